What follows belongs to an exercise in optimizing a design on an open flow for small area and a short achievable clock period; a production flow would make more cautious choices.
The RTL was checked by simulation tests, not by an equivalence proof against the original design.
Order is by start time. A run may have started before the one above it ended, and the first run may already hold edits.
The series may have gaps, and a smaller design here may also do less where the tests do not look.

--- design.v ---
module dmem_responder #(
  parameter int DEPTH       = 32,
  parameter int WAIT_CYCLES = 2
) (
  input  logic              Clk,
  input  logic              Rst,
  input  logic              reqValid,
  output logic              reqReady,
  input  logic              reqWrite,
  input  logic [63:0]       reqAddr,
  input  logic [1:0]        reqSize,
  input  logic [63:0]       reqWData,
  output logic              respValid,
  input  logic              respReady,
  output logic [63:0]       respRData,
  output logic              respErr,
  output logic [63:0]       dMemOut
);
  localparam int AW = (DEPTH > 1) ? $clog2(DEPTH) : 1;
  typedef enum logic [1:0] {IDLE, BUSY, RESP} state_t;
  state_t      state, state_next;
  logic [7:0]  cnt, cnt_next;
  logic [63:0] addr_q;
  logic [1:0]  size_q;
  logic        write_q;
  logic [63:0] wdata_q;
  logic [63:0] mem [DEPTH];
  logic [63:0] cur_addr;
  logic [1:0]  cur_size;
  logic        cur_write;
  logic [63:0] cur_wdata;
  logic        cur_err;
  logic [2:0]  align_mask;
  logic [63:0] size_mask;
  logic [63:0] lane_mask;
  logic [5:0]  lane_shift;
  logic [AW-1:0] word_idx;
  logic [63:0] old_word;
  logic [63:0] merged_word;
  logic [63:0] load_data;
  logic        accept;
  logic        enter_resp;
  logic        commit;
  assign reqReady  = (state == IDLE);
  assign respValid = (state == RESP);
  assign accept        = (state == IDLE) && reqValid;
  assign cur_addr  = (state == IDLE) ? reqAddr  : addr_q;
  assign cur_size  = (state == IDLE) ? reqSize  : size_q;
  assign cur_write = (state == IDLE) ? reqWrite : write_q;
  assign cur_wdata = (state == IDLE) ? reqWData : wdata_q;
  always_comb begin
    align_mask = 3'b000;
    size_mask  = 64'h0000_0000_0000_00FF;
    case (cur_size)
      2'b00: begin align_mask = 3'b000; size_mask = 64'h0000_0000_0000_00FF; end
      2'b01: begin align_mask = 3'b001; size_mask = 64'h0000_0000_0000_FFFF; end
      2'b10: begin align_mask = 3'b011; size_mask = 64'h0000_0000_FFFF_FFFF; end
      default: begin align_mask = 3'b111; size_mask = 64'hFFFF_FFFF_FFFF_FFFF; end
    endcase
  end
  assign cur_err = ((cur_addr[2:0] & align_mask) != 3'b000) ||
                   ({3'b000, cur_addr[63:3]} >= 64'(DEPTH));
  assign lane_shift  = {cur_addr[2:0], 3'b000};
  assign lane_mask   = size_mask << lane_shift;
  assign word_idx    = cur_addr[AW+2:3];
  assign old_word    = mem[word_idx];
  assign merged_word = (old_word & ~lane_mask) | ((cur_wdata << lane_shift) & lane_mask);
  assign load_data   = (old_word >> lane_shift) & size_mask;
  assign enter_resp = ((state == IDLE) && accept && (WAIT_CYCLES == 0)) ||
                      ((state == BUSY) && (cnt == 8'd0));
  assign commit     = enter_resp && cur_write && !cur_err && !Rst;
  always_comb begin
    state_next = state;
    cnt_next   = cnt;
    case (state)
      IDLE: begin
        if (accept) begin
          if (WAIT_CYCLES == 0) begin
            state_next = RESP;
          end else begin
            state_next = BUSY;
            cnt_next   = 8'(WAIT_CYCLES - 1);
          end
        end
      end
      BUSY: begin
        if (cnt == 8'd0) state_next = RESP;
        else             cnt_next   = cnt - 8'd1;
      end
      RESP: begin
        if (respReady) state_next = IDLE;
      end
      default: state_next = IDLE;
    endcase
  end
  always_ff @(posedge Clk or posedge Rst) begin
    if (Rst) begin
      state         <= IDLE;
      cnt           <= 8'd0;
      addr_q        <= 64'd0;
      size_q        <= 2'b00;
      write_q       <= 1'b0;
      wdata_q       <= 64'd0;
      respRData <= 64'd0;
      respErr   <= 1'b0;
      dMemOut       <= 64'd0;
    end else begin
      state <= state_next;
      cnt   <= cnt_next;
      if (accept) begin
        addr_q  <= reqAddr;
        size_q  <= reqSize;
        write_q <= reqWrite;
        wdata_q <= reqWData;
      end
      if (enter_resp) begin
        respErr   <= cur_err;
        respRData <= (cur_err || cur_write) ? 64'd0 : load_data;
        if (cur_write && !cur_err) dMemOut <= merged_word;
      end
    end
  end
  always_ff @(posedge Clk) begin
    if (commit) mem[word_idx] <= merged_word;
  end
endmodule
--- run.sh ---
#!/bin/bash
# synth_recipe.tcl (not shown) runs the flow's synth.tcl, then flattens the netlist and writes it again
# the make line also repeats each setting of config.mk as NAME=value (left out here)
make -C /OpenROAD-flow-scripts/flow DESIGN_CONFIG=/design/flow/config.mk WORK_HOME=/design/flow/orfs CLKGATE_MAP_FILE= SYNTH_SCRIPT=/design/flow/synth_recipe.tcl finish
--- config.mk ---
export PLATFORM = sky130hd
export DESIGN_NAME = dmem_responder
export DESIGN_NICKNAME = dmem_responder
export VERILOG_FILES = /design/flow/design.v
export SDC_FILE = /design/flow/constraint.sdc
export NUM_CORES = 4
export LEC_CHECK = 0
export CAP_MARGIN = 20
export CORE_MARGIN = 2
export CORE_UTILIZATION = 40
export SLEW_MARGIN = 20
--- constraint.sdc ---
create_clock -name core_clock -period 5.0 [get_ports {Clk}]
set_input_delay 1.0000 -clock core_clock [delete_from_list [all_inputs] [get_ports {Clk}]]
set_output_delay 1.0000 -clock core_clock [all_outputs]
set_load 0.01 [all_outputs]
==> summary.txt, run 1 <==
Logic synthesis
  – Synth top cells by count: 2,048 x edfxtp_1, 478 x nand2_1, 426 x a22oi_1
  – Register area share after synthesis: 0.762
  – Adder-Cell Fraction of Synth Area: 0.000279
  – Simple-gate area share of the yosys netlist: 0.0442
  – Async SR Flop Fraction: 0.116
  – Cell area after synthesis: about 90,000 µm²
  – Syn_nets: 5,738
  – Cells after Synth: 5,601
  – Avg Cell Area, Syn: 16.0 µm²
  – Synth top area share: 0.687
  – Xor/xnor share of the synthesized area: 0.000587
  – Register bit total from synthesis: 2,318
  – Main combinational cell family by area after synthesis: compound AO/OA/AOI/OAI gates
  – Post-synthesis mux area share: 0.0259
  – Yosys warns: 1
  – Area contributors post-synth: edfxtp_1 69%, dfrtp_1 7.5%, a22oi_1 3.6%
  – Synth Flop Type: edfxtp_1
  – Synth area leader: edfxtp_1
  – Post-synthesis compound-gate area fraction: 0.146
  – Netlist cell types: 60
  – Number of synthesized flops with an enable pin: 2,048
  – Top-count cell post-synth: edfxtp_1

Worst setup path
  – Cells along the critical path: clkdlybuf4s50_1 > or4_1 > nor4_1 > a22oi_1 > or4_1 > buf_4 > buf_4 > nor4b_2 > buf_4 > buf_12 > mux2_2
  – CP endpoint kind: flop
  – Data required, critical path: around 5.7 ns
  – Worst Path Max Fanout: 19
  – CP startpoint kind: input pin
  – Setup CP Type: input pin to flop
  – CP max-delay cell: nor4b_2
  – CP most frequent cell: buf_4
  – WP data arrival: ~5.3 ns
  – Delay of the slowest critical-path stage: 1.04 ns

Min path
  – Min-Delay Path Class: input pin to async pin

Die
  – Die ar.: 228,000 µm²
  – Site row count: 173
  – Ports: 266
  – Initial core utilization: 0.403
  – Die X: between 400 and 500 µm
  – Die Ht: 477 µm
  – Total core area: 223,000 µm²

Flow run
  – Max-Cap Viols: 0

Clock tree
  – Clock buffer count from CTS: 227
  – Hold Buf Count CTS: 0
  – H-tree levels: 4
  – CTS resizes: 0
  – Clk sinks: 2,318
  – Number of buffers added for setup after CTS: 0
  – Clk buf depth: 3
  – CTS tree: done
  – Later-pin clock latency in the skew report: 0.89 ns
  – Worst-path clk slew: 0.06 ns
  – Root Buffer: clkbuf_16

Timing
  – Period minus WS final: 4.57 ns
  – Setup TNS: 0 ns
  – Final clock skew: 0.0434 ns
  – Final worst slack: 0.429 ns
  – Final max-slew violation count: 0
  – Period utilization: 0.914
  – Final setup vio count: 0
  – Max Freq: ~220 MHz
  – Fin. Hold Viols: 0
  – Slew @ Worst Pin: 1.27 ns
  – RSZ-0062 raised after global routing: no
  – Slew HR: 0.151

Outcome
  – Status: timing/DRC/antenna clean

Detailed routing
  – Routed WL: slightly above 300,000 µm
  – Drt pass-1 iters: 6
  – DRT antenna net count: 0
  – Via count: between 50,000 and 60,000
  – Drt via density: 6.19
  – DRC viols: 0
  – DR WL/cell: 32.2 µm
  – DR iter-0 viols: between 8,000 and 9,000

Placed design
  – Port Buffer Count: between 200 and 300
  – Detailed Place HPWL: 203,000 µm
  – Dpl ws: -0.406 ns
  – RePlAce Congestion: just over 0.9

Final layout
  – Share of layout cells above drive strength 1: 0.198
  – Finished Core Util: 0.496
  – Nets: 6,540
  – Area grow syn2layout: 23.1%

Global route
  – Wire length of the first global-routing pass: 435,000 µm
  – Total grt overflow: 0
  – Largest net degree at the start of global routing: 124
  – Initial antenna violation count: 10
  – Gr usage total: 0.264
  – Vias in the first global route: roughly 57,000
-- metrics by stage --
| stage | instances | instance area (µm²) | hold slack, ns |
|---|---|---|---|
| after global routing | 9579 | 110000 | 0.402 |
| after floorplan | 5601 | 89700 | 0.437 |
| after CTS | 9577 | 110000 | 0.374 |
| final | 9582 | 110000 | 0.398 |
| after global placement | 9147 | 103000 | 0.451 |
| after detailed placement | 9147 | 103000 | 0.457 |
-- kinds of logic after synthesis --
kind of cell,Yosys count
AOI/OAI and AO/OA,1781
DFF,2318
muxes,217
adders and majority gates,2
xor gates and xnor gates,6
and+or+nand+nor,864
buffers and inverters,413
-- worst max-delay path: cells and delay by family --
kind	cells	cell delay [ns]
compound gates	1	0.15
buf+inv	5	1.29
mux	1	0.36
simple gates	4	2.44
-- layout make-up --
type,instances,area (µm²)
diodes,3,7.51
clock buffers,292,6050
clock inverters,138,1450
fillers,18500,112000
inverters,5,35.0
multi-input cells,2870,20100
flip-flops and latches,2318,68300
well taps,2975,3720
repair buffers,981,10600
-- cell usage in the layout, fill, tap and decap left out, types with 9 or more instances in the layout --
master / instances
a21oi_2: 36
clkinv_2: 40
clkbuf_16: 228
bufinv_16: 20
o22ai_1: 158
edfxtp_1: 2048
a31oi_2: 16
buf_4: 507
clkinvlp_4: 15
a221oi_1: 312
a22oi_1: 426
nand3_1: 33
nor2_4: 33
a21o_1: 9
o21ai_0: 84
a211oi_1: 56
clkbuf_1: 54
clkdlybuf4s50_1: 264
or4_1: 50
o211ai_1: 45
a21oi_1: 261
nor4_1: 60
mux2i_1: 96
and3_1: 9
clkbuf_8: 10
o21a_1: 9
a22o_1: 330
o21ai_1: 10
nand2_1: 470
nand4_1: 11
clkinv_1: 42
mux2_2: 118
nor2_1: 108
dfrtp_1: 269
buf_12: 208
nor2b_1: 43
-- sequential cells by signal, summed over array words and instances, names as in the netlist --
name       flops
state          2
write_q        1
cnt            8
size_q         2
addr_q        64
wdata_q       64
respErr        1
respRData     64
dMemOut       64
mem         2048
-- layer usage --
metal,track usage,vias to the layer above,part of all wire
li1,-,24500,-
met1,0.376,30500,0.41
met2,0.396,3819,0.44
met3,0.0598,561,0.11
met4,0.0973,8,0.041
met5,0,-,0.00019
-- path summary, 6_finish.rpt --
kind / start / end / slack (ns) / cells past startpoint
setup / recovery: reqAddr[10] / dMemOut[7] / 0.43 / 11
hold / removal: Rst / dMemOut[41] / 0.40 / 2
setup reg to reg: state[0] / dMemOut[7] / 0.66 / 11
hold reg to reg: addr_q[53] / addr_q[53] / 0.47 / 2
max in group asynchronous: Rst / dMemOut[5] / 2.71 / 4
min in group core_clock: addr_q[53] / addr_q[53] / 0.47 / 2
Power of run 1 is not shown: the default activity estimate is doubtful for this run.
==> run 2: changes to the inputs <==
==> design.v (replaced) <==
module dmem_responder #(
  parameter int DEPTH       = 32,
  parameter int WAIT_CYCLES = 2
) (
  input  logic              Clk,
  input  logic              Rst,
  input  logic              reqValid,
  output logic              reqReady,
  input  logic              reqWrite,
  input  logic [63:0]       reqAddr,
  input  logic [1:0]        reqSize,
  input  logic [63:0]       reqWData,
  output logic              respValid,
  input  logic              respReady,
  output logic [63:0]       respRData,
  output logic              respErr,
  output logic [63:0]       dMemOut
);
  logic s_idle, s_w1, s_w2, s_resp;
  logic [2:0]  off_q;
  logic [4:0]  idx_q;
  logic [1:0]  size_q;
  logic        err_q;
  logic        st_ok_q;    
  logic        ld_ok_q;    
  logic [63:0] mem [DEPTH];
  assign reqReady  = s_idle;
  assign respValid = s_resp;
  assign respErr   = err_q;
  logic       req_err;
  logic [2:0] req_amask;
  always_comb begin
    case (reqSize)
      2'd0:    req_amask = 3'b000;
      2'd1:    req_amask = 3'b001;
      2'd2:    req_amask = 3'b011;
      default: req_amask = 3'b111;
    endcase
  end
  assign req_err = ((reqAddr[2:0] & req_amask) != 3'b000) || (reqAddr[63:8] != 56'd0);
  logic [63:0] wrep;
  always_comb begin
    for (int l = 0; l < 8; l++) begin
      case (reqSize)
        2'd0:    wrep[8*l +: 8] = reqWData[7:0];
        2'd1:    wrep[8*l +: 8] = reqWData[8*(l%2) +: 8];
        2'd2:    wrep[8*l +: 8] = reqWData[8*(l%4) +: 8];
        default: wrep[8*l +: 8] = reqWData[8*l +: 8];
      endcase
    end
  end
  logic [7:0] lmask;
  always_comb begin
    for (int l = 0; l < 8; l++) begin
      case (size_q)
        2'd0:    lmask[l] = st_ok_q & (3'(l) == off_q);
        2'd1:    lmask[l] = st_ok_q & (2'(l >> 1) == off_q[2:1]);
        2'd2:    lmask[l] = st_ok_q & (1'(l >> 2) == off_q[2]);
        default: lmask[l] = st_ok_q;
      endcase
    end
  end
  logic [63:0] ldata;
  logic [7:0]  b0, b1, b2, b3;
  always_comb begin
    b0 = respRData[8*off_q +: 8];
    b1 = respRData[8*{off_q[2:1], 1'b1} +: 8];
    b2 = respRData[8*{off_q[2], 2'b10} +: 8];
    b3 = respRData[8*{off_q[2], 2'b11} +: 8];
    ldata = {
      (size_q == 2'd3) ? respRData[63:32] : 32'd0,
      (size_q[1])      ? {b3, b2}        : 16'd0,
      (size_q != 2'd0) ? b1              : 8'd0,
      b0
    };
    if (!ld_ok_q) ldata = 64'd0;
  end
  logic [DEPTH-1:0] wsel;
  logic [63:0]      rword;
  always_comb
    for (int w = 0; w < DEPTH; w++) wsel[w] = (idx_q == 5'(w));
  for (genvar b = 0; b < 64; b++) begin : g_rd
    logic [DEPTH-1:0] col;
    for (genvar w = 0; w < DEPTH; w++) begin : g_col
      assign col[w] = mem[w][b];
    end
    dmem_rd_bit #(.N(DEPTH)) u_rd (.d(col), .sel(wsel), .q(rword[b]));
  end
  always_ff @(posedge Clk or posedge Rst) begin
    if (Rst) begin
      s_idle <= 1'b1;
      s_w1   <= 1'b0;
      s_w2   <= 1'b0;
      s_resp <= 1'b0;
    end else begin
      s_idle <= (s_idle & ~reqValid) | (s_resp & respReady);
      s_w1   <= s_idle & reqValid;
      s_w2   <= s_w1;
      s_resp <= s_w2 | (s_resp & ~respReady);
    end
  end
  always_ff @(posedge Clk) begin
    if (s_idle) begin
      off_q   <= reqAddr[2:0];
      idx_q   <= reqAddr[7:3];
      size_q  <= reqSize;
      err_q   <= req_err;
      st_ok_q <= reqWrite & ~req_err;
      ld_ok_q <= ~reqWrite & ~req_err;
    end
  end
  always_ff @(posedge Clk) begin
    if (s_idle) begin
      respRData <= wrep;
    end else if (s_w1) begin
      for (int l = 0; l < 8; l++)
        respRData[8*l +: 8] <= lmask[l] ? respRData[8*l +: 8] : rword[8*l +: 8];
    end else if (s_w2) begin
      respRData <= ldata;
    end
  end
  always_ff @(posedge Clk or posedge Rst) begin
    if (Rst)                    dMemOut <= 64'd0;
    else if (s_w2 && st_ok_q)   dMemOut <= respRData;
  end
  always_ff @(posedge Clk) begin
    if (s_w2 && st_ok_q) mem[idx_q] <= respRData;
  end
endmodule
module dmem_rd_bit #(
  parameter int N = 32
) (
  input  logic [N-1:0] d,
  input  logic [N-1:0] sel,
  output logic         q
);
  assign q = |(d & sel);
endmodule
--- a/config.mk
+++ b/config.mk
@@ -9,3 +9,5 @@
 export CORE_MARGIN = 2
 export CORE_UTILIZATION = 40
 export SLEW_MARGIN = 20
+export SYNTH_HIERARCHICAL = 1
+export SYNTH_MINIMUM_KEEP_SIZE = 0
==> run 2 against run 1 <==
Global-route usage is 0.41 points lower. First-iteration DRC count is 19% lower. Clock skew is 0.035 ns higher. Still clean on timing, DRC and antenna. Fmax is 21% higher. Sequential cell count is 125 lower. Sequential share of layout area is 7.5 points higher. Cell area is 14% lower. Routed wire length is 13% lower. Non-clock buffer count is 507 lower. Highest routed layer unchanged. Critical path type is now flop to flop.
==> summary.txt, run 2 <==
Outcome
  – Status: timing/DRC/antenna clean (unchanged)

Clock tree
  – Clk sinks: 2,193 (was 2,318)
  – Later-pin clock latency in the skew report: 0.90 ns (was 0.89 ns)
  – Clk buf depth: 3 (unchanged)
  – CTS resizes: 0 (unchanged)
  – Number of buffers added for setup after CTS: 0 (unchanged)
  – CTS tree: done (unchanged)
  – Worst-path clk slew: 0.06 ns (about the same)
  – Root Buffer: clkbuf_16 (unchanged)
  – H-tree levels: 4 (unchanged)
  – Hold Buf Count CTS: 0 (unchanged)
  – Clock buffer count from CTS: 215 (was 227)

Final layout
  – Nets: 4,881 (was 6,540)
  – Design area: 94,400 µm² (was 110,000 µm²)
  – Leading cell types in the layout, fill and taps excluded: 2,125 x edfxtp_1, 984 x a22oi_1, 265 x clkdlybuf4s50_1 (was 2,048 x edfxtp_1, 507 x buf_4, 470 x nand2_1)
  – Max reg flops: 2,048 (unchanged)
  – Largest Register: mem (unchanged)
  – Post-route insts no fill: 7,554 (was 9,582)
  – Commonest non-fill, non-tap cell in the layout: edfxtp_1 (unchanged)
  – Largest regs: mem x2048, dMemOut x64, respRData x64
  – Fillers: 16,300 (was 18,500)
  – Area grow syn2layout: 18.9% (was 23.1%)
  – Share of layout cells above drive strength 1: 0.150 (was 0.198)

Global route
  – Total grt overflow: 0 (unchanged)
  – Largest net degree at the start of global routing: 65 (was 124)
  – Wire length of the first global-routing pass: 369,000 µm (was 435,000 µm)
  – Initial antenna violation count: 15 (was 10)
  – Vias in the first global route: 46,000 (was 57,100)
  – Gr usage total: 0.260 (was 0.264)

Logic synthesis
  – Syn_nets: 4,240 (was 5,738)
  – Register area share after synthesis: 0.825 (was 0.762)
  – Async SR Flop Fraction: 0.0310 (was 0.116)
  – Synth Flop Type: edfxtp_1 (unchanged)
  – Register bit total from synthesis: 2,193 (was 2,318)
  – Area contributors post-synth: edfxtp_1 80%, a22oi_1 9.3%, dfrtp_1 2.1% (was edfxtp_1 69%, dfrtp_1 7.5%, a22oi_1 3.6%)
  – Netlist cell types: 44 (was 60)
  – Synth top area share: 0.804 (was 0.687)
  – Number of synthesized flops with an enable pin: 2,125 (was 2,048)
  – Yosys warns: 7 (was 1)
  – Top-count cell post-synth: edfxtp_1 (unchanged)
  – Synth area leader: edfxtp_1 (unchanged)
  – Avg Cell Area, Syn: 19.4 µm² (was 16.0 µm²)
  – Cells after Synth: 4,100 (was 5,601)
  – Synth top cells by count: 2,125 x edfxtp_1, 984 x a22oi_1, 260 x nand4_1 (was 2,048 x edfxtp_1, 478 x nand2_1, 426 x a22oi_1)
  – Cell area after synthesis: 79,400 µm² (was 89,600 µm²)

Worst setup path
  – CP startpoint kind: flop (was input pin)
  – Register-to-Register Path Depth: 9 (was 11)
  – Setup CP Type: flop to flop (was input pin to flop)
  – Cells along the critical path: nor2b_1 > nand2_1 > nor2_4 > buf_4 > a22oi_1 > nand4_1 > or4_1 > a22oi_1 > o21ai_0 (was clkdlybuf4s50_1 > or4_1 > nor4_1 > a22oi_1 > or4_1 > buf_4 > buf_4 > nor4b_2 > buf_4 > buf_12 > mux2_2)
  – Worst Path Max Fanout: 38 (was 19)
  – Delay of the slowest critical-path stage: 0.89 ns (was 1.04 ns)
  – CP endpoint kind: flop (unchanged)
  – CP most frequent cell: a22oi_1 (was buf_4)
  – Data required, critical path: 5.72 ns (was 5.74 ns)
  – CP max-delay cell: nor2_4 (was nor4b_2)
  – WP data arrival: 4.49 ns (was 5.31 ns)

Detailed routing
  – Drt pass-1 iters: 6 (unchanged)
  – DRT antenna net count: 0 (unchanged)
  – DR iter-0 viols: 7,118 (was 8,750)
  – Routed WL: 269,000 µm (was 308,000 µm)
  – Via count: 47,900 (was 59,300)
  – DR WL/cell: 35.6 µm (was 32.2 µm)
  – DRC viols: 0 (unchanged)
  – Drt via density: 6.34 (was 6.19)

Die
  – Initial core utilization: 0.402 (was 0.403)
  – Die X: 449 µm (was 477 µm)
  – Site row count: 163 (was 173)
  – Ports: 266 (unchanged)
  – Die Ht: 449 µm (was 477 µm)
  – Total core area: 197,000 µm² (was 223,000 µm²)
  – Die ar.: 202,000 µm² (was 228,000 µm²)

Placed design
  – RePlAce Congestion: 0.902 (was 0.920)
  – Placed inst area: 87,600 µm² (was 103,000 µm²)
  – Detailed Place HPWL: 153,000 µm (was 203,000 µm)
  – Port Buffer Count: 265 (unchanged)
  – Placed insts: 7,164 (was 9,147)

Min path
  – Min-Delay Path Class: flop to flop (was input pin to async pin)
  – Hold path depth: 1

Timing
  – Final max-slew violation count: 0 (unchanged)
  – Setup TNS: 0 ns (unchanged)
  – Final setup vio count: 0 (unchanged)
  – Period utilization: 0.754 (was 0.914)
  – Slew @ Worst Pin: 1.20 ns (was 1.27 ns)
  – Slew HR: 0.196 (was 0.151)
  – Fin. Hold Viols: 0 (unchanged)
  – RSZ-0062 raised after global routing: no (unchanged)
  – Period minus WS final: 3.77 ns (was 4.57 ns)
  – Final clock skew: 0.0781 ns (was 0.0434 ns)
  – Max Freq: 265 MHz (was 219 MHz)

Flow run
  – Max-Cap Viols: 0 (unchanged)
==> run 2: cell count changes in the layout (fill, tap and decap cells not counted), sizes merged, moves of 249 or more <==
cell / delta
a22oi: +622
buf: -506
nand2: -428
a22o: -306
a221oi: -305
a21oi: -258
nand4: +249
==> run 2: stage by stage <==
step                      hold slack [ns]  utilization  worst slack (ns)
after floorplan                     0.441            -            0.0363
after global placement              0.487        0.444             0.730
after detailed placement            0.491        0.444             0.766
after CTS                           0.505        0.479              1.26
after global routing                0.521        0.479              1.16
final                               0.503        0.479              1.23
==> run 2: path summary, 6_finish.rpt <==
check / slack [ns] / from / end
setup / recovery: 1.23 / idx_q[1] / respRData[7]
hold / removal: 0.50 / dMemOut[11] / dMemOut[11]
setup reg to reg: 1.23 / idx_q[1] / respRData[7]
hold reg to reg: 0.50 / dMemOut[11] / dMemOut[11]
max in group asynchronous: 3.34 / Rst / dMemOut[22]
min in group asynchronous: 0.55 / Rst / dMemOut[33]
==> run 2: area by class of cell <==
type / instances / area [µm²] / area share
Multi-Input combinational cell: 1832 / 14100 / 0.149
Antenna cell: 1 / 2.50 / 0.0000265
Tap cell: 2640 / 3300 / 0.0350
Sequential cell: 2193 / 65500 / 0.694
Clock inverter: 124 / 1220 / 0.0129
Timing Repair Buffer: 474 / 4570 / 0.0484
Clock buffer: 265 / 5620 / 0.0595
Inverter: 25 / 96.3 / 0.00102
==> run 2: metal layers <==
metal / global-route usage / vias up / part of all wire
li1: - / 19100 / -
met1: 0.338 / 24800 / 0.37
met2: 0.408 / 3229 / 0.46
met3: 0.0596 / 692 / 0.11
met4: 0.137 / 6 / 0.062
met5: 0 / - / 0.00015
==> run 2: worst max-delay path: cells and delay by family, from the launching register on <==
kind / cells / cell delay [ns]
AO/OA/AOI/OAI: 3 / 0.44
buffers and inverters: 1 / 0.83
flip-flops: 1 / 0.49
AND/OR/NAND/NOR: 5 / 1.86
==> run 2: kinds of logic (layout without fill, tap and decap cells) <==
logic type / count (synthesis) / after routing / share of synthesized area
adders and majority gates: 5 / 5 / 0.000788
other: 0 / 1 / 0
muxes: 112 / 112 / 0.0167
and+or+nand+nor: 512 / 512 / 0.0370
AOI/OAI and AO/OA: 1203 / 1203 / 0.116
buffers and inverters: 75 / 888 / 0.00388
DFF: 2193 / 2193 / 0.825
Power of run 2 is not shown: the default activity estimate is doubtful for this run.
==> run 3: changes to the inputs <==
--- a/design.v
+++ b/design.v
@@ -16,6 +16,8 @@
   output logic              respErr,
   output logic [63:0]       dMemOut
 );
+  localparam int NS  = 32;   
+  localparam int GAP = 3;    
   logic s_idle, s_w1, s_w2, s_resp;
   logic [2:0]  off_q;
   logic [4:0]  idx_q;
@@ -23,12 +25,19 @@
   logic        err_q;
   logic        st_ok_q;    
   logic        ld_ok_q;    
-  logic [63:0] mem [DEPTH];
+  logic [NS-1:0] rsel_q;   
+  logic [4:0]  cnt;
+  logic [63:0] wb;
+  logic [4:0]  wb_idx;
+  logic        wb_pend;    
+  logic        commit;
   assign reqReady  = s_idle;
   assign respValid = s_resp;
   assign respErr   = err_q;
+  assign commit    = s_w2 & st_ok_q;
   logic       req_err;
   logic [2:0] req_amask;
+  logic [4:0] req_slot;
   always_comb begin
     case (reqSize)
       2'd0:    req_amask = 3'b000;
@@ -37,7 +46,8 @@
       default: req_amask = 3'b111;
     endcase
   end
-  assign req_err = ((reqAddr[2:0] & req_amask) != 3'b000) || (reqAddr[63:8] != 56'd0);
+  assign req_err  = ((reqAddr[2:0] & req_amask) != 3'b000) || (reqAddr[63:8] != 56'd0);
+  assign req_slot = reqAddr[7:3] + cnt + 5'd1;
   logic [63:0] wrep;
   always_comb begin
     for (int l = 0; l < 8; l++) begin
@@ -75,17 +85,38 @@
     };
     if (!ld_ok_q) ldata = 64'd0;
   end
-  logic [DEPTH-1:0] wsel;
-  logic [63:0]      rword;
-  always_comb
-    for (int w = 0; w < DEPTH; w++) wsel[w] = (idx_q == 5'(w));
+  logic [63:0] slot_q [NS];
+  logic [4:0]  wb_slot;    
+  logic        wb_hit;     
+  logic [NS-1:0] ins;
+  assign wb_slot = wb_idx + cnt + 5'd1;
+  always_comb begin
+    wb_hit = 1'b0;
+    for (int j = 0; j < NS; j++) begin
+      ins[j] = (j % GAP == 0) && wb_pend && (wb_slot == 5'(j));
+      wb_hit = wb_hit | ins[j];
+    end
+  end
+  for (genvar j = 0; j < NS; j++) begin : g_slot
+    logic [63:0] q;
+    if (j % GAP == 0) begin : g_ld
+      always_ff @(posedge Clk) q <= ins[j] ? wb : g_slot[(j + NS - 1) % NS].q;
+    end else begin : g_sh
+      always_ff @(posedge Clk) q <= g_slot[(j + NS - 1) % NS].q;
+    end
+    assign slot_q[j] = q;
+  end
+  logic [63:0] rraw, rword;
+  logic        fwd;
   for (genvar b = 0; b < 64; b++) begin : g_rd
-    logic [DEPTH-1:0] col;
-    for (genvar w = 0; w < DEPTH; w++) begin : g_col
-      assign col[w] = mem[w][b];
+    logic [NS-1:0] col;
+    for (genvar j = 0; j < NS; j++) begin : g_col
+      assign col[j] = slot_q[j][b];
     end
-    dmem_rd_bit #(.N(DEPTH)) u_rd (.d(col), .sel(wsel), .q(rword[b]));
+    dmem_rd_bit #(.N(NS)) u_rd (.d(col), .sel(rsel_q), .q(rraw[b]));
   end
+  assign fwd   = wb_pend & (wb_idx == idx_q);
+  assign rword = fwd ? wb : rraw;
   always_ff @(posedge Clk or posedge Rst) begin
     if (Rst) begin
       s_idle <= 1'b1;
@@ -110,6 +141,10 @@
     end
   end
   always_ff @(posedge Clk) begin
+    cnt <= cnt + 5'd1;
+    for (int j = 0; j < NS; j++) rsel_q[j] <= (req_slot == 5'(j));
+  end
+  always_ff @(posedge Clk) begin
     if (s_idle) begin
       respRData <= wrep;
     end else if (s_w1) begin
@@ -119,12 +154,16 @@
       respRData <= ldata;
     end
   end
+  always_ff @(posedge Clk) begin
+    if (commit) begin
+      wb     <= respRData;
+      wb_idx <= idx_q;
+    end
+    wb_pend <= commit | (wb_pend & ~wb_hit);
+  end
   always_ff @(posedge Clk or posedge Rst) begin
-    if (Rst)                    dMemOut <= 64'd0;
-    else if (s_w2 && st_ok_q)   dMemOut <= respRData;
-  end
-  always_ff @(posedge Clk) begin
-    if (s_w2 && st_ok_q) mem[idx_q] <= respRData;
+    if (Rst)         dMemOut <= 64'd0;
+    else if (commit) dMemOut <= respRData;
   end
 endmodule
 module dmem_rd_bit #(
==> run 3 against run 2 <==
Still clean on timing, DRC and antenna. Setup slack lost 0.074 ns. Via count grew 2.8%. Fmax shrank 1.9%. Hold slack lost 0.18 ns. Cell area shrank 9.6%. Routed wire length grew 1.9%. Sequential share of layout area shrank 13 points. Critical endpoint is now g_slot[3].q[6].
==> summary.txt, run 3 <==
Outcome
  – Status: timing/DRC/antenna clean (unchanged)

Logic synthesis
  – Netlist cell types: 65 (was 44)
  – Area contributors post-synth: dfxtp_1 58%, mux2_2 12%, a22oi_1 10% (was edfxtp_1 80%, a22oi_1 9.3%, dfrtp_1 2.1%)
  – Number of synthesized flops with an enable pin: 146 (was 2,125)
  – Cells after Synth: 5,165 (was 4,100)
  – Syn_nets: 5,315 (was 4,240)
  – Register bit total from synthesis: 2,300 (was 2,193)
  – Synth top area share: 0.583 (was 0.804)
  – Register area share after synthesis: 0.668 (was 0.825)
  – Avg Cell Area, Syn: 13.9 µm² (was 19.4 µm²)
  – Cell area after synthesis: 71,600 µm² (was 79,400 µm²)
  – Top-count cell post-synth: dfxtp_1 (was edfxtp_1)
  – Synth area leader: dfxtp_1 (was edfxtp_1)
  – Synth top cells by count: 2,086 x dfxtp_1, 971 x a22oi_1, 750 x mux2_2 (was 2,125 x edfxtp_1, 984 x a22oi_1, 260 x nand4_1)
  – Async SR Flop Fraction: 0.0296 (was 0.0310)
  – Synth Flop Type: dfxtp_1 (was edfxtp_1)
  – Yosys warns: 8 (was 7)

Worst setup path
  – CP top delay family: simple AND/OR/NAND/NOR gates (unchanged)
  – Worst reg2reg startpoint: cnt[0] (was idx_q[1])
  – Worst Path Max Fanout: 22 (was 38)
  – Data required, critical path: 5.73 ns (was 5.72 ns)
  – Setup CP Type: flop to flop (unchanged)
  – CP endpoint kind: flop (unchanged)
  – CP max-delay cell: nand3_4 (was nor2_4)
  – Delay of the slowest critical-path stage: 0.60 ns (was 0.89 ns)
  – Reg2reg end: g_slot[3].q[6] (was respRData[7])
  – WP data arrival: 4.58 ns (was 4.49 ns)
  – R2R setup slack: 1.16 ns (was 1.23 ns)
  – Buf/Inv on CP: 2 (was 1)
  – CP startpoint kind: flop (unchanged)
  – Register-to-Register Path Depth: 10 (was 9)
  – Cells along the critical path: inv_1 > ha_1 > fa_1 > nand2b_4 > a21oi_2 > xnor2_2 > nor2_1 > nand3_4 > buf_4 > mux2_2 (was nor2b_1 > nand2_1 > nor2_4 > buf_4 > a22oi_1 > nand4_1 > or4_1 > a22oi_1 > o21ai_0)

Clock tree
  – Worst-path clk slew: 0.07 ns (was 0.06 ns)
  – CTS tree: done (unchanged)
  – CTS resizes: 0 (unchanged)
  – Clock buffer count from CTS: 220 (was 215)
  – Number of buffers added for setup after CTS: 0 (unchanged)
  – Clk buf depth: 3 (unchanged)
  – H-tree levels: 4 (unchanged)
  – Clk sinks: 2,300 (was 2,193)
  – Hold Buf Count CTS: 0 (unchanged)
  – Later-pin clock latency in the skew report: 0.89 ns (was 0.90 ns)
  – Root Buffer: clkbuf_16 (unchanged)

Detailed routing
  – DR iter-0 viols: 5,595 (was 7,118)
  – Drt via density: 6.05 (was 6.34)
  – DRC viols: 0 (unchanged)
  – Routed WL: 274,000 µm (was 269,000 µm)
  – DR WL/cell: 33.7 µm (was 35.6 µm)
  – DRT antenna net count: 0 (unchanged)
  – Drt pass-1 iters: 6 (unchanged)
  – Via count: 49,200 (was 47,900)

Final layout
  – Fillers: 15,600 (was 16,300)
  – Commonest non-fill, non-tap cell in the layout: dfxtp_1 (was edfxtp_1)
  – Area grow syn2layout: 19.1% (was 18.9%)
  – Largest Register: g_slot.q (was mem)
  – Leading cell types in the layout, fill and taps excluded: 2,054 x dfxtp_1, 971 x a22oi_1, 750 x mux2_2 (was 2,125 x edfxtp_1, 984 x a22oi_1, 265 x clkdlybuf4s50_1)
  – Share of layout cells above drive strength 1: 0.236 (was 0.150)
  – Nets: 5,719 (was 4,881)
  – Max reg flops: 2,048 (unchanged)

Global route
  – Gr usage total: 0.292 (was 0.260)
  – Total grt overflow: 0 (unchanged)
  – Vias in the first global route: 49,400 (was 46,000)
  – Initial antenna violation count: 16 (was 15)
  – Wire length of the first global-routing pass: 377,000 µm (was 369,000 µm)
  – Largest net degree at the start of global routing: 77 (was 65)

Timing
  – Slew @ Worst Pin: 1.15 ns (was 1.20 ns)
  – RSZ-0062 raised after global routing: no (unchanged)
  – Period minus WS final: 3.84 ns (was 3.77 ns)
  – Fin. Hold Viols: 0 (unchanged)
  – Period utilization: 0.768 (was 0.754)
  – Max Freq: 260 MHz (was 265 MHz)
  – Final setup vio count: 0 (unchanged)
  – Slew HR: 0.233 (was 0.196)
  – Setup TNS: 0 ns (unchanged)
  – Final clock skew: 0.0413 ns (was 0.0781 ns)
  – Final worst slack: 1.16 ns (was 1.23 ns)
  – Final max-slew violation count: 0 (unchanged)

Placed design
  – RePlAce Congestion: 1.01 (was 0.902)
  – Port Buffer Count: 265 (unchanged)
  – Dpl ws: 1.24 ns (was 0.766 ns)
  – Detailed Place HPWL: 163,000 µm (was 153,000 µm)

Die
  – Ports: 266 (unchanged)
  – Initial core utilization: 0.402 (about the same)
  – Die Ht: 427 µm (was 449 µm)
  – Total core area: 178,000 µm² (was 197,000 µm²)
  – Site row count: 155 (was 163)
  – Die ar.: 182,000 µm² (was 202,000 µm²)
  – Die X: 427 µm (was 449 µm)

Min path
  – Min-Delay Path Class: flop to flop (unchanged)
  – Hold path depth: 0 (was 1)
  – Hold path endpoint: g_slot[31].q[51] (was dMemOut[11])
  – Min-Delay Startpoint: g_slot[30].q[51] (was dMemOut[11])

Flow run
  – Max-Cap Viols: 0 (unchanged)
[run 3: cell types whose count changed after synthesis, sizes merged, moves of 24 or more]
cell	delta
edfxtp	-1979
mux2i	+67
dfxtp	+2086
o22ai	+25
mux2	+696
clkbuf	+76
a21oi	-24
nor2	-31
buf	+66
a22o	-24
[run 3: kinds of logic (layout without fill, tap and decap cells)]
family	Yosys count	in the layout	share of synthesized area
and+or+nand+nor	527	527	0.0442
xor gates and xnor gates	21	21	0.00267
other	0	7	0
AOI/OAI and AO/OA	1216	1216	0.130
buffers and inverters	211	810	0.0147
DFF	2300	2300	0.668
muxes	875	875	0.137
adders and majority gates	15	15	0.00283
[run 3: metrics by stage]
step                      area (µm²)  cells   util  hold WS (ns)
final                          85300   8126  0.479         0.322
after global routing           85300   8123  0.479         0.323
after CTS                      85300   8118  0.479         0.322
after detailed placement       77500   7701  0.435         0.335
after global placement         77500   7701  0.435         0.334
after floorplan                71600   5165      -         0.332
[run 3: worst max-delay path by stage]
stage,slack [ns],to,from,cells past startpoint
after floorplan,1.60,dMemOut[30],s_w2,4
after global placement,1.24,respRData[17],reqSize[1],6
after detailed placement,1.24,g_slot[3].q[60],cnt[0],10
after CTS,1.22,g_slot[3].q[54],cnt[0],10
after global routing,1.11,g_slot[30].q[4],wb_idx[0],9
final,1.16,g_slot[3].q[6],cnt[0],10
[run 3: worst register-to-register path, delay by kind of cell, from the launching register on]
family / cells / cell delay, ns
AOI/OAI and AO/OA: 1 / 0.18
xor gates and xnor gates: 1 / 0.28
DFF: 1 / 0.36
adders and majority gates: 2 / 0.75
and+or+nand+nor: 3 / 1.23
buffers and inverters: 2 / 0.62
muxes: 1 / 0.28
[run 3: layout make-up]
class	count	area (µm²)	share of cell area
antenna	7	17.5	0.000205
clock buffer	317	6520	0.0764
clock inverter	100	1280	0.0150
inverter	19	77.6	0.000909
multi-input combinational	2654	22800	0.267
sequential	2300	48000	0.562
tap	2355	2950	0.0345
timing repair buffer	374	3710	0.0435
[run 3: per-layer routing]
layer  part of all wire  GRT usage
met5            0.00017          0
met4              0.075      0.192
met3              0.090     0.0625
met2               0.46      0.466
met1               0.38      0.357
Power of run 3 is not shown: the default activity estimate is doubtful for this run.
==> run 4: changes to the inputs <==
--- a/design.v
+++ b/design.v
@@ -25,7 +25,8 @@
   logic        err_q;
   logic        st_ok_q;    
   logic        ld_ok_q;    
-  logic [NS-1:0] rsel_q;   
+  logic [NS/2-1:0] rsel_q;  
+  logic        late_q;     
   logic [4:0]  cnt;
   logic [63:0] wb;
   logic [4:0]  wb_idx;
@@ -38,6 +39,7 @@
   logic       req_err;
   logic [2:0] req_amask;
   logic [4:0] req_slot;
+  logic [4:0] req_rslot;
   always_comb begin
     case (reqSize)
       2'd0:    req_amask = 3'b000;
@@ -47,7 +49,8 @@
     endcase
   end
   assign req_err  = ((reqAddr[2:0] & req_amask) != 3'b000) || (reqAddr[63:8] != 56'd0);
-  assign req_slot = reqAddr[7:3] + cnt + 5'd1;
+  assign req_slot  = reqAddr[7:3] + cnt + 5'd1;
+  assign req_rslot = req_slot + 5'(req_slot[0]);
   logic [63:0] wrep;
   always_comb begin
     for (int l = 0; l < 8; l++) begin
@@ -70,26 +73,10 @@
       endcase
     end
   end
-  logic [63:0] ldata;
-  logic [7:0]  b0, b1, b2, b3;
-  always_comb begin
-    b0 = respRData[8*off_q +: 8];
-    b1 = respRData[8*{off_q[2:1], 1'b1} +: 8];
-    b2 = respRData[8*{off_q[2], 2'b10} +: 8];
-    b3 = respRData[8*{off_q[2], 2'b11} +: 8];
-    ldata = {
-      (size_q == 2'd3) ? respRData[63:32] : 32'd0,
-      (size_q[1])      ? {b3, b2}        : 16'd0,
-      (size_q != 2'd0) ? b1              : 8'd0,
-      b0
-    };
-    if (!ld_ok_q) ldata = 64'd0;
-  end
   logic [63:0] slot_q [NS];
   logic [4:0]  wb_slot;    
   logic        wb_hit;     
   logic [NS-1:0] ins;
-  assign wb_slot = wb_idx + cnt + 5'd1;
   always_comb begin
     wb_hit = 1'b0;
     for (int j = 0; j < NS; j++) begin
@@ -109,14 +96,35 @@
   logic [63:0] rraw, rword;
   logic        fwd;
   for (genvar b = 0; b < 64; b++) begin : g_rd
-    logic [NS-1:0] col;
-    for (genvar j = 0; j < NS; j++) begin : g_col
-      assign col[j] = slot_q[j][b];
+    logic [NS/2-1:0] col;
+    for (genvar j = 0; j < NS/2; j++) begin : g_col
+      assign col[j] = slot_q[2*j][b];
     end
-    dmem_rd_bit #(.N(NS)) u_rd (.d(col), .sel(rsel_q), .q(rraw[b]));
+    dmem_rd_bit u_rd (.d(col), .sel(rsel_q), .q(rraw[b]));
   end
   assign fwd   = wb_pend & (wb_idx == idx_q);
   assign rword = fwd ? wb : rraw;
+  logic        rd_now;
+  logic [63:0] word;
+  assign rd_now = late_q ? s_w2 : s_w1;
+  always_comb
+    for (int l = 0; l < 8; l++)
+      word[8*l +: 8] = (rd_now & ~lmask[l]) ? rword[8*l +: 8] : respRData[8*l +: 8];
+  logic [63:0] ldata;
+  logic [7:0]  b0, b1, b2, b3;
+  always_comb begin
+    b0 = word[8*off_q +: 8];
+    b1 = word[8*{off_q[2:1], 1'b1} +: 8];
+    b2 = word[8*{off_q[2], 2'b10} +: 8];
+    b3 = word[8*{off_q[2], 2'b11} +: 8];
+    ldata = {
+      (size_q == 2'd3) ? word[63:32] : 32'd0,
+      (size_q[1])      ? {b3, b2}   : 16'd0,
+      (size_q != 2'd0) ? b1         : 8'd0,
+      b0
+    };
+    if (!ld_ok_q) ldata = 64'd0;
+  end
   always_ff @(posedge Clk or posedge Rst) begin
     if (Rst) begin
       s_idle <= 1'b1;
@@ -138,40 +146,51 @@
       err_q   <= req_err;
       st_ok_q <= reqWrite & ~req_err;
       ld_ok_q <= ~reqWrite & ~req_err;
+      late_q  <= req_slot[0];
+      for (int j = 0; j < NS/2; j++) rsel_q[j] <= (req_rslot[4:1] == 4'(j));
     end
   end
   always_ff @(posedge Clk) begin
     cnt <= cnt + 5'd1;
-    for (int j = 0; j < NS; j++) rsel_q[j] <= (req_slot == 5'(j));
   end
   always_ff @(posedge Clk) begin
     if (s_idle) begin
       respRData <= wrep;
     end else if (s_w1) begin
-      for (int l = 0; l < 8; l++)
-        respRData[8*l +: 8] <= lmask[l] ? respRData[8*l +: 8] : rword[8*l +: 8];
+      respRData <= word;
     end else if (s_w2) begin
       respRData <= ldata;
     end
   end
   always_ff @(posedge Clk) begin
     if (commit) begin
-      wb     <= respRData;
+      wb     <= word;
       wb_idx <= idx_q;
     end
+    wb_slot <= (commit ? idx_q : wb_idx) + cnt + 5'd2;
     wb_pend <= commit | (wb_pend & ~wb_hit);
   end
   always_ff @(posedge Clk or posedge Rst) begin
     if (Rst)         dMemOut <= 64'd0;
-    else if (commit) dMemOut <= respRData;
+    else if (commit) dMemOut <= word;
   end
 endmodule
-module dmem_rd_bit #(
-  parameter int N = 32
-) (
-  input  logic [N-1:0] d,
-  input  logic [N-1:0] sel,
-  output logic         q
+module dmem_rd_bit (
+  input  logic [15:0] d,
+  input  logic [15:0] sel,
+  output logic [0:0]  q
 );
-  assign q = |(d & sel);
+  logic [5:0] grp_n;
+  for (genvar g = 0; g < 5; g++) begin : g_grp
+    dmem_aoi222 u_aoi (.d(d[3*g +: 3]), .s(sel[3*g +: 3]), .y(grp_n[g]));
+  end
+  assign grp_n[5] = ~(d[15] & sel[15]);
+  assign q = ~&grp_n;
 endmodule
+module dmem_aoi222 (
+  input  logic [2:0] d,
+  input  logic [2:0] s,
+  output logic       y
+);
+  assign y = ~|(d & s);
+endmodule
--- a/config.mk
+++ b/config.mk
@@ -7,7 +7,10 @@
 export LEC_CHECK = 0
 export CAP_MARGIN = 20
 export CORE_MARGIN = 2
-export CORE_UTILIZATION = 40
+export CORE_UTILIZATION = 60
+export CTS_CLUSTER_DIAMETER = 60
+export CTS_CLUSTER_SIZE = 30
+export SETUP_SLACK_MARGIN = 2.5
 export SLEW_MARGIN = 20
 export SYNTH_HIERARCHICAL = 1
 export SYNTH_MINIMUM_KEEP_SIZE = 0
==> run 4 against run 3 <==
Count of clock-buffer cells in the layout fell by 163. Via count fell by 13%. First-iteration DRC count rose by 5.3%. Sequential share of layout area rose by 3.7 points. Global-route usage rose by 7.2 points. Area after synthesis fell by 7.0%. Register-to-register slack improved by 0.69 ns. Die area fell by 38%. Non-clock buffer count rose by 223. Critical endpoint is now respRData[10]. Largest cell class unchanged.
==> summary.txt, run 4 <==
Outcome
  – Status: timing/DRC/antenna clean (unchanged)

Worst setup path
  – CP endpoint kind: flop (unchanged)
  – Data required, critical path: 5.54 ns (was 5.73 ns)
  – CP Launch Point: rsel_q[9] (was cnt[0])
  – CP startpoint kind: flop (unchanged)
  – CP most frequent cell: buf_12
  – Cells along the critical path: buf_12 > buf_12 > buf_8 > a222oi_1 > and3_1 > nand4_1 > nand2_1 > a31oi_1 > buf_4 > mux4_2 > a221o_1 (was inv_1 > ha_1 > fa_1 > nand2b_4 > a21oi_2 > xnor2_2 > nor2_1 > nand3_4 > buf_4 > mux2_2)
  – CP max-delay cell: mux4_2 (was nand3_4)
  – WP data arrival: 3.69 ns (was 4.58 ns)
  – Delay of the slowest critical-path stage: 0.45 ns (was 0.60 ns)
  – Register-to-Register Path Depth: 11 (was 10)
  – Worst reg2reg startpoint: rsel_q[9] (was cnt[0])
  – Worst Path Max Fanout: 7 (was 22)
  – Setup CP Type: flop to flop (unchanged)

Logic synthesis
  – Syn_nets: 4,743 (was 5,315)
  – Netlist cell types: 77 (was 65)
  – Cell area after synthesis: 66,700 µm² (was 71,600 µm²)
  – Async SR Flop Fraction: 0.0297 (was 0.0296)
  – Register bit total from synthesis: 2,290 (was 2,300)
  – Top-count cell post-synth: dfxtp_1 (unchanged)
  – Cells after Synth: 4,589 (was 5,165)
  – Synth top area share: 0.620 (was 0.583)
  – Number of synthesized flops with an enable pin: 158 (was 146)
  – Yosys warns: 8 (unchanged)
  – Area contributors post-synth: dfxtp_1 62%, mux2_2 13%, edfxtp_1 7.1% (was dfxtp_1 58%, mux2_2 12%, a22oi_1 10%)
  – Synth Flop Type: dfxtp_1 (unchanged)
  – Avg Cell Area, Syn: 14.5 µm² (was 13.9 µm²)
  – Synth top cells by count: 2,064 x dfxtp_1, 766 x mux2_2, 320 x a222oi_1 (was 2,086 x dfxtp_1, 971 x a22oi_1, 750 x mux2_2)
  – Synth area leader: dfxtp_1 (unchanged)
  – Register area share after synthesis: 0.717 (was 0.668)

Clock tree
  – Clock buffer count from CTS: 132 (was 220)
  – Later-pin clock latency in the skew report: 0.78 ns (was 0.89 ns)
  – Worst-path clk slew: 0.10 ns (was 0.07 ns)
  – Hold Buf Count CTS: 0 (unchanged)
  – Clk buf depth: 3 (unchanged)
  – Clk sinks: 2,290 (was 2,300)
  – CTS tree: done (unchanged)
  – Root Buffer: clkbuf_16 (unchanged)
  – H-tree levels: 4 (unchanged)

Final layout
  – Commonest non-fill, non-tap cell in the layout: dfxtp_1 (unchanged)
  – Leading cell types in the layout, fill and taps excluded: 2,064 x dfxtp_1, 750 x mux2_2, 320 x a222oi_1 (was 2,054 x dfxtp_1, 971 x a22oi_1, 750 x mux2_2)
  – Nets: 5,253 (was 5,719)
  – Max reg flops: 2,048 (unchanged)
  – Reg area: 47,800 µm² (was 48,000 µm²)
  – Design area: 79,800 µm² (was 85,300 µm²)
  – Area grow syn2layout: 19.8% (was 19.1%)
  – Multi-input logic area: 19,400 µm² (was 22,800 µm²)
  – Fillers: 7,582 (was 15,600)
  – Largest Register: g_slot.q (unchanged)
  – Share of layout cells above drive strength 1: 0.321 (was 0.236)

Die
  – Die Ht: 337 µm (was 427 µm)
  – Die ar.: 114,000 µm² (was 182,000 µm²)
  – Die X: 337 µm (was 427 µm)
  – Total core area: 110,000 µm² (was 178,000 µm²)
  – Ports: 266 (unchanged)
  – Site row count: 122 (was 155)
  – Initial core utilization: 0.604 (was 0.402)

Timing
  – Final setup vio count: 0 (unchanged)
  – Period utilization: 0.630 (was 0.768)
  – Final clock skew: 0.0367 ns (was 0.0413 ns)
  – Slew @ Worst Pin: 1.11 ns (was 1.15 ns)
  – Final max-slew violation count: 0 (unchanged)
  – Setup TNS: 0 ns (unchanged)
  – Max Freq: 317 MHz (was 260 MHz)
  – Period minus WS final: 3.15 ns (was 3.84 ns)
  – Slew HR: 0.263 (was 0.233)
  – Fin. Hold Viols: 0 (unchanged)
  – RSZ-0062 raised after global routing: yes (was no)

Placed design
  – RePlAce Congestion: 0.950 (was 1.01)
  – Placed inst area: 71,700 µm² (was 77,500 µm²)
  – Port Buffer Count: 265 (unchanged)
  – Detailed Place HPWL: 126,000 µm (was 163,000 µm)

Detailed routing
  – DRC viols: 0 (unchanged)
  – Drt pass-1 iters: 8 (was 6)
  – DR iter-0 viols: 5,894 (was 5,595)
  – Drt via density: 6.36 (was 6.05)
  – Via count: 42,600 (was 49,200)
  – DRT antenna net count: 0 (unchanged)
  – DR WL/cell: 31.6 µm (was 33.7 µm)
  – Routed WL: 212,000 µm (was 274,000 µm)

Global route
  – Gr usage total: 0.364 (was 0.292)
  – Largest net degree at the start of global routing: 65 (was 77)
  – Total grt overflow: 0 (unchanged)
  – Initial antenna violation count: 17 (was 16)
  – Vias in the first global route: 40,800 (was 49,400)
  – Wire length of the first global-routing pass: 293,000 µm (was 377,000 µm)

Min path
  – Hold path depth: 0 (unchanged)
  – Min-Delay Path Class: flop to flop (unchanged)
  – Min-Delay Startpoint: g_slot[19].q[23] (was g_slot[30].q[51])

Flow run
  – Max-Cap Viols: 0 (unchanged)
-- run 4: what timing repair did --
action                                  CTS  global route
setup buffers                           139            74
hold endpoints to repair                  0             0
endpoints found under the setup margin  551           214
gates resized for setup                 667           209
cloned                                    9             4
pin swaps                               120           129
-- run 4: area by class of cell --
type	instances	area share
Clock buffer	154	0.0455
Timing Repair Buffer	597	0.0757
Timing Repair inverter	2	0.000204
Tap cell	1488	0.0233
Multi-Input combinational cell	2037	0.243
Sequential cell	2290	0.599
Antenna cell	4	0.000125
Inverter	39	0.00241
Clock inverter	82	0.0113
-- run 4: per-module statistics from Yosys (local to each module, per instance) --
module / flip-flops and latches / cells inside / copies in the design / cell area, µm²
dmem_responder: 2290 / 4077 / 1 / 62400
dmem_rd_bit: 0 / 3 / 64 / 16.3
dmem_aoi222: 0 / 1 / 320 / 10.0
-- run 4: cells by family after synthesis --
logic type      Yosys count  synth area share
mux                     820             0.139
buf+inv                 264            0.0161
compound gates          682            0.0836
xor+xnor                 22           0.00300
flops                  2290             0.717
simple gates            492            0.0378
fa+ha+maj                19           0.00379
-- run 4: through the flow --
stage,utilization,hold slack (ns),worst slack [ns],instances
after floorplan,-,0.310,2.07,4589
after global placement,0.649,0.310,1.23,6224
after detailed placement,0.650,0.312,1.20,6227
after CTS,0.711,0.312,1.87,6611
after global routing,0.723,0.316,1.76,6691
final,0.723,0.312,1.85,6693
-- run 4: path summary, 6_finish.rpt --
path | to | slack, ns
max | respRData[10] | 1.85
max reg2reg | respRData[10] | 1.85
min reg2reg | g_slot[20].q[23] | 0.31
max in group asynchronous | dMemOut[13] | 3.48
min in group asynchronous | dMemOut[23] | 0.62
min | g_slot[20].q[23] | 0.31
-- run 4: worst max-delay path: cells and delay by family (launching register included) --
family	cells	cell delay, ns
AO/OA/AOI/OAI	3	0.73
multiplexers	1	0.45
buffers and inverters	4	0.61
flip-flops	1	0.42
AND/OR/NAND/NOR	3	0.69
-- run 4: layer usage --
metal	track usage	part of all wire
met5	0	0.00079
met4	0.153	0.045
met3	0.0984	0.12
met2	0.529	0.42
met1	0.514	0.41
Power of run 4 is not shown: the default activity estimate is doubtful for this run.
==> run 5: changes to the inputs <==
--- a/design.v
+++ b/design.v
@@ -25,21 +25,20 @@
   logic        err_q;
   logic        st_ok_q;    
   logic        ld_ok_q;    
-  logic [NS/2-1:0] rsel_q;  
-  logic        late_q;     
+  logic [NS-1:0] rsel_q;   
   logic [4:0]  cnt;
   logic [63:0] wb;
   logic [4:0]  wb_idx;
   logic        wb_pend;    
   logic        commit;
-  assign reqReady  = s_idle;
-  assign respValid = s_resp;
+  logic rdy_o, rv_o;
+  assign reqReady  = rdy_o;
+  assign respValid = rv_o;
   assign respErr   = err_q;
   assign commit    = s_w2 & st_ok_q;
   logic       req_err;
   logic [2:0] req_amask;
   logic [4:0] req_slot;
-  logic [4:0] req_rslot;
   always_comb begin
     case (reqSize)
       2'd0:    req_amask = 3'b000;
@@ -49,8 +48,7 @@
     endcase
   end
   assign req_err  = ((reqAddr[2:0] & req_amask) != 3'b000) || (reqAddr[63:8] != 56'd0);
-  assign req_slot  = reqAddr[7:3] + cnt + 5'd1;
-  assign req_rslot = req_slot + 5'(req_slot[0]);
+  assign req_slot = reqAddr[7:3] + cnt + 5'd1;
   logic [63:0] wrep;
   always_comb begin
     for (int l = 0; l < 8; l++) begin
@@ -72,6 +70,21 @@
         default: lmask[l] = st_ok_q;
       endcase
     end
+  end
+  logic [63:0] ldata;
+  logic [7:0]  b0, b1, b2, b3;
+  always_comb begin
+    b0 = respRData[8*off_q +: 8];
+    b1 = respRData[8*{off_q[2:1], 1'b1} +: 8];
+    b2 = respRData[8*{off_q[2], 2'b10} +: 8];
+    b3 = respRData[8*{off_q[2], 2'b11} +: 8];
+    ldata = {
+      (size_q == 2'd3) ? respRData[63:32] : 32'd0,
+      (size_q[1])      ? {b3, b2}        : 16'd0,
+      (size_q != 2'd0) ? b1              : 8'd0,
+      b0
+    };
+    if (!ld_ok_q) ldata = 64'd0;
   end
   logic [63:0] slot_q [NS];
   logic [4:0]  wb_slot;    
@@ -96,46 +109,29 @@
   logic [63:0] rraw, rword;
   logic        fwd;
   for (genvar b = 0; b < 64; b++) begin : g_rd
-    logic [NS/2-1:0] col;
-    for (genvar j = 0; j < NS/2; j++) begin : g_col
-      assign col[j] = slot_q[2*j][b];
+    logic [NS-1:0] col;
+    for (genvar j = 0; j < NS; j++) begin : g_col
+      assign col[j] = slot_q[j][b];
     end
     dmem_rd_bit u_rd (.d(col), .sel(rsel_q), .q(rraw[b]));
   end
   assign fwd   = wb_pend & (wb_idx == idx_q);
   assign rword = fwd ? wb : rraw;
-  logic        rd_now;
-  logic [63:0] word;
-  assign rd_now = late_q ? s_w2 : s_w1;
-  always_comb
-    for (int l = 0; l < 8; l++)
-      word[8*l +: 8] = (rd_now & ~lmask[l]) ? rword[8*l +: 8] : respRData[8*l +: 8];
-  logic [63:0] ldata;
-  logic [7:0]  b0, b1, b2, b3;
-  always_comb begin
-    b0 = word[8*off_q +: 8];
-    b1 = word[8*{off_q[2:1], 1'b1} +: 8];
-    b2 = word[8*{off_q[2], 2'b10} +: 8];
-    b3 = word[8*{off_q[2], 2'b11} +: 8];
-    ldata = {
-      (size_q == 2'd3) ? word[63:32] : 32'd0,
-      (size_q[1])      ? {b3, b2}   : 16'd0,
-      (size_q != 2'd0) ? b1         : 8'd0,
-      b0
-    };
-    if (!ld_ok_q) ldata = 64'd0;
-  end
   always_ff @(posedge Clk or posedge Rst) begin
     if (Rst) begin
       s_idle <= 1'b1;
       s_w1   <= 1'b0;
       s_w2   <= 1'b0;
       s_resp <= 1'b0;
+      rdy_o  <= 1'b1;
+      rv_o   <= 1'b0;
     end else begin
       s_idle <= (s_idle & ~reqValid) | (s_resp & respReady);
       s_w1   <= s_idle & reqValid;
       s_w2   <= s_w1;
       s_resp <= s_w2 | (s_resp & ~respReady);
+      rdy_o  <= (s_idle & ~reqValid) | (s_resp & respReady);
+      rv_o   <= s_w2 | (s_resp & ~respReady);
     end
   end
   always_ff @(posedge Clk) begin
@@ -146,25 +142,25 @@
       err_q   <= req_err;
       st_ok_q <= reqWrite & ~req_err;
       ld_ok_q <= ~reqWrite & ~req_err;
-      late_q  <= req_slot[0];
-      for (int j = 0; j < NS/2; j++) rsel_q[j] <= (req_rslot[4:1] == 4'(j));
     end
   end
   always_ff @(posedge Clk) begin
     cnt <= cnt + 5'd1;
+    for (int j = 0; j < NS; j++) rsel_q[j] <= (req_slot == 5'(j));
   end
   always_ff @(posedge Clk) begin
     if (s_idle) begin
       respRData <= wrep;
     end else if (s_w1) begin
-      respRData <= word;
+      for (int l = 0; l < 8; l++)
+        respRData[8*l +: 8] <= lmask[l] ? respRData[8*l +: 8] : rword[8*l +: 8];
     end else if (s_w2) begin
       respRData <= ldata;
     end
   end
   always_ff @(posedge Clk) begin
     if (commit) begin
-      wb     <= word;
+      wb     <= respRData;
       wb_idx <= idx_q;
     end
     wb_slot <= (commit ? idx_q : wb_idx) + cnt + 5'd2;
@@ -172,19 +168,19 @@
   end
   always_ff @(posedge Clk or posedge Rst) begin
     if (Rst)         dMemOut <= 64'd0;
-    else if (commit) dMemOut <= word;
+    else if (commit) dMemOut <= respRData;
   end
 endmodule
 module dmem_rd_bit (
-  input  logic [15:0] d,
-  input  logic [15:0] sel,
+  input  logic [31:0] d,
+  input  logic [31:0] sel,
   output logic [0:0]  q
 );
-  logic [5:0] grp_n;
-  for (genvar g = 0; g < 5; g++) begin : g_grp
+  logic [10:0] grp_n;
+  for (genvar g = 0; g < 10; g++) begin : g_grp
     dmem_aoi222 u_aoi (.d(d[3*g +: 3]), .s(sel[3*g +: 3]), .y(grp_n[g]));
   end
-  assign grp_n[5] = ~(d[15] & sel[15]);
+  dmem_aoi22 u_aoi_last (.d(d[31:30]), .s(sel[31:30]), .y(grp_n[10]));
   assign q = ~&grp_n;
 endmodule
 module dmem_aoi222 (
@@ -194,3 +190,10 @@
 );
   assign y = ~|(d & s);
 endmodule
+module dmem_aoi22 (
+  input  logic [1:0] d,
+  input  logic [1:0] s,
+  output logic       y
+);
+  assign y = ~|(d & s);
+endmodule
--- a/config.mk
+++ b/config.mk
@@ -7,9 +7,9 @@
 export LEC_CHECK = 0
 export CAP_MARGIN = 20
 export CORE_MARGIN = 2
-export CORE_UTILIZATION = 60
-export CTS_CLUSTER_DIAMETER = 60
-export CTS_CLUSTER_SIZE = 30
+export CORE_UTILIZATION = 50
+export CTS_CLUSTER_DIAMETER = 50
+export CTS_CLUSTER_SIZE = 24
 export SETUP_SLACK_MARGIN = 2.5
 export SLEW_MARGIN = 20
 export SYNTH_HIERARCHICAL = 1
==> run 5 against run 4 <==
Still clean. Utilization is 12 points lower. Area after synthesis is 6.0% higher. Hold slack better by 0.018 ns. Register-to-register slack better by 0.55 ns. First-iteration DRC count is 80% higher. Global-route usage is 1.4 points higher. Critical path depth is 9 lower. Sequential cell count is 15 higher. Count of clock-buffer cells in the layout is 29 higher. Setup slack better by 0.46 ns. Clock skew is 0.0031 ns higher. Non-clock buffer count is 42 lower.
==> summary.txt, run 5 <==
Outcome
  – Status: timing/DRC/antenna clean (unchanged)

Clock tree
  – Hold Buf Count CTS: 0 (unchanged)
  – Root Buffer: clkbuf_16 (unchanged)
  – Later-pin clock latency in the skew report: 0.85 ns (was 0.78 ns)
  – H-tree levels: 4 (unchanged)
  – CTS tree: done (unchanged)
  – Clk buf depth: 3 (unchanged)
  – Clock buffer count from CTS: 162 (was 132)
  – Worst-path clk slew: 0.09 ns (was 0.10 ns)
  – Clk sinks: 2,305 (was 2,290)

Placed design
  – Dpl ws: 1.31 ns (was 1.20 ns)
  – RePlAce Congestion: 0.921 (was 0.950)
  – Detailed Place HPWL: 151,000 µm (was 126,000 µm)
  – Port Buffer Count: 265 (unchanged)
  – Placed inst area: 76,000 µm² (was 71,700 µm²)

Detailed routing
  – DRT antenna net count: 0 (unchanged)
  – DR WL/cell: 38.4 µm (was 31.6 µm)
  – Drt via density: 6.88 (was 6.36)
  – DRC viols: 0 (unchanged)
  – Drt pass-1 iters: 12 (was 8)
  – Via count: 51,300 (was 42,600)
  – DR iter-0 viols: 10,600 (was 5,894)
  – Routed WL: 287,000 µm (was 212,000 µm)

Final layout
  – Largest Register: g_slot.q (unchanged)
  – Share of layout cells above drive strength 1: 0.294 (was 0.321)
  – Commonest non-fill, non-tap cell in the layout: dfxtp_1 (unchanged)
  – Design area: 84,300 µm² (was 79,800 µm²)
  – Max reg flops: 2,048 (unchanged)
  – Nets: 5,588 (was 5,253)
  – Leading cell types in the layout, fill and taps excluded: 2,062 x dfxtp_1, 741 x mux2_2, 640 x a222oi_1 (was 2,064 x dfxtp_1, 750 x mux2_2, 320 x a222oi_1)
  – Area grow syn2layout: 19.4% (was 19.8%)
  – Finished Core Util: 0.603 (was 0.723)

Logic synthesis
  – Syn_nets: 5,078 (was 4,743)
  – Synth Flop Type: dfxtp_1 (unchanged)
  – Top-count cell post-synth: dfxtp_1 (unchanged)
  – Register area share after synthesis: 0.678 (was 0.717)
  – Yosys warns: 8 (unchanged)
  – Netlist cell types: 68 (was 77)
  – Synth top area share: 0.594 (was 0.620)
  – Synth area leader: dfxtp_1 (unchanged)
  – Area contributors post-synth: dfxtp_1 59%, mux2_2 12%, a222oi_1 9.1% (was dfxtp_1 62%, mux2_2 13%, edfxtp_1 7.1%)
  – Cell area after synthesis: 70,700 µm² (was 66,700 µm²)
  – Async SR Flop Fraction: 0.0295 (was 0.0297)
  – Number of synthesized flops with an enable pin: 141 (was 158)
  – Register bit total from synthesis: 2,305 (was 2,290)
  – Cells after Synth: 4,925 (was 4,589)
  – Avg Cell Area, Syn: 14.3 µm² (was 14.5 µm²)
  – Synth top cells by count: 2,096 x dfxtp_1, 741 x mux2_2, 640 x a222oi_1 (was 2,064 x dfxtp_1, 766 x mux2_2, 320 x a222oi_1)

Worst setup path
  – R2R setup slack: 2.40 ns (was 1.85 ns)
  – Worst reg2reg startpoint: rdy_o (was rsel_q[9])
  – WP data arrival: 1.69 ns (was 3.69 ns)
  – Reg2reg end: respRData[2] (was respRData[10])
  – Setup CP Type: flop to primary output (was flop to flop)
  – CP Launch Point: rdy_o (was rsel_q[9])
  – Data required, critical path: 4.00 ns (was 5.54 ns)
  – Worst Path Max Fanout: 4 (was 7)
  – CP endpoint kind: primary output (was flop)
  – CP startpoint kind: flop (unchanged)
  – Crit path capture: reqReady (was respRData[10])
  – Register-to-Register Path Depth: 8 (was 11)

Die
  – Ports: 266 (unchanged)
  – Initial core utilization: 0.505 (was 0.604)
  – Die X: 380 µm (was 337 µm)
  – Total core area: 140,000 µm² (was 110,000 µm²)
  – Site row count: 137 (was 122)
  – Die Ht: 380 µm (was 337 µm)
  – Die ar.: 144,000 µm² (was 114,000 µm²)

Timing
  – RSZ-0062 raised after global routing: yes (unchanged)
  – Final setup vio count: 0 (unchanged)
  – Period utilization: 0.538 (was 0.630)
  – Final worst slack: 2.31 ns (was 1.85 ns)
  – Slew HR: 0.174 (was 0.263)
  – Max Freq: 372 MHz (was 317 MHz)
  – Period minus WS final: 2.69 ns (was 3.15 ns)
  – Setup TNS: 0 ns (unchanged)
  – Slew @ Worst Pin: 1.23 ns (was 1.11 ns)
  – Fin. Hold Viols: 0 (unchanged)
  – Final clock skew: 0.0398 ns (was 0.0367 ns)
  – Final max-slew violation count: 0 (unchanged)

Global route
  – Wire length of the first global-routing pass: 385,000 µm (was 293,000 µm)
  – Initial antenna violation count: 41 (was 17)
  – Total grt overflow: 0 (unchanged)
  – Vias in the first global route: 48,300 (was 40,800)
  – Largest net degree at the start of global routing: 69 (was 65)
  – Gr usage total: 0.378 (was 0.364)

Min path
  – Min-Delay Startpoint: g_slot[10].q[14] (was g_slot[19].q[23])
  – Min-Delay Path Class: flop to flop (unchanged)

Flow run
  – Max-Cap Viols: 0 (unchanged)
run 5: cell count changes in the layout (fill, tap and decap cells not counted), sizes merged, moves of 32 or more:
cell	delta
a22oi	+76
nand4	+95
dfxtp	+32
a31oi	-42
and3	-67
clkbuf	+32
o21ai	-85
or3	+64
a222oi	+320
nand3	+118
run 5: stage by stage:
stage,std cells,hold slack [ns]
after floorplan,4925,0.330
after global placement,6969,0.332
after detailed placement,6969,0.335
after CTS,7388,0.328
after global routing,7455,0.327
final,7464,0.330
run 5: per-module statistics from Yosys (local to each module, per instance):
module | times used | flops+latches | cell area (µm²)
dmem_responder | 1 | 2305 | 61900
dmem_aoi22 | 64 | 0 | 12.5
dmem_aoi222 | 640 | 0 | 10.0
dmem_rd_bit | 64 | 0 | 23.8
run 5: worst min-delay path by stage:
| stage | slack [ns] | cells after the start | to |
|---|---|---|---|
| 2_1_floorplan | 0.33 | 0 | g_slot[10].q[0] |
| 3_3_place_gp | 0.33 | 0 | g_slot[22].q[28] |
| 3_5_place_dp | 0.33 | 0 | g_slot[19].q[54] |
| 4_1_cts | 0.33 | 0 | g_slot[2].q[7] |
| 5_1_grt | 0.33 | 0 | g_slot[2].q[7] |
| 6_report | 0.33 | 0 | g_slot[11].q[14] |
run 5: routing by layer:
| metal | vias to the layer above | share of wire | GRT usage |
|---|---|---|---|
| met5 | - | 0.00099 | 0.00198 |
| met4 | 32 | 0.053 | 0.171 |
| met3 | 697 | 0.14 | 0.113 |
| met2 | 3949 | 0.41 | 0.539 |
| met1 | 25900 | 0.39 | 0.528 |
| li1 | 20700 | - | - |
run 5: kinds of logic (layout without fill, tap and decap cells):
kind of cell    after synthesis  after routing  synth area share
flops                      2305           2305             0.678
compound gates              873            873             0.118
other cells                   0             11                 0
xor+xnor                     18             18           0.00223
simple gates                648            650            0.0496
fa+ha+maj                    18             18           0.00340
mux                         829            829             0.134
buf+inv                     234            884            0.0152
run 5: critical path, cell delays in order, from the launching register on:
cell,delay (ns)
dfstp_4,0.65
buf_12,0.12
buf_6,0.10
run 5: what timing repair did:
action	CTS	global route
setup buffers	108	60
cloned	5	5
pin swaps	7	9
gates resized for setup	574	74
endpoints found under the setup margin	705	464
run 5: final cells by class:
| type | instances | area (µm²) |
|---|---|---|
| clock buffer | 183 | 4390 |
| fill | 11000 | 55500 |
| timing repair buffer | 555 | 5820 |
| sequential | 2305 | 48000 |
| clock inverter | 123 | 1530 |
| tap | 1876 | 2350 |
| inverter | 23 | 115 |
| multi-input combinational | 2388 | 22100 |
| antenna | 11 | 27.5 |
Power of run 5 is not shown: the default activity estimate is doubtful for this run.
==> run 6: changes to the inputs <==
==> flow/run.sh (new file) <==
#!/bin/bash
# The standard layout (standard.sh), with two changes to how it is made:
#  - every port still gets its own buffer, but a plain buf_2 instead of the
#    delay-cell buffer buffer_ports picks by default;
#  - clock tree synthesis adds no dummy loads.
# Each tool's output goes to standard.log (and ORFS's own logs under orfs/).
set -o pipefail
cd "$(dirname "$0")/.."
export BUFFER_PORTS_ARGS="-buffer_cell sky130_fd_sc_hd__buf_2"
export CTS_ARGS="-sink_clustering_enable -repair_clock_nets -dont_use_dummy_load -sink_clustering_size 24 -sink_clustering_max_diameter 50"
bash standard.sh > standard.log 2>&1
==> standard.sh (new file) <==
#!/bin/bash
# synth_recipe.tcl (not shown) runs the flow's synth.tcl, then flattens the netlist and writes it again
# the make line also repeats each setting of config.mk as NAME=value (left out here)
make -C /OpenROAD-flow-scripts/flow DESIGN_CONFIG=/design/flow/config.mk WORK_HOME=/design/flow/orfs CLKGATE_MAP_FILE= SYNTH_SCRIPT=/design/flow/synth_recipe.tcl "${@:-finish}"
removed: run.sh
==> run 6 against run 5 <==
Cell area down 2.8%. Fmax decreased by 2.8%. Non-clock buffer count up 20. Setup slack got worse by 0.078 ns. Global-route usage is 0.99 points higher. Area after synthesis stayed put. Cell count fell by 1.3%. Critical path type is now flop to flop.
==> summary.txt, run 6 <==
Worst setup path
  – CP startpoint kind: flop (unchanged)
  – CP max-delay cell: dfxtp_1 (was dfstp_4)
  – CP endpoint kind: flop (was primary output)
  – Data required, critical path: 5.68 ns (was 4.00 ns)
  – R2R setup slack: 2.23 ns (was 2.40 ns)
  – Buf/Inv on CP: 1 (was 2)
  – CP top delay family: simple AND/OR/NAND/NOR gates (was flip-flops)
  – WP data arrival: 3.44 ns (was 1.69 ns)
  – Setup CP Type: flop to flop (was flop to primary output)
  – Worst reg2reg startpoint: wb_slot[4] (was rdy_o)
  – Reg2reg end: g_slot[21].q[39] (was respRData[2])
  – Cells along the critical path: and2b_2 > nand4_4 > buf_12 > mux2_2 (was buf_12 > buf_6)
  – Register-to-Register Path Depth: 4 (was 8)
  – Worst Path Max Fanout: 45 (was 4)
  – Delay of the slowest critical-path stage: 0.87 ns (was 0.65 ns)

Logic synthesis
  – Avg Cell Area, Syn: 14.3 µm² (unchanged)
  – Simple-gate area share of the yosys netlist: 0.0496 (unchanged)
  – Post-synthesis compound-gate area fraction: 0.118 (unchanged)
  – Area contributors post-synth: dfxtp_1 59%, mux2_2 12%, a222oi_1 9.1% (unchanged)
  – Synth area leader: dfxtp_1 (unchanged)
  – Cell area after synthesis: 70,700 µm² (unchanged)
  – Synth top area share: 0.594 (unchanged)
  – Top-count cell post-synth: dfxtp_1 (unchanged)
  – Netlist cell types: 68 (unchanged)
  – Syn_nets: 5,078 (unchanged)
  – Main combinational cell family by area after synthesis: multiplexers (unchanged)
  – Register bit total from synthesis: 2,305 (unchanged)
  – Synth top cells by count: 2,096 x dfxtp_1, 741 x mux2_2, 640 x a222oi_1 (unchanged)
  – Xor/xnor share of the synthesized area: 0.00223 (unchanged)
  – Async SR Flop Fraction: 0.0295 (unchanged)
  – Number of synthesized flops with an enable pin: 141 (unchanged)
  – Yosys warns: 8 (unchanged)
  – Post-synthesis mux area share: 0.134 (unchanged)
  – Register area share after synthesis: 0.678 (unchanged)
  – Adder-Cell Fraction of Synth Area: 0.00340 (unchanged)
  – Cells after Synth: 4,925 (unchanged)
  – Synth Flop Type: dfxtp_1 (unchanged)

Detailed routing
  – Drt pass-1 iters: 11 (was 12)
  – Metal2 WL: 118,000 µm (was 119,000 µm)
  – DRT antenna net count: 0 (unchanged)
  – DR WL/cell: 40.4 µm (was 38.4 µm)
  – DR iter-0 viols: 11,000 (was 10,600)
  – Top sig layer: met5 (unchanged)
  – M1 wire length: 113,000 µm (was 112,000 µm)
  – Drt via density: 7.09 (was 6.88)
  – Met3 WL: 48,100 µm (was 40,600 µm)
  – Via count: 52,200 (was 51,300)
  – Routed WL: 298,000 µm (was 287,000 µm)
  – DRC viols: 0 (unchanged)

Clock tree
  – Clock buffer count from CTS: 163 (was 162)
  – Clk buf depth: 3 (unchanged)
  – Worst-path clk slew: 0.07 ns (was 0.09 ns)
  – Hold Buf Count CTS: 0 (unchanged)
  – Clk sinks: 2,305 (unchanged)
  – CTS tree: done (unchanged)
  – Later-pin clock latency in the skew report: 0.83 ns (was 0.85 ns)
  – Root Buffer: clkbuf_16 (unchanged)
  – H-tree levels: 4 (unchanged)

Global route
  – Vias in the first global route: 48,000 (was 48,300)
  – Wire length of the first global-routing pass: 391,000 µm (was 385,000 µm)
  – Initial antenna violation count: 52 (was 41)
  – Largest net degree at the start of global routing: 65 (was 69)
  – Gr usage total: 0.388 (was 0.378)
  – Total grt overflow: 0 (unchanged)

Timing
  – Max Freq: 361 MHz (was 372 MHz)
  – Final clock skew: 0.0588 ns (was 0.0398 ns)
  – Slew @ Worst Pin: 1.02 ns (was 1.23 ns)
  – Period utilization: 0.554 (was 0.538)
  – Fin. Hold Viols: 0 (unchanged)
  – Final max-slew violation count: 0 (unchanged)
  – RSZ-0062 raised after global routing: yes (unchanged)
  – Final setup vio count: 0 (unchanged)
  – Setup TNS: 0 ns (unchanged)
  – Period minus WS final: 2.77 ns (was 2.69 ns)
  – Slew HR: 0.312 (was 0.174)

Final layout
  – Leading cell types in the layout, fill and taps excluded: 2,062 x dfxtp_1, 741 x mux2_2, 640 x a222oi_1 (unchanged)
  – Multi-input logic area: 22,100 µm² (about the same)
  – Share of layout cells above drive strength 1: 0.307 (was 0.294)
  – Reg area: 48,000 µm² (about the same)
  – Nets: 5,615 (was 5,588)
  – Area grow syn2layout: 16.0% (was 19.4%)
  – Largest Register: g_slot.q (unchanged)
  – Commonest non-fill, non-tap cell in the layout: dfxtp_1 (unchanged)
  – Max reg flops: 2,048 (unchanged)
  – Fillers: 11,100 (was 11,000)

Die
  – Total core area: 140,000 µm² (unchanged)
  – Die ar.: 144,000 µm² (unchanged)
  – Ports: 266 (unchanged)
  – Initial core utilization: 0.505 (unchanged)
  – Die X: 380 µm (unchanged)
  – Site row count: 137 (unchanged)
  – Die Ht: 380 µm (unchanged)

Placed design
  – RePlAce Congestion: 0.948 (was 0.921)
  – Detailed Place HPWL: 148,000 µm (was 151,000 µm)
  – Port Buffer Count: 265 (unchanged)

Flow run
  – Max-Cap Viols: 0 (unchanged)

Outcome
  – Status: timing/DRC/antenna clean (unchanged)

Min path
  – Min-Delay Path Class: input pin to async pin (was flop to flop)
==> run 6: changes by cell type in the layout (fill, tap and decap cells not counted), sizes merged, moves of 2 or more <==
| cell | change |
|---|---|
| clkdlybuf4s15 | -35 |
| bufbuf | -4 |
| inv | -69 |
| and3 | +2 |
| clkdlybuf4s50 | -132 |
| nand3 | +3 |
| clkinvlp | -10 |
| clkinv | -38 |
| buf | +205 |
| bufinv | -6 |
| clkbuf | -33 |
| diode | +20 |
==> run 6: logic make-up after synthesis <==
group / after synthesis
muxes: 829
DFF: 2305
buffers and inverters: 234
AOI/OAI and AO/OA: 873
adders and majority gates: 18
and+or+nand+nor: 648
xor gates and xnor gates: 18
==> run 6: worst max path at each step <==
stage               start                to  slack [ns]  cells past startpoint
6_report       wb_slot[4]  g_slot[21].q[39]        2.23                      4
5_1_grt             rdy_o          reqReady        2.32                      1
4_1_cts             rdy_o          reqReady        2.13                      1
3_5_place_dp   reqSize[1]             err_q        1.57                      7
3_3_place_gp   reqSize[1]             err_q        1.60                      7
2_1_floorplan  reqAddr[3]        rsel_q[21]        2.45                      9
==> run 6: area by class of cell <==
class                   instances  share of cell area
diodes                         31            0.000946
flip-flops and latches       2305               0.586
clock buffers                 163              0.0498
inverters                      23             0.00140
well taps                    1876              0.0286
multi-input cells            2394               0.270
repair buffers                575              0.0638
==> run 6: Yosys stat by module, one instance, submodules excluded <==
module          flops+latches  cells  cell area, µm²  times used
dmem_responder           2305   3965           61900           1
dmem_aoi22                  0      1            12.5          64
dmem_rd_bit                 0      4            23.8          64
dmem_aoi222                 0      1            10.0         640
==> run 6: per-stage QoR <==
stage	utilization	std cells	setup slack, ns	hold slack (ns)	cell area (µm²)
finish	0.586	7367	2.23	0.281	82000
global route	0.586	7344	2.32	0.306	81900
CTS	0.576	7246	2.13	0.248	80600
detailed placement	0.533	6943	1.57	0.335	74500
global placement	0.533	6943	1.60	0.332	74500
floorplan	-	4925	2.45	0.330	70800
==> run 6: what timing repair did <==
| action | CTS | global route |
|---|---|---|
| pin swaps | 9 | 24 |
| gates resized for setup | 94 | 72 |
| setup buffers | 133 | 85 |
| gates cloned | 7 | 5 |
| endpoints found under the setup margin | 585 | 158 |
| hold endpoints to repair | 0 | 0 |
==> run 6: per-layer routing <==
metal / track usage / up-vias
met5: 0.00761 / -
met4: 0.189 / 28
met3: 0.147 / 913
met2: 0.529 / 4363
met1: 0.537 / 26300
li1: - / 20600
Power of run 6 is not shown: the default activity estimate is doubtful for this run.
==> run 7: changes to the inputs <==
--- a/design.v
+++ b/design.v
@@ -31,9 +31,10 @@
   logic [4:0]  wb_idx;
   logic        wb_pend;    
   logic        commit;
-  logic rdy_o, rv_o;
-  assign reqReady  = rdy_o;
+  logic busy_o, rv_o;
+  assign reqReady  = ~busy_o;
   assign respValid = rv_o;
+  logic [63:0] rw;         
   assign respErr   = err_q;
   assign commit    = s_w2 & st_ok_q;
   logic       req_err;
@@ -74,12 +75,12 @@
   logic [63:0] ldata;
   logic [7:0]  b0, b1, b2, b3;
   always_comb begin
-    b0 = respRData[8*off_q +: 8];
-    b1 = respRData[8*{off_q[2:1], 1'b1} +: 8];
-    b2 = respRData[8*{off_q[2], 2'b10} +: 8];
-    b3 = respRData[8*{off_q[2], 2'b11} +: 8];
+    b0 = rw[8*off_q +: 8];
+    b1 = rw[8*{off_q[2:1], 1'b1} +: 8];
+    b2 = rw[8*{off_q[2], 2'b10} +: 8];
+    b3 = rw[8*{off_q[2], 2'b11} +: 8];
     ldata = {
-      (size_q == 2'd3) ? respRData[63:32] : 32'd0,
+      (size_q == 2'd3) ? rw[63:32] : 32'd0,
       (size_q[1])      ? {b3, b2}        : 16'd0,
       (size_q != 2'd0) ? b1              : 8'd0,
       b0
@@ -123,15 +124,15 @@
       s_w1   <= 1'b0;
       s_w2   <= 1'b0;
       s_resp <= 1'b0;
-      rdy_o  <= 1'b1;
+      busy_o <= 1'b0;
       rv_o   <= 1'b0;
     end else begin
       s_idle <= (s_idle & ~reqValid) | (s_resp & respReady);
       s_w1   <= s_idle & reqValid;
       s_w2   <= s_w1;
       s_resp <= s_w2 | (s_resp & ~respReady);
-      rdy_o  <= (s_idle & ~reqValid) | (s_resp & respReady);
-      rv_o   <= s_w2 | (s_resp & ~respReady);
+      busy_o <= (~busy_o & reqValid) | (busy_o & ~(rv_o & respReady));
+      rv_o   <= s_w2 | (rv_o & ~respReady);
     end
   end
   always_ff @(posedge Clk) begin
@@ -150,17 +151,18 @@
   end
   always_ff @(posedge Clk) begin
     if (s_idle) begin
-      respRData <= wrep;
-    end else if (s_w1) begin
+      rw <= wrep;
+    end else begin
       for (int l = 0; l < 8; l++)
-        respRData[8*l +: 8] <= lmask[l] ? respRData[8*l +: 8] : rword[8*l +: 8];
-    end else if (s_w2) begin
-      respRData <= ldata;
-    end
+        rw[8*l +: 8] <= lmask[l] ? rw[8*l +: 8] : rword[8*l +: 8];
+    end
+  end
+  always_ff @(posedge Clk) begin
+    if (s_w2) respRData <= ldata;
   end
   always_ff @(posedge Clk) begin
     if (commit) begin
-      wb     <= respRData;
+      wb     <= rw;
       wb_idx <= idx_q;
     end
     wb_slot <= (commit ? idx_q : wb_idx) + cnt + 5'd2;
@@ -168,7 +170,7 @@
   end
   always_ff @(posedge Clk or posedge Rst) begin
     if (Rst)         dMemOut <= 64'd0;
-    else if (commit) dMemOut <= respRData;
+    else if (commit) dMemOut <= rw;
   end
 endmodule
 module dmem_rd_bit (
==> run.sh (new file) <==
#!/bin/bash
# synth_recipe.tcl (not shown) runs the flow's synth.tcl, then flattens the netlist and writes it again
# the make line also repeats each setting of config.mk as NAME=value (left out here)
make -C /OpenROAD-flow-scripts/flow DESIGN_CONFIG=/design/flow/config.mk WORK_HOME=/design/flow/orfs CLKGATE_MAP_FILE= SYNTH_SCRIPT=/design/flow/synth_recipe.tcl finish
removed: flow/run.sh
removed: standard.sh
==> run 7 against run 6 <==
Fmax is 4.7% higher. Synthesized cell count shrank 0.10%. Cell area up 3.0%. Clock skew fell by 0.029 ns. Global-route usage decreased by 2.3 points. Sequential share of layout area increased by 0.64 points. Non-clock buffer count fell by 171.
==> summary.txt, run 7 <==
Clock tree
  – Clk sinks: 2,371 (was 2,305)
  – Root Buffer: clkbuf_16 (unchanged)
  – H-tree levels: 4 (unchanged)
  – Worst-path clk slew: 0.09 ns (was 0.07 ns)
  – Clk buf depth: 3 (unchanged)
  – Later-pin clock latency in the skew report: 0.83 ns (about the same)
  – CTS tree: done (unchanged)
  – Clock buffer count from CTS: 165 (was 163)

Global route
  – Total grt overflow: 0 (unchanged)
  – Vias in the first global route: 48,100 (was 48,000)
  – Initial antenna violation count: 15 (was 52)
  – Wire length of the first global-routing pass: 378,000 µm (was 391,000 µm)
  – Largest net degree at the start of global routing: 100 (was 65)
  – Gr usage total: 0.365 (was 0.388)

Detailed routing
  – Via count: 50,200 (was 52,200)
  – Metal2 WL: 114,000 µm (was 118,000 µm)
  – Drt pass-1 iters: 24 (was 11)
  – DR WL/cell: 38.3 µm (was 40.4 µm)
  – DRT antenna net count: 0 (unchanged)
  – DRC viols: 0 (unchanged)
  – Top sig layer: met5 (unchanged)
  – Met3 WL: 41,600 µm (was 48,100 µm)
  – Drt via density: 6.84 (was 7.09)
  – Routed WL: 281,000 µm (was 298,000 µm)
  – M1 wire length: 112,000 µm (was 113,000 µm)
  – DR iter-0 viols: 9,898 (was 11,000)

Final layout
  – Area grow syn2layout: 16.6% (was 16.0%)
  – Finished Core Util: 0.588 (was 0.586)
  – Leading cell types in the layout, fill and taps excluded: 2,062 x dfxtp_1, 728 x mux2_2, 640 x a222oi_1 (was 2,062 x dfxtp_1, 741 x mux2_2, 640 x a222oi_1)
  – Share of layout cells above drive strength 1: 0.266 (was 0.307)
  – Largest Register: g_slot.q (unchanged)
  – Max reg flops: 2,048 (unchanged)
  – Post-route insts no fill: 7,345 (was 7,367)
  – Commonest non-fill, non-tap cell in the layout: dfxtp_1 (unchanged)
  – Nets: 5,447 (was 5,615)

Logic synthesis
  – Syn_nets: 5,073 (was 5,078)
  – Top-count cell post-synth: dfxtp_1 (unchanged)
  – Cells after Synth: 4,920 (was 4,925)
  – Synth top area share: 0.580 (was 0.594)
  – Yosys warns: 8 (unchanged)
  – Synth top cells by count: 2,096 x dfxtp_1, 728 x mux2_2, 640 x a222oi_1 (was 2,096 x dfxtp_1, 741 x mux2_2, 640 x a222oi_1)
  – Netlist cell types: 54 (was 68)
  – Synth Flop Type: dfxtp_1 (unchanged)
  – Register area share after synthesis: 0.689 (was 0.678)
  – Synth area leader: dfxtp_1 (unchanged)
  – Register bit total from synthesis: 2,371 (was 2,305)
  – Number of synthesized flops with an enable pin: 205 (was 141)
  – Cell area after synthesis: 72,400 µm² (was 70,700 µm²)
  – Avg Cell Area, Syn: 14.7 µm² (was 14.3 µm²)
  – Async SR Flop Fraction: 0.0295 (about the same)
  – Area contributors post-synth: dfxtp_1 58%, mux2_2 11%, a222oi_1 8.8% (was dfxtp_1 59%, mux2_2 12%, a222oi_1 9.1%)

Placed design
  – Port Buffer Count: 265 (unchanged)
  – Detailed Place HPWL: 155,000 µm (was 148,000 µm)
  – RePlAce Congestion: 0.918 (was 0.948)
  – Placed insts: 6,971 (was 6,943)

Worst setup path
  – Worst Path Max Fanout: 52 (was 45)
  – CP max-delay cell: nor2_2 (was dfxtp_1)
  – WP data arrival: 3.35 ns (was 3.44 ns)
  – Cells along the critical path: nor2_2 > nand4_4 > buf_12 > mux2_1 (was and2b_2 > nand4_4 > buf_12 > mux2_2)
  – CP endpoint kind: flop (unchanged)
  – CP startpoint kind: flop (unchanged)
  – Data required, critical path: 5.70 ns (was 5.68 ns)
  – Delay of the slowest critical-path stage: 0.65 ns (was 0.87 ns)
  – Setup CP Type: flop to flop (unchanged)

Die
  – Site row count: 139 (was 137)
  – Die Ht: 385 µm (was 380 µm)
  – Initial core utilization: 0.504 (was 0.505)
  – Total core area: 144,000 µm² (was 140,000 µm²)
  – Ports: 266 (unchanged)
  – Die X: 385 µm (was 380 µm)
  – Die ar.: 148,000 µm² (was 144,000 µm²)

Timing
  – Slew @ Worst Pin: 1.10 ns (was 1.02 ns)
  – Fin. Hold Viols: 0 (unchanged)
  – Slew HR: 0.246 (was 0.312)
  – RSZ-0062 raised after global routing: yes (unchanged)
  – Max Freq: 378 MHz (was 361 MHz)
  – Final max-slew violation count: 0 (unchanged)
  – Setup TNS: 0 ns (unchanged)
  – Final setup vio count: 0 (unchanged)
  – Final clock skew: 0.0301 ns (was 0.0588 ns)
  – Period utilization: 0.529 (was 0.554)
  – Period minus WS final: 2.64 ns (was 2.77 ns)

Outcome
  – Status: timing/DRC/antenna clean (unchanged)

Min path
  – Min-Delay Path Class: flop to flop (was input pin to async pin)

Flow run
  – Max-Cap Viols: 0 (unchanged)
[run 7: cell types whose count changed in the layout (fill, tap and decap cells not counted), sizes merged, moves of 33 or more]
cell / change
clkdlybuf4s50: +131
inv: +62
and2: +39
nand3: -104
buf: -371
clkinv: +38
a22oi: +35
nand4: -33
clkdlybuf4s15: +67
edfxtp: +64
a21oi: +41
[run 7: routing by layer]
metal	vias to the layer above	track usage
met5	-	0
met4	12	0.152
li1	20400	-
met2	3717	0.510
met3	632	0.115
met1	25500	0.521
[run 7: modules after synthesis (local to each module, per instance)]
module	cells inside	copies in the design	cell area, µm²	flops+latches
dmem_aoi222	1	640	10.0	0
dmem_responder	3960	1	63700	2371
dmem_rd_bit	4	64	23.8	0
dmem_aoi22	1	64	12.5	0
[run 7: through the flow]
| step | setup WS, ns | instance area, µm² | hold slack, ns |
|---|---|---|---|
| finish | 2.36 | 84400 | 0.326 |
| global route | 2.39 | 84400 | 0.332 |
| CTS | 2.10 | 83800 | 0.329 |
| detailed placement | 1.24 | 77400 | 0.334 |
| global placement | 1.28 | 77400 | 0.332 |
| floorplan | 1.90 | 72500 | 0.330 |
[run 7: cell type report]
class | count | area, µm²
Multi-Input combinational cell | 2329 | 21800
Antenna cell | 12 | 30.0
Sequential cell | 2371 | 50000
Fill cell | 11500 | 59200
Clock inverter | 110 | 1360
Inverter | 22 | 97.6
Tap cell | 1903 | 2380
Clock buffer | 193 | 4570
Timing Repair inverter | 1 | 7.51
Timing Repair Buffer | 404 | 4170
[run 7: path summary, 6_finish.rpt]
kind,start,end,slack [ns],cells after the start
max in group asynchronous,Rst,dMemOut[29],3.59,3
setup / recovery,wb_slot[3],g_slot[3].q[10],2.36,4
hold / removal,g_slot[1].q[52],g_slot[2].q[52],0.33,0
hold reg to reg,g_slot[1].q[52],g_slot[2].q[52],0.33,0
min in group asynchronous,Rst,dMemOut[62],0.51,2
setup reg to reg,wb_slot[3],g_slot[3].q[10],2.36,4
[run 7: timing repair]
item / CTS / global route
hold buffers: 0 / 0
gates cloned: 6 / 2
gates resized for setup: 510 / 58
endpoints found under the setup margin: 885 / 408
setup buffers: 27 / 24
pin swaps: 9 / 9
[run 7: cells by family after synthesis]
family / after synthesis / share of synthesized area
flops: 2371 / 0.689
compound gates: 918 / 0.119
mux: 841 / 0.131
simple gates: 529 / 0.0404
buf+inv: 225 / 0.0153
xor+xnor: 18 / 0.00218
fa+ha+maj: 18 / 0.00332
[run 7: worst max-delay path, delay by kind of cell (launching register included)]
family        cells  cell delay (ns)
buf+inv           1             0.48
mux               1             0.39
flops             1             0.40
simple gates      2             1.19
Power of run 7 is not shown: the default activity estimate is doubtful for this run.
==> run 8: changes to the inputs <==
==> design.v (replaced) <==
module dmem_responder #(
  parameter int DEPTH       = 32,
  parameter int WAIT_CYCLES = 2
) (
  input  logic              Clk,
  input  logic              Rst,
  input  logic              reqValid,
  output logic              reqReady,
  input  logic              reqWrite,
  input  logic [63:0]       reqAddr,
  input  logic [1:0]        reqSize,
  input  logic [63:0]       reqWData,
  output logic              respValid,
  input  logic              respReady,
  output logic [63:0]       respRData,
  output logic              respErr,
  output logic [63:0]       dMemOut
);
  localparam int NS  = 32;   
  localparam int NR  = 16;   
  localparam int GAP = 3;    
  logic s_idle, s_w1, s_w2, s_resp;
  logic busy_o, rv_o;
  logic [63:0] sw;         
  logic [2:0]  off_q;
  logic [4:0]  idx_q;
  logic [1:0]  size_q;
  logic        err_q;
  logic        st_ok_q;    
  logic        late_q;     
  logic [7:0]  bs0_q;      
  logic [3:0]  bs1_q;      
  logic [1:0]  bs2_q;      
  logic        bs4_q;      
  logic [NR-1:0] rsel_q;
  logic          fwd_q;
  logic [4:0]  cnt;
  logic [4:0]  cnt2;       
  logic [63:0] wb;
  logic [4:0]  wb_idx;
  logic        wb_pend;    
  logic        commit;
  assign reqReady  = ~busy_o;
  assign respValid = rv_o;
  assign respErr   = err_q;
  assign commit    = s_w2 & st_ok_q;
  logic       req_err, req_ld;
  logic [2:0] req_amask;
  always_comb begin
    case (reqSize)
      2'd0:    req_amask = 3'b000;
      2'd1:    req_amask = 3'b001;
      2'd2:    req_amask = 3'b011;
      default: req_amask = 3'b111;
    endcase
  end
  assign req_err = ((reqAddr[2:0] & req_amask) != 3'b000) || (reqAddr[63:8] != 56'd0);
  assign req_ld  = ~reqWrite & ~req_err;
  logic [63:0] wrep;
  always_comb begin
    for (int l = 0; l < 8; l++) begin
      case (reqSize)
        2'd0:    wrep[8*l +: 8] = reqWData[7:0];
        2'd1:    wrep[8*l +: 8] = reqWData[8*(l%2) +: 8];
        2'd2:    wrep[8*l +: 8] = reqWData[8*(l%4) +: 8];
        default: wrep[8*l +: 8] = reqWData[8*l +: 8];
      endcase
    end
  end
  logic [63:0] slot_q [NS];
  logic [NS-1:0] ins_q;
  logic        wb_hit;     
  logic [4:0]  wb_slot_n;
  logic        wb_pend_n;
  assign wb_hit    = |ins_q;
  assign wb_pend_n = commit | (wb_pend & ~wb_hit);
  assign wb_slot_n = (commit ? idx_q : wb_idx) + cnt + 5'd2;
  for (genvar j = 0; j < NS; j++) begin : g_slot
    logic [63:0] q;
    if (j % GAP == 0) begin : g_ld
      always_ff @(posedge Clk) q <= ins_q[j] ? wb : g_slot[(j + NS - 1) % NS].q;
    end else begin : g_sh
      always_ff @(posedge Clk) q <= g_slot[(j + NS - 1) % NS].q;
    end
    assign slot_q[j] = q;
  end
  logic [4:0] rd_w;
  logic [4:0] rd_tap;      
  logic       rd_fwd;
  assign rd_w   = s_idle ? reqAddr[7:3] : idx_q;
  assign rd_tap = rd_w + cnt2;
  assign rd_fwd = wb_pend & ~wb_hit & (wb_idx == rd_w);
  logic [63:0] rword;
  for (genvar b = 0; b < 64; b++) begin : g_rd
    logic [NR:0] col;
    for (genvar j = 0; j < NR; j++) begin : g_col
      assign col[j] = slot_q[2*j][b];
    end
    assign col[NR] = wb[b];
    dmem_rd_bit u_rd (.d(col), .sel({fwd_q, rsel_q}), .q(rword[b]));
  end
  logic [63:0] lres;
  always_comb begin
    lres[7:0]   = 8'd0;
    lres[15:8]  = 8'd0;
    lres[23:16] = 8'd0;
    lres[31:24] = 8'd0;
    for (int l = 0; l < 8; l++) lres[7:0]   = lres[7:0]   | (rword[8*l +: 8] & {8{bs0_q[l]}});
    for (int m = 0; m < 4; m++) lres[15:8]  = lres[15:8]  | (rword[16*m + 8 +: 8] & {8{bs1_q[m]}});
    for (int n = 0; n < 2; n++) begin
      lres[23:16] = lres[23:16] | (rword[32*n + 16 +: 8] & {8{bs2_q[n]}});
      lres[31:24] = lres[31:24] | (rword[32*n + 24 +: 8] & {8{bs2_q[n]}});
    end
    lres[63:32] = rword[63:32] & {32{bs4_q}};
  end
  logic [7:0] lmask;
  always_comb begin
    for (int l = 0; l < 8; l++) begin
      case (size_q)
        2'd0:    lmask[l] = st_ok_q & (3'(l) == off_q);
        2'd1:    lmask[l] = st_ok_q & (2'(l >> 1) == off_q[2:1]);
        2'd2:    lmask[l] = st_ok_q & (1'(l >> 2) == off_q[2]);
        default: lmask[l] = st_ok_q;
      endcase
    end
  end
  logic [63:0] merged;
  always_comb
    for (int l = 0; l < 8; l++)
      merged[8*l +: 8] = lmask[l] ? sw[8*l +: 8] : rword[8*l +: 8];
  logic rd_now;
  assign rd_now = late_q ? s_w2 : s_w1;
  always_ff @(posedge Clk or posedge Rst) begin
    if (Rst) begin
      s_idle <= 1'b1;
      s_w1   <= 1'b0;
      s_w2   <= 1'b0;
      s_resp <= 1'b0;
      busy_o <= 1'b0;
      rv_o   <= 1'b0;
    end else begin
      s_idle <= (s_idle & ~reqValid) | (s_resp & respReady);
      s_w1   <= s_idle & reqValid;
      s_w2   <= s_w1;
      s_resp <= s_w2 | (s_resp & ~respReady);
      busy_o <= (~busy_o & reqValid) | (busy_o & ~(rv_o & respReady));
      rv_o   <= s_w2 | (rv_o & ~respReady);
    end
  end
  logic [4:0] req_pos;
  assign req_pos = reqAddr[7:3] + cnt + 5'd1;
  always_ff @(posedge Clk) begin
    if (s_idle) begin
      off_q   <= reqAddr[2:0];
      idx_q   <= reqAddr[7:3];
      size_q  <= reqSize;
      err_q   <= req_err;
      st_ok_q <= reqWrite & ~req_err;
      late_q  <= req_pos[0];
      for (int l = 0; l < 8; l++) bs0_q[l] <= req_ld & (reqAddr[2:0] == 3'(l));
      for (int m = 0; m < 4; m++) bs1_q[m] <= req_ld & (reqSize != 2'd0) & (reqAddr[2:1] == 2'(m));
      for (int n = 0; n < 2; n++) bs2_q[n] <= req_ld & reqSize[1] & (reqAddr[2] == 1'(n));
      bs4_q   <= req_ld & (reqSize == 2'd3);
    end
  end
  always_ff @(posedge Clk) begin
    cnt   <= cnt + 5'd1;
    cnt2  <= cnt + 5'd3;
    fwd_q <= rd_fwd;
    for (int j = 0; j < NR; j++) rsel_q[j] <= ~rd_fwd & (rd_tap[4:1] == 4'(j));
  end
  always_ff @(posedge Clk) begin
    if (rd_now) respRData <= lres;
  end
  always_ff @(posedge Clk) begin
    if (s_idle)      sw <= wrep;
    else if (rd_now) sw <= merged;
  end
  always_ff @(posedge Clk) begin
    if (commit) begin
      wb     <= late_q ? merged : sw;
      wb_idx <= idx_q;
    end
    wb_pend <= wb_pend_n;
    for (int j = 0; j < NS; j++)
      ins_q[j] <= (j % GAP == 0) && wb_pend_n && (wb_slot_n == 5'(j));
  end
  always_ff @(posedge Clk or posedge Rst) begin
    if (Rst)         dMemOut <= 64'd0;
    else if (commit) dMemOut <= late_q ? merged : sw;
  end
endmodule
module dmem_rd_bit (
  input  logic [16:0] d,
  input  logic [16:0] sel,
  output logic [0:0]  q
);
  logic [5:0] grp_n;
  for (genvar g = 0; g < 5; g++) begin : g_grp
    dmem_aoi222 u_aoi (.d(d[3*g +: 3]), .s(sel[3*g +: 3]), .y(grp_n[g]));
  end
  dmem_aoi22 u_aoi_last (.d(d[16:15]), .s(sel[16:15]), .y(grp_n[5]));
  assign q = ~&grp_n;
endmodule
module dmem_aoi222 (
  input  logic [2:0] d,
  input  logic [2:0] s,
  output logic       y
);
  assign y = ~|(d & s);
endmodule
module dmem_aoi22 (
  input  logic [1:0] d,
  input  logic [1:0] s,
  output logic       y
);
  assign y = ~|(d & s);
endmodule
==> flow/run.sh (new file) <==
#!/bin/bash
# The standard layout (standard.sh), with two changes to how it is made:
#  - every port still gets its own buffer, but a plain buf_2 instead of the
#    delay-cell buffer buffer_ports picks by default;
#  - clock tree synthesis adds no dummy loads.
# Each tool's output goes to standard.log (and ORFS's own logs under orfs/).
set -o pipefail
cd "$(dirname "$0")/.."
export BUFFER_PORTS_ARGS="-buffer_cell sky130_fd_sc_hd__buf_2"
export CTS_ARGS="-sink_clustering_enable -repair_clock_nets -dont_use_dummy_load -sink_clustering_size 24 -sink_clustering_max_diameter 50"
bash standard.sh > standard.log 2>&1
==> standard.sh (new file) <==
#!/bin/bash
# synth_recipe.tcl (not shown) runs the flow's synth.tcl, then flattens the netlist and writes it again
# the make line also repeats each setting of config.mk as NAME=value (left out here)
make -C /OpenROAD-flow-scripts/flow DESIGN_CONFIG=/design/flow/config.mk WORK_HOME=/design/flow/orfs CLKGATE_MAP_FILE= SYNTH_SCRIPT=/design/flow/synth_recipe.tcl "${@:-finish}"
--- a/config.mk
+++ b/config.mk
@@ -8,8 +8,6 @@
 export CAP_MARGIN = 20
 export CORE_MARGIN = 2
 export CORE_UTILIZATION = 50
-export CTS_CLUSTER_DIAMETER = 50
-export CTS_CLUSTER_SIZE = 24
 export SETUP_SLACK_MARGIN = 2.5
 export SLEW_MARGIN = 20
 export SYNTH_HIERARCHICAL = 1
removed: run.sh
==> run 8 against run 7 <==
Critical endpoint is now ins_q[12]. Register-to-register slack worse by 0.04 ns. Area after synthesis down 3.8%. Sequential cell count is 10 higher. Setup slack got worse by 0.037 ns. Hold slack worse by 0.055 ns. Count of clock-buffer cells in the layout fell by 31. Die area fell by 3.8%. Largest cell class unchanged. Clock skew increased by 0.044 ns. First-iteration DRC count down 36%. Global-route usage fell by 6.2 points. Cell area shrank 6.5%.
==> summary.txt, run 8 <==
Logic synthesis
  – Top-count cell post-synth: dfxtp_1 (unchanged)
  – Cells after Synth: 4,595 (was 4,920)
  – Synth Flop Type: dfxtp_1 (unchanged)
  – Synth top area share: 0.602 (was 0.580)
  – Register area share after synthesis: 0.721 (was 0.689)
  – Synth area leader: dfxtp_1 (unchanged)
  – Number of synthesized flops with an enable pin: 216 (was 205)
  – Syn_nets: 4,749 (was 5,073)
  – Cell area after synthesis: 69,600 µm² (was 72,400 µm²)
  – Area contributors post-synth: dfxtp_1 60%, mux2_2 14%, edfxtp_1 9.3% (was dfxtp_1 58%, mux2_2 11%, a222oi_1 8.8%)
  – Netlist cell types: 59 (was 54)
  – Yosys warns: 8 (unchanged)
  – Avg Cell Area, Syn: 15.2 µm² (was 14.7 µm²)
  – Async SR Flop Fraction: 0.0294 (was 0.0295)
  – Synth top cells by count: 2,095 x dfxtp_1, 844 x mux2_2, 320 x a222oi_1 (was 2,096 x dfxtp_1, 728 x mux2_2, 640 x a222oi_1)
  – Register bit total from synthesis: 2,381 (was 2,371)

Clock tree
  – Worst-path clk slew: 0.08 ns (was 0.09 ns)
  – Clk sinks: 2,381 (was 2,371)
  – CTS tree: done (unchanged)
  – Hold Buf Count CTS: 0 (unchanged)
  – Later-pin clock latency in the skew report: 0.83 ns (about the same)
  – Clock buffer count from CTS: 162 (was 165)
  – H-tree levels: 4 (unchanged)
  – Clk buf depth: 3 (unchanged)
  – Root Buffer: clkbuf_16 (unchanged)

Global route
  – Vias in the first global route: 39,600 (was 48,100)
  – Gr usage total: 0.304 (was 0.365)
  – Initial antenna violation count: 53 (was 15)
  – Total grt overflow: 0 (unchanged)
  – Wire length of the first global-routing pass: 305,000 µm (was 378,000 µm)
  – Largest net degree at the start of global routing: 71 (was 100)

Timing
  – Slew HR: 0.149 (was 0.246)
  – Fin. Hold Viols: 0 (unchanged)
  – Final clock skew: 0.0743 ns (was 0.0301 ns)
  – RSZ-0062 raised after global routing: yes (unchanged)
  – Slew @ Worst Pin: 1.26 ns (was 1.10 ns)
  – Final max-slew violation count: 0 (unchanged)
  – Period utilization: 0.536 (was 0.529)
  – Final setup vio count: 0 (unchanged)
  – Period minus WS final: 2.68 ns (was 2.64 ns)
  – Max Freq: 373 MHz (was 378 MHz)
  – Setup TNS: 0 ns (unchanged)

Worst setup path
  – Data required, critical path: 5.73 ns (was 5.70 ns)
  – Worst Path Max Fanout: 8 (was 52)
  – Delay of the slowest critical-path stage: 0.55 ns (was 0.65 ns)
  – WP data arrival: 3.41 ns (was 3.35 ns)
  – CP startpoint kind: flop (unchanged)
  – CP endpoint kind: flop (unchanged)
  – Setup CP Type: flop to flop (unchanged)
  – CP top delay family: simple AND/OR/NAND/NOR gates (unchanged)
  – Cells along the critical path: buf_6 > nand2_8 > mux2i_2 > ha_2 > inv_4 > ha_4 > a21o_1 > a21oi_2 > xnor3_2 > or4b_4 > nor3_4 (was nor2_2 > nand4_4 > buf_12 > mux2_1)
  – Buf/Inv on CP: 2 (was 1)
  – CP max-delay cell: or4b_4 (was nor2_2)

Detailed routing
  – Top sig layer: met5 (unchanged)
  – Metal2 WL: 92,700 µm (was 114,000 µm)
  – M1 wire length: 98,000 µm (was 112,000 µm)
  – DR WL/cell: 32.7 µm (was 38.3 µm)
  – Via count: 41,800 (was 50,200)
  – DRC viols: 0 (unchanged)
  – Routed WL: 221,000 µm (was 281,000 µm)
  – Drt via density: 6.19 (was 6.84)
  – DRT antenna net count: 0 (unchanged)
  – Met3 WL: 24,300 µm (was 41,600 µm)
  – DR iter-0 viols: 6,296 (was 9,898)
  – Drt pass-1 iters: 10 (was 24)

Final layout
  – Largest Register: g_slot.q (unchanged)
  – Area grow syn2layout: 13.5% (was 16.6%)
  – Post-route insts no fill: 6,753 (was 7,345)
  – Nets: 5,101 (was 5,447)
  – Leading cell types in the layout, fill and taps excluded: 2,067 x dfxtp_1, 826 x mux2_2, 320 x a222oi_1 (was 2,062 x dfxtp_1, 728 x mux2_2, 640 x a222oi_1)
  – Finished Core Util: 0.573 (was 0.588)
  – Max reg flops: 2,048 (unchanged)
  – Commonest non-fill, non-tap cell in the layout: dfxtp_1 (unchanged)
  – Share of layout cells above drive strength 1: 0.329 (was 0.266)

Min path
  – Min-Delay Path Class: flop to flop (unchanged)

Placed design
  – Detailed Place HPWL: 126,000 µm (was 155,000 µm)
  – RePlAce Congestion: 0.969 (was 0.918)
  – Port Buffer Count: 265 (unchanged)
  – Placed insts: 6,501 (was 6,971)

Die
  – Ports: 266 (unchanged)
  – Die Ht: 377 µm (was 385 µm)
  – Die ar.: 142,000 µm² (was 148,000 µm²)
  – Initial core utilization: 0.505 (was 0.504)
  – Site row count: 136 (was 139)
  – Die X: 377 µm (was 385 µm)
  – Total core area: 138,000 µm² (was 144,000 µm²)

Outcome
  – Status: timing/DRC/antenna clean (unchanged)

Flow run
  – Max-Cap Viols: 0 (unchanged)
==> run 8: changes by cell type after synthesis, sizes merged, moves of 14 or more <==
cell	change
a222oi	-320
o21ai	+37
buf	-80
a22oi	+19
a21oi	-46
clkbuf	+83
mux2	+73
or3	-65
a22o	+16
and4	+64
nand4	-124
and3	+14
nor3	-14
==> run 8: stage by stage <==
stage	cell area, µm²	hold slack (ns)	setup WS [ns]
after floorplan	69800	0.310	2.10
after global routing	79000	0.283	2.21
after CTS	78400	0.275	2.31
after detailed placement	73000	0.312	1.54
final	79000	0.271	2.32
after global placement	73000	0.309	1.61
==> run 8: modules after synthesis (local to each module, per instance) <==
module          cell area (µm²)  times used  flip-flops and latches
dmem_aoi22                 12.5          64                       0
dmem_aoi222                10.0         320                       0
dmem_rd_bit                13.8          64                       0
dmem_responder            64700           1                    2381
==> run 8: kinds of logic after synthesis <==
logic type	after synthesis	synth area share
compound gates	605	0.0788
fa+ha+maj	19	0.00363
simple gates	429	0.0345
flops	2381	0.721
mux	914	0.147
buf+inv	225	0.0125
xor+xnor	22	0.00298
==> run 8: path summary, 6_finish.rpt <==
| path | depth (start not counted) | slack [ns] | startpoint | to |
|---|---|---|---|---|
| min reg2reg | 0 | 0.27 | g_slot[25].q[16] | g_slot[26].q[16] |
| min in group asynchronous | 3 | 0.28 | Rst | dMemOut[32] |
| max reg2reg | 11 | 2.32 | st_ok_q | ins_q[12] |
| min | 0 | 0.27 | g_slot[25].q[16] | g_slot[26].q[16] |
| max in group asynchronous | 3 | 4.13 | Rst | s_w2 |
| max | 11 | 2.32 | st_ok_q | ins_q[12] |
==> run 8: worst register-to-register path: stages (launching register included) <==
cell and delay [ns]:
edfxtp_1 0.38, buf_6 0.15, nand2_8 0.13, mux2i_2 0.26, ha_2 0.23, inv_4 0.04, ha_4 0.20, a21o_1 0.16
a21oi_2 0.14, xnor3_2 0.26, or4b_4 0.55, nor3_4 0.11
==> run 8: routing by layer <==
metal,vias up,GRT usage
li1,17700,-
met4,28,0.0811
met2,2359,0.437
met3,383,0.0683
met1,21400,0.458
met5,-,0
==> run 8: final cells by class <==
class                      instances  area [µm²]
inverter                          19        93.8
fill                           11000       58800
antenna                           14        35.0
clock buffer                     162        4050
timing repair buffer             391        2870
sequential                      2381       50300
multi-input combinational       1990       19400
tap                             1794        2240
timing repair inverter             2        17.5
==> run 8: timing repair <==
item | in CTS | in global routing
pin swaps | 21 | 33
gates cloned | 3 | 2
setup buffers | 50 | 21
gates resized for setup | 124 | 60
endpoints found under the setup margin | 446 | 106
Power of run 8 is not shown: the default activity estimate is doubtful for this run.
==> run 9: changes to the inputs <==
==> design.v (replaced) <==
module dmem_responder #(
  parameter int DEPTH       = 32,
  parameter int WAIT_CYCLES = 2
) (
  input  logic              Clk,
  input  logic              Rst,
  input  logic              reqValid,
  output logic              reqReady,
  input  logic              reqWrite,
  input  logic [63:0]       reqAddr,
  input  logic [1:0]        reqSize,
  input  logic [63:0]       reqWData,
  output logic              respValid,
  input  logic              respReady,
  output logic [63:0]       respRData,
  output logic              respErr,
  output logic [63:0]       dMemOut
);
  localparam int NS  = 32;   
  localparam int GAP = 3;    
  logic s_idle, s_w1, s_w2, s_resp;
  logic [2:0]  off_q;
  logic [4:0]  idx_q;
  logic [1:0]  size_q;
  logic        err_q;
  logic        st_ok_q;    
  logic        ld_ok_q;    
  logic [NS-1:0] rsel_q;   
  logic [4:0]  cnt;
  logic [63:0] wb;
  logic [4:0]  wb_idx;
  logic        wb_pend;    
  logic        commit;
  logic busy_o, rv_o;
  assign reqReady  = ~busy_o;
  assign respValid = rv_o;
  logic [63:0] rw;         
  assign respErr   = err_q;
  assign commit    = s_w2 & st_ok_q;
  logic       req_err;
  logic [2:0] req_amask;
  logic [4:0] req_slot;
  always_comb begin
    case (reqSize)
      2'd0:    req_amask = 3'b000;
      2'd1:    req_amask = 3'b001;
      2'd2:    req_amask = 3'b011;
      default: req_amask = 3'b111;
    endcase
  end
  assign req_err  = ((reqAddr[2:0] & req_amask) != 3'b000) || (reqAddr[63:8] != 56'd0);
  assign req_slot = reqAddr[7:3] + cnt + 5'd1;
  logic [63:0] wrep;
  always_comb begin
    for (int l = 0; l < 8; l++) begin
      case (reqSize)
        2'd0:    wrep[8*l +: 8] = reqWData[7:0];
        2'd1:    wrep[8*l +: 8] = reqWData[8*(l%2) +: 8];
        2'd2:    wrep[8*l +: 8] = reqWData[8*(l%4) +: 8];
        default: wrep[8*l +: 8] = reqWData[8*l +: 8];
      endcase
    end
  end
  logic [7:0] lmask;
  always_comb begin
    for (int l = 0; l < 8; l++) begin
      case (size_q)
        2'd0:    lmask[l] = st_ok_q & (3'(l) == off_q);
        2'd1:    lmask[l] = st_ok_q & (2'(l >> 1) == off_q[2:1]);
        2'd2:    lmask[l] = st_ok_q & (1'(l >> 2) == off_q[2]);
        default: lmask[l] = st_ok_q;
      endcase
    end
  end
  logic [63:0] ldata;
  logic [7:0]  b0, b1, b2, b3;
  always_comb begin
    b0 = rw[8*off_q +: 8];
    b1 = rw[8*{off_q[2:1], 1'b1} +: 8];
    b2 = rw[8*{off_q[2], 2'b10} +: 8];
    b3 = rw[8*{off_q[2], 2'b11} +: 8];
    ldata = {
      (size_q == 2'd3) ? rw[63:32] : 32'd0,
      (size_q[1])      ? {b3, b2}        : 16'd0,
      (size_q != 2'd0) ? b1              : 8'd0,
      b0
    };
    if (!ld_ok_q) ldata = 64'd0;
  end
  logic [63:0] slot_q [NS];
  logic [NS-1:0] ins_q;
  logic        wb_hit;     
  logic [4:0]  wb_slot_n;
  logic        wb_pend_n;
  assign wb_hit    = |ins_q;
  assign wb_pend_n = commit | (wb_pend & ~wb_hit);
  assign wb_slot_n = (commit ? idx_q : wb_idx) + cnt + 5'd2;
  for (genvar j = 0; j < NS; j++) begin : g_slot
    logic [63:0] q;
    if (j % GAP == 0) begin : g_ld
      always_ff @(posedge Clk) q <= ins_q[j] ? wb : g_slot[(j + NS - 1) % NS].q;
    end else begin : g_sh
      always_ff @(posedge Clk) q <= g_slot[(j + NS - 1) % NS].q;
    end
    assign slot_q[j] = q;
  end
  logic [63:0] rraw, rword;
  logic        fwd;
  for (genvar b = 0; b < 64; b++) begin : g_rd
    logic [NS-1:0] col;
    for (genvar j = 0; j < NS; j++) begin : g_col
      assign col[j] = slot_q[j][b];
    end
    dmem_rd_bit u_rd (.d(col), .sel(rsel_q), .q(rraw[b]));
  end
  assign fwd   = wb_pend & (wb_idx == idx_q);
  assign rword = fwd ? wb : rraw;
  always_ff @(posedge Clk or posedge Rst) begin
    if (Rst) begin
      s_idle <= 1'b1;
      s_w1   <= 1'b0;
      s_w2   <= 1'b0;
      s_resp <= 1'b0;
      busy_o <= 1'b0;
      rv_o   <= 1'b0;
    end else begin
      s_idle <= (s_idle & ~reqValid) | (s_resp & respReady);
      s_w1   <= s_idle & reqValid;
      s_w2   <= s_w1;
      s_resp <= s_w2 | (s_resp & ~respReady);
      busy_o <= (~busy_o & reqValid) | (busy_o & ~(rv_o & respReady));
      rv_o   <= s_w2 | (rv_o & ~respReady);
    end
  end
  always_ff @(posedge Clk) begin
    if (s_idle) begin
      off_q   <= reqAddr[2:0];
      idx_q   <= reqAddr[7:3];
      size_q  <= reqSize;
      err_q   <= req_err;
      st_ok_q <= reqWrite & ~req_err;
      ld_ok_q <= ~reqWrite & ~req_err;
    end
  end
  always_ff @(posedge Clk) begin
    cnt <= cnt + 5'd1;
    for (int j = 0; j < NS; j++) rsel_q[j] <= (req_slot == 5'(j));
  end
  always_ff @(posedge Clk) begin
    if (s_idle) begin
      rw <= wrep;
    end else begin
      for (int l = 0; l < 8; l++)
        rw[8*l +: 8] <= lmask[l] ? rw[8*l +: 8] : rword[8*l +: 8];
    end
  end
  always_ff @(posedge Clk) begin
    if (s_w2) respRData <= ldata;
  end
  always_ff @(posedge Clk) begin
    if (commit) begin
      wb     <= rw;
      wb_idx <= idx_q;
    end
    wb_pend <= wb_pend_n;
    for (int j = 0; j < NS; j++)
      ins_q[j] <= (j % GAP == 0) && wb_pend_n && (wb_slot_n == 5'(j));
  end
  always_ff @(posedge Clk or posedge Rst) begin
    if (Rst)         dMemOut <= 64'd0;
    else if (commit) dMemOut <= rw;
  end
endmodule
module dmem_rd_bit (
  input  logic [31:0] d,
  input  logic [31:0] sel,
  output logic [0:0]  q
);
  logic [10:0] grp_n;
  for (genvar g = 0; g < 10; g++) begin : g_grp
    dmem_aoi222 u_aoi (.d(d[3*g +: 3]), .s(sel[3*g +: 3]), .y(grp_n[g]));
  end
  dmem_aoi22 u_aoi_last (.d(d[31:30]), .s(sel[31:30]), .y(grp_n[10]));
  assign q = ~&grp_n;
endmodule
module dmem_aoi222 (
  input  logic [2:0] d,
  input  logic [2:0] s,
  output logic       y
);
  assign y = ~|(d & s);
endmodule
module dmem_aoi22 (
  input  logic [1:0] d,
  input  logic [1:0] s,
  output logic       y
);
  assign y = ~|(d & s);
endmodule
--- a/config.mk
+++ b/config.mk
@@ -7,7 +7,7 @@
 export LEC_CHECK = 0
 export CAP_MARGIN = 20
 export CORE_MARGIN = 2
-export CORE_UTILIZATION = 50
+export CORE_UTILIZATION = 40
 export SETUP_SLACK_MARGIN = 2.5
 export SLEW_MARGIN = 20
 export SYNTH_HIERARCHICAL = 1
==> run 9 against run 8 <==
Fmax rose by 1.9%. Non-clock buffer count grew 28. Routed wire length rose by 26%. Synthesized cell count grew 7.5%. Global-route usage is 1.5 points lower. Sequential cell count fell by 4. Critical path type unchanged. Critical endpoint unchanged. Largest cell class unchanged.
==> summary.txt, run 9 <==
Die
  – Die X: 429 µm (was 377 µm)
  – Site row count: 156 (was 136)
  – Die ar.: 184,000 µm² (was 142,000 µm²)
  – Die Ht: 429 µm (was 377 µm)
  – Ports: 266 (unchanged)
  – Total core area: 180,000 µm² (was 138,000 µm²)
  – Initial core utilization: 0.401 (was 0.505)

Clock tree
  – Clk sinks: 2,377 (was 2,381)
  – Clock buffer count from CTS: 163 (was 162)
  – CTS tree: done (unchanged)
  – Hold Buf Count CTS: 0 (unchanged)
  – Worst-path clk slew: 0.08 ns (about the same)
  – Root Buffer: clkbuf_16 (unchanged)
  – Later-pin clock latency in the skew report: 0.84 ns (was 0.83 ns)
  – H-tree levels: 4 (unchanged)
  – Clk buf depth: 3 (unchanged)

Logic synthesis
  – Syn_nets: 5,092 (was 4,749)
  – Cell area after synthesis: 72,300 µm² (was 69,600 µm²)
  – Netlist cell types: 52 (was 59)
  – Area contributors post-synth: dfxtp_1 58%, mux2_2 12%, a222oi_1 8.9% (was dfxtp_1 60%, mux2_2 14%, edfxtp_1 9.3%)
  – Top-count cell post-synth: dfxtp_1 (unchanged)
  – Cells after Synth: 4,939 (was 4,595)
  – Avg Cell Area, Syn: 14.6 µm² (was 15.2 µm²)
  – Async SR Flop Fraction: 0.0294 (about the same)
  – Synth top cells by count: 2,101 x dfxtp_1, 774 x mux2_2, 640 x a222oi_1 (was 2,095 x dfxtp_1, 844 x mux2_2, 320 x a222oi_1)
  – Synth Flop Type: dfxtp_1 (unchanged)
  – Synth top area share: 0.582 (was 0.602)
  – Number of synthesized flops with an enable pin: 206 (was 216)
  – Register bit total from synthesis: 2,377 (was 2,381)
  – Synth area leader: dfxtp_1 (unchanged)
  – Yosys warns: 8 (unchanged)
  – Register area share after synthesis: 0.692 (was 0.721)

Timing
  – Max Freq: 380 MHz (was 373 MHz)
  – RSZ-0062 raised after global routing: yes (unchanged)
  – Setup TNS: 0 ns (unchanged)
  – Slew HR: 0.223 (was 0.149)
  – Fin. Hold Viols: 0 (unchanged)
  – Final clock skew: 0.0906 ns (was 0.0743 ns)
  – Final setup vio count: 0 (unchanged)
  – Period minus WS final: 2.63 ns (was 2.68 ns)
  – Period utilization: 0.526 (was 0.536)
  – Final max-slew violation count: 0 (unchanged)
  – Slew @ Worst Pin: 1.16 ns (was 1.26 ns)

Worst setup path
  – Setup CP Type: flop to flop (unchanged)
  – CP startpoint kind: flop (unchanged)
  – Register-to-Register Path Depth: 9 (was 11)
  – R2R setup slack: 2.37 ns (was 2.32 ns)
  – CP max-delay cell: edfxtp_1 (was or4b_4)
  – CP Launch Point: st_ok_q (unchanged)
  – Worst reg2reg startpoint: st_ok_q (unchanged)
  – Worst Path Max Fanout: 5 (was 8)
  – Cells along the critical path: nand2_8 > mux2_4 > ha_4 > ha_4 > a21o_1 > a21oi_2 > xor3_1 > or3_4 > nor3_2 (was buf_6 > nand2_8 > mux2i_2 > ha_2 > inv_4 > ha_4 > a21o_1 > a21oi_2 > xnor3_2 > or4b_4 > nor3_4)
  – Data required, critical path: 5.67 ns (was 5.73 ns)
  – Reg2reg end: ins_q[12] (unchanged)
  – Delay of the slowest critical-path stage: 0.48 ns (was 0.55 ns)
  – CP most frequent cell: ha_4
  – CP endpoint kind: flop (unchanged)
  – WP data arrival: 3.30 ns (was 3.41 ns)

Min path
  – Min-Delay Startpoint: g_slot[3].q[12] (was g_slot[25].q[16])
  – Hold path depth: 0 (unchanged)
  – Hold path endpoint: g_slot[4].q[12] (was g_slot[26].q[16])
  – Min-Delay Path Class: flop to flop (unchanged)

Final layout
  – Max reg flops: 2,048 (unchanged)
  – Share of layout cells above drive strength 1: 0.290 (was 0.329)
  – Nets: 5,469 (was 5,101)
  – Commonest non-fill, non-tap cell in the layout: dfxtp_1 (unchanged)
  – Leading cell types in the layout, fill and taps excluded: 2,058 x dfxtp_1, 772 x mux2_2, 640 x a222oi_1 (was 2,067 x dfxtp_1, 826 x mux2_2, 320 x a222oi_1)
  – Finished Core Util: 0.456 (was 0.573)
  – Area grow syn2layout: 13.7% (was 13.5%)
  – Largest Register: g_slot.q (unchanged)

Detailed routing
  – DRC viols: 0 (unchanged)
  – Drt pass-1 iters: 13 (was 10)
  – Routed WL: 278,000 µm (was 221,000 µm)
  – DRT antenna net count: 0 (unchanged)
  – DR WL/cell: 36.2 µm (was 32.7 µm)
  – Drt via density: 6.40 (was 6.19)
  – Via count: 49,200 (was 41,800)
  – DR iter-0 viols: 9,045 (was 6,296)

Global route
  – Gr usage total: 0.289 (was 0.304)
  – Largest net degree at the start of global routing: 67 (was 71)
  – Wire length of the first global-routing pass: 377,000 µm (was 305,000 µm)
  – Initial antenna violation count: 12 (was 53)
  – Total grt overflow: 0 (unchanged)
  – Vias in the first global route: 48,200 (was 39,600)

Placed design
  – Port Buffer Count: 265 (unchanged)
  – Detailed Place HPWL: 156,000 µm (was 126,000 µm)
  – RePlAce Congestion: 0.981 (was 0.969)

Outcome
  – Status: timing/DRC/antenna clean (unchanged)

Flow run
  – Max-Cap Viols: 0 (unchanged)
run 9: kinds of logic (layout without fill, tap and decap cells):
kind of cell,count (synthesis),in the layout,synth area share
other,0,7,0
AND/OR/NAND/NOR,544,549,0.0407
flip-flops,2377,2377,0.692
adder cells (fa/ha/maj),18,18,0.00332
XOR/XNOR,18,18,0.00258
AO/OA/AOI/OAI,916,916,0.119
multiplexers,834,834,0.131
buffers and inverters,232,602,0.0122
run 9: routing by layer:
layer / wire [µm] / vias to the layer above / GRT usage
li1: - / 20200 / -
met1: 102000 / 25100 / 0.355
met2: 126000 / 3183 / 0.456
met3: 28300 / 770 / 0.0592
met4: 21700 / 2 / 0.199
met5: 15 / - / 0
run 9: metrics by stage:
step                      hold WS, ns  cells  instance area, µm²  setup WS, ns
after CTS                       0.306   7651               81700          2.31
after global routing            0.312   7686               82200          2.22
final                           0.309   7691               82200          2.37
after global placement          0.332   7454               77000          1.47
after detailed placement        0.334   7454               77000          1.53
after floorplan                 0.330   4939               72500          1.58
run 9: worst max-delay path by stage:
stage / cells after the start / to
floorplan: 10 / ins_q[12]
global placement: 6 / err_q
detailed placement: 6 / err_q
CTS: 8 / ins_q[12]
global route: 9 / ins_q[12]
finish: 9 / ins_q[12]
run 9: final cells by class:
class / instances / area (µm²)
inverters: 19 / 92.6
well taps: 2370 / 2970
repair inverters: 1 / 7.51
multi-input cells: 2335 / 21800
diodes: 7 / 17.5
repair buffers: 419 / 3070
clock buffers: 163 / 4080
fillers: 15900 / 97900
flip-flops and latches: 2377 / 50200
run 9: critical path: cells and delay by family, from the launching register on:
family | cells | cell delay [ns]
XOR/XNOR | 1 | 0.27
AND/OR/NAND/NOR | 3 | 0.61
flip-flops | 1 | 0.48
multiplexers | 1 | 0.34
adder cells (fa/ha/maj) | 2 | 0.49
AO/OA/AOI/OAI | 2 | 0.30
run 9: Yosys stat by module, one instance, submodules excluded:
module / cell area [µm²] / flops+latches
dmem_responder: 63600 / 2377
dmem_rd_bit: 23.8 / 0
dmem_aoi22: 12.5 / 0
dmem_aoi222: 10.0 / 0
run 9: repair_timing:
item,CTS,global route
hold endpoints to repair,0,0
cloned,4,2
setup buffers,30,31
resized for setup,39,24
pin swaps,7,13
endpoints found under the setup margin,243,67
Power of run 9 is not shown: the default activity estimate is doubtful for this run.
==> run 10: changes to the inputs <==
==> design.v (replaced) <==
module dmem_responder #(
  parameter int DEPTH       = 32,
  parameter int WAIT_CYCLES = 2
) (
  input  logic              Clk,
  input  logic              Rst,
  input  logic              reqValid,
  output logic              reqReady,
  input  logic              reqWrite,
  input  logic [63:0]       reqAddr,
  input  logic [1:0]        reqSize,
  input  logic [63:0]       reqWData,
  output logic              respValid,
  input  logic              respReady,
  output logic [63:0]       respRData,
  output logic              respErr,
  output logic [63:0]       dMemOut
);
  localparam int NS  = 32;   
  localparam int NR  = 16;   
  localparam int GAP = 3;    
  logic s_idle, s_w1, s_w2, s_resp;
  logic busy_o, rv_o;
  logic [63:0] sw;         
  logic [2:0]  off_q;
  logic [4:0]  idx_q;
  logic [1:0]  size_q;
  logic        err_q;
  logic        st_ok_q;    
  logic        late_q;     
  logic [7:0]  bs0_q;      
  logic [3:0]  bs1_q;      
  logic [1:0]  bs2_q;      
  logic        bs4_q;      
  logic [NR-1:0] rsel_q;
  logic          fwd_q;
  logic [4:0]  cnt;
  logic [4:0]  cnt2;       
  logic [63:0] wb;
  logic [4:0]  wb_idx;
  logic        wb_pend;    
  logic        commit;
  assign reqReady  = ~busy_o;
  assign respValid = rv_o;
  assign respErr   = err_q;
  assign commit    = s_w2 & st_ok_q;
  logic       req_err, req_ld;
  logic [2:0] req_amask;
  always_comb begin
    case (reqSize)
      2'd0:    req_amask = 3'b000;
      2'd1:    req_amask = 3'b001;
      2'd2:    req_amask = 3'b011;
      default: req_amask = 3'b111;
    endcase
  end
  assign req_err = ((reqAddr[2:0] & req_amask) != 3'b000) || (reqAddr[63:8] != 56'd0);
  assign req_ld  = ~reqWrite & ~req_err;
  logic [63:0] wrep;
  always_comb begin
    for (int l = 0; l < 8; l++) begin
      case (reqSize)
        2'd0:    wrep[8*l +: 8] = reqWData[7:0];
        2'd1:    wrep[8*l +: 8] = reqWData[8*(l%2) +: 8];
        2'd2:    wrep[8*l +: 8] = reqWData[8*(l%4) +: 8];
        default: wrep[8*l +: 8] = reqWData[8*l +: 8];
      endcase
    end
  end
  logic [63:0] slot_q [NS];
  logic [NS-1:0] ins_q;
  logic        wb_hit;     
  logic [4:0]  st_slot_n, wb_slot_n;    
  logic        wb_pend_n;
  assign wb_hit    = |ins_q;
  assign wb_pend_n = commit | (wb_pend & ~wb_hit);
  assign st_slot_n = idx_q + cnt2;
  assign wb_slot_n = wb_idx + cnt2;
  for (genvar j = 0; j < NS; j++) begin : g_slot
    logic [63:0] q;
    if (j % GAP == 0) begin : g_ld
      always_ff @(posedge Clk) q <= ins_q[j] ? wb : g_slot[(j + NS - 1) % NS].q;
    end else begin : g_sh
      always_ff @(posedge Clk) q <= g_slot[(j + NS - 1) % NS].q;
    end
    assign slot_q[j] = q;
  end
  logic [4:0] rd_w;
  logic [4:0] rd_tap;      
  logic       rd_fwd;
  assign rd_w   = s_idle ? reqAddr[7:3] : idx_q;
  assign rd_tap = rd_w + cnt2;
  assign rd_fwd = wb_pend & ~wb_hit & (wb_idx == rd_w);
  logic [63:0] rword;
  for (genvar b = 0; b < 64; b++) begin : g_rd
    logic [NR:0] col;
    for (genvar j = 0; j < NR; j++) begin : g_col
      assign col[j] = slot_q[2*j][b];
    end
    assign col[NR] = wb[b];
    dmem_rd_bit u_rd (.d(col), .sel({fwd_q, rsel_q}), .q(rword[b]));
  end
  logic [63:0] lres;
  always_comb begin
    lres[7:0]   = 8'd0;
    lres[15:8]  = 8'd0;
    lres[23:16] = 8'd0;
    lres[31:24] = 8'd0;
    for (int l = 0; l < 8; l++) lres[7:0]   = lres[7:0]   | (rword[8*l +: 8] & {8{bs0_q[l]}});
    for (int m = 0; m < 4; m++) lres[15:8]  = lres[15:8]  | (rword[16*m + 8 +: 8] & {8{bs1_q[m]}});
    for (int n = 0; n < 2; n++) begin
      lres[23:16] = lres[23:16] | (rword[32*n + 16 +: 8] & {8{bs2_q[n]}});
      lres[31:24] = lres[31:24] | (rword[32*n + 24 +: 8] & {8{bs2_q[n]}});
    end
    lres[63:32] = rword[63:32] & {32{bs4_q}};
  end
  logic [7:0] lmask;
  always_comb begin
    for (int l = 0; l < 8; l++) begin
      case (size_q)
        2'd0:    lmask[l] = st_ok_q & (3'(l) == off_q);
        2'd1:    lmask[l] = st_ok_q & (2'(l >> 1) == off_q[2:1]);
        2'd2:    lmask[l] = st_ok_q & (1'(l >> 2) == off_q[2]);
        default: lmask[l] = st_ok_q;
      endcase
    end
  end
  logic [63:0] merged;
  always_comb
    for (int l = 0; l < 8; l++)
      merged[8*l +: 8] = lmask[l] ? sw[8*l +: 8] : rword[8*l +: 8];
  logic rd_now;
  assign rd_now = late_q ? s_w2 : s_w1;
  always_ff @(posedge Clk or posedge Rst) begin
    if (Rst) begin
      s_idle <= 1'b1;
      s_w1   <= 1'b0;
      s_w2   <= 1'b0;
      s_resp <= 1'b0;
      busy_o <= 1'b0;
      rv_o   <= 1'b0;
    end else begin
      s_idle <= (s_idle & ~reqValid) | (s_resp & respReady);
      s_w1   <= s_idle & reqValid;
      s_w2   <= s_w1;
      s_resp <= s_w2 | (s_resp & ~respReady);
      busy_o <= (~busy_o & reqValid) | (busy_o & ~(rv_o & respReady));
      rv_o   <= s_w2 | (rv_o & ~respReady);
    end
  end
  logic [4:0] req_pos;
  assign req_pos = reqAddr[7:3] + cnt + 5'd1;
  always_ff @(posedge Clk) begin
    if (s_idle) begin
      off_q   <= reqAddr[2:0];
      idx_q   <= reqAddr[7:3];
      size_q  <= reqSize;
      err_q   <= req_err;
      st_ok_q <= reqWrite & ~req_err;
      late_q  <= req_pos[0];
      for (int l = 0; l < 8; l++) bs0_q[l] <= req_ld & (reqAddr[2:0] == 3'(l));
      for (int m = 0; m < 4; m++) bs1_q[m] <= req_ld & (reqSize != 2'd0) & (reqAddr[2:1] == 2'(m));
      for (int n = 0; n < 2; n++) bs2_q[n] <= req_ld & reqSize[1] & (reqAddr[2] == 1'(n));
      bs4_q   <= req_ld & (reqSize == 2'd3);
    end
  end
  always_ff @(posedge Clk) begin
    cnt   <= cnt + 5'd1;
    cnt2  <= cnt + 5'd3;
    fwd_q <= rd_fwd;
    for (int j = 0; j < NR; j++) rsel_q[j] <= ~rd_fwd & (rd_tap[4:1] == 4'(j));
  end
  always_ff @(posedge Clk) begin
    if (rd_now) respRData <= lres;
  end
  always_ff @(posedge Clk) begin
    if (s_idle)      sw <= wrep;
    else if (rd_now) sw <= merged;
  end
  always_ff @(posedge Clk) begin
    if (commit) begin
      wb     <= late_q ? merged : sw;
      wb_idx <= idx_q;
    end
    wb_pend <= wb_pend_n;
    for (int j = 0; j < NS; j++)
      ins_q[j] <= (j % GAP == 0) && wb_pend_n &&
                  (commit ? (st_slot_n == 5'(j)) : (wb_slot_n == 5'(j)));
  end
  always_ff @(posedge Clk or posedge Rst) begin
    if (Rst)         dMemOut <= 64'd0;
    else if (commit) dMemOut <= late_q ? merged : sw;
  end
endmodule
module dmem_rd_bit (
  input  logic [16:0] d,
  input  logic [16:0] sel,
  output logic [0:0]  q
);
  logic [5:0] grp_n;
  for (genvar g = 0; g < 5; g++) begin : g_grp
    dmem_aoi222 u_aoi (.d(d[3*g +: 3]), .s(sel[3*g +: 3]), .y(grp_n[g]));
  end
  dmem_aoi22 u_aoi_last (.d(d[16:15]), .s(sel[16:15]), .y(grp_n[5]));
  assign q = ~&grp_n;
endmodule
module dmem_aoi222 (
  input  logic [2:0] d,
  input  logic [2:0] s,
  output logic       y
);
  assign y = ~|(d & s);
endmodule
module dmem_aoi22 (
  input  logic [1:0] d,
  input  logic [1:0] s,
  output logic       y
);
  assign y = ~|(d & s);
endmodule
--- a/config.mk
+++ b/config.mk
@@ -7,7 +7,7 @@
 export LEC_CHECK = 0
 export CAP_MARGIN = 20
 export CORE_MARGIN = 2
-export CORE_UTILIZATION = 40
+export CORE_UTILIZATION = 50
 export SETUP_SLACK_MARGIN = 2.5
 export SLEW_MARGIN = 20
 export SYNTH_HIERARCHICAL = 1
==> run 10 against run 9 <==
Still clean. Count of clock-buffer cells in the layout is 1 higher. Die area is 22% lower. Via count is 16% lower. Clock skew is 0.012 ns lower. Setup slack better by 0.020 ns. Non-clock buffer count is 37 lower. Area after synthesis is 3.2% lower. Sequential share of layout area is 2.5 points higher. Routed wire length is 21% lower. Cell count is 11% lower. Critical path type unchanged.
==> summary.txt, run 10 <==
Outcome
  – Status: timing/DRC/antenna clean (unchanged)

Final layout
  – Share of layout cells above drive strength 1: 0.317 (was 0.290)
  – Commonest non-fill, non-tap cell in the layout: dfxtp_1 (unchanged)
  – Leading cell types in the layout, fill and taps excluded: 2,062 x dfxtp_1, 789 x mux2_2, 320 x a222oi_1 (was 2,058 x dfxtp_1, 772 x mux2_2, 640 x a222oi_1)
  – Multi-input logic area: 19,500 µm² (was 21,800 µm²)
  – Reg area: 50,300 µm² (was 50,200 µm²)
  – Finished Core Util: 0.569 (was 0.456)
  – Max reg flops: 2,048 (unchanged)
  – Nets: 5,111 (was 5,469)
  – Area grow syn2layout: 13.2% (was 13.7%)
  – Fillers: 11,200 (was 15,900)
  – Largest Register: g_slot.q (unchanged)

Worst setup path
  – Setup CP Type: flop to flop (unchanged)
  – Buf/Inv on CP: 0 (unchanged)
  – WP data arrival: 3.29 ns (was 3.30 ns)
  – Delay of the slowest critical-path stage: 0.68 ns (was 0.48 ns)
  – Cells along the critical path: mux2i_4 > nor2_2 > fa_2 > a21o_1 > a21oi_4 > xor2_2 > nand2_2 > nor4b_2 (was nand2_8 > mux2_4 > ha_4 > ha_4 > a21o_1 > a21oi_2 > xor3_1 > or3_4 > nor3_2)
  – CP startpoint kind: flop (unchanged)
  – CP endpoint kind: flop (unchanged)
  – Worst Path Max Fanout: 5 (unchanged)
  – Data required, critical path: 5.68 ns (was 5.67 ns)
  – CP top delay family: flip-flops (was simple AND/OR/NAND/NOR gates)
  – CP max-delay cell: dfstp_4 (was edfxtp_1)

Placed design
  – Detailed Place HPWL: 125,000 µm (was 156,000 µm)
  – Port Buffer Count: 265 (unchanged)
  – RePlAce Congestion: 0.901 (was 0.981)

Detailed routing
  – DRT antenna net count: 0 (unchanged)
  – DR WL/cell: 32.1 µm (was 36.2 µm)
  – DRC viols: 0 (unchanged)
  – Via count: 41,400 (was 49,200)
  – Routed WL: 220,000 µm (was 278,000 µm)
  – Drt via density: 6.04 (was 6.40)
  – DR iter-0 viols: 6,202 (was 9,045)
  – Drt pass-1 iters: 7 (was 13)

Clock tree
  – CTS tree: done (unchanged)
  – Clk sinks: 2,381 (was 2,377)
  – Clk buf depth: 3 (unchanged)
  – Root Buffer: clkbuf_16 (unchanged)
  – H-tree levels: 4 (unchanged)
  – Clock buffer count from CTS: 164 (was 163)
  – Hold Buf Count CTS: 0 (unchanged)
  – Later-pin clock latency in the skew report: 0.82 ns (was 0.84 ns)
  – Worst-path clk slew: 0.09 ns (was 0.08 ns)

Die
  – Ports: 266 (unchanged)
  – Die ar.: 143,000 µm² (was 184,000 µm²)
  – Total core area: 139,000 µm² (was 180,000 µm²)
  – Initial core utilization: 0.503 (was 0.401)
  – Die Ht: 378 µm (was 429 µm)
  – Site row count: 137 (was 156)
  – Die X: 378 µm (was 429 µm)

Global route
  – Largest net degree at the start of global routing: 91 (was 67)
  – Initial antenna violation count: 33 (was 12)
  – Wire length of the first global-routing pass: 304,000 µm (was 377,000 µm)
  – Gr usage total: 0.301 (was 0.289)
  – Total grt overflow: 0 (unchanged)
  – Vias in the first global route: 39,800 (was 48,200)

Logic synthesis
  – Yosys warns: 8 (unchanged)
  – Avg Cell Area, Syn: 15.2 µm² (was 14.6 µm²)
  – Synth top area share: 0.598 (was 0.582)
  – Synth area leader: dfxtp_1 (unchanged)
  – Async SR Flop Fraction: 0.0294 (about the same)
  – Cell area after synthesis: 70,000 µm² (was 72,300 µm²)
  – Cells after Synth: 4,616 (was 4,939)
  – Register bit total from synthesis: 2,381 (was 2,377)
  – Synth top cells by count: 2,091 x dfxtp_1, 787 x mux2_2, 320 x a222oi_1 (was 2,101 x dfxtp_1, 774 x mux2_2, 640 x a222oi_1)
  – Register area share after synthesis: 0.718 (was 0.692)
  – Number of synthesized flops with an enable pin: 220 (was 206)
  – Synth Flop Type: dfxtp_1 (unchanged)
  – Syn_nets: 4,773 (was 5,092)
  – Area contributors post-synth: dfxtp_1 60%, mux2_2 13%, edfxtp_1 9.4% (was dfxtp_1 58%, mux2_2 12%, a222oi_1 8.9%)
  – Netlist cell types: 66 (was 52)
  – Top-count cell post-synth: dfxtp_1 (unchanged)

Timing
  – Final clock skew: 0.0788 ns (was 0.0906 ns)
  – Period minus WS final: 2.61 ns (was 2.63 ns)
  – Slew HR: 0.233 (was 0.223)
  – RSZ-0062 raised after global routing: yes (unchanged)
  – Fin. Hold Viols: 0 (unchanged)
  – Period utilization: 0.522 (was 0.526)
  – Setup TNS: 0 ns (unchanged)
  – Final max-slew violation count: 0 (unchanged)
  – Slew @ Worst Pin: 1.15 ns (was 1.16 ns)
  – Final setup vio count: 0 (unchanged)
  – Max Freq: 383 MHz (was 380 MHz)

Flow run
  – Max-Cap Viols: 0 (unchanged)

Min path
  – Min-Delay Path Class: flop to flop (unchanged)
run 10: cell count changes after synthesis, moves of 21 or more:
cell,previous run,this run
a222oi_1,640,320
nand4_1,132,11
or3_1,67,1
and4_1,0,64
mux2_1,0,41
a22oi_1,44,72
nor3_1,35,8
a21oi_1,61,40
run 10: worst register-to-register path, stage by stage, from the launching register on:
cell,delay [ns]
dfstp_4,0.68
mux2i_4,0.26
nor2_2,0.06
fa_2,0.39
a21o_1,0.21
a21oi_4,0.24
xor2_2,0.21
nand2_2,0.13
nor4b_2,0.32
run 10: worst paths after layout:
check                                         to  cells after the start             start  slack (ns)
worst max-delay path                   rsel_q[7]                      8            s_idle        2.39
worst min-delay path            g_slot[22].q[20]                      0  g_slot[21].q[20]        0.29
worst max register to register         rsel_q[7]                      8            s_idle        2.39
worst min register to register  g_slot[22].q[20]                      0  g_slot[21].q[20]        0.29
max in group asynchronous            dMemOut[22]                      3               Rst        3.55
min in group asynchronous            dMemOut[40]                      2               Rst        0.33
run 10: metrics by stage:
| step | instances | hold WS [ns] | setup WS (ns) | area, µm² |
|---|---|---|---|---|
| global placement | 6598 | 0.309 | 1.68 | 73400 |
| finish | 6844 | 0.286 | 2.39 | 79200 |
| floorplan | 4616 | 0.310 | 2.34 | 70100 |
| detailed placement | 6598 | 0.312 | 1.70 | 73400 |
| CTS | 6818 | 0.287 | 2.42 | 78800 |
| global route | 6832 | 0.293 | 2.31 | 79200 |
run 10: Yosys stat by module (local to each module, per instance):
module          area [µm²]  flops+latches  cells
dmem_aoi22            12.5              0      1
dmem_aoi222           10.0              0      1
dmem_rd_bit           13.8              0      2
dmem_responder       65100           2381   4104
run 10: kinds of logic after synthesis:
| logic type | share of synthesized area |
|---|---|
| simple gates | 0.0359 |
| compound gates | 0.0793 |
| buf+inv | 0.0127 |
| xor+xnor | 0.00322 |
| fa+ha+maj | 0.00426 |
| mux | 0.147 |
| flops | 0.718 |
run 10: what timing repair did:
item | in CTS | in global routing
setup buffers | 56 | 10
hold endpoints to repair | 0 | 0
gates cloned | 0 | 0
resized for setup | 113 | 51
setup endpoints to repair | 356 | 98
pin swaps | 23 | 10
run 10: routing by layer:
layer  vias to the layer above  GRT usage  share of wire
met5                         -          0        0.00038
met4                        14      0.104          0.033
met3                       356     0.0674           0.10
met2                      2126      0.440           0.43
met1                     21100      0.438           0.43
li1                      17800          -              -
run 10: area by class of cell:
class,count,share of cell area
antenna,16,0.000506
clock buffer,164,0.0518
inverter,15,0.000916
multi-input combinational,2010,0.247
sequential,2381,0.636
tap,1876,0.0296
timing repair buffer,382,0.0350
Power of run 10 is not shown: the default activity estimate is doubtful for this run.
==> run 11: changes to the inputs <==
==> flow/run.sh (replaced) <==
#!/bin/bash
# The standard layout (standard.sh), with two changes to how it is made:
#  - every port still gets its own buffer, but a plain buf_2 instead of the
#    delay-cell buffer buffer_ports picks by default;
#  - clock tree synthesis adds no dummy loads and clusters up to 30 sinks per buffer.
# Each tool's output goes to standard.log (and ORFS's own logs under orfs/).
set -o pipefail
cd "$(dirname "$0")/.."
export BUFFER_PORTS_ARGS="-buffer_cell sky130_fd_sc_hd__buf_2"
export CTS_ARGS="-sink_clustering_enable -repair_clock_nets -dont_use_dummy_load -sink_clustering_size 30 -sink_clustering_max_diameter 60 -buf_list {sky130_fd_sc_hd__clkbuf_8 sky130_fd_sc_hd__clkbuf_16}"
bash standard.sh > standard.log 2>&1
==> run 11 against run 10 <==
Register-to-register slack gained 0.06 ns. Highest routed layer unchanged. Global-route usage fell by 0.17 points. Largest cell class unchanged. Clock skew is 0.023 ns higher. Critical path type unchanged.
==> summary.txt, run 11 <==
Timing
  – Period utilization: 0.511 (was 0.522)
  – Slew HR: 0.239 (was 0.233)
  – Setup TNS: 0 ns (unchanged)
  – Max Freq: 392 MHz (was 383 MHz)
  – Final setup vio count: 0 (unchanged)
  – Slew @ Worst Pin: 1.14 ns (was 1.15 ns)
  – RSZ-0062 raised after global routing: yes (unchanged)
  – Final clock skew: 0.102 ns (was 0.0788 ns)
  – Period minus WS final: 2.55 ns (was 2.61 ns)
  – Final max-slew violation count: 0 (unchanged)
  – Fin. Hold Viols: 0 (unchanged)

Logic synthesis
  – Cells after Synth: 4,616 (unchanged)
  – Synth Flop Type: dfxtp_1 (unchanged)
  – Synth top area share: 0.598 (unchanged)
  – Top-count cell post-synth: dfxtp_1 (unchanged)
  – Avg Cell Area, Syn: 15.2 µm² (unchanged)
  – Synth area leader: dfxtp_1 (unchanged)
  – Number of synthesized flops with an enable pin: 220 (unchanged)
  – Register area share after synthesis: 0.718 (unchanged)
  – Cell area after synthesis: 70,000 µm² (unchanged)
  – Yosys warns: 8 (unchanged)
  – Register bit total from synthesis: 2,381 (unchanged)
  – Netlist cell types: 66 (unchanged)
  – Area contributors post-synth: dfxtp_1 60%, mux2_2 13%, edfxtp_1 9.4% (unchanged)
  – Async SR Flop Fraction: 0.0294 (unchanged)
  – Syn_nets: 4,773 (unchanged)
  – Synth top cells by count: 2,091 x dfxtp_1, 787 x mux2_2, 320 x a222oi_1 (unchanged)

Final layout
  – Nets: 5,080 (was 5,111)
  – Max reg flops: 2,048 (unchanged)
  – Area grow syn2layout: 12.1% (was 13.2%)
  – Leading cell types in the layout, fill and taps excluded: 2,062 x dfxtp_1, 790 x mux2_2, 320 x a222oi_1 (was 2,062 x dfxtp_1, 789 x mux2_2, 320 x a222oi_1)
  – Commonest non-fill, non-tap cell in the layout: dfxtp_1 (unchanged)
  – Share of layout cells above drive strength 1: 0.315 (was 0.317)
  – Largest Register: g_slot.q (unchanged)

Global route
  – Routing usage on met3: 0.0738 (was 0.0674)
  – Total grt overflow: 0 (unchanged)
  – Initial antenna violation count: 32 (was 33)
  – Wire length of the first global-routing pass: 302,000 µm (was 304,000 µm)
  – Gr usage total: 0.299 (was 0.301)
  – Met2 usage: 0.437 (was 0.440)
  – Gr busiest metal: met1 (was met2)
  – Met1 usage: 0.439 (was 0.438)
  – Largest net degree at the start of global routing: 91 (unchanged)
  – Vias in the first global route: 39,400 (was 39,800)

Detailed routing
  – DR WL/cell: 32.0 µm (was 32.1 µm)
  – DR iter-0 viols: 5,902 (was 6,202)
  – Via count: 41,000 (was 41,400)
  – DRC viols: 0 (unchanged)
  – DRT antenna net count: 0 (unchanged)
  – Routed WL: 218,000 µm (was 220,000 µm)
  – Drt via density: 6.02 (was 6.04)
  – Drt pass-1 iters: 7 (unchanged)

Placed design
  – Port Buffer Count: 265 (unchanged)
  – RePlAce Congestion: 0.901 (unchanged)
  – Detailed Place HPWL: 125,000 µm (unchanged)

Clock tree
  – CTS tree: done (unchanged)
  – Clk sinks: 2,381 (unchanged)
  – Worst-path clk slew: 0.10 ns (was 0.09 ns)
  – Clk buf depth: 3 (unchanged)
  – Root Buffer: clkbuf_16 (unchanged)
  – H-tree levels: 4 (unchanged)
  – Later-pin clock latency in the skew report: 0.80 ns (was 0.82 ns)
  – Hold Buf Count CTS: 0 (unchanged)
  – Clock buffer count from CTS: 135 (was 164)

Die
  – Site row count: 137 (unchanged)
  – Total core area: 139,000 µm² (unchanged)
  – Die Ht: 378 µm (unchanged)
  – Die X: 378 µm (unchanged)
  – Die ar.: 143,000 µm² (unchanged)
  – Ports: 266 (unchanged)
  – Initial core utilization: 0.503 (unchanged)

Worst setup path
  – WP data arrival: 3.24 ns (was 3.29 ns)
  – Setup CP Type: flop to flop (unchanged)
  – Worst Path Max Fanout: 5 (unchanged)
  – CP endpoint kind: flop (unchanged)
  – Data required, critical path: 5.69 ns (was 5.68 ns)
  – CP startpoint kind: flop (unchanged)

Min path
  – Min-Delay Path Class: flop to flop (unchanged)

Flow run
  – Max-Cap Viols: 0 (unchanged)

Outcome
  – Status: timing/DRC/antenna clean (unchanged)
-- run 11: cell counts after synthesis --
Identical to the previous run, type by type.
-- run 11: final timing paths --
check	from	endpoint	slack [ns]	depth (start not counted)
max in group asynchronous	Rst	dMemOut[32]	3.56	3
worst max register to register	s_idle	rsel_q[11]	2.45	7
worst max-delay path	s_idle	rsel_q[11]	2.45	7
worst min register to register	g_slot[21].q[63]	g_slot[22].q[63]	0.28	0
worst min-delay path	g_slot[21].q[63]	g_slot[22].q[63]	0.28	0
min in group asynchronous	Rst	dMemOut[39]	0.34	2
-- run 11: per-layer routing --
layer  wire length, µm  share of wire  up-vias
met4              6210          0.029       28
met1             96000           0.44    21000
li1                  -              -    17700
met2             93100           0.43     1982
met3             22400           0.10      331
met5               163        0.00075        -
-- run 11: area by class of cell --
type / count / area (µm²)
fill: 11200 / 60700
timing repair buffer: 379 / 2710
clock buffer: 135 / 3380
sequential: 2381 / 50300
inverter: 15 / 72.6
tap: 1876 / 2350
multi-input combinational: 2011 / 19600
antenna: 15 / 37.5
-- run 11: metrics by stage --
step | utilization | std cells | hold slack (ns) | instance area [µm²] | worst slack, ns
finish | 0.564 | 6812 | 0.276 | 78400 | 2.45
global route | 0.563 | 6801 | 0.273 | 78400 | 2.37
CTS | 0.561 | 6788 | 0.278 | 78000 | 2.45
detailed placement | 0.527 | 6598 | 0.312 | 73400 | 1.70
global placement | 0.527 | 6598 | 0.309 | 73400 | 1.68
floorplan | - | 4616 | 0.310 | 70100 | 2.34
-- run 11: critical path: stages (launching register included) --
cell     delay (ns)
dfstp_4        0.67
mux2_4         0.33
fa_2           0.37
a21o_1         0.20
a21oi_4        0.19
xnor2_2        0.19
nand2_2        0.20
nor4b_4        0.28
-- run 11: timing repair --
| action | in CTS | in global routing |
|---|---|---|
| gates resized for setup | 117 | 52 |
| setup buffers | 55 | 8 |
| pin swaps | 19 | 14 |
| endpoints found under the setup margin | 348 | 106 |
| gates cloned | 0 | 1 |
-- run 11: logic make-up after synthesis --
group,share of synthesized area
and+or+nand+nor,0.0359
adders and majority gates,0.00426
AOI/OAI and AO/OA,0.0793
muxes,0.147
buffers and inverters,0.0127
DFF,0.718
xor gates and xnor gates,0.00322
-- run 11: modules after synthesis (local to each module, per instance) --
module | cells | cell area [µm²] | flops+latches | times used
dmem_responder | 4104 | 65100 | 2381 | 1
dmem_rd_bit | 2 | 13.8 | 0 | 64
dmem_aoi22 | 1 | 12.5 | 0 | 64
dmem_aoi222 | 1 | 10.0 | 0 | 320
Power of run 11 is not shown: the default activity estimate is doubtful for this run.
==> run 12: changes to the inputs <==
--- a/design.v
+++ b/design.v
@@ -85,12 +85,18 @@
     end
     assign slot_q[j] = q;
   end
-  logic [4:0] rd_w;
-  logic [4:0] rd_tap;      
-  logic       rd_fwd;
-  assign rd_w   = s_idle ? reqAddr[7:3] : idx_q;
-  assign rd_tap = rd_w + cnt2;
-  assign rd_fwd = wb_pend & ~wb_hit & (wb_idx == rd_w);
+  logic [4:0] rq_tap, hd_tap;
+  logic       rq_fwd, hd_fwd;
+  logic [NR-1:0] rq_sel, hd_sel;
+  assign rq_tap = reqAddr[7:3] + cnt2;
+  assign hd_tap = idx_q + cnt2;
+  assign rq_fwd = wb_pend & ~wb_hit & (wb_idx == reqAddr[7:3]);
+  assign hd_fwd = wb_pend & ~wb_hit & (wb_idx == idx_q);
+  always_comb
+    for (int j = 0; j < NR; j++) begin
+      rq_sel[j] = ~rq_fwd & (rq_tap[4:1] == 4'(j));
+      hd_sel[j] = ~hd_fwd & (hd_tap[4:1] == 4'(j));
+    end
   logic [63:0] rword;
   for (genvar b = 0; b < 64; b++) begin : g_rd
     logic [NR:0] col;
@@ -167,8 +173,8 @@
   always_ff @(posedge Clk) begin
     cnt   <= cnt + 5'd1;
     cnt2  <= cnt + 5'd3;
-    fwd_q <= rd_fwd;
-    for (int j = 0; j < NR; j++) rsel_q[j] <= ~rd_fwd & (rd_tap[4:1] == 4'(j));
+    fwd_q  <= s_idle ? rq_fwd : hd_fwd;
+    rsel_q <= s_idle ? rq_sel : hd_sel;
   end
   always_ff @(posedge Clk) begin
     if (rd_now) respRData <= lres;
--- a/config.mk
+++ b/config.mk
@@ -7,7 +7,7 @@
 export LEC_CHECK = 0
 export CAP_MARGIN = 20
 export CORE_MARGIN = 2
-export CORE_UTILIZATION = 50
+export CORE_UTILIZATION = 55
 export SETUP_SLACK_MARGIN = 2.5
 export SLEW_MARGIN = 20
 export SYNTH_HIERARCHICAL = 1
==> run 12 against run 11 <==
Highest routed layer unchanged. Critical path depth fell by 6. Non-clock buffer count rose by 10. Clock skew fell by 0.055 ns. Still clean on timing, DRC and antenna. Area after synthesis is 0.15% higher. Critical endpoint is now respErr.
==> summary.txt, run 12 <==
Global route
  – Total grt overflow: 0 (unchanged)
  – Gr usage total: 0.332 (was 0.299)
  – Initial antenna violation count: 34 (was 32)
  – Vias in the first global route: 40,100 (was 39,400)
  – Largest net degree at the start of global routing: 113 (was 91)
  – Wire length of the first global-routing pass: 305,000 µm (was 302,000 µm)

Min path
  – Min-Delay Path Class: flop to flop (unchanged)
  – Hold path endpoint: g_slot[10].q[44] (was g_slot[22].q[63])
  – Min-Delay Startpoint: g_slot[9].q[44] (was g_slot[21].q[63])
  – Hold path depth: 0 (unchanged)

Final layout
  – Share of layout cells above drive strength 1: 0.318 (was 0.315)
  – Leading cell types in the layout, fill and taps excluded: 2,057 x dfxtp_1, 813 x mux2_2, 320 x a222oi_1 (was 2,062 x dfxtp_1, 790 x mux2_2, 320 x a222oi_1)
  – Nets: 5,107 (was 5,080)
  – Largest Register: g_slot.q (unchanged)
  – Multi-input logic area: 19,500 µm² (was 19,600 µm²)
  – Reg area: 50,400 µm² (was 50,300 µm²)
  – Area grow syn2layout: 12.0% (was 12.1%)
  – Post-route insts no fill: 6,609 (was 6,812)
  – Max reg flops: 2,048 (unchanged)
  – Commonest non-fill, non-tap cell in the layout: dfxtp_1 (unchanged)
  – Fillers: 9,730 (was 11,200)

Worst setup path
  – Register-to-Register Path Depth: 6 (was 7)
  – Worst reg2reg startpoint: rsel_q[6] (was s_idle)
  – CP startpoint kind: flop (unchanged)
  – R2R setup slack: 2.45 ns (about the same)
  – Buf/Inv on CP: 1 (was 0)
  – Reg2reg end: dMemOut[62] (was rsel_q[11])
  – CP top delay family: flip-flops (unchanged)
  – Cells along the critical path: buf_6 (was mux2_4 > fa_2 > a21o_1 > a21oi_4 > xnor2_2 > nand2_2 > nor4b_4)
  – CP endpoint kind: primary output (was flop)
  – Data required, critical path: 4.00 ns (was 5.69 ns)
  – WP data arrival: 1.55 ns (was 3.24 ns)
  – CP max-delay cell: edfxtp_1 (was dfstp_4)
  – Setup CP Type: flop to primary output (was flop to flop)
  – Worst Path Max Fanout: 1 (was 5)
  – Delay of the slowest critical-path stage: 0.56 ns (was 0.67 ns)

Die
  – Die Ht: 361 µm (was 378 µm)
  – Ports: 266 (unchanged)
  – Initial core utilization: 0.556 (was 0.503)
  – Site row count: 130 (was 137)
  – Die ar.: 130,000 µm² (was 143,000 µm²)
  – Total core area: 126,000 µm² (was 139,000 µm²)
  – Die X: 361 µm (was 378 µm)

Logic synthesis
  – Register area share after synthesis: 0.718 (about the same)
  – Cell area after synthesis: 70,100 µm² (was 70,000 µm²)
  – Netlist cell types: 59 (was 66)
  – Synth top area share: 0.596 (was 0.598)
  – Cells after Synth: 4,621 (was 4,616)
  – Async SR Flop Fraction: 0.0294 (unchanged)
  – Syn_nets: 4,779 (was 4,773)
  – Avg Cell Area, Syn: 15.2 µm² (about the same)
  – Area contributors post-synth: dfxtp_1 60%, mux2_2 13%, edfxtp_1 9.6% (was dfxtp_1 60%, mux2_2 13%, edfxtp_1 9.4%)
  – Number of synthesized flops with an enable pin: 225 (was 220)
  – Yosys warns: 8 (unchanged)
  – Top-count cell post-synth: dfxtp_1 (unchanged)
  – Synth area leader: dfxtp_1 (unchanged)
  – Synth Flop Type: dfxtp_1 (unchanged)
  – Synth top cells by count: 2,086 x dfxtp_1, 812 x mux2_2, 320 x a222oi_1 (was 2,091 x dfxtp_1, 787 x mux2_2, 320 x a222oi_1)
  – Register bit total from synthesis: 2,381 (unchanged)

Detailed routing
  – DR WL/cell: 33.3 µm (was 32.0 µm)
  – Via count: 41,400 (was 41,000)
  – DRC viols: 0 (unchanged)
  – DR iter-0 viols: 5,923 (was 5,902)
  – Drt pass-1 iters: 10 (was 7)
  – Routed WL: 220,000 µm (was 218,000 µm)
  – Drt via density: 6.26 (was 6.02)
  – DRT antenna net count: 0 (unchanged)

Timing
  – RSZ-0062 raised after global routing: yes (unchanged)
  – Final setup vio count: 0 (unchanged)
  – Slew @ Worst Pin: 1.10 ns (was 1.14 ns)
  – Max Freq: 393 MHz (was 392 MHz)
  – Period minus WS final: 2.55 ns (about the same)
  – Final max-slew violation count: 0 (unchanged)
  – Final worst slack: 2.45 ns (about the same)
  – Final clock skew: 0.0475 ns (was 0.102 ns)
  – Setup TNS: 0 ns (unchanged)
  – Period utilization: 0.509 (was 0.511)
  – Slew HR: 0.266 (was 0.239)
  – Fin. Hold Viols: 0 (unchanged)

Clock tree
  – Later-pin clock latency in the skew report: 0.80 ns (about the same)
  – CTS tree: done (unchanged)
  – Clock buffer count from CTS: 144 (was 135)
  – Root Buffer: clkbuf_16 (unchanged)
  – H-tree levels: 4 (unchanged)
  – Clk sinks: 2,381 (unchanged)
  – Clk buf depth: 3 (unchanged)
  – Worst-path clk slew: 0.10 ns (about the same)

Placed design
  – Detailed Place HPWL: 125,000 µm (about the same)
  – RePlAce Congestion: 0.899 (was 0.901)
  – Placed insts: 6,390 (was 6,598)
  – Dpl ws: 1.49 ns (was 1.70 ns)
  – Port Buffer Count: 265 (unchanged)

Outcome
  – Status: timing/DRC/antenna clean (unchanged)

Flow run
  – Max-Cap Viols: 0 (unchanged)
==> run 12: changes by cell type in the layout (fill, tap and decap cells not counted), moves of 5 or more <==
cell / change
mux2_1: -27
mux2_2: +23
buf_4: +15
o22ai_1: +15
o21ai_0: +10
clkbuf_16: +9
o21ai_1: -9
xor2_1: +9
nor4_1: -8
buf_6: -6
dfxtp_1: -5
edfxtp_1: +5
nand4_1: +5
==> run 12: Yosys stat by module, one instance, submodules excluded <==
module,flops+latches,area (µm²),cells
dmem_aoi222,0,10.0,1
dmem_rd_bit,0,13.8,2
dmem_aoi22,0,12.5,1
dmem_responder,2381,65200,4109
==> run 12: logic make-up (layout without fill, tap and decap cells) <==
family,Yosys count,after routing,synth area share
adders and majority gates,23,23,0.00443
other,0,12,0
xor gates and xnor gates,33,33,0.00413
and+or+nand+nor,427,427,0.0349
muxes,909,909,0.146
DFF,2381,2381,0.718
buffers and inverters,221,547,0.0123
AOI/OAI and AO/OA,627,627,0.0805
==> run 12: worst register-to-register path: cells and delay by family, from the launching register on <==
kind	cells	cell delay [ns]
muxes	2	0.75
and+or+nand+nor	2	0.61
DFF	1	0.45
AOI/OAI and AO/OA	1	0.41
buffers and inverters	1	0.22
==> run 12: worst max-delay path by stage <==
stage                             end  slack (ns)         from  cells after the start
after floorplan                sw[54]        2.48   reqSize[1]                     10
after global placement       bs0_q[4]        1.49  reqAddr[23]                      6
final                         respErr        2.45        err_q                      1
after global routing          respErr        2.45        err_q                      1
after detailed placement     bs0_q[0]        1.49  reqAddr[23]                      6
after CTS                 dMemOut[34]        2.37    size_q[1]                      5
==> run 12: through the flow <==
stage               cell area (µm²)  hold slack, ns   util
floorplan                     70100           0.310      -
global placement              73400           0.310  0.582
detailed placement            73400           0.312  0.582
CTS                           78000           0.301  0.618
global route                  78400           0.309  0.622
finish                        78400           0.302  0.622
==> run 12: timing repair <==
| action | in CTS | in global routing |
|---|---|---|
| gates cloned | 1 | 0 |
| endpoints found under the setup margin | 435 | 126 |
| hold buffers | 0 | 0 |
| resized for setup | 70 | 48 |
| setup buffers | 42 | 20 |
| pin swaps | 5 | 17 |
==> run 12: final cells by class <==
class,instances,share of cell area
Multi-Input combinational cell,2019,0.249
Tap cell,1650,0.0263
Timing Repair inverter,1,0.000112
Antenna cell,12,0.000383
Sequential cell,2381,0.642
Timing Repair Buffer,389,0.0351
Inverter,13,0.00100
Clock buffer,144,0.0459
==> run 12: layer usage <==
layer | up-vias | track usage | wire length (µm)
li1 | 17700 | - | -
met1 | 21200 | 0.489 | 96800
met2 | 2019 | 0.497 | 95100
met3 | 353 | 0.0655 | 21600
met4 | 30 | 0.0952 | 6340
met5 | - | 0 | 187
Power of run 12 is not shown: the default activity estimate is doubtful for this run.
==> run 13: changes to the inputs <==
--- a/design.v
+++ b/design.v
@@ -17,7 +17,6 @@
   output logic [63:0]       dMemOut
 );
   localparam int NS  = 32;   
-  localparam int NR  = 16;   
   localparam int GAP = 3;    
   logic s_idle, s_w1, s_w2, s_resp;
   logic busy_o, rv_o;
@@ -27,14 +26,14 @@
   logic [1:0]  size_q;
   logic        err_q;
   logic        st_ok_q;    
-  logic        late_q;     
   logic [7:0]  bs0_q;      
   logic [3:0]  bs1_q;      
   logic [1:0]  bs2_q;      
   logic        bs4_q;      
-  logic [NR-1:0] rsel_q;
+  logic [NS-1:0] rsel_q;
   logic          fwd_q;
   logic [4:0]  cnt;
+  logic [4:0]  cnt1;       
   logic [4:0]  cnt2;       
   logic [63:0] wb;
   logic [4:0]  wb_idx;
@@ -85,25 +84,25 @@
     end
     assign slot_q[j] = q;
   end
-  logic [4:0] rq_tap, hd_tap;
-  logic       rq_fwd, hd_fwd;
-  logic [NR-1:0] rq_sel, hd_sel;
-  assign rq_tap = reqAddr[7:3] + cnt2;
-  assign hd_tap = idx_q + cnt2;
+  logic [4:0]    rq_pos, hd_pos;
+  logic          rq_fwd, hd_fwd;
+  logic [NS-1:0] rq_sel, hd_sel;
+  assign rq_pos = reqAddr[7:3] + cnt1;
+  assign hd_pos = idx_q + cnt1;
   assign rq_fwd = wb_pend & ~wb_hit & (wb_idx == reqAddr[7:3]);
   assign hd_fwd = wb_pend & ~wb_hit & (wb_idx == idx_q);
   always_comb
-    for (int j = 0; j < NR; j++) begin
-      rq_sel[j] = ~rq_fwd & (rq_tap[4:1] == 4'(j));
-      hd_sel[j] = ~hd_fwd & (hd_tap[4:1] == 4'(j));
+    for (int j = 0; j < NS; j++) begin
+      rq_sel[j] = ~rq_fwd & (rq_pos == 5'(j));
+      hd_sel[j] = ~hd_fwd & (hd_pos == 5'(j));
     end
   logic [63:0] rword;
   for (genvar b = 0; b < 64; b++) begin : g_rd
-    logic [NR:0] col;
-    for (genvar j = 0; j < NR; j++) begin : g_col
-      assign col[j] = slot_q[2*j][b];
-    end
-    assign col[NR] = wb[b];
+    logic [NS:0] col;
+    for (genvar j = 0; j < NS; j++) begin : g_col
+      assign col[j] = slot_q[j][b];
+    end
+    assign col[NS] = wb[b];
     dmem_rd_bit u_rd (.d(col), .sel({fwd_q, rsel_q}), .q(rword[b]));
   end
   logic [63:0] lres;
@@ -135,8 +134,6 @@
   always_comb
     for (int l = 0; l < 8; l++)
       merged[8*l +: 8] = lmask[l] ? sw[8*l +: 8] : rword[8*l +: 8];
-  logic rd_now;
-  assign rd_now = late_q ? s_w2 : s_w1;
   always_ff @(posedge Clk or posedge Rst) begin
     if (Rst) begin
       s_idle <= 1'b1;
@@ -163,7 +160,6 @@
       size_q  <= reqSize;
       err_q   <= req_err;
       st_ok_q <= reqWrite & ~req_err;
-      late_q  <= req_pos[0];
       for (int l = 0; l < 8; l++) bs0_q[l] <= req_ld & (reqAddr[2:0] == 3'(l));
       for (int m = 0; m < 4; m++) bs1_q[m] <= req_ld & (reqSize != 2'd0) & (reqAddr[2:1] == 2'(m));
       for (int n = 0; n < 2; n++) bs2_q[n] <= req_ld & reqSize[1] & (reqAddr[2] == 1'(n));
@@ -172,20 +168,21 @@
   end
   always_ff @(posedge Clk) begin
     cnt   <= cnt + 5'd1;
+    cnt1  <= cnt + 5'd2;
     cnt2  <= cnt + 5'd3;
     fwd_q  <= s_idle ? rq_fwd : hd_fwd;
     rsel_q <= s_idle ? rq_sel : hd_sel;
   end
   always_ff @(posedge Clk) begin
-    if (rd_now) respRData <= lres;
+    respRData <= lres;
   end
   always_ff @(posedge Clk) begin
     if (s_idle)      sw <= wrep;
-    else if (rd_now) sw <= merged;
+    else if (s_w1)   sw <= merged;
   end
   always_ff @(posedge Clk) begin
     if (commit) begin
-      wb     <= late_q ? merged : sw;
+      wb     <= sw;
       wb_idx <= idx_q;
     end
     wb_pend <= wb_pend_n;
@@ -195,19 +192,18 @@
   end
   always_ff @(posedge Clk or posedge Rst) begin
     if (Rst)         dMemOut <= 64'd0;
-    else if (commit) dMemOut <= late_q ? merged : sw;
+    else if (commit) dMemOut <= sw;
   end
 endmodule
 module dmem_rd_bit (
-  input  logic [16:0] d,
-  input  logic [16:0] sel,
+  input  logic [32:0] d,
+  input  logic [32:0] sel,
   output logic [0:0]  q
 );
-  logic [5:0] grp_n;
-  for (genvar g = 0; g < 5; g++) begin : g_grp
+  logic [10:0] grp_n;
+  for (genvar g = 0; g < 11; g++) begin : g_grp
     dmem_aoi222 u_aoi (.d(d[3*g +: 3]), .s(sel[3*g +: 3]), .y(grp_n[g]));
   end
-  dmem_aoi22 u_aoi_last (.d(d[16:15]), .s(sel[16:15]), .y(grp_n[5]));
   assign q = ~&grp_n;
 endmodule
 module dmem_aoi222 (
@@ -217,10 +213,3 @@
 );
   assign y = ~|(d & s);
 endmodule
-module dmem_aoi22 (
-  input  logic [1:0] d,
-  input  logic [1:0] s,
-  output logic       y
-);
-  assign y = ~|(d & s);
-endmodule
--- a/config.mk
+++ b/config.mk
@@ -7,7 +7,7 @@
 export LEC_CHECK = 0
 export CAP_MARGIN = 20
 export CORE_MARGIN = 2
-export CORE_UTILIZATION = 55
+export CORE_UTILIZATION = 45
 export SETUP_SLACK_MARGIN = 2.5
 export SLEW_MARGIN = 20
 export SYNTH_HIERARCHICAL = 1
==> run 13 against run 12 <==
Utilization is 11 points lower. Still clean on timing, DRC and antenna. Area after synthesis rose by 3.6%. Critical path depth rose by 5.
==> summary.txt, run 13 <==
Timing
  – RSZ-0062 raised after global routing: no (was yes)
  – Final worst slack: 2.47 ns (was 2.45 ns)
  – Final max-slew violation count: 0 (unchanged)
  – Fin. Hold Viols: 0 (unchanged)
  – Slew @ Worst Pin: 1.13 ns (was 1.10 ns)
  – Max Freq: 396 MHz (was 393 MHz)
  – Setup TNS: 0 ns (unchanged)
  – Final setup vio count: 0 (unchanged)
  – Period utilization: 0.505 (was 0.509)
  – Slew HR: 0.247 (was 0.266)
  – Final clock skew: 0.0683 ns (was 0.0475 ns)
  – Period minus WS final: 2.53 ns (was 2.55 ns)

Logic synthesis
  – Syn_nets: 5,274 (was 4,779)
  – Yosys warns: 8 (unchanged)
  – Area contributors post-synth: dfxtp_1 60%, mux2_2 11%, a222oi_1 9.7% (was dfxtp_1 60%, mux2_2 13%, edfxtp_1 9.6%)
  – Cell area after synthesis: 72,600 µm² (was 70,100 µm²)
  – Synth Flop Type: dfxtp_1 (unchanged)
  – Cells after Synth: 5,109 (was 4,621)
  – Avg Cell Area, Syn: 14.2 µm² (was 15.2 µm²)
  – Async SR Flop Fraction: 0.0292 (was 0.0294)
  – Synth area leader: dfxtp_1 (unchanged)
  – Top-count cell post-synth: dfxtp_1 (unchanged)
  – Number of synthesized flops with an enable pin: 160 (was 225)
  – Register bit total from synthesis: 2,401 (was 2,381)
  – Synth top cells by count: 2,171 x dfxtp_1, 737 x mux2_2, 704 x a222oi_1 (was 2,086 x dfxtp_1, 812 x mux2_2, 320 x a222oi_1)
  – Synth top area share: 0.599 (was 0.596)
  – Netlist cell types: 66 (was 59)
  – Register area share after synthesis: 0.689 (was 0.718)

Clock tree
  – Later-pin clock latency in the skew report: 0.84 ns (was 0.80 ns)
  – Worst-path clk slew: 0.09 ns (was 0.10 ns)
  – Clock buffer count from CTS: 130 (was 144)
  – Clk buf depth: 3 (unchanged)
  – H-tree levels: 4 (unchanged)
  – Root Buffer: clkbuf_16 (unchanged)
  – CTS tree: done (unchanged)
  – Hold Buf Count CTS: 0 (unchanged)
  – Clk sinks: 2,401 (was 2,381)

Placed design
  – Dpl ws: 1.55 ns (was 1.49 ns)
  – RePlAce Congestion: 0.980 (was 0.899)
  – Placed inst area: 76,800 µm² (was 73,400 µm²)
  – Detailed Place HPWL: 159,000 µm (was 125,000 µm)
  – Port Buffer Count: 265 (unchanged)

Worst setup path
  – Worst reg2reg startpoint: rsel_q[9] (was rsel_q[6])
  – WP data arrival: 3.16 ns (was 1.55 ns)
  – CP Launch Point: rsel_q[9] (was err_q)
  – Cells along the critical path: buf_4 > a222oi_1 > nand3_1 > or3_1 > a22oi_1 > nand2_1 (was buf_6)
  – Delay of the slowest critical-path stage: 0.55 ns (was 0.56 ns)
  – CP startpoint kind: flop (unchanged)
  – Setup CP Type: flop to flop (was flop to primary output)
  – Register-to-Register Path Depth: 6 (unchanged)
  – Reg2reg end: respRData[15] (was dMemOut[62])
  – CP max-delay cell: dfxtp_4 (was edfxtp_1)
  – R2R setup slack: 2.47 ns (was 2.45 ns)
  – Crit path capture: respRData[15] (was respErr)
  – Data required, critical path: 5.64 ns (was 4.00 ns)
  – Worst Path Max Fanout: 16 (was 1)
  – CP endpoint kind: flop (was primary output)

Global route
  – Wire length of the first global-routing pass: 386,000 µm (was 305,000 µm)
  – Vias in the first global route: 48,500 (was 40,100)
  – Largest net degree at the start of global routing: 86 (was 113)
  – Total grt overflow: 0 (unchanged)
  – Gr usage total: 0.338 (was 0.332)
  – Initial antenna violation count: 34 (unchanged)

Flow run
  – Max-Cap Viols: 0 (unchanged)

Die
  – Site row count: 147 (was 130)
  – Total core area: 160,000 µm² (was 126,000 µm²)
  – Initial core utilization: 0.453 (was 0.556)
  – Ports: 266 (unchanged)
  – Die Ht: 406 µm (was 361 µm)
  – Die X: 406 µm (was 361 µm)
  – Die ar.: 165,000 µm² (was 130,000 µm²)

Detailed routing
  – DR iter-0 viols: 11,300 (was 5,923)
  – DRC viols: 0 (unchanged)
  – DRT antenna net count: 0 (unchanged)
  – Drt via density: 6.66 (was 6.26)
  – Routed WL: 287,000 µm (was 220,000 µm)
  – DR WL/cell: 37.5 µm (was 33.3 µm)
  – Via count: 50,900 (was 41,400)
  – Drt pass-1 iters: 9 (was 10)

Final layout
  – Nets: 5,626 (was 5,107)
  – Leading cell types in the layout, fill and taps excluded: 2,112 x dfxtp_1, 737 x mux2_2, 704 x a222oi_1 (was 2,057 x dfxtp_1, 813 x mux2_2, 320 x a222oi_1)
  – Largest Register: g_slot.q (unchanged)
  – Design area: 81,600 µm² (was 78,400 µm²)
  – Fillers: 13,800 (was 9,730)
  – Max reg flops: 2,048 (unchanged)
  – Commonest non-fill, non-tap cell in the layout: dfxtp_1 (unchanged)
  – Area grow syn2layout: 12.4% (was 12.0%)
  – Share of layout cells above drive strength 1: 0.267 (was 0.318)

Min path
  – Min-Delay Path Class: input pin to async pin (was flop to flop)

Outcome
  – Status: timing/DRC/antenna clean (unchanged)
-- run 13: worst min path at each step --
stage	from	end	cells after the start	slack, ns
final	Rst	dMemOut[4]	2	0.25
after global routing	Rst	dMemOut[4]	2	0.23
after CTS	Rst	dMemOut[4]	2	0.21
after detailed placement	g_slot[3].q[59]	g_slot[4].q[59]	0	0.34
after global placement	g_slot[21].q[13]	g_slot[22].q[13]	0	0.33
after floorplan	g_slot[9].q[0]	g_slot[10].q[0]	0	0.33
-- run 13: cell families after synthesis --
family / after synthesis / share of synthesized area
adders and majority gates: 30 / 0.00558
xor gates and xnor gates: 39 / 0.00470
muxes: 756 / 0.117
and+or+nand+nor: 709 / 0.0512
buffers and inverters: 231 / 0.0134
DFF: 2401 / 0.689
AOI/OAI and AO/OA: 943 / 0.119
-- run 13: Yosys stat by module (local to each module, per instance) --
module / flops+latches / cells
dmem_rd_bit: 0 / 4
dmem_aoi222: 0 / 1
dmem_responder: 2401 / 4149
-- run 13: critical path, delay by kind of cell (launching register included) --
family / cells / cell delay [ns]
compound gates: 2 / 0.69
buf+inv: 1 / 0.34
flops: 1 / 0.55
simple gates: 3 / 0.77
-- run 13: cell type report --
class                   count  area, µm²  share of cell area
multi-input cells        2477      22000               0.270
diodes                     21       52.6            0.000644
inverters                  23       97.6             0.00120
well taps                2160       2700              0.0331
flip-flops and latches   2401      50200               0.615
repair buffers            428       3280              0.0403
clock buffers             130       3250              0.0399
-- run 13: repair_timing --
action / CTS / global route
endpoints found under the setup margin: 215 / 69
setup buffers: 33 / 37
pin swaps: 1 / 8
resized for setup: 86 / 35
-- run 13: per-stage QoR --
step                      hold slack, ns  cells  utilization
final                              0.253   7640        0.509
after global routing               0.234   7626        0.509
after detailed placement           0.335   7419        0.479
after global placement             0.332   7419        0.479
after floorplan                    0.330   5109            -
after CTS                          0.214   7582        0.505
-- run 13: metal layers --
layer,part of all wire,track usage,vias up
li1,-,-,20700
met1,0.39,0.474,25700
met2,0.41,0.468,3781
met3,0.15,0.113,629
met4,0.048,0.152,16
met5,0.00036,0,-
Power of run 13 is not shown: the default activity estimate is doubtful for this run.
==> run 14: changes to the inputs <==
--- a/design.v
+++ b/design.v
@@ -17,6 +17,7 @@
   output logic [63:0]       dMemOut
 );
   localparam int NS  = 32;   
+  localparam int NR  = 16;   
   localparam int GAP = 3;    
   logic s_idle, s_w1, s_w2, s_resp;
   logic busy_o, rv_o;
@@ -26,14 +27,14 @@
   logic [1:0]  size_q;
   logic        err_q;
   logic        st_ok_q;    
+  logic        late_q;     
   logic [7:0]  bs0_q;      
   logic [3:0]  bs1_q;      
   logic [1:0]  bs2_q;      
   logic        bs4_q;      
-  logic [NS-1:0] rsel_q;
+  logic [NR-1:0] rsel_q;
   logic          fwd_q;
   logic [4:0]  cnt;
-  logic [4:0]  cnt1;       
   logic [4:0]  cnt2;       
   logic [63:0] wb;
   logic [4:0]  wb_idx;
@@ -41,7 +42,8 @@
   logic        commit;
   assign reqReady  = ~busy_o;
   assign respValid = rv_o;
-  assign respErr   = err_q;
+  logic respErr_o;
+  assign respErr   = respErr_o;
   assign commit    = s_w2 & st_ok_q;
   logic       req_err, req_ld;
   logic [2:0] req_amask;
@@ -84,25 +86,25 @@
     end
     assign slot_q[j] = q;
   end
-  logic [4:0]    rq_pos, hd_pos;
-  logic          rq_fwd, hd_fwd;
-  logic [NS-1:0] rq_sel, hd_sel;
-  assign rq_pos = reqAddr[7:3] + cnt1;
-  assign hd_pos = idx_q + cnt1;
+  logic [4:0] rq_tap, hd_tap;
+  logic       rq_fwd, hd_fwd;
+  logic [NR-1:0] rq_sel, hd_sel;
+  assign rq_tap = reqAddr[7:3] + cnt2;
+  assign hd_tap = idx_q + cnt2;
   assign rq_fwd = wb_pend & ~wb_hit & (wb_idx == reqAddr[7:3]);
   assign hd_fwd = wb_pend & ~wb_hit & (wb_idx == idx_q);
   always_comb
-    for (int j = 0; j < NS; j++) begin
-      rq_sel[j] = ~rq_fwd & (rq_pos == 5'(j));
-      hd_sel[j] = ~hd_fwd & (hd_pos == 5'(j));
+    for (int j = 0; j < NR; j++) begin
+      rq_sel[j] = ~rq_fwd & (rq_tap[4:1] == 4'(j));
+      hd_sel[j] = ~hd_fwd & (hd_tap[4:1] == 4'(j));
     end
   logic [63:0] rword;
   for (genvar b = 0; b < 64; b++) begin : g_rd
-    logic [NS:0] col;
-    for (genvar j = 0; j < NS; j++) begin : g_col
-      assign col[j] = slot_q[j][b];
-    end
-    assign col[NS] = wb[b];
+    logic [NR:0] col;
+    for (genvar j = 0; j < NR; j++) begin : g_col
+      assign col[j] = slot_q[2*j][b];
+    end
+    assign col[NR] = wb[b];
     dmem_rd_bit u_rd (.d(col), .sel({fwd_q, rsel_q}), .q(rword[b]));
   end
   logic [63:0] lres;
@@ -134,6 +136,8 @@
   always_comb
     for (int l = 0; l < 8; l++)
       merged[8*l +: 8] = lmask[l] ? sw[8*l +: 8] : rword[8*l +: 8];
+  logic rd_now;
+  assign rd_now = late_q ? s_w2 : s_w1;
   always_ff @(posedge Clk or posedge Rst) begin
     if (Rst) begin
       s_idle <= 1'b1;
@@ -160,6 +164,7 @@
       size_q  <= reqSize;
       err_q   <= req_err;
       st_ok_q <= reqWrite & ~req_err;
+      late_q  <= req_pos[0];
       for (int l = 0; l < 8; l++) bs0_q[l] <= req_ld & (reqAddr[2:0] == 3'(l));
       for (int m = 0; m < 4; m++) bs1_q[m] <= req_ld & (reqSize != 2'd0) & (reqAddr[2:1] == 2'(m));
       for (int n = 0; n < 2; n++) bs2_q[n] <= req_ld & reqSize[1] & (reqAddr[2] == 1'(n));
@@ -167,22 +172,22 @@
     end
   end
   always_ff @(posedge Clk) begin
+    respErr_o <= err_q;
     cnt   <= cnt + 5'd1;
-    cnt1  <= cnt + 5'd2;
     cnt2  <= cnt + 5'd3;
     fwd_q  <= s_idle ? rq_fwd : hd_fwd;
     rsel_q <= s_idle ? rq_sel : hd_sel;
   end
   always_ff @(posedge Clk) begin
-    respRData <= lres;
+    if (rd_now) respRData <= lres;
   end
   always_ff @(posedge Clk) begin
     if (s_idle)      sw <= wrep;
-    else if (s_w1)   sw <= merged;
+    else if (rd_now) sw <= merged;
   end
   always_ff @(posedge Clk) begin
     if (commit) begin
-      wb     <= sw;
+      wb     <= late_q ? merged : sw;
       wb_idx <= idx_q;
     end
     wb_pend <= wb_pend_n;
@@ -192,18 +197,19 @@
   end
   always_ff @(posedge Clk or posedge Rst) begin
     if (Rst)         dMemOut <= 64'd0;
-    else if (commit) dMemOut <= sw;
+    else if (commit) dMemOut <= late_q ? merged : sw;
   end
 endmodule
 module dmem_rd_bit (
-  input  logic [32:0] d,
-  input  logic [32:0] sel,
+  input  logic [16:0] d,
+  input  logic [16:0] sel,
   output logic [0:0]  q
 );
-  logic [10:0] grp_n;
-  for (genvar g = 0; g < 11; g++) begin : g_grp
+  logic [5:0] grp_n;
+  for (genvar g = 0; g < 5; g++) begin : g_grp
     dmem_aoi222 u_aoi (.d(d[3*g +: 3]), .s(sel[3*g +: 3]), .y(grp_n[g]));
   end
+  dmem_aoi22 u_aoi_last (.d(d[16:15]), .s(sel[16:15]), .y(grp_n[5]));
   assign q = ~&grp_n;
 endmodule
 module dmem_aoi222 (
@@ -213,3 +219,10 @@
 );
   assign y = ~|(d & s);
 endmodule
+module dmem_aoi22 (
+  input  logic [1:0] d,
+  input  logic [1:0] s,
+  output logic       y
+);
+  assign y = ~|(d & s);
+endmodule
--- a/config.mk
+++ b/config.mk
@@ -7,7 +7,7 @@
 export LEC_CHECK = 0
 export CAP_MARGIN = 20
 export CORE_MARGIN = 2
-export CORE_UTILIZATION = 45
+export CORE_UTILIZATION = 55
 export SETUP_SLACK_MARGIN = 2.5
 export SLEW_MARGIN = 20
 export SYNTH_HIERARCHICAL = 1
==> run 14 against run 13 <==
Still clean on timing, DRC and antenna. First-iteration DRC count fell by 44%. Sequential share of layout area rose by 2.7 points. Via count fell by 19%.
==> summary.txt, run 14 <==
Worst setup path
  – Delay of the slowest critical-path stage: 0.51 ns (was 0.55 ns)
  – Buf/Inv on CP: 2 (was 1)
  – CP startpoint kind: flop (unchanged)
  – Data required, critical path: 5.66 ns (was 5.64 ns)
  – WP data arrival: 3.19 ns (was 3.16 ns)
  – Worst Path Max Fanout: 16 (unchanged)
  – CP Launch Point: rsel_q[1] (was rsel_q[9])
  – Cells along the critical path: buf_6 > buf_4 > a222oi_1 > nand3_2 > mux2_4 > mux2_2 (was buf_4 > a222oi_1 > nand3_1 > or3_1 > a22oi_1 > nand2_1)
  – CP endpoint kind: flop (unchanged)
  – Worst reg2reg startpoint: rsel_q[1] (was rsel_q[9])
  – CP top delay family: multiplexers (was simple AND/OR/NAND/NOR gates)
  – R2R setup slack: 2.47 ns (about the same)
  – CP max-delay cell: dfxtp_4 (unchanged)
  – Setup CP Type: flop to flop (unchanged)
  – Reg2reg end: dMemOut[29] (was respRData[15])
  – Register-to-Register Path Depth: 6 (unchanged)
  – Stages on worst setup path: 6 (unchanged)

Timing
  – Final max-slew violation count: 0 (unchanged)
  – Final clock skew: 0.0682 ns (was 0.0683 ns)
  – Slew @ Worst Pin: 1.16 ns (was 1.13 ns)
  – Final setup vio count: 0 (unchanged)
  – Max Freq: 395 MHz (was 396 MHz)
  – Setup TNS: 0 ns (unchanged)
  – RSZ-0062 raised after global routing: yes (was no)
  – Slew HR: 0.217 (was 0.247)
  – Fin. Hold Viols: 0 (unchanged)
  – Period utilization: 0.506 (was 0.505)
  – Period minus WS final: 2.53 ns (about the same)

Logic synthesis
  – Number of synthesized flops with an enable pin: 225 (was 160)
  – Synth top cells by count: 2,087 x dfxtp_1, 812 x mux2_2, 320 x a222oi_1 (was 2,171 x dfxtp_1, 737 x mux2_2, 704 x a222oi_1)
  – Area contributors post-synth: dfxtp_1 60%, mux2_2 13%, edfxtp_1 9.6% (was dfxtp_1 60%, mux2_2 11%, a222oi_1 9.7%)
  – Register bit total from synthesis: 2,382 (was 2,401)
  – Synth Flop Type: dfxtp_1 (unchanged)
  – Syn_nets: 4,780 (was 5,274)
  – Top-count cell post-synth: dfxtp_1 (unchanged)
  – Synth top area share: 0.596 (was 0.599)
  – Register area share after synthesis: 0.718 (was 0.689)
  – Avg Cell Area, Syn: 15.2 µm² (was 14.2 µm²)
  – Synth area leader: dfxtp_1 (unchanged)
  – Netlist cell types: 59 (was 66)
  – Cell area after synthesis: 70,100 µm² (was 72,600 µm²)
  – Yosys warns: 8 (unchanged)
  – Cells after Synth: 4,622 (was 5,109)
  – Async SR Flop Fraction: 0.0294 (was 0.0292)

Global route
  – Wire length of the first global-routing pass: 302,000 µm (was 386,000 µm)
  – Vias in the first global route: 39,600 (was 48,500)
  – Initial antenna violation count: 37 (was 34)
  – Largest net degree at the start of global routing: 103 (was 86)
  – Gr usage total: 0.328 (was 0.338)
  – Total grt overflow: 0 (unchanged)

Placed design
  – RePlAce Congestion: 0.918 (was 0.980)
  – Port Buffer Count: 265 (unchanged)
  – Detailed Place HPWL: 126,000 µm (was 159,000 µm)

Detailed routing
  – DR iter-0 viols: 6,286 (was 11,300)
  – DRC viols: 0 (unchanged)
  – Via count: 41,400 (was 50,900)
  – Drt via density: 6.26 (was 6.66)
  – DRT antenna net count: 0 (unchanged)
  – Drt pass-1 iters: 13 (was 9)
  – Routed WL: 220,000 µm (was 287,000 µm)
  – DR WL/cell: 33.4 µm (was 37.5 µm)

Min path
  – Hold path depth: 0
  – Min-Delay Startpoint: g_slot[21].q[7]
  – Min-Delay Path Class: flop to flop (was input pin to async pin)
  – Hold path endpoint: g_slot[22].q[7]

Final layout
  – Share of layout cells above drive strength 1: 0.315 (was 0.267)
  – Max reg flops: 2,048 (unchanged)
  – Area grow syn2layout: 12.0% (was 12.4%)
  – Leading cell types in the layout, fill and taps excluded: 2,058 x dfxtp_1, 809 x mux2_2, 320 x a222oi_1 (was 2,112 x dfxtp_1, 737 x mux2_2, 704 x a222oi_1)
  – Largest Register: g_slot.q (unchanged)
  – Multi-input logic area: 19,500 µm² (was 22,000 µm²)
  – Commonest non-fill, non-tap cell in the layout: dfxtp_1 (unchanged)
  – Fillers: 9,686 (was 13,800)
  – Nets: 5,099 (was 5,626)
  – Reg area: 50,400 µm² (was 50,200 µm²)

Clock tree
  – Clk sinks: 2,382 (was 2,401)
  – Root Buffer: clkbuf_16 (unchanged)
  – Later-pin clock latency in the skew report: 0.81 ns (was 0.84 ns)
  – Clock buffer count from CTS: 144 (was 130)
  – Worst-path clk slew: 0.10 ns (was 0.09 ns)
  – H-tree levels: 4 (unchanged)
  – Clk buf depth: 3 (unchanged)
  – CTS tree: done (unchanged)
  – Hold Buf Count CTS: 0 (unchanged)

Die
  – Initial core utilization: 0.556 (was 0.453)
  – Die Ht: 361 µm (was 406 µm)
  – Site row count: 130 (was 147)
  – Ports: 266 (unchanged)
  – Die ar.: 130,000 µm² (was 165,000 µm²)
  – Total core area: 126,000 µm² (was 160,000 µm²)
  – Die X: 361 µm (was 406 µm)

Outcome
  – Status: timing/DRC/antenna clean (unchanged)

Flow run
  – Max-Cap Viols: 0 (unchanged)
==> run 14: cell types whose count changed in the layout (fill, tap and decap cells not counted), sizes merged, moves of 48 or more <==
cell,change
nand2,-149
a222oi,-384
edfxtp,+65
mux2i,+48
buf,-49
a22oi,+73
and4,+64
mux2,+105
dfxtp,-84
or3,-65
nand4,-131
==> run 14: worst register-to-register path: cells and delay by family, from the launching register on <==
kind	cells	cell delay, ns
flops	1	0.51
simple gates	1	0.31
buf+inv	2	0.56
compound gates	1	0.33
mux	2	0.70
==> run 14: final cells by class <==
type                    instances  area share
flip-flops and latches       2382       0.642
multi-input cells            2019       0.249
clock buffers                 144      0.0459
repair buffers                380      0.0348
well taps                    1650      0.0263
inverters                      13     0.00100
diodes                         15    0.000478
repair inverters                1    0.000112
==> run 14: what timing repair did <==
action	in CTS	in global routing
pin swaps	7	14
setup endpoints to repair	433	108
hold endpoints to repair	0	0
setup buffers	31	20
gates cloned	2	0
gates resized for setup	95	32
==> run 14: logic make-up (layout without fill, tap and decap cells) <==
logic type,Yosys count,after routing,synth area share
compound gates,627,627,0.0805
xor+xnor,33,33,0.00412
fa+ha+maj,23,23,0.00443
buf+inv,221,538,0.0123
flops,2382,2382,0.718
mux,909,909,0.146
other cells,0,15,0
simple gates,427,427,0.0349
==> run 14: worst max path at each step <==
stage | slack [ns] | to
floorplan | 2.48 | sw[54]
global route | 2.46 | respRData[6]
CTS | 2.49 | dMemOut[48]
global placement | 1.51 | bs1_q[2]
detailed placement | 1.39 | bs1_q[2]
finish | 2.47 | dMemOut[29]
==> run 14: per-module statistics from Yosys (local to each module, per instance) <==
module	cells inside	copies in the design	flip-flops and latches	area, µm²
dmem_rd_bit	2	64	0	13.8
dmem_responder	4110	1	2382	65200
dmem_aoi222	1	320	0	10.0
dmem_aoi22	1	64	0	12.5
==> run 14: per-stage QoR <==
stage               hold slack (ns)  cell area, µm²  instances  setup WS [ns]  utilization
floorplan                     0.310           70100       4622           2.48            -
global placement              0.310           73400       6392           1.51        0.582
detailed placement            0.312           73400       6392           1.39        0.582
CTS                           0.286           77900       6569           2.49        0.618
global route                  0.286           78400       6592           2.46        0.622
finish                        0.287           78500       6604           2.47        0.622
==> run 14: routing by layer <==
layer,global-route usage,up-vias,wire (µm)
met3,0.0750,366,22500
met5,0,-,155
met1,0.483,21200,97400
li1,-,17800,-
met4,0.110,26,7220
met2,0.476,2037,93000
Power of run 14 is not shown: the default activity estimate is doubtful for this run.
==> run 15: changes to the inputs <==
--- a/config.mk
+++ b/config.mk
@@ -8,7 +8,7 @@
 export CAP_MARGIN = 20
 export CORE_MARGIN = 2
 export CORE_UTILIZATION = 55
-export SETUP_SLACK_MARGIN = 2.5
+export SETUP_SLACK_MARGIN = 2.8
 export SLEW_MARGIN = 20
 export SYNTH_HIERARCHICAL = 1
 export SYNTH_MINIMUM_KEEP_SIZE = 0
==> run 15 against run 14 <==
Setup slack got worse by 0.060 ns. Count of clock-buffer cells in the layout rose by 1. Clock skew fell by 0.0097 ns. Largest cell class unchanged.
==> summary.txt, run 15 <==
Outcome
  – Status: timing/DRC/antenna clean (unchanged)

Timing
  – Final setup vio count: 0 (unchanged)
  – Period utilization: 0.518 (was 0.506)
  – Max Freq: 386 MHz (was 395 MHz)
  – Fin. Hold Viols: 0 (unchanged)
  – Final max-slew violation count: 0 (unchanged)
  – Slew HR: 0.261 (was 0.217)
  – RSZ-0062 raised after global routing: yes (unchanged)
  – Slew @ Worst Pin: 1.11 ns (was 1.16 ns)
  – Period minus WS final: 2.59 ns (was 2.53 ns)
  – Final clock skew: 0.0585 ns (was 0.0682 ns)
  – Setup TNS: 0 ns (unchanged)

Detailed routing
  – Drt via density: 6.38 (was 6.26)
  – Routed WL: 238,000 µm (was 220,000 µm)
  – DRT antenna net count: 0 (unchanged)
  – Drt pass-1 iters: 9 (was 13)
  – DRC viols: 0 (unchanged)
  – DR iter-0 viols: 6,601 (was 6,286)
  – DR WL/cell: 34.8 µm (was 33.4 µm)
  – Via count: 43,700 (was 41,400)

Global route
  – Total grt overflow: 0 (unchanged)
  – Wire length of the first global-routing pass: 328,000 µm (was 302,000 µm)
  – Largest net degree at the start of global routing: 67 (was 103)
  – Vias in the first global route: 41,800 (was 39,600)
  – Initial antenna violation count: 23 (was 37)
  – Gr usage total: 0.360 (was 0.328)

Placed design
  – Detailed Place HPWL: 133,000 µm (was 126,000 µm)
  – RePlAce Congestion: 0.886 (was 0.918)
  – Placed inst area: 73,600 µm² (was 73,400 µm²)
  – Placed insts: 6,403 (was 6,392)
  – Port Buffer Count: 265 (unchanged)

Logic synthesis
  – Avg Cell Area, Syn: 15.2 µm² (unchanged)
  – Synth Flop Type: dfxtp_1 (unchanged)
  – Synth area leader: dfxtp_1 (unchanged)
  – Cell area after synthesis: 70,100 µm² (unchanged)
  – Syn_nets: 4,780 (unchanged)
  – Synth top cells by count: 2,087 x dfxtp_1, 812 x mux2_2, 320 x a222oi_1 (unchanged)
  – Synth top area share: 0.596 (unchanged)
  – Area contributors post-synth: dfxtp_1 60%, mux2_2 13%, edfxtp_1 9.6% (unchanged)
  – Number of synthesized flops with an enable pin: 225 (unchanged)
  – Async SR Flop Fraction: 0.0294 (unchanged)
  – Register bit total from synthesis: 2,382 (unchanged)
  – Yosys warns: 8 (unchanged)
  – Netlist cell types: 59 (unchanged)
  – Top-count cell post-synth: dfxtp_1 (unchanged)
  – Cells after Synth: 4,622 (unchanged)
  – Register area share after synthesis: 0.718 (unchanged)

Worst setup path
  – CP top delay family: flip-flops (was multiplexers)
  – Cells along the critical path: buf_2 (was buf_6 > buf_4 > a222oi_1 > nand3_2 > mux2_4 > mux2_2)
  – Setup CP Type: flop to primary output (was flop to flop)
  – CP max-delay cell: edfxtp_1 (was dfxtp_4)
  – Buf/Inv on CP: 1 (was 2)
  – CP endpoint kind: primary output (was flop)
  – WP data arrival: 1.59 ns (was 3.19 ns)
  – Delay of the slowest critical-path stage: 0.60 ns (was 0.51 ns)
  – Data required, critical path: 4.00 ns (was 5.66 ns)
  – Worst Path Max Fanout: 1 (was 16)
  – CP startpoint kind: flop (unchanged)

Die
  – Ports: 266 (unchanged)
  – Site row count: 130 (unchanged)
  – Initial core utilization: 0.556 (unchanged)
  – Die Ht: 361 µm (unchanged)
  – Die X: 361 µm (unchanged)
  – Total core area: 126,000 µm² (unchanged)
  – Die ar.: 130,000 µm² (unchanged)

Final layout
  – Leading cell types in the layout, fill and taps excluded: 2,056 x dfxtp_1, 732 x mux2_2, 320 x a222oi_1 (was 2,058 x dfxtp_1, 809 x mux2_2, 320 x a222oi_1)
  – Finished Core Util: 0.661 (was 0.622)
  – Design area: 83,300 µm² (was 78,500 µm²)
  – Nets: 5,344 (was 5,099)
  – Area grow syn2layout: 18.8% (was 12.0%)
  – Post-route insts no fill: 6,844 (was 6,604)
  – Max reg flops: 2,048 (unchanged)
  – Commonest non-fill, non-tap cell in the layout: dfxtp_1 (unchanged)
  – Share of layout cells above drive strength 1: 0.378 (was 0.315)
  – Largest Register: g_slot.q (unchanged)
  – Fillers: 9,146 (was 9,686)

Min path
  – Min-Delay Path Class: flop to flop (unchanged)

Clock tree
  – Later-pin clock latency in the skew report: 0.81 ns (about the same)
  – Clk buf depth: 3 (unchanged)
  – Clk sinks: 2,382 (unchanged)
  – Clock buffer count from CTS: 145 (was 144)
  – Worst-path clk slew: 0.10 ns (about the same)
  – H-tree levels: 4 (unchanged)
  – CTS tree: done (unchanged)
  – Root Buffer: clkbuf_16 (unchanged)

Flow run
  – Max-Cap Viols: 0 (unchanged)
==> run 15: cell counts after synthesis <==
No cell type changed its count.
==> run 15: cells by family (layout without fill, tap and decap cells) <==
| kind of cell | Yosys count | after routing | share of synthesized area |
|---|---|---|---|
| simple gates | 427 | 430 | 0.0349 |
| flops | 2382 | 2382 | 0.718 |
| mux | 909 | 910 | 0.146 |
| xor+xnor | 33 | 33 | 0.00412 |
| compound gates | 627 | 627 | 0.0805 |
| fa+ha+maj | 23 | 23 | 0.00443 |
| buf+inv | 221 | 779 | 0.0123 |
| other cells | 0 | 10 | 0 |
==> run 15: worst paths after layout <==
| kind | startpoint | end | slack [ns] | cells past startpoint |
|---|---|---|---|---|
| setup / recovery | respRData[1] | respRData[1] | 2.41 | 1 |
| hold / removal | g_slot[3].q[40] | g_slot[4].q[40] | 0.30 | 0 |
| setup reg to reg | rsel_q[9] | respRData[3] | 2.49 | 8 |
| hold reg to reg | g_slot[3].q[40] | g_slot[4].q[40] | 0.30 | 0 |
| max in group asynchronous | Rst | dMemOut[17] | 3.74 | 3 |
| min in group asynchronous | Rst | dMemOut[38] | 0.39 | 2 |
==> run 15: layout make-up <==
type,instances,area [µm²],share of cell area
multi-input combinational,2023,20900,0.251
timing repair buffer,621,6090,0.0731
antenna,10,25.0,0.000301
sequential,2382,50400,0.606
tap,1650,2060,0.0248
inverter,13,105,0.00126
clock buffer,145,3630,0.0436
==> run 15: metal layers <==
layer,wire length [µm],vias up,global-route usage,part of all wire
li1,-,18300,-,-
met1,102000,22400,0.521,0.43
met2,100000,2567,0.514,0.42
met3,26000,471,0.0890,0.11
met4,10300,4,0.150,0.043
met5,22,-,0,0.000092
==> run 15: timing repair <==
action                                 in CTS  in global routing
hold buffers                                0                  0
setup buffers                             206                 66
endpoints found under the hold margin       0                  0
pin swaps                                 171                113
setup endpoints to repair                 738                399
resized for setup                         483                153
cloned                                     14                  0
==> run 15: stage by stage <==
stage | worst slack (ns) | hold WS (ns)
floorplan | 2.61 | 0.310
global placement | 1.67 | 0.310
detailed placement | 1.73 | 0.312
CTS | 2.40 | 0.303
global route | 2.35 | 0.310
finish | 2.41 | 0.300
==> run 15: per-module statistics from Yosys, one instance, submodules excluded <==
module          times used  area, µm²
dmem_rd_bit             64       13.8
dmem_aoi22              64       12.5
dmem_responder           1      65200
dmem_aoi222            320       10.0
Power of run 15 is not shown: the default activity estimate is doubtful for this run.
==> run 16: changes to the inputs <==
--- a/config.mk
+++ b/config.mk
@@ -8,7 +8,7 @@
 export CAP_MARGIN = 20
 export CORE_MARGIN = 2
 export CORE_UTILIZATION = 55
-export SETUP_SLACK_MARGIN = 2.8
+export SETUP_SLACK_MARGIN = 3.1
 export SLEW_MARGIN = 20
 export SYNTH_HIERARCHICAL = 1
 export SYNTH_MINIMUM_KEEP_SIZE = 0
==> run 16 against run 15 <==
Cell area increased by 1.2%. Still clean on timing, DRC and antenna. Clock skew shrank 0.0037 ns. Critical path depth did not move.
==> summary.txt, run 16 <==
Outcome
  – Status: timing/DRC/antenna clean (unchanged)

Logic synthesis
  – Synth top area share: 0.596 (unchanged)
  – Top-count cell post-synth: dfxtp_1 (unchanged)
  – Async SR Flop Fraction: 0.0294 (unchanged)
  – Number of synthesized flops with an enable pin: 225 (unchanged)
  – Register bit total from synthesis: 2,382 (unchanged)
  – Area contributors post-synth: dfxtp_1 60%, mux2_2 13%, edfxtp_1 9.6% (unchanged)
  – Synth Flop Type: dfxtp_1 (unchanged)
  – Cells after Synth: 4,622 (unchanged)
  – Synth top cells by count: 2,087 x dfxtp_1, 812 x mux2_2, 320 x a222oi_1 (unchanged)
  – Yosys warns: 8 (unchanged)
  – Register area share after synthesis: 0.718 (unchanged)
  – Cell area after synthesis: 70,100 µm² (unchanged)
  – Avg Cell Area, Syn: 15.2 µm² (unchanged)
  – Syn_nets: 4,780 (unchanged)
  – Netlist cell types: 59 (unchanged)
  – Synth area leader: dfxtp_1 (unchanged)

Final layout
  – Leading cell types in the layout, fill and taps excluded: 2,056 x dfxtp_1, 731 x mux2_2, 320 x a222oi_1 (was 2,056 x dfxtp_1, 732 x mux2_2, 320 x a222oi_1)
  – Finished Core Util: 0.669 (was 0.661)
  – Share of layout cells above drive strength 1: 0.394 (was 0.378)
  – Nets: 5,391 (was 5,344)
  – Commonest non-fill, non-tap cell in the layout: dfxtp_1 (unchanged)
  – Fillers: 8,980 (was 9,146)
  – Largest Register: g_slot.q (unchanged)
  – Post-route insts no fill: 6,886 (was 6,844)
  – Max reg flops: 2,048 (unchanged)
  – Area grow syn2layout: 20.3% (was 18.8%)

Global route
  – Initial antenna violation count: 21 (was 23)
  – Total grt overflow: 0 (unchanged)
  – Vias in the first global route: 42,000 (was 41,800)
  – Wire length of the first global-routing pass: 336,000 µm (was 328,000 µm)
  – Gr usage total: 0.370 (was 0.360)
  – Largest net degree at the start of global routing: 76 (was 67)

Clock tree
  – Worst-path clk slew: 0.09 ns (was 0.10 ns)
  – H-tree levels: 4 (unchanged)
  – Clk sinks: 2,382 (unchanged)
  – Clk buf depth: 3 (unchanged)
  – Clock buffer count from CTS: 143 (was 145)
  – Root Buffer: clkbuf_16 (unchanged)
  – Later-pin clock latency in the skew report: 0.81 ns (about the same)
  – Hold Buf Count CTS: 0 (unchanged)
  – CTS tree: done (unchanged)

Placed design
  – Placed insts: 6,391 (was 6,403)
  – RePlAce Congestion: 0.882 (was 0.886)
  – Detailed Place HPWL: 131,000 µm (was 133,000 µm)
  – Dpl ws: 1.63 ns (was 1.73 ns)
  – Port Buffer Count: 265 (unchanged)

Detailed routing
  – DRC viols: 0 (unchanged)
  – Via count: 44,100 (was 43,700)
  – DR iter-0 viols: 6,628 (was 6,601)
  – Routed WL: 247,000 µm (was 238,000 µm)
  – DRT antenna net count: 0 (unchanged)
  – Drt via density: 6.40 (was 6.38)
  – Drt pass-1 iters: 7 (was 9)
  – DR WL/cell: 35.9 µm (was 34.8 µm)

Timing
  – RSZ-0062 raised after global routing: yes (unchanged)
  – Max Freq: 389 MHz (was 386 MHz)
  – Final clock skew: 0.0548 ns (was 0.0585 ns)
  – Fin. Hold Viols: 0 (unchanged)
  – Setup TNS: 0 ns (unchanged)
  – Final max-slew violation count: 0 (unchanged)
  – Slew @ Worst Pin: 1.06 ns (was 1.11 ns)
  – Slew HR: 0.291 (was 0.261)
  – Period minus WS final: 2.57 ns (was 2.59 ns)
  – Final worst slack: 2.43 ns (was 2.41 ns)
  – Period utilization: 0.514 (was 0.518)
  – Final setup vio count: 0 (unchanged)

Die
  – Ports: 266 (unchanged)
  – Die Ht: 361 µm (unchanged)
  – Die X: 361 µm (unchanged)
  – Total core area: 126,000 µm² (unchanged)
  – Die ar.: 130,000 µm² (unchanged)
  – Initial core utilization: 0.556 (unchanged)
  – Site row count: 130 (unchanged)

Worst setup path
  – Worst Path Max Fanout: 1 (unchanged)
  – R2R setup slack: 2.43 ns (was 2.49 ns)
  – Data required, critical path: 4.00 ns (about the same)
  – Delay of the slowest critical-path stage: 0.57 ns (was 0.60 ns)
  – Buf/Inv on CP: 1 (unchanged)
  – Worst reg2reg startpoint: rsel_q[8] (was rsel_q[9])
  – CP top delay family: flip-flops (unchanged)
  – CP startpoint kind: flop (unchanged)
  – Setup CP Type: flop to primary output (unchanged)
  – CP max-delay cell: edfxtp_1 (unchanged)
  – WP data arrival: 1.57 ns (was 1.59 ns)
  – Reg2reg end: dMemOut[60] (was respRData[3])
  – CP endpoint kind: primary output (unchanged)
  – Cells along the critical path: buf_2 (unchanged)
  – Register-to-Register Path Depth: 7 (was 8)

Min path
  – Min-Delay Startpoint: g_slot[21].q[40] (was g_slot[3].q[40])
  – Min-Delay Path Class: flop to flop (unchanged)
  – Hold path endpoint: g_slot[22].q[40] (was g_slot[4].q[40])
  – Hold path depth: 0 (unchanged)

Flow run
  – Max-Cap Viols: 0 (unchanged)
==> run 16: changes by cell type in the layout (fill, tap and decap cells not counted), sizes merged, moves of 2 or more <==
cell | before | now
diode | 10 | 5
buf | 620 | 667
inv | 10 | 14
nand2b | 21 | 19
==> run 16: per-stage QoR <==
step / hold slack [ns] / instance area [µm²]
after floorplan: 0.310 / 70600
after global placement: 0.310 / 73600
after detailed placement: 0.312 / 73700
after CTS: 0.304 / 83100
after global routing: 0.305 / 84300
final: 0.303 / 84300
==> run 16: timing repair <==
item / in CTS / in global routing
cloned: 29 / 1
pin swaps: 204 / 137
setup buffers: 252 / 65
setup endpoints to repair: 906 / 456
endpoints found under the hold margin: 0 / 0
gates resized for setup: 553 / 144
==> run 16: layer usage <==
metal | track usage | vias up | share of wire
li1 | - | 18400 | -
met1 | 0.526 | 22600 | 0.42
met2 | 0.546 | 2620 | 0.43
met3 | 0.0823 | 509 | 0.11
met4 | 0.159 | 8 | 0.050
met5 | 0 | - | 0.00022
==> run 16: cell families (layout without fill, tap and decap cells) <==
| logic type | after synthesis | after routing | synth area share |
|---|---|---|---|
| compound gates | 627 | 627 | 0.0805 |
| xor+xnor | 33 | 33 | 0.00412 |
| mux | 909 | 911 | 0.146 |
| simple gates | 427 | 428 | 0.0349 |
| flops | 2382 | 2382 | 0.718 |
| other cells | 0 | 5 | 0 |
| fa+ha+maj | 23 | 23 | 0.00443 |
| buf+inv | 221 | 827 | 0.0123 |
==> run 16: worst max-delay path by stage <==
stage / endpoint / from / cells past startpoint
finish: respRData[4] / respRData[4] / 1
global route: respRData[4] / respRData[4] / 1
CTS: respRData[4] / respRData[4] / 1
detailed placement: respRData[5] / rsel_q[9] / 6
global placement: respRData[5] / rsel_q[9] / 6
floorplan: sw[54] / reqSize[1] / 10
==> run 16: per-module statistics from Yosys, one instance, submodules excluded <==
module | cell area [µm²] | copies in the design | flops+latches | cells inside
dmem_aoi222 | 10.0 | 320 | 0 | 1
dmem_rd_bit | 13.8 | 64 | 0 | 2
dmem_responder | 65200 | 1 | 2382 | 4110
dmem_aoi22 | 12.5 | 64 | 0 | 1
==> run 16: area by class of cell <==
class	instances	area [µm²]	area share
Inverter	13	95.1	0.00113
Multi-Input combinational cell	2022	21300	0.253
Timing Repair inverter	3	28.8	0.000341
Tap cell	1650	2060	0.0245
Antenna cell	5	12.5	0.000148
Sequential cell	2382	50400	0.598
Timing Repair Buffer	668	6760	0.0802
Clock buffer	143	3580	0.0424
Power of run 16 is not shown: the default activity estimate is doubtful for this run.
==> run 17: changes to the inputs <==
--- a/config.mk
+++ b/config.mk
@@ -5,10 +5,11 @@
 export SDC_FILE = /design/flow/constraint.sdc
 export NUM_CORES = 4
 export LEC_CHECK = 0
+export ABC_CLOCK_PERIOD_IN_PS = 2500
 export CAP_MARGIN = 20
 export CORE_MARGIN = 2
 export CORE_UTILIZATION = 55
-export SETUP_SLACK_MARGIN = 3.1
+export SETUP_SLACK_MARGIN = 2.5
 export SLEW_MARGIN = 20
 export SYNTH_HIERARCHICAL = 1
 export SYNTH_MINIMUM_KEEP_SIZE = 0
==> run 17 against run 16 <==
Still clean on timing, DRC and antenna. Sequential cell count unchanged. Cell count decreased by 4.1%. First-iteration DRC count is 5.2% lower. Largest cell class unchanged.
==> summary.txt, run 17 <==
Timing
  – Slew HR: 0.217 (was 0.291)
  – RSZ-0062 raised after global routing: yes (unchanged)
  – Slew @ Worst Pin: 1.16 ns (was 1.06 ns)
  – Fin. Hold Viols: 0 (unchanged)
  – Final clock skew: 0.0682 ns (was 0.0548 ns)
  – Period minus WS final: 2.53 ns (was 2.57 ns)
  – Final worst slack: 2.47 ns (was 2.43 ns)
  – Period utilization: 0.506 (was 0.514)
  – Final max-slew violation count: 0 (unchanged)
  – Final setup vio count: 0 (unchanged)
  – Max Freq: 395 MHz (was 389 MHz)
  – Setup TNS: 0 ns (unchanged)
  – Hold WS: 0.287 ns (was 0.303 ns)

Die
  – Die ar.: 130,000 µm² (unchanged)
  – Ports: 266 (unchanged)
  – Die Ht: 361 µm (unchanged)
  – Die X: 361 µm (unchanged)
  – Site row count: 130 (unchanged)
  – Total core area: 126,000 µm² (unchanged)
  – Initial core utilization: 0.556 (unchanged)

Logic synthesis
  – Register bit total from synthesis: 2,382 (unchanged)
  – Simple-gate area share of the yosys netlist: 0.0349 (unchanged)
  – Adder-Cell Fraction of Synth Area: 0.00443 (unchanged)
  – Netlist cell types: 59 (unchanged)
  – Register area share after synthesis: 0.718 (unchanged)
  – Xor/xnor share of the synthesized area: 0.00412 (unchanged)
  – Cells after Synth: 4,622 (unchanged)
  – Synth area leader: dfxtp_1 (unchanged)
  – Syn_nets: 4,780 (unchanged)
  – Number of synthesized flops with an enable pin: 225 (unchanged)
  – Synth Flop Type: dfxtp_1 (unchanged)
  – Post-synthesis compound-gate area fraction: 0.0805 (unchanged)
  – Area contributors post-synth: dfxtp_1 60%, mux2_2 13%, edfxtp_1 9.6% (unchanged)
  – Post-synthesis mux area share: 0.146 (unchanged)
  – Synth top cells by count: 2,087 x dfxtp_1, 812 x mux2_2, 320 x a222oi_1 (unchanged)
  – Main combinational cell family by area after synthesis: multiplexers (unchanged)
  – Async SR Flop Fraction: 0.0294 (unchanged)
  – Avg Cell Area, Syn: 15.2 µm² (unchanged)
  – Cell area after synthesis: 70,100 µm² (unchanged)
  – Yosys warns: 8 (unchanged)
  – Top-count cell post-synth: dfxtp_1 (unchanged)
  – Synth top area share: 0.596 (unchanged)

Min path
  – Min-Delay Startpoint: g_slot[21].q[7] (was g_slot[21].q[40])
  – Hold path endpoint: g_slot[22].q[7] (was g_slot[22].q[40])
  – Hold path depth: 0 (unchanged)
  – Min-Delay Path Class: flop to flop (unchanged)

Worst setup path
  – Setup CP Type: flop to flop (was flop to primary output)
  – CP startpoint kind: flop (unchanged)
  – WP data arrival: 3.19 ns (was 1.57 ns)
  – Register-to-Register Path Depth: 6 (was 7)
  – Reg2reg end: dMemOut[29] (was dMemOut[60])
  – CP endpoint kind: flop (was primary output)
  – Worst reg2reg startpoint: rsel_q[1] (was rsel_q[8])
  – R2R setup slack: 2.47 ns (was 2.43 ns)
  – Worst Path Max Fanout: 16 (was 1)
  – Data required, critical path: 5.66 ns (was 4.00 ns)

Placed design
  – Placed inst area: 73,400 µm² (was 73,700 µm²)
  – RePlAce Congestion: 0.918 (was 0.882)
  – Dpl ws: 1.39 ns (was 1.63 ns)
  – Detailed Place HPWL: 126,000 µm (was 131,000 µm)
  – Port Buffer Count: 265 (unchanged)

Detailed routing
  – Routed WL: 220,000 µm (was 247,000 µm)
  – Drt pass-1 iters: 13 (was 7)
  – Drt via density: 6.26 (was 6.40)
  – Via count: 41,400 (was 44,100)
  – DR iter-0 viols: 6,286 (was 6,628)
  – DR WL/cell: 33.4 µm (was 35.9 µm)
  – DRT antenna net count: 0 (unchanged)
  – DRC viols: 0 (unchanged)

Clock tree
  – H-tree levels: 4 (unchanged)
  – Later-pin clock latency in the skew report: 0.81 ns (about the same)
  – Worst-path clk slew: 0.10 ns (was 0.09 ns)
  – Root Buffer: clkbuf_16 (unchanged)
  – Clk sinks: 2,382 (unchanged)
  – Clk buf depth: 3 (unchanged)
  – Clock buffer count from CTS: 144 (was 143)
  – CTS tree: done (unchanged)

Final layout
  – Max reg flops: 2,048 (unchanged)
  – Fillers: 9,686 (was 8,980)
  – Nets: 5,099 (was 5,391)
  – Design area: 78,500 µm² (was 84,300 µm²)
  – Largest Register: g_slot.q (unchanged)
  – Area grow syn2layout: 12.0% (was 20.3%)
  – Share of layout cells above drive strength 1: 0.315 (was 0.394)
  – Commonest non-fill, non-tap cell in the layout: dfxtp_1 (unchanged)
  – Leading cell types in the layout, fill and taps excluded: 2,058 x dfxtp_1, 809 x mux2_2, 320 x a222oi_1 (was 2,056 x dfxtp_1, 731 x mux2_2, 320 x a222oi_1)

Global route
  – Initial antenna violation count: 37 (was 21)
  – Gr usage total: 0.328 (was 0.370)
  – Vias in the first global route: 39,600 (was 42,000)
  – Largest net degree at the start of global routing: 103 (was 76)
  – Wire length of the first global-routing pass: 302,000 µm (was 336,000 µm)
  – Total grt overflow: 0 (unchanged)

Flow run
  – Max-Cap Viols: 0 (unchanged)

Outcome
  – Status: timing/DRC/antenna clean (unchanged)
run 17: critical path, cell delays in order, from the launching register on:
cell and delay [ns]:
dfxtp_4 0.51, buf_6 0.27, buf_4 0.25, a222oi_1 0.33, nand3_2 0.31, mux2_4 0.41, mux2_2 0.28
run 17: metrics by stage:
| step | util | instances |
|---|---|---|
| floorplan | - | 4622 |
| global placement | 0.582 | 6392 |
| detailed placement | 0.582 | 6392 |
| CTS | 0.618 | 6569 |
| global route | 0.622 | 6592 |
| finish | 0.622 | 6604 |
run 17: metal layers:
layer / share of wire / GRT usage / up-vias
met5: 0.00070 / 0 / -
met4: 0.033 / 0.110 / 26
met3: 0.10 / 0.0750 / 366
met2: 0.42 / 0.476 / 2037
met1: 0.44 / 0.483 / 21200
li1: - / - / 17800
run 17: logic make-up (layout without fill, tap and decap cells):
family                     Yosys count  count (layout)
muxes                              909             909
buffers and inverters              221             538
DFF                               2382            2382
adders and majority gates           23              23
xor gates and xnor gates            33              33
other                                0              15
and+or+nand+nor                    427             427
AOI/OAI and AO/OA                  627             627
run 17: final cells by class:
cell class,count,area [µm²],share of cell area
flip-flops and latches,2382,50400,0.642
repair inverters,1,8.76,0.000112
clock buffers,144,3600,0.0459
multi-input cells,2019,19500,0.249
diodes,15,37.5,0.000478
well taps,1650,2060,0.0263
repair buffers,380,2730,0.0348
inverters,13,78.8,0.00100
run 17: worst max path at each step:
stage / from / endpoint / slack [ns] / depth (start not counted)
final: rsel_q[1] / dMemOut[29] / 2.47 / 6
after global routing: respRData[6] / respRData[6] / 2.46 / 1
after CTS: rsel_q[2] / dMemOut[48] / 2.49 / 6
after detailed placement: reqAddr[23] / bs1_q[2] / 1.39 / 6
after global placement: reqAddr[23] / bs1_q[2] / 1.51 / 6
after floorplan: reqSize[1] / sw[54] / 2.48 / 10
run 17: timing repair:
action | CTS | global route
endpoints found under the setup margin | 433 | 108
pin swaps | 7 | 14
setup buffers | 31 | 20
gates cloned | 2 | 0
gates resized for setup | 95 | 32
hold endpoints to repair | 0 | 0
hold buffers | 0 | 0
run 17: modules after synthesis, one instance, submodules excluded:
| module | flip-flops and latches | cells inside | cell area (µm²) |
|---|---|---|---|
| dmem_aoi22 | 0 | 1 | 12.5 |
| dmem_aoi222 | 0 | 1 | 10.0 |
| dmem_rd_bit | 0 | 2 | 13.8 |
| dmem_responder | 2382 | 4110 | 65200 |
Power of run 17 is not shown: the default activity estimate is doubtful for this run.
==> run 18: changes to the inputs <==
--- a/config.mk
+++ b/config.mk
@@ -5,10 +5,9 @@
 export SDC_FILE = /design/flow/constraint.sdc
 export NUM_CORES = 4
 export LEC_CHECK = 0
-export ABC_CLOCK_PERIOD_IN_PS = 2500
 export CAP_MARGIN = 20
 export CORE_MARGIN = 2
-export CORE_UTILIZATION = 55
+export CORE_UTILIZATION = 62
 export SETUP_SLACK_MARGIN = 2.5
 export SLEW_MARGIN = 20
 export SYNTH_HIERARCHICAL = 1
==> run 18 against run 17 <==
Area after synthesis did not move. Count of clock-buffer cells in the layout down 2. Still clean. First-iteration DRC count shrank 3.5%. Routed wire length fell by 5.3%. Critical path type unchanged.
==> summary.txt, run 18 <==
Outcome
  – Status: timing/DRC/antenna clean (unchanged)

Global route
  – Vias in the first global route: 39,600 (about the same)
  – Gr usage total: 0.352 (was 0.328)
  – Wire length of the first global-routing pass: 291,000 µm (was 302,000 µm)
  – Total grt overflow: 0 (unchanged)
  – Largest net degree at the start of global routing: 103 (unchanged)
  – Initial antenna violation count: 28 (was 37)

Worst setup path
  – CP endpoint kind: flop (unchanged)
  – Data required, critical path: 5.65 ns (was 5.66 ns)
  – WP data arrival: 3.22 ns (was 3.19 ns)
  – Setup CP Type: flop to flop (unchanged)
  – Reg2reg end: dMemOut[42] (was dMemOut[29])
  – Worst Path Max Fanout: 32 (was 16)
  – R2R setup slack: 2.43 ns (was 2.47 ns)
  – Register-to-Register Path Depth: 5 (was 6)
  – CP startpoint kind: flop (unchanged)
  – Worst reg2reg startpoint: rsel_q[1] (unchanged)

Logic synthesis
  – Number of synthesized flops with an enable pin: 225 (unchanged)
  – Async SR Flop Fraction: 0.0294 (unchanged)
  – Yosys warns: 8 (unchanged)
  – Cells after Synth: 4,622 (unchanged)
  – Netlist cell types: 59 (unchanged)
  – Register bit total from synthesis: 2,382 (unchanged)
  – Synth top cells by count: 2,087 x dfxtp_1, 812 x mux2_2, 320 x a222oi_1 (unchanged)
  – Area contributors post-synth: dfxtp_1 60%, mux2_2 13%, edfxtp_1 9.6% (unchanged)
  – Syn_nets: 4,780 (unchanged)
  – Synth area leader: dfxtp_1 (unchanged)
  – Register area share after synthesis: 0.718 (unchanged)
  – Synth Flop Type: dfxtp_1 (unchanged)
  – Avg Cell Area, Syn: 15.2 µm² (unchanged)
  – Cell area after synthesis: 70,100 µm² (unchanged)
  – Synth top area share: 0.596 (unchanged)
  – Top-count cell post-synth: dfxtp_1 (unchanged)

Detailed routing
  – Drt pass-1 iters: 10 (was 13)
  – DR WL/cell: 32.4 µm (was 33.4 µm)
  – Drt via density: 6.40 (was 6.26)
  – Via count: 41,300 (was 41,400)
  – DRC viols: 0 (unchanged)
  – Routed WL: 209,000 µm (was 220,000 µm)
  – DR iter-0 viols: 6,067 (was 6,286)
  – DRT antenna net count: 0 (unchanged)

Die
  – Ports: 266 (unchanged)
  – Site row count: 123 (was 130)
  – Die Ht: 340 µm (was 361 µm)
  – Initial core utilization: 0.624 (was 0.556)
  – Die ar.: 116,000 µm² (was 130,000 µm²)
  – Total core area: 112,000 µm² (was 126,000 µm²)
  – Die X: 340 µm (was 361 µm)

Placed design
  – Detailed Place HPWL: 122,000 µm (was 126,000 µm)
  – RePlAce Congestion: 0.945 (was 0.918)
  – Port Buffer Count: 265 (unchanged)

Min path
  – Hold path depth: 0 (unchanged)
  – Min-Delay Path Class: flop to flop (unchanged)
  – Hold path endpoint: g_slot[26].q[5] (was g_slot[22].q[7])
  – Min-Delay Startpoint: g_slot[25].q[5] (was g_slot[21].q[7])

Clock tree
  – CTS tree: done (unchanged)
  – H-tree levels: 4 (unchanged)
  – Clk sinks: 2,382 (unchanged)
  – Clk buf depth: 3 (unchanged)
  – Worst-path clk slew: 0.10 ns (about the same)
  – Root Buffer: clkbuf_16 (unchanged)
  – Clock buffer count from CTS: 142 (was 144)
  – Later-pin clock latency in the skew report: 0.77 ns (was 0.81 ns)
  – Hold Buf Count CTS: 0 (unchanged)

Final layout
  – Fillers: 7,793 (was 9,686)
  – Share of layout cells above drive strength 1: 0.315 (about the same)
  – Largest Register: g_slot.q (unchanged)
  – Leading cell types in the layout, fill and taps excluded: 2,059 x dfxtp_1, 813 x mux2_2, 320 x a222oi_1 (was 2,058 x dfxtp_1, 809 x mux2_2, 320 x a222oi_1)
  – Nets: 5,097 (was 5,099)
  – Max reg flops: 2,048 (unchanged)
  – Commonest non-fill, non-tap cell in the layout: dfxtp_1 (unchanged)
  – Area grow syn2layout: 11.4% (was 12.0%)

Timing
  – Max Freq: 390 MHz (was 395 MHz)
  – Fin. Hold Viols: 0 (unchanged)
  – Period utilization: 0.513 (was 0.506)
  – Final clock skew: 0.0600 ns (was 0.0682 ns)
  – Slew HR: 0.252 (was 0.217)
  – Period minus WS final: 2.57 ns (was 2.53 ns)
  – Slew @ Worst Pin: 1.12 ns (was 1.16 ns)
  – RSZ-0062 raised after global routing: yes (unchanged)
  – Setup TNS: 0 ns (unchanged)
  – Final max-slew violation count: 0 (unchanged)
  – Final setup vio count: 0 (unchanged)

Flow run
  – Max-Cap Viols: 0 (unchanged)
[run 18: cell counts after synthesis]
Identical to the previous run, type by type.
[run 18: logic make-up (layout without fill, tap and decap cells)]
kind of cell | count (synthesis) | in the layout | synth area share
simple gates | 427 | 427 | 0.0349
flops | 2382 | 2382 | 0.718
mux | 909 | 909 | 0.146
fa+ha+maj | 23 | 23 | 0.00443
other cells | 0 | 7 | 0
xor+xnor | 33 | 33 | 0.00412
compound gates | 627 | 627 | 0.0805
buf+inv | 221 | 536 | 0.0123
[run 18: layer usage]
layer | GRT usage | vias up | part of all wire
met3 | 0.0786 | 403 | 0.11
met1 | 0.513 | 20900 | 0.42
met4 | 0.118 | 30 | 0.037
li1 | - | 17700 | -
met2 | 0.523 | 2218 | 0.43
met5 | 0 | - | 0.00088
[run 18: metrics by stage]
step	cell area (µm²)	hold slack, ns	setup slack [ns]	cells	utilization
global route	78000	0.294	2.48	6438	0.694
floorplan	70100	0.310	2.48	4622	-
CTS	77700	0.294	2.50	6418	0.692
global placement	73200	0.310	1.72	6245	0.652
detailed placement	73200	0.312	1.60	6245	0.652
finish	78000	0.293	2.43	6444	0.695
[run 18: timing repair]
item,4_1_cts,5_1_grt
resized for setup,91,26
endpoints found under the setup margin,266,89
setup buffers,30,18
pin swaps,6,13
gates cloned,1,0
[run 18: area by class of cell]
class	instances	area (µm²)	area share
Clock buffer	142	3550	0.0455
Timing Repair inverter	1	8.76	0.000112
Antenna cell	7	17.5	0.000224
Sequential cell	2382	50400	0.646
Timing Repair Buffer	380	2600	0.0333
Inverter	13	78.8	0.00101
Multi-Input combinational cell	2019	19500	0.250
Tap cell	1500	1880	0.0240
[run 18: worst max-delay path by stage]
stage | start | depth (start not counted) | to | slack [ns]
floorplan | reqSize[1] | 10 | sw[54] | 2.48
global placement | reqSize[0] | 8 | bs0_q[4] | 1.72
detailed placement | reqSize[0] | 8 | bs0_q[4] | 1.60
CTS | rsel_q[12] | 6 | dMemOut[37] | 2.50
global route | respRData[63] | 1 | respRData[63] | 2.48
finish | rsel_q[1] | 5 | dMemOut[42] | 2.43
[run 18: critical path, cell delays in order (launching register included)]
cell	delay, ns
dfxtp_4	0.57
buf_4	0.38
a222oi_1	0.37
nand3_2	0.38
mux2_2	0.45
mux2_2	0.28
[run 18: per-module statistics from Yosys (local to each module, per instance)]
module	copies in the design	flip-flops and latches	area, µm²	cells inside
dmem_rd_bit	64	0	13.8	2
dmem_aoi222	320	0	10.0	1
dmem_aoi22	64	0	12.5	1
dmem_responder	1	2382	65200	4110
Power of run 18 is not shown: the default activity estimate is doubtful for this run.
==> run 19: changes to the inputs <==
==> flow/run.sh (replaced) <==
#!/bin/bash
# The standard layout (standard.sh), with two changes to how it is made:
#  - every port still gets its own buffer, but a plain buf_2 instead of the
#    delay-cell buffer buffer_ports picks by default;
#  - clock tree synthesis adds no dummy loads and clusters up to 40 sinks per buffer.
# Each tool's output goes to standard.log (and ORFS's own logs under orfs/).
set -o pipefail
cd "$(dirname "$0")/.."
export BUFFER_PORTS_ARGS="-buffer_cell sky130_fd_sc_hd__buf_2"
export CTS_ARGS="-sink_clustering_enable -repair_clock_nets -dont_use_dummy_load -sink_clustering_size 40 -sink_clustering_max_diameter 60 -buf_list {sky130_fd_sc_hd__clkbuf_8 sky130_fd_sc_hd__clkbuf_16}"
bash standard.sh > standard.log 2>&1
--- a/config.mk
+++ b/config.mk
@@ -7,7 +7,7 @@
 export LEC_CHECK = 0
 export CAP_MARGIN = 20
 export CORE_MARGIN = 2
-export CORE_UTILIZATION = 62
+export CORE_UTILIZATION = 55
 export SETUP_SLACK_MARGIN = 2.5
 export SLEW_MARGIN = 20
 export SYNTH_HIERARCHICAL = 1
==> run 19 against run 18 <==
Die area grew 13%. Cell count grew 2.4%. Sequential cell count is the same. First-iteration DRC count grew 0.45%. Fmax grew 1.3%. Hold slack gained 0.0020 ns. Routed wire length grew 5.6%. Register-to-register slack gained 0.03 ns. Critical path type unchanged. Largest cell class unchanged.
==> summary.txt, run 19 <==
Worst setup path
  – Worst reg2reg startpoint: rsel_q[1] (unchanged)
  – Reg2reg end: dMemOut[29] (was dMemOut[42])
  – CP max-delay cell: dfxtp_4 (unchanged)
  – Register-to-Register Path Depth: 6 (was 5)
  – Data required, critical path: 5.66 ns (was 5.65 ns)
  – CP startpoint kind: flop (unchanged)
  – Worst Path Max Fanout: 16 (was 32)
  – CP Launch Point: rsel_q[1] (unchanged)
  – CP endpoint kind: flop (unchanged)
  – Delay of the slowest critical-path stage: 0.51 ns (was 0.57 ns)
  – Setup CP Type: flop to flop (unchanged)
  – Cells along the critical path: buf_6 > buf_4 > a222oi_1 > nand3_2 > mux2_4 > mux2_2 (was buf_4 > a222oi_1 > nand3_2 > mux2_2 > mux2_2)
  – WP data arrival: 3.19 ns (was 3.22 ns)
  – R2R setup slack: 2.47 ns (was 2.43 ns)

Logic synthesis
  – Synth top cells by count: 2,087 x dfxtp_1, 812 x mux2_2, 320 x a222oi_1 (unchanged)
  – Synth area leader: dfxtp_1 (unchanged)
  – Yosys warns: 8 (unchanged)
  – Async SR Flop Fraction: 0.0294 (unchanged)
  – Cell area after synthesis: 70,100 µm² (unchanged)
  – Synth Flop Type: dfxtp_1 (unchanged)
  – Syn_nets: 4,780 (unchanged)
  – Netlist cell types: 59 (unchanged)
  – Register bit total from synthesis: 2,382 (unchanged)
  – Avg Cell Area, Syn: 15.2 µm² (unchanged)
  – Number of synthesized flops with an enable pin: 225 (unchanged)
  – Register area share after synthesis: 0.718 (unchanged)
  – Synth top area share: 0.596 (unchanged)
  – Area contributors post-synth: dfxtp_1 60%, mux2_2 13%, edfxtp_1 9.6% (unchanged)
  – Top-count cell post-synth: dfxtp_1 (unchanged)
  – Cells after Synth: 4,622 (unchanged)

Detailed routing
  – DRC viols: 0 (unchanged)
  – DR WL/cell: 33.4 µm (was 32.4 µm)
  – Drt pass-1 iters: 7 (was 10)
  – Via count: 41,200 (was 41,300)
  – Routed WL: 220,000 µm (was 209,000 µm)
  – DR iter-0 viols: 6,094 (was 6,067)
  – DRT antenna net count: 0 (unchanged)
  – Drt via density: 6.25 (was 6.40)

Clock tree
  – Later-pin clock latency in the skew report: 0.80 ns (was 0.77 ns)
  – CTS tree: done (unchanged)
  – H-tree levels: 4 (unchanged)
  – Clk buf depth: 3 (unchanged)
  – Clock buffer count from CTS: 144 (was 142)
  – Root Buffer: clkbuf_16 (unchanged)
  – Hold Buf Count CTS: 0 (unchanged)
  – Clk sinks: 2,382 (unchanged)
  – Worst-path clk slew: 0.10 ns (about the same)

Timing
  – Max Freq: 395 MHz (was 390 MHz)
  – Final max-slew violation count: 0 (unchanged)
  – Period utilization: 0.507 (was 0.513)
  – Final clock skew: 0.0610 ns (was 0.0600 ns)
  – Setup TNS: 0 ns (unchanged)
  – Fin. Hold Viols: 0 (unchanged)
  – Slew HR: 0.219 (was 0.252)
  – Final setup vio count: 0 (unchanged)
  – Slew @ Worst Pin: 1.16 ns (was 1.12 ns)
  – Period minus WS final: 2.53 ns (was 2.57 ns)
  – RSZ-0062 raised after global routing: yes (unchanged)

Final layout
  – Max reg flops: 2,048 (unchanged)
  – Commonest non-fill, non-tap cell in the layout: dfxtp_1 (unchanged)
  – Nets: 5,095 (was 5,097)
  – Fillers: 9,686 (was 7,793)
  – Post-route insts no fill: 6,600 (was 6,444)
  – Share of layout cells above drive strength 1: 0.315 (about the same)
  – Largest Register: g_slot.q (unchanged)
  – Area grow syn2layout: 12.0% (was 11.4%)
  – Finished Core Util: 0.623 (was 0.695)
  – Leading cell types in the layout, fill and taps excluded: 2,058 x dfxtp_1, 809 x mux2_2, 320 x a222oi_1 (was 2,059 x dfxtp_1, 813 x mux2_2, 320 x a222oi_1)

Die
  – Initial core utilization: 0.556 (was 0.624)
  – Ports: 266 (unchanged)
  – Site row count: 130 (was 123)
  – Die X: 361 µm (was 340 µm)
  – Total core area: 126,000 µm² (was 112,000 µm²)
  – Die ar.: 130,000 µm² (was 116,000 µm²)
  – Die Ht: 361 µm (was 340 µm)

Placed design
  – Port Buffer Count: 265 (unchanged)
  – RePlAce Congestion: 0.918 (was 0.945)
  – Placed insts: 6,392 (was 6,245)
  – Detailed Place HPWL: 126,000 µm (was 122,000 µm)

Min path
  – Min-Delay Path Class: flop to flop (unchanged)
  – Hold path endpoint: g_slot[16].q[61] (was g_slot[26].q[5])
  – Min-Delay Startpoint: g_slot[15].q[61] (was g_slot[25].q[5])
  – Hold path depth: 0 (unchanged)

Global route
  – Largest net degree at the start of global routing: 103 (unchanged)
  – Vias in the first global route: 39,600 (about the same)
  – Gr usage total: 0.328 (was 0.352)
  – Wire length of the first global-routing pass: 302,000 µm (was 291,000 µm)
  – Initial antenna violation count: 39 (was 28)
  – Total grt overflow: 0 (unchanged)

Flow run
  – Max-Cap Viols: 0 (unchanged)

Outcome
  – Status: timing/DRC/antenna clean (unchanged)
-- run 19: cell count changes in the layout (fill, tap and decap cells not counted), sizes merged --
cell	change
diode	+8
bufinv	+1
clkbuf	+2
clkinv	-1
buf	-5
bufbuf	+1
-- run 19: area by class of cell --
type | instances | area [µm²] | share of cell area
flip-flops and latches | 2382 | 50400 | 0.642
multi-input cells | 2019 | 19600 | 0.249
clock buffers | 144 | 3600 | 0.0459
repair buffers | 376 | 2710 | 0.0345
well taps | 1650 | 2060 | 0.0263
inverters | 13 | 78.8 | 0.00100
diodes | 15 | 37.5 | 0.000478
repair inverters | 1 | 8.76 | 0.000112
-- run 19: kinds of logic (layout without fill, tap and decap cells) --
logic type                 count (synthesis)  in the layout  share of synthesized area
AOI/OAI and AO/OA                        627            627                     0.0805
buffers and inverters                    221            534                     0.0123
xor gates and xnor gates                  33             33                    0.00412
and+or+nand+nor                          427            427                     0.0349
muxes                                    909            909                      0.146
DFF                                     2382           2382                      0.718
adders and majority gates                 23             23                    0.00443
other                                      0             15                          0
-- run 19: through the flow --
step | hold WS, ns | cell area (µm²) | setup slack [ns]
4_1_cts | 0.296 | 77900 | 2.49
3_5_place_dp | 0.312 | 73400 | 1.39
2_1_floorplan | 0.310 | 70100 | 2.48
3_3_place_gp | 0.310 | 73400 | 1.51
5_1_grt | 0.293 | 78400 | 2.46
6_report | 0.295 | 78500 | 2.47
-- run 19: worst max path at each step --
| stage | slack, ns | endpoint | cells past startpoint |
|---|---|---|---|
| global placement | 1.51 | bs1_q[2] | 6 |
| detailed placement | 1.39 | bs1_q[2] | 6 |
| floorplan | 2.48 | sw[54] | 10 |
| finish | 2.47 | dMemOut[29] | 6 |
| global route | 2.46 | respRData[6] | 1 |
| CTS | 2.49 | dMemOut[48] | 6 |
-- run 19: worst max-delay path: cells and delay by family, from the launching register on --
| kind | cells | cell delay, ns |
|---|---|---|
| buffers and inverters | 2 | 0.53 |
| AO/OA/AOI/OAI | 1 | 0.32 |
| flip-flops | 1 | 0.51 |
| multiplexers | 2 | 0.69 |
| AND/OR/NAND/NOR | 1 | 0.31 |
-- run 19: repair_timing --
action | 4_1_cts | 5_1_grt
endpoints found under the setup margin | 434 | 109
gates cloned | 2 | 0
setup buffers | 32 | 15
gates resized for setup | 94 | 40
pin swaps | 6 | 13
endpoints found under the hold margin | 0 | 0
-- run 19: Yosys stat by module (local to each module, per instance) --
| module | area (µm²) | cells | flops+latches | copies in the design |
|---|---|---|---|---|
| dmem_responder | 65200 | 4110 | 2382 | 1 |
| dmem_rd_bit | 13.8 | 2 | 0 | 64 |
| dmem_aoi22 | 12.5 | 1 | 0 | 64 |
| dmem_aoi222 | 10.0 | 1 | 0 | 320 |
-- run 19: metal layers --
layer	vias up	wire length (µm)	global-route usage
li1	17800	-	-
met1	21000	97200	0.484
met2	2054	92600	0.476
met3	375	22800	0.0748
met4	22	7650	0.111
met5	-	136	0
Power of run 19 is not shown: the default activity estimate is doubtful for this run.
==> run 20: changes to the inputs <==
==> flow/run.sh (replaced) <==
#!/bin/bash
# The standard layout (standard.sh), with two changes to how it is made:
#  - every port still gets its own buffer, but a plain buf_2 instead of the
#    delay-cell buffer buffer_ports picks by default;
#  - clock tree synthesis adds no dummy loads and clusters up to 34 sinks per buffer.
# Each tool's output goes to standard.log (and ORFS's own logs under orfs/).
set -o pipefail
cd "$(dirname "$0")/.."
export BUFFER_PORTS_ARGS="-buffer_cell sky130_fd_sc_hd__buf_2"
export CTS_ARGS="-sink_clustering_enable -repair_clock_nets -dont_use_dummy_load -sink_clustering_size 34 -sink_clustering_max_diameter 45 -buf_list {sky130_fd_sc_hd__clkbuf_8 sky130_fd_sc_hd__clkbuf_16}"
bash standard.sh > standard.log 2>&1
==> run 20 against run 19 <==
Sequential share of layout area is 0.68 points lower. Fmax is 0.72% lower. Hold slack worse by 0.011 ns. Register-to-register slack worse by 0.02 ns. Synthesized cell count stayed put. Cell area is 1.1% higher. Critical path depth is 1 higher. Die area stayed put. First-iteration DRC count is 1.2% higher. Setup slack worse by 0.018 ns. Critical endpoint is now respRData[9]. Highest routed layer unchanged.
==> summary.txt, run 20 <==
Detailed routing
  – DRC viols: 0 (unchanged)
  – Routed WL: 222,000 µm (was 220,000 µm)
  – Via count: 41,500 (was 41,200)
  – DR iter-0 viols: 6,168 (was 6,094)
  – Drt via density: 6.26 (was 6.25)
  – DRT antenna net count: 0 (unchanged)
  – DR WL/cell: 33.4 µm (about the same)
  – Drt pass-1 iters: 10 (was 7)

Global route
  – Wire length of the first global-routing pass: 304,000 µm (was 302,000 µm)
  – Vias in the first global route: 39,900 (was 39,600)
  – Total grt overflow: 0 (unchanged)
  – Gr usage total: 0.331 (was 0.328)
  – Initial antenna violation count: 40 (was 39)
  – Largest net degree at the start of global routing: 103 (unchanged)

Logic synthesis
  – Synth Flop Type: dfxtp_1 (unchanged)
  – Top-count cell post-synth: dfxtp_1 (unchanged)
  – Synth top area share: 0.596 (unchanged)
  – Cells after Synth: 4,622 (unchanged)
  – Avg Cell Area, Syn: 15.2 µm² (unchanged)
  – Number of synthesized flops with an enable pin: 225 (unchanged)
  – Area contributors post-synth: dfxtp_1 60%, mux2_2 13%, edfxtp_1 9.6% (unchanged)
  – Async SR Flop Fraction: 0.0294 (unchanged)
  – Register area share after synthesis: 0.718 (unchanged)
  – Yosys warns: 8 (unchanged)
  – Netlist cell types: 59 (unchanged)
  – Cell area after synthesis: 70,100 µm² (unchanged)
  – Synth area leader: dfxtp_1 (unchanged)
  – Register bit total from synthesis: 2,382 (unchanged)
  – Synth top cells by count: 2,087 x dfxtp_1, 812 x mux2_2, 320 x a222oi_1 (unchanged)
  – Syn_nets: 4,780 (unchanged)

Placed design
  – Port Buffer Count: 265 (unchanged)
  – RePlAce Congestion: 0.918 (unchanged)
  – Detailed Place HPWL: 126,000 µm (unchanged)
  – Placed inst area: 73,400 µm² (unchanged)

Timing
  – Slew @ Worst Pin: 1.15 ns (was 1.16 ns)
  – RSZ-0062 raised after global routing: yes (unchanged)
  – Period minus WS final: 2.55 ns (was 2.53 ns)
  – Setup TNS: 0 ns (unchanged)
  – Period utilization: 0.510 (was 0.507)
  – Final clock skew: 0.0607 ns (was 0.0610 ns)
  – Hold WS: 0.284 ns (was 0.295 ns)
  – Max Freq: 392 MHz (was 395 MHz)
  – Slew HR: 0.228 (was 0.219)
  – Final setup vio count: 0 (unchanged)
  – Fin. Hold Viols: 0 (unchanged)
  – Final max-slew violation count: 0 (unchanged)

Worst setup path
  – CP top delay family: simple AND/OR/NAND/NOR gates (was multiplexers)
  – Cells along the critical path: buf_12 > buf_8 > a222oi_1 > and4_1 > nand3_4 > a22oi_1 > nand2_1 (was buf_6 > buf_4 > a222oi_1 > nand3_2 > mux2_4 > mux2_2)
  – CP max-delay cell: a222oi_1 (was dfxtp_4)
  – Data required, critical path: 5.48 ns (was 5.66 ns)
  – Buf/Inv on CP: 2 (unchanged)
  – Setup CP Type: flop to flop (unchanged)
  – WP data arrival: 3.03 ns (was 3.19 ns)
  – Delay of the slowest critical-path stage: 0.48 ns (was 0.51 ns)
  – CP endpoint kind: flop (unchanged)
  – Worst Path Max Fanout: 21 (was 16)
  – CP startpoint kind: flop (unchanged)

Clock tree
  – Worst-path clk slew: 0.07 ns (was 0.10 ns)
  – Clk sinks: 2,382 (unchanged)
  – CTS tree: done (unchanged)
  – Clock buffer count from CTS: 179 (was 144)
  – Clk buf depth: 3 (unchanged)
  – Root Buffer: clkbuf_16 (unchanged)
  – Later-pin clock latency in the skew report: 0.81 ns (was 0.80 ns)
  – H-tree levels: 4 (unchanged)

Flow run
  – Max-Cap Viols: 0 (unchanged)

Final layout
  – Nets: 5,135 (was 5,095)
  – Max reg flops: 2,048 (unchanged)
  – Design area: 79,300 µm² (was 78,500 µm²)
  – Share of layout cells above drive strength 1: 0.321 (was 0.315)
  – Area grow syn2layout: 13.2% (was 12.0%)
  – Largest Register: g_slot.q (unchanged)
  – Commonest non-fill, non-tap cell in the layout: dfxtp_1 (unchanged)
  – Reg area: 50,400 µm² (unchanged)
  – Leading cell types in the layout, fill and taps excluded: 2,058 x dfxtp_1, 810 x mux2_2, 320 x a222oi_1 (was 2,058 x dfxtp_1, 809 x mux2_2, 320 x a222oi_1)
  – Multi-input logic area: 19,500 µm² (was 19,600 µm²)
  – Fillers: 9,593 (was 9,686)

Min path
  – Min-Delay Path Class: flop to flop (unchanged)

Outcome
  – Status: timing/DRC/antenna clean (unchanged)

Die
  – Site row count: 130 (unchanged)
  – Ports: 266 (unchanged)
  – Die X: 361 µm (unchanged)
  – Total core area: 126,000 µm² (unchanged)
  – Die Ht: 361 µm (unchanged)
  – Initial core utilization: 0.556 (unchanged)
  – Die ar.: 130,000 µm² (unchanged)
-- run 20: cell types whose count changed in the layout (fill, tap and decap cells not counted), sizes merged --
| cell | before | now |
|---|---|---|
| diode | 15 | 14 |
| bufbuf | 1 | 0 |
| clkbuf | 144 | 179 |
| inv | 11 | 12 |
| buf | 375 | 381 |
| bufinv | 1 | 0 |
-- run 20: stage by stage --
step,util,std cells,worst slack (ns)
floorplan,-,4622,2.48
global placement,0.582,6392,1.51
detailed placement,0.582,6392,1.39
CTS,0.626,6609,2.47
global route,0.629,6628,2.44
finish,0.629,6639,2.45
-- run 20: cell type report --
cell class	instances	area share
sequential	2382	0.635
timing repair buffer	381	0.0348
antenna	14	0.000442
timing repair inverter	1	0.000110
tap	1650	0.0260
inverter	13	0.000868
clock buffer	179	0.0565
multi-input combinational	2019	0.246
-- run 20: modules after synthesis (local to each module, per instance) --
module	flops+latches	cell area (µm²)	cells	copies in the design
dmem_aoi22	0	12.5	1	64
dmem_aoi222	0	10.0	1	320
dmem_rd_bit	0	13.8	2	64
dmem_responder	2382	65200	4110	1
-- run 20: what timing repair did --
item                       in CTS  in global routing
pin swaps                      10                 16
setup endpoints to repair     442                108
cloned                          2                  0
setup buffers                  36                 16
resized for setup              89                 43
hold buffers                    0                  0
-- run 20: final timing paths --
path,start,end,slack (ns),cells past startpoint
max,rsel_q[9],respRData[9],2.45,7
min,g_slot[15].q[20],g_slot[16].q[20],0.28,0
max reg2reg,rsel_q[9],respRData[9],2.45,7
min reg2reg,g_slot[15].q[20],g_slot[16].q[20],0.28,0
max in group asynchronous,Rst,busy_o,3.66,3
min in group asynchronous,Rst,dMemOut[23],0.30,2
-- run 20: worst reg2reg max path, delay by kind of cell, from the launching register on --
kind	cells	cell delay, ns
AO/OA/AOI/OAI	2	0.74
buffers and inverters	2	0.38
flip-flops	1	0.37
AND/OR/NAND/NOR	3	0.75
-- run 20: routing by layer --
layer	routed length (µm)	vias up	track usage
met5	172	-	0
met4	7190	28	0.110
met3	23700	414	0.0768
met2	93700	2128	0.482
met1	97000	21100	0.488
li1	-	17800	-
-- run 20: logic make-up after synthesis --
| family | Yosys count | share of synthesized area |
|---|---|---|
| compound gates | 627 | 0.0805 |
| xor+xnor | 33 | 0.00412 |
| fa+ha+maj | 23 | 0.00443 |
| buf+inv | 221 | 0.0123 |
| flops | 2382 | 0.718 |
| mux | 909 | 0.146 |
| simple gates | 427 | 0.0349 |
Power of run 20 is not shown: the default activity estimate is doubtful for this run.

## port drivers added, routing unchanged
How much do the figures lean on ideal ports? The routed layouts below were timed once more, with nothing changed but the port constraints. Step 1: set_driving_cell puts a clkbuf_16 on Clk and a buf_2 on each other input, an assumption about the parent block. Step 2 also shifts input and output timing later by t, the mid clock arrival at the registers, as if the neighbouring blocks saw the same clock. Three values: ideal ports, drivers, drivers and shift; two values: the first two.
run	shift t [ns]	setup slack, ns	worst register clock-pin slew, ns	worst slew at a driven data input, ns	pins driven straight from the clock port
run 1	0.949	0.429 / 0.482 / -0.467	0.07 / 0.07	0.10	1
run 2	0.945	1.232 / 1.232 / 1.046	0.06 / 0.06	0.10	1
run 3	0.941	1.158 / 1.158 / 1.158	0.07 / 0.07	0.15	1
run 4	0.841	1.849 / 1.849 / 1.519	0.11 / 0.11	0.12	1
run 5	0.908	2.309 / 2.231 / 1.628	0.10 / 0.10	0.16	1
run 6	0.886	2.232 / 2.232 / 1.589	0.09 / 0.09	0.22	1
run 7	0.901	2.356 / 2.356 / 1.784	0.10 / 0.10	0.16	1
run 8	0.871	2.319 / 2.275 / 1.705	0.09 / 0.09	0.16	1
run 9	0.880	2.370 / 2.336 / 1.651	0.10 / 0.10	0.13	1
run 10	0.872	2.390 / 2.339 / 1.914	0.10 / 0.10	0.19	1
run 11	0.841	2.446 / 2.369 / 1.917	0.11 / 0.11	0.20	1
run 12	0.854	2.455 / 2.376 / 1.735	0.11 / 0.11	0.21	1
run 13	0.887	2.475 / 2.415 / 1.713	0.11 / 0.11	0.16	1
run 14	0.853	2.469 / 2.409 / 1.705	0.11 / 0.11	0.20	1
run 15	0.863	2.409 / 2.328 / 1.872	0.11 / 0.11	0.20	1
run 16	0.869	2.428 / 2.341 / 1.863	0.11 / 0.11	0.13	1
run 17	0.853	2.469 / 2.409 / 1.705	0.11 / 0.11	0.20	1
run 18	0.822	2.434 / 2.434 / 1.832	0.10 / 0.10	0.18	1
run 19	0.850	2.467 / 2.415 / 1.682	0.11 / 0.11	0.21	1
run 20	0.865	2.448 / 2.411 / 1.635	0.09 / 0.09	0.22	1
Met with ideal ports but missed after step 2: setup timing in run 1. The setup slack of run 1, which loses most, moves by +0.053 ns with the drivers and by -0.896 ns with both steps.
